From an optimization exercise on the open Yosys and OpenROAD flow, aimed at a short achievable clock period and few clock cycles per item; shortcuts taken in it are not production practice.
In this exercise RTL edits were held to simulation tests only and were not proved equivalent to the original.
The runs stand in the order in which they began. Some may have run side by side, so a run need not build on the results above it, and the first need not be the original design.
The series may have gaps, and a smaller design here may also do less where the tests do not look.
Power figures rest on the tool's default switching activity, not on a simulated workload.

## flow/design.v

```verilog
`timescale 1ns/1ps
`default_nettype none
package cpu_pkg;
  localparam int XLEN       = 32;
  localparam int REG_ADDR_W = 5;
  typedef logic [XLEN-1:0]       word_t;
  typedef logic [REG_ADDR_W-1:0] reg_addr_t;
  localparam word_t BOOT_ADDR = '0;
  typedef enum logic [6:0] {
    OP     = 7'b0110011,
    OP_IMM = 7'b0010011,
    LOAD   = 7'b0000011,
    STORE  = 7'b0100011,
    BRANCH = 7'b1100011
  } opcode_e;
  localparam logic [2:0] F3_ADD_SUB = 3'b000;
  localparam logic [2:0] F3_SLT     = 3'b010;
  localparam logic [2:0] F3_XOR     = 3'b100;
  localparam logic [2:0] F3_OR      = 3'b110;
  localparam logic [2:0] F3_AND     = 3'b111;
  localparam logic [2:0] F3_BEQ = 3'b000;
  localparam logic [2:0] F3_BNE = 3'b001;
  typedef enum logic [2:0] {
    ALU_ADD,
    ALU_SUB,
    ALU_AND,
    ALU_OR,
    ALU_XOR,
    ALU_SLT
  } alu_op_e;
  typedef enum logic [1:0] {
    FWD_RF,
    FWD_MEM,
    FWD_WB
  } fwd_sel_e;
endpackage
`default_nettype wire
`timescale 1ns/1ps
`default_nettype none
module if_stage (
  input  logic           clk,
  input  logic           rst_n_i,
  input  logic           stall_i,
  input  logic           flush_i,
  input  logic           branch_taken_i,
  input  cpu_pkg::word_t branch_target_i,
  input  cpu_pkg::word_t instr_i,
  output cpu_pkg::word_t imem_addr_o,
  output cpu_pkg::word_t if_pc_o,
  output cpu_pkg::word_t if_instr_o,
  output logic           if_valid_o
);
  cpu_pkg::word_t pc_q;
  assign imem_addr_o = pc_q;
  always_ff @(posedge clk or negedge rst_n_i) begin
    if (!rst_n_i) begin
      pc_q <= cpu_pkg::BOOT_ADDR;
    end else if (branch_taken_i) begin
      pc_q <= branch_target_i;
    end else if (!stall_i) begin
      pc_q <= pc_q + cpu_pkg::word_t'(4);
    end
  end
  always_ff @(posedge clk or negedge rst_n_i) begin
    if (!rst_n_i) begin
      if_valid_o <= 1'b0;
    end else if (flush_i) begin
      if_valid_o <= 1'b0;
    end else if (!stall_i) begin
      if_valid_o <= 1'b1;
    end
  end
  always_ff @(posedge clk) begin
    if (!stall_i) begin
      if_pc_o    <= pc_q;
      if_instr_o <= instr_i;
    end
  end
endmodule
`default_nettype wire
`timescale 1ns/1ps
`default_nettype none
module id_stage (
  input  logic               clk,
  input  logic               rst_n_i,
  input  logic               stall_i,
  input  logic               flush_i,
  input  cpu_pkg::word_t     if_pc_i,
  input  cpu_pkg::word_t     if_instr_i,
  input  logic               if_valid_i,
  input  cpu_pkg::word_t     rs1_data_i,
  input  cpu_pkg::word_t     rs2_data_i,
  output cpu_pkg::reg_addr_t rs1_addr_o,
  output cpu_pkg::reg_addr_t rs2_addr_o,
  output cpu_pkg::word_t     ex_pc_o,
  output cpu_pkg::word_t     ex_rs1_data_o,
  output cpu_pkg::word_t     ex_rs2_data_o,
  output cpu_pkg::word_t     ex_imm_o,
  output cpu_pkg::reg_addr_t ex_rs1_addr_o,
  output cpu_pkg::reg_addr_t ex_rs2_addr_o,
  output cpu_pkg::reg_addr_t ex_rd_addr_o,
  output cpu_pkg::alu_op_e   ex_alu_op_o,
  output logic               ex_use_imm_o,
  output logic               ex_regwrite_o,
  output logic               ex_mem_rd_o,
  output logic               ex_mem_wr_o,
  output logic               ex_branch_o,
  output logic               ex_branch_ne_o
);
  cpu_pkg::opcode_e    opcode;
  logic [2:0] funct3;
  cpu_pkg::alu_op_e    alu_op;
  cpu_pkg::word_t      imm;
  logic       use_imm;
  logic       regwrite;
  logic       mem_rd;
  logic       mem_wr;
  logic       branch;
  logic       uses_rs2;
  logic       bubble;
  function automatic cpu_pkg::alu_op_e alu_decode(logic [2:0] f3, logic sub);
    case (f3)
      (cpu_pkg::F3_ADD_SUB): alu_decode = sub ? cpu_pkg::ALU_SUB : cpu_pkg::ALU_ADD;
      (cpu_pkg::F3_SLT):     alu_decode = cpu_pkg::ALU_SLT;
      (cpu_pkg::F3_XOR):     alu_decode = cpu_pkg::ALU_XOR;
      (cpu_pkg::F3_OR):      alu_decode = cpu_pkg::ALU_OR;
      (cpu_pkg::F3_AND):     alu_decode = cpu_pkg::ALU_AND;
      default:    alu_decode = cpu_pkg::ALU_ADD;
    endcase
  endfunction
  assign opcode = cpu_pkg::opcode_e'(if_instr_i[6:0]);
  assign funct3 = if_instr_i[14:12];
  assign bubble = stall_i || flush_i || !if_valid_i;
  assign rs1_addr_o = if_valid_i ? if_instr_i[19:15] : '0;
  assign rs2_addr_o = (if_valid_i && uses_rs2) ? if_instr_i[24:20] : '0;
  always_comb begin
    alu_op   = cpu_pkg::ALU_ADD;
    imm      = {{20{if_instr_i[31]}}, if_instr_i[31:20]};
    use_imm  = 1'b0;
    regwrite = 1'b0;
    mem_rd   = 1'b0;
    mem_wr   = 1'b0;
    branch   = 1'b0;
    uses_rs2 = 1'b0;
    case (opcode)
      (cpu_pkg::OP): begin
        alu_op   = alu_decode(funct3, if_instr_i[30]);
        regwrite = 1'b1;
        uses_rs2 = 1'b1;
      end
      (cpu_pkg::OP_IMM): begin
        alu_op   = alu_decode(funct3, 1'b0);
        use_imm  = 1'b1;
        regwrite = 1'b1;
      end
      (cpu_pkg::LOAD): begin
        use_imm  = 1'b1;
        regwrite = 1'b1;
        mem_rd   = 1'b1;
      end
      (cpu_pkg::STORE): begin
        imm      = {{20{if_instr_i[31]}}, if_instr_i[31:25], if_instr_i[11:7]};
        use_imm  = 1'b1;
        mem_wr   = 1'b1;
        uses_rs2 = 1'b1;
      end
      (cpu_pkg::BRANCH): begin
        imm      = {{19{if_instr_i[31]}}, if_instr_i[31], if_instr_i[7],
                    if_instr_i[30:25], if_instr_i[11:8], 1'b0};
        branch   = 1'b1;
        uses_rs2 = 1'b1;
      end
      default: ;
    endcase
  end
  always_ff @(posedge clk or negedge rst_n_i) begin
    if (!rst_n_i) begin
      ex_regwrite_o <= 1'b0;
      ex_mem_rd_o   <= 1'b0;
      ex_mem_wr_o   <= 1'b0;
      ex_branch_o   <= 1'b0;
    end else begin
      ex_regwrite_o <= regwrite && !bubble;
      ex_mem_rd_o   <= mem_rd && !bubble;
      ex_mem_wr_o   <= mem_wr && !bubble;
      ex_branch_o   <= branch && !bubble;
    end
  end
  always_ff @(posedge clk) begin
    ex_pc_o        <= if_pc_i;
    ex_rs1_data_o  <= rs1_data_i;
    ex_rs2_data_o  <= rs2_data_i;
    ex_imm_o       <= imm;
    ex_rs1_addr_o  <= rs1_addr_o;
    ex_rs2_addr_o  <= rs2_addr_o;
    ex_rd_addr_o   <= if_instr_i[11:7];
    ex_alu_op_o    <= alu_op;
    ex_use_imm_o   <= use_imm;
    ex_branch_ne_o <= (funct3 == cpu_pkg::F3_BNE);
  end
endmodule
`default_nettype wire
`timescale 1ns/1ps
`default_nettype none
module reg_file (
  input  logic               clk,
  input  logic               rst_n_i,
  input  cpu_pkg::reg_addr_t rs1_addr_i,
  input  cpu_pkg::reg_addr_t rs2_addr_i,
  input  cpu_pkg::reg_addr_t rd_addr_i,
  input  cpu_pkg::word_t     rd_data_i,
  input  logic               rd_we_i,
  output cpu_pkg::word_t     rs1_data_o,
  output cpu_pkg::word_t     rs2_data_o
);
  cpu_pkg::word_t regs [1:31];
  function automatic cpu_pkg::word_t read_port(cpu_pkg::reg_addr_t addr);
    if (addr == '0) begin
      read_port = '0;
    end else if (rd_we_i && (rd_addr_i == addr)) begin
      read_port = rd_data_i;
    end else begin
      read_port = regs[addr];
    end
  endfunction
  assign rs1_data_o = read_port(rs1_addr_i);
  assign rs2_data_o = read_port(rs2_addr_i);
  always_ff @(posedge clk or negedge rst_n_i) begin
    if (!rst_n_i) begin
      for (int i = 1; i < 32; i++) begin
        regs[i] <= '0;
      end
    end else if (rd_we_i && (rd_addr_i != '0)) begin
      regs[rd_addr_i] <= rd_data_i;
    end
  end
endmodule
`default_nettype wire
`timescale 1ns/1ps
`default_nettype none
module ex_stage (
  input  logic               clk,
  input  logic               rst_n_i,
  input  cpu_pkg::word_t     ex_pc_i,
  input  cpu_pkg::word_t     ex_rs1_data_i,
  input  cpu_pkg::word_t     ex_rs2_data_i,
  input  cpu_pkg::word_t     ex_imm_i,
  input  cpu_pkg::reg_addr_t ex_rd_addr_i,
  input  cpu_pkg::alu_op_e   ex_alu_op_i,
  input  logic               ex_use_imm_i,
  input  logic               ex_regwrite_i,
  input  logic               ex_mem_rd_i,
  input  logic               ex_mem_wr_i,
  input  logic               ex_branch_i,
  input  logic               ex_branch_ne_i,
  input  cpu_pkg::fwd_sel_e  fwd_a_i,
  input  cpu_pkg::fwd_sel_e  fwd_b_i,
  input  cpu_pkg::word_t     mem_fwd_data_i,
  input  cpu_pkg::word_t     wb_fwd_data_i,
  output logic               branch_taken_o,
  output cpu_pkg::word_t     branch_target_o,
  output cpu_pkg::word_t     mem_alu_result_o,
  output cpu_pkg::word_t     mem_store_data_o,
  output cpu_pkg::reg_addr_t mem_rd_addr_o,
  output logic               mem_regwrite_o,
  output logic               mem_rd_o,
  output logic               mem_wr_o
);
  cpu_pkg::word_t op_a;
  cpu_pkg::word_t rs2_val;
  cpu_pkg::word_t op_b;
  cpu_pkg::word_t alu_result;
  function automatic cpu_pkg::word_t fwd_mux(cpu_pkg::fwd_sel_e sel, cpu_pkg::word_t rf, cpu_pkg::word_t mem, cpu_pkg::word_t wb);
    case (sel)
      (cpu_pkg::FWD_MEM): fwd_mux = mem;
      (cpu_pkg::FWD_WB):  fwd_mux = wb;
      default: fwd_mux = rf;
    endcase
  endfunction
  assign op_a    = fwd_mux(fwd_a_i, ex_rs1_data_i, mem_fwd_data_i, wb_fwd_data_i);
  assign rs2_val = fwd_mux(fwd_b_i, ex_rs2_data_i, mem_fwd_data_i, wb_fwd_data_i);
  assign op_b    = ex_use_imm_i ? ex_imm_i : rs2_val;
  always_comb begin
    case (ex_alu_op_i)
      (cpu_pkg::ALU_SUB): alu_result = op_a - op_b;
      (cpu_pkg::ALU_AND): alu_result = op_a & op_b;
      (cpu_pkg::ALU_OR):  alu_result = op_a | op_b;
      (cpu_pkg::ALU_XOR): alu_result = op_a ^ op_b;
      (cpu_pkg::ALU_SLT): alu_result = cpu_pkg::word_t'($signed(op_a) < $signed(op_b));
      default: alu_result = op_a + op_b;
    endcase
  end
  assign branch_taken_o  = ex_branch_i && ((op_a == rs2_val) != ex_branch_ne_i);
  assign branch_target_o = ex_pc_i + ex_imm_i;
  always_ff @(posedge clk or negedge rst_n_i) begin
    if (!rst_n_i) begin
      mem_regwrite_o <= 1'b0;
      mem_rd_o       <= 1'b0;
      mem_wr_o       <= 1'b0;
    end else begin
      mem_regwrite_o <= ex_regwrite_i;
      mem_rd_o       <= ex_mem_rd_i;
      mem_wr_o       <= ex_mem_wr_i;
    end
  end
  always_ff @(posedge clk) begin
    mem_alu_result_o <= alu_result;
    mem_store_data_o <= rs2_val;
    mem_rd_addr_o    <= ex_rd_addr_i;
  end
endmodule
`default_nettype wire
`timescale 1ns/1ps
`default_nettype none
module mem_wb_stage (
  input  logic               clk,
  input  logic               rst_n_i,
  input  cpu_pkg::word_t     mem_alu_result_i,
  input  cpu_pkg::word_t     mem_store_data_i,
  input  cpu_pkg::reg_addr_t mem_rd_addr_i,
  input  logic               mem_regwrite_i,
  input  logic               mem_rd_i,
  input  logic               mem_wr_i,
  input  cpu_pkg::word_t     dmem_rdata_i,
  output cpu_pkg::word_t     dmem_addr_o,
  output cpu_pkg::word_t     dmem_wdata_o,
  output logic               dmem_rd_o,
  output logic               dmem_wr_o,
  output cpu_pkg::word_t     mem_fwd_data_o,
  output cpu_pkg::reg_addr_t wb_rd_addr_o,
  output cpu_pkg::word_t     wb_data_o,
  output logic               wb_regwrite_o
);
  cpu_pkg::word_t mem_result;
  assign dmem_addr_o  = mem_alu_result_i;
  assign dmem_wdata_o = mem_store_data_i;
  assign dmem_rd_o    = mem_rd_i;
  assign dmem_wr_o    = mem_wr_i;
  assign mem_fwd_data_o = mem_alu_result_i;
  assign mem_result = mem_rd_i ? dmem_rdata_i : mem_alu_result_i;
  always_ff @(posedge clk or negedge rst_n_i) begin
    if (!rst_n_i) begin
      wb_regwrite_o <= 1'b0;
    end else begin
      wb_regwrite_o <= mem_regwrite_i;
    end
  end
  always_ff @(posedge clk) begin
    wb_rd_addr_o <= mem_rd_addr_i;
    wb_data_o    <= mem_result;
  end
endmodule
`default_nettype wire
`timescale 1ns/1ps
`default_nettype none
module hazard_unit (
  input  cpu_pkg::reg_addr_t id_rs1_addr_i,
  input  cpu_pkg::reg_addr_t id_rs2_addr_i,
  input  cpu_pkg::reg_addr_t ex_rs1_addr_i,
  input  cpu_pkg::reg_addr_t ex_rs2_addr_i,
  input  cpu_pkg::reg_addr_t ex_rd_addr_i,
  input  logic               ex_mem_rd_i,
  input  cpu_pkg::reg_addr_t mem_rd_addr_i,
  input  logic               mem_regwrite_i,
  input  cpu_pkg::reg_addr_t wb_rd_addr_i,
  input  logic               wb_regwrite_i,
  input  logic               branch_taken_i,
  output logic               stall_o,
  output logic               flush_if_o,
  output logic               flush_id_o,
  output cpu_pkg::fwd_sel_e  fwd_a_o,
  output cpu_pkg::fwd_sel_e  fwd_b_o
);
  logic load_use;
  function automatic cpu_pkg::fwd_sel_e fwd_select(cpu_pkg::reg_addr_t src);
    if (src == '0) begin
      fwd_select = cpu_pkg::FWD_RF;
    end else if (mem_regwrite_i && (mem_rd_addr_i == src)) begin
      fwd_select = cpu_pkg::FWD_MEM;
    end else if (wb_regwrite_i && (wb_rd_addr_i == src)) begin
      fwd_select = cpu_pkg::FWD_WB;
    end else begin
      fwd_select = cpu_pkg::FWD_RF;
    end
  endfunction
  assign fwd_a_o = fwd_select(ex_rs1_addr_i);
  assign fwd_b_o = fwd_select(ex_rs2_addr_i);
  assign load_use = ex_mem_rd_i && (ex_rd_addr_i != '0) &&
                    ((ex_rd_addr_i == id_rs1_addr_i) || (ex_rd_addr_i == id_rs2_addr_i));
  assign stall_o    = load_use && !branch_taken_i;
  assign flush_if_o = branch_taken_i;
  assign flush_id_o = branch_taken_i;
endmodule
`default_nettype wire
`timescale 1ns/1ps
`default_nettype none
module cpu_top (
  input  logic           clk,
  input  logic           rst_n_i,
  input  cpu_pkg::word_t instr_i,
  input  cpu_pkg::word_t dmem_rdata_i,
  output cpu_pkg::word_t imem_addr_o,
  output cpu_pkg::word_t dmem_addr_o,
  output cpu_pkg::word_t dmem_wdata_o,
  output logic           dmem_rd_o,
  output logic           dmem_wr_o
);
  cpu_pkg::word_t     if_pc, if_instr;
  logic      if_valid;
  cpu_pkg::reg_addr_t rs1_addr, rs2_addr;
  cpu_pkg::word_t     rs1_data, rs2_data;
  cpu_pkg::word_t     ex_pc, ex_rs1_data, ex_rs2_data, ex_imm;
  cpu_pkg::reg_addr_t ex_rs1_addr, ex_rs2_addr, ex_rd_addr;
  cpu_pkg::alu_op_e   ex_alu_op;
  logic      ex_use_imm, ex_regwrite, ex_mem_rd, ex_mem_wr, ex_branch, ex_branch_ne;
  logic      branch_taken;
  cpu_pkg::word_t     branch_target;
  cpu_pkg::word_t     mem_alu_result, mem_store_data, mem_fwd_data;
  cpu_pkg::reg_addr_t mem_rd_addr;
  logic      mem_regwrite, mem_rd, mem_wr;
  cpu_pkg::reg_addr_t wb_rd_addr;
  cpu_pkg::word_t     wb_data;
  logic      wb_regwrite;
  logic      stall, flush_if, flush_id;
  cpu_pkg::fwd_sel_e  fwd_a, fwd_b;
  if_stage if_stage_i (
    .clk(clk), .rst_n_i(rst_n_i), .stall_i(stall), .flush_i(flush_if),
    .branch_taken_i(branch_taken), .branch_target_i(branch_target), .instr_i(instr_i),
    .imem_addr_o(imem_addr_o), .if_pc_o(if_pc), .if_instr_o(if_instr),
    .if_valid_o(if_valid)
  );
  id_stage id_stage_i (
    .clk(clk), .rst_n_i(rst_n_i), .stall_i(stall), .flush_i(flush_id),
    .if_pc_i(if_pc), .if_instr_i(if_instr), .if_valid_i(if_valid),
    .rs1_data_i(rs1_data), .rs2_data_i(rs2_data),
    .rs1_addr_o(rs1_addr), .rs2_addr_o(rs2_addr),
    .ex_pc_o(ex_pc), .ex_rs1_data_o(ex_rs1_data), .ex_rs2_data_o(ex_rs2_data),
    .ex_imm_o(ex_imm), .ex_rs1_addr_o(ex_rs1_addr), .ex_rs2_addr_o(ex_rs2_addr),
    .ex_rd_addr_o(ex_rd_addr), .ex_alu_op_o(ex_alu_op), .ex_use_imm_o(ex_use_imm),
    .ex_regwrite_o(ex_regwrite), .ex_mem_rd_o(ex_mem_rd), .ex_mem_wr_o(ex_mem_wr),
    .ex_branch_o(ex_branch), .ex_branch_ne_o(ex_branch_ne)
  );
  reg_file reg_file_i (
    .clk(clk), .rst_n_i(rst_n_i), .rs1_addr_i(rs1_addr), .rs2_addr_i(rs2_addr),
    .rd_addr_i(wb_rd_addr), .rd_data_i(wb_data), .rd_we_i(wb_regwrite),
    .rs1_data_o(rs1_data), .rs2_data_o(rs2_data)
  );
  ex_stage ex_stage_i (
    .clk(clk), .rst_n_i(rst_n_i),
    .ex_pc_i(ex_pc), .ex_rs1_data_i(ex_rs1_data), .ex_rs2_data_i(ex_rs2_data),
    .ex_imm_i(ex_imm), .ex_rd_addr_i(ex_rd_addr), .ex_alu_op_i(ex_alu_op),
    .ex_use_imm_i(ex_use_imm), .ex_regwrite_i(ex_regwrite), .ex_mem_rd_i(ex_mem_rd),
    .ex_mem_wr_i(ex_mem_wr), .ex_branch_i(ex_branch), .ex_branch_ne_i(ex_branch_ne),
    .fwd_a_i(fwd_a), .fwd_b_i(fwd_b), .mem_fwd_data_i(mem_fwd_data), .wb_fwd_data_i(wb_data),
    .branch_taken_o(branch_taken), .branch_target_o(branch_target),
    .mem_alu_result_o(mem_alu_result), .mem_store_data_o(mem_store_data),
    .mem_rd_addr_o(mem_rd_addr), .mem_regwrite_o(mem_regwrite),
    .mem_rd_o(mem_rd), .mem_wr_o(mem_wr)
  );
  mem_wb_stage mem_wb_stage_i (
    .clk(clk), .rst_n_i(rst_n_i),
    .mem_alu_result_i(mem_alu_result), .mem_store_data_i(mem_store_data),
    .mem_rd_addr_i(mem_rd_addr), .mem_regwrite_i(mem_regwrite),
    .mem_rd_i(mem_rd), .mem_wr_i(mem_wr), .dmem_rdata_i(dmem_rdata_i),
    .dmem_addr_o(dmem_addr_o), .dmem_wdata_o(dmem_wdata_o),
    .dmem_rd_o(dmem_rd_o), .dmem_wr_o(dmem_wr_o), .mem_fwd_data_o(mem_fwd_data),
    .wb_rd_addr_o(wb_rd_addr), .wb_data_o(wb_data), .wb_regwrite_o(wb_regwrite)
  );
  hazard_unit hazard_unit_i (
    .id_rs1_addr_i(rs1_addr), .id_rs2_addr_i(rs2_addr),
    .ex_rs1_addr_i(ex_rs1_addr), .ex_rs2_addr_i(ex_rs2_addr),
    .ex_rd_addr_i(ex_rd_addr), .ex_mem_rd_i(ex_mem_rd),
    .mem_rd_addr_i(mem_rd_addr), .mem_regwrite_i(mem_regwrite),
    .wb_rd_addr_i(wb_rd_addr), .wb_regwrite_i(wb_regwrite),
    .branch_taken_i(branch_taken), .stall_o(stall),
    .flush_if_o(flush_if), .flush_id_o(flush_id), .fwd_a_o(fwd_a), .fwd_b_o(fwd_b)
  );
endmodule
`default_nettype wire
```

## flow/constraint.sdc

```tcl
create_clock -name core_clock -period 6.3 [get_ports {clk}]
set_input_delay 1.2600 -clock core_clock [delete_from_list [all_inputs] [get_ports {clk}]]
set_output_delay 1.2600 -clock core_clock [all_outputs]
set_load 0.01 [all_outputs]
```

## flow/run.sh

```bash
#!/bin/bash
# synth_recipe.tcl (not shown) runs the flow's synth.tcl, then flattens the netlist and writes it again
# the make line also repeats each setting of config.mk as NAME=value (left out here)
make -C /OpenROAD-flow-scripts/flow DESIGN_CONFIG=/design/flow/config.mk WORK_HOME=/design/flow/orfs CLKGATE_MAP_FILE= SYNTH_SCRIPT=/design/flow/synth_recipe.tcl finish
```

## flow/config.mk

```make
export PLATFORM = sky130hd
export DESIGN_NAME = cpu_top
export DESIGN_NICKNAME = cpu_top
export VERILOG_FILES = /design/flow/design.v
export SDC_FILE = /design/flow/constraint.sdc
export NUM_CORES = 4
export LEC_CHECK = 0
export CAP_MARGIN = 20
export CORE_MARGIN = 2
export CORE_UTILIZATION = 40
export SLEW_MARGIN = 20
```

==> run notes, run 1 <==
Core Rows 150; Worst Tran Pin Value 1370 ps; Clock Path Buffers 3; critical path launch point type register; Num CTS Buffers 150; Arrival @ worst endpoint 6820 ps; pin count of the biggest net entering global routing 145; final setup TNS 0 ps; post-synthesis adder-cell area fraction 0.0253; clk sinks 1332; DR WL/cell 38.0 um; DIE HEIGHT 415 um; die width 415 um; All-Layer GR Usage 0.365; number of distinct library cells after synthesis 85; critical path class reg -> reg; drt initial violations 11600; vias in the first global route 57800; worst hold slack 333 ps; RSZ-0062 raised after global routing no; Core Util, Final 0.469; Setup Fix Bufs, Post-CTS 0; antenna viol nets, final 0; power density cells 251 mW/mm2; #FFs+latches synth 1332; post-synthesis simple-gate area fraction 0.0749; Synth area leaders dfrtp_1 38%, mux2_2 17%, dfxtp_1 7.0%; XOR/XNOR Fraction of Synth Area 0.0183; multiplexer share of the synthesized area 0.179; Syn. warnings 7; fraction of registers with async set/reset 0.776; compound-cell area share of the yosys netlist 0.184; Post-Layout Cell Count 8535; area delta synth->final 16.1%; Cells after Synth 6131; final setup fails 0; GPL Wtd Cong 1.01; dpl cells 8238; layout cell share with drive strength beyond 1 0.267; Initial Util 0.404; cell taking the most area after synthesis dfrtp_1; clock-pin slew on the worst setup and hold paths 60 ps; register area share after synthesis 0.480; floorplan core area 0.168 mm2; syn nets 6332; Total Power 0.0197 W; fmax 165 MHz; CTS tree built; Vias 60800; relative slew slack 0.0844; Mapped Area 0.0676 mm2; Max Slew Vio Count 0; Post-synth top cells 1033 x dfrtp_1, 1032 x mux2_2, 440 x a22oi_1, 404 x clkbuf_1, 340 x nand2_1; Worst Path Required 7050 ps; HPWL after DPL 198000 um; Peak supply drop 0.000254 V; Die ar. 0.172 mm2; CTS Hold Bufs 0; number of synthesized flops with an enable pin 64; Via density 7.12; final WL 324000 um; I/O pin total 164; GRT Residual Overflow 0; first-pass GRT wire length 450000 um; count leader, synth dfrtp_1; Setup crit end kind register; insertion delay to the later sink of the worst-skew pair 840 ps; ys flop type dfrtp_1; largest fanout on the critical path 14; Residual DRC 0; PortBufs 163; Mean Syn Cell Area 11.0 um2; final hold violation count 0; leakage power 34.4 nW; maxcap violations 0; fin nets 6395; combinational family with the most area after synthesis compound AO/OA/AOI/OAI gates; Worst Skew 52.5 ps; share of the synthesized area in the top cell type 0.382; crit path time final 6070 ps; Min-Delay Path Class reg -> reg; TritonRoute pass-1 iters 13; part of the cycle the worst path needs 0.963; outcome timing/DRC/antenna clean; max FFs per register 992; initial antenna violation count 26; register with the most flip-flops reg_file_i.regs; Root Buffer clkbuf_16; H-tree lvl count 4
## area by class of cell
cell class,instances,area [um2]
Fill cell,15200,89100
Clock inverter,67,782
Timing Repair Buffer,428,4190
Sequential cell,1332,32500
Clock buffer,210,4330
Antenna cell,12,30.0
Inverter,162,608
Tap cell,2204,2760
Multi-Input combinational cell,4120,33300
## metal layers
layer / track usage / wire length, um / vias to the layer above
li1: - / - / 23400
met1: 0.463 / 119000 / 30400
met2: 0.500 / 129000 / 5367
met3: 0.163 / 49200 / 1622
met4: 0.233 / 26800 / 28
met5: 0.00695 / 234 / -
## layout by cell type (no fill, tap or decap), types with 161 or more instances in the layout
master and count:
a221oi_1 243, nor2_1 244, dfxtp_1 228, nand2_1 325, o21ai_0 167, buf_4 222
a22o_1 192, clkdlybuf4s50_1 162, a21oi_1 228, inv_1 161, mux2_2 1032, a22oi_1 440
dfrtp_1 1033
## kinds of logic (layout without fill, tap and decap cells)
kind of cell | after synthesis | count (layout)
AO/OA/AOI/OAI | 1678 | 1678
flip-flops | 1332 | 1332
AND/OR/NAND/NOR | 1086 | 1086
multiplexers | 1080 | 1080
buffers and inverters | 679 | 867
XOR/XNOR | 141 | 141
adder cells (fa/ha/maj) | 135 | 135
other | 0 | 12
## report_power, final
group / switching (W) / internal (W)
sequential: 0.000189 / 0.00878
clock: 0.00390 / 0.00536
combinational: 0.000959 / 0.000500
total: 0.00505 / 0.0146
## critical path, stage by stage, from the launching register on
cell,delay [ps]
dfxtp_1,620
xnor2_1,170
nand3_1,110
or3_1,370
ha_2,500
buf_4,240
o21a_1,210
o21ai_0,140
ha_1,510
inv_1,160
a2111oi_0,460
a211oi_1,280
o41ai_2,910
o41ai_2,130
buf_4,200
a2111oi_2,390
nor2_1,120
a221o_1,370
o21ai_1,120
## per-stage QoR
stage	worst slack, ps	cell area, um2
floorplan	722	67600
finish	233	78500
detailed placement	194	73100
global placement	211	73000
global route	5.69	78500
CTS	166	78300
## timing repair
action / 4_1_cts / 5_1_grt
gates resized for setup: 0 / 10
hold endpoints to repair: 0 / 0
setup endpoints to repair: 0 / 9
## path summary, 6_finish.rpt
| path | startpoint | slack, ps | end | cells after the start |
|---|---|---|---|---|
| min in group asynchronous | rst_n_i | 440 | if_stage_i.pc_q[0]$_DFFE_PN0P_ | 1 |
| max reg2reg | mem_wb_stage_i.wb_rd_addr_o[1]$_DFF_P_ | 230 | ex_stage_i.mem_alu_result_o[29]$_DFF_P_ | 18 |
| min reg2reg | if_stage_i.if_pc_o[28]$_DFFE_PN_ | 330 | id_stage_i.ex_pc_o[28]$_DFF_P_ | 0 |
| max in group asynchronous | rst_n_i | 4400 | reg_file_i.regs[9][21]$_DFFE_PN0P_ | 2 |
| max | mem_wb_stage_i.wb_rd_addr_o[1]$_DFF_P_ | 230 | ex_stage_i.mem_alu_result_o[29]$_DFF_P_ | 18 |
| min | if_stage_i.if_pc_o[28]$_DFFE_PN_ | 330 | id_stage_i.ex_pc_o[28]$_DFF_P_ | 0 |
Testbench counts, summed over its fixed seeds: cycles 137,617, instrs 106,229.
==> run 2: changes to the inputs <==
==> flow/design.v (replaced) <==
`timescale 1ns/1ps
`default_nettype none
package cpu_pkg;
  localparam int XLEN       = 32;
  localparam int REG_ADDR_W = 5;
  typedef logic [XLEN-1:0]       word_t;
  typedef logic [REG_ADDR_W-1:0] reg_addr_t;
  localparam word_t BOOT_ADDR = '0;
  typedef enum logic [6:0] {
    OP     = 7'b0110011,
    OP_IMM = 7'b0010011,
    LOAD   = 7'b0000011,
    STORE  = 7'b0100011,
    BRANCH = 7'b1100011
  } opcode_e;
  localparam logic [2:0] F3_ADD_SUB = 3'b000;
  localparam logic [2:0] F3_SLT     = 3'b010;
  localparam logic [2:0] F3_XOR     = 3'b100;
  localparam logic [2:0] F3_OR      = 3'b110;
  localparam logic [2:0] F3_AND     = 3'b111;
  localparam logic [2:0] F3_BEQ = 3'b000;
  localparam logic [2:0] F3_BNE = 3'b001;
  typedef enum logic [2:0] {
    ALU_ADD,
    ALU_SUB,
    ALU_AND,
    ALU_OR,
    ALU_XOR,
    ALU_SLT
  } alu_op_e;
  typedef enum logic [1:0] {
    FWD_RF,
    FWD_MEM,
    FWD_WB
  } fwd_sel_e;
endpackage
`default_nettype wire
`timescale 1ns/1ps
`default_nettype none
module if_stage (
  input  logic [31:0] instr_i,
  input  logic [31:0] pc_i,
  input  logic        stall_i,
  input  logic        loop_exit_i,  
  output logic        pred_o,
  output logic [31:0] next_o,       
  output logic [31:0] alt_o         
);
  logic        is_br;
  logic        same;
  logic        pred;
  logic        neg;
  logic [12:0] bimm;
  logic [13:0] tgt_lo;
  logic        c;
  logic [31:0] pc4;
  logic [18:0] pc_hi, hi_p1, hi_m1;
  logic [18:0] tgt_hi1, tgt_hi0;    
  logic [18:0] next_hi1, next_hi0, alt_hi1, alt_hi0;
  assign is_br = (instr_i[6:0] == 7'b1100011);
  assign same  = (instr_i[19:15] == instr_i[24:20]);
  assign pred  = is_br && (same ? !instr_i[12] :
                                  (instr_i[31] ? !loop_exit_i : instr_i[12]));
  assign neg   = instr_i[31];
  assign bimm   = {instr_i[31], instr_i[7], instr_i[30:25], instr_i[11:8], 1'b0};
  assign tgt_lo = {1'b0, pc_i[12:0]} + {1'b0, bimm};
  assign c      = tgt_lo[13];
  assign pc4   = pc_i + 32'd4;
  assign pc_hi = pc_i[31:13];
  assign hi_p1 = pc_hi + 19'd1;
  assign hi_m1 = pc_hi - 19'd1;
  assign tgt_hi1 = neg ? pc_hi : hi_p1;
  assign tgt_hi0 = neg ? hi_m1 : pc_hi;
  assign next_hi1 = stall_i ? pc_hi : (pred ? tgt_hi1 : pc4[31:13]);
  assign next_hi0 = stall_i ? pc_hi : (pred ? tgt_hi0 : pc4[31:13]);
  assign alt_hi1  = pred ? pc4[31:13] : tgt_hi1;
  assign alt_hi0  = pred ? pc4[31:13] : tgt_hi0;
  assign next_o[31:13] = c ? next_hi1 : next_hi0;
  assign alt_o[31:13]  = c ? alt_hi1 : alt_hi0;
  assign next_o[12:0]  = stall_i ? pc_i[12:0] : (pred ? tgt_lo[12:0] : pc4[12:0]);
  assign alt_o[12:0]   = pred ? pc4[12:0] : tgt_lo[12:0];
  assign pred_o        = pred;
endmodule
module if_rs_decode (
  input  logic [31:0] instr_i,
  output logic [31:1] rs1_oh_o,
  output logic [31:1] rs2_oh_o
);
  always_comb begin
    for (int i = 1; i < 32; i++) begin
      rs1_oh_o[i] = (instr_i[19:15] == 5'(i));
      rs2_oh_o[i] = (instr_i[24:20] == 5'(i));
    end
  end
endmodule
`default_nettype wire
module loop_lookup #(
  parameter int N = 4
) (
  input  logic [10:0]    tag_i,
  input  logic [N-1:0]   valid_i,
  input  logic [N*11-1:0] tags_i,
  input  logic [N*4-1:0] cur_i,
  input  logic [N*4-1:0] trip_i,
  input  logic [N-1:0]   trip_valid_i,
  output logic           hit_o,
  output logic [N-1:0]   hit_oh_o,
  output logic           exit_o
);
  always_comb begin
    exit_o = 1'b0;
    for (int e = 0; e < N; e++) begin
      hit_oh_o[e] = valid_i[e] && (tags_i[e*11 +: 11] == tag_i);
      if (hit_oh_o[e] && trip_valid_i[e] && (cur_i[e*4 +: 4] == trip_i[e*4 +: 4])) begin
        exit_o = 1'b1;
      end
    end
    hit_o = |hit_oh_o;
  end
endmodule
`timescale 1ns/1ps
`default_nettype none
module id_stage (
  input  logic [31:0]      instr_i,
  input  logic [31:1]      rs1_oh_i,
  input  logic [31:1]      rs2_oh_i,
  input  logic [31*32-1:0] regs_i,
  input  logic             byp1_i,      
  input  logic             byp2_i,      
  input  logic [31:0]      wb_res_i,
  input  logic             ex_we_i,
  input  logic [4:0]       ex_rd_i,
  output logic [31:0]      addr_o,      
  output logic [31:0]      a_o,         
  output logic [31:0]      b_o,         
  output logic [31:0]      s_o,         
  output logic             eq_o,        
  output logic             fwd_a_o,     
  output logic             fwd_b_o,     
  output logic             fwd_s_o,     
  output logic             writes_o,    
  output logic             load_o,
  output logic             store_o,
  output logic             branch_o,
  output logic             bne_o,
  output logic             sub_o,
  output logic             add_o,
  output logic             slt_o,
  output logic             xor_o,
  output logic             or_o,
  output logic             and_o
);
  logic [6:0]  opc;
  logic [2:0]  f3;
  logic [4:0]  rs1, rs2, rd;
  logic        is_op, is_opimm, is_load, is_store, is_br;
  logic [31:0] imm_i, imm_s;
  logic [31:0] rs1_val, rs2_val, b_val;
  logic        sub;
  assign opc = instr_i[6:0];
  assign f3  = instr_i[14:12];
  assign rs1 = instr_i[19:15];
  assign rs2 = instr_i[24:20];
  assign rd  = instr_i[11:7];
  assign is_op    = (opc == 7'b0110011);
  assign is_opimm = (opc == 7'b0010011);
  assign is_load  = (opc == 7'b0000011);
  assign is_store = (opc == 7'b0100011);
  assign is_br    = (opc == 7'b1100011);
  assign imm_i = {{20{instr_i[31]}}, instr_i[31:20]};
  assign imm_s = {{20{instr_i[31]}}, instr_i[31:25], instr_i[11:7]};
  always_comb begin
    sub    = 1'b0;
    add_o  = 1'b0;
    slt_o  = 1'b0;
    xor_o  = 1'b0;
    or_o   = 1'b0;
    and_o  = 1'b0;
    if (is_op || is_opimm) begin
      case (f3)
        3'b000:  begin add_o = 1'b1; sub = is_op && instr_i[30]; end
        3'b010:  begin slt_o = 1'b1; sub = 1'b1; end
        3'b100:  xor_o = 1'b1;
        3'b110:  or_o  = 1'b1;
        3'b111:  and_o = 1'b1;
        default: ;
      endcase
    end
  end
  reg_file rd1_i (
    .regs_i(regs_i), .sel_oh_i(rs1_oh_i), .byp_i(byp1_i),
    .byp_data_i(wb_res_i), .data_o(rs1_val)
  );
  reg_file rd2_i (
    .regs_i(regs_i), .sel_oh_i(rs2_oh_i), .byp_i(byp2_i),
    .byp_data_i(wb_res_i), .data_o(rs2_val)
  );
  assign b_val = (is_op || is_br) ? rs2_val : imm_i;
  assign addr_o   = rs1_val + (is_store ? imm_s : imm_i);
  assign a_o      = rs1_val;
  assign b_o      = sub ? ~b_val : b_val;
  assign s_o      = rs2_val;
  assign eq_o     = (rs1_val == rs2_val);
  assign fwd_a_o  = ex_we_i && (ex_rd_i == rs1);
  assign fwd_s_o  = ex_we_i && (ex_rd_i == rs2);
  assign fwd_b_o  = fwd_s_o && (is_op || is_br);
  assign writes_o = (is_op || is_opimm || is_load) && (rd != 5'd0);
  assign load_o   = is_load;
  assign store_o  = is_store;
  assign branch_o = is_br;
  assign bne_o    = f3[0];
  assign sub_o    = sub;
endmodule
`default_nettype wire
`timescale 1ns/1ps
`default_nettype none
module reg_file (
  input  logic [31*32-1:0] regs_i,
  input  logic [31:1]      sel_oh_i,
  input  logic             byp_i,
  input  logic [31:0]      byp_data_i,
  output logic [31:0]      data_o
);
  logic [31:0] v;
  always_comb begin
    v = '0;
    for (int i = 1; i < 32; i++) begin
      v = v | (regs_i[(i-1)*32 +: 32] & {32{sel_oh_i[i]}});
    end
  end
  assign data_o = byp_i ? byp_data_i : v;
endmodule
`default_nettype wire
`timescale 1ns/1ps
`default_nettype none
module ex_stage (
  input  logic [31:0] a_i,
  input  logic [31:0] b_i,
  input  logic [31:0] fwd_i,
  input  logic        fwd_a_i,
  input  logic        fwd_b_i,
  input  logic        sub_i,
  input  logic        add_i,
  input  logic        slt_i,
  input  logic        xor_i,
  input  logic        or_i,
  input  logic        and_i,
  output logic [31:0] res_o
);
  logic [31:0] op_a, op_b;
  logic [32:0] sum;
  logic        lt;
  assign op_a = fwd_a_i ? fwd_i : a_i;
  assign op_b = fwd_b_i ? (fwd_i ^ {32{sub_i}}) : b_i;
  assign sum  = {op_a, 1'b1} + {op_b, sub_i};
  assign lt   = (op_a[31] != op_b[31]) ? sum[32] : op_a[31];
  assign res_o = ({32{add_i}} & sum[32:1])
               | ({32{slt_i}} & {31'd0, lt})
               | ({32{xor_i}} & (op_a ^ op_b))
               | ({32{or_i}}  & (op_a | op_b))
               | ({32{and_i}} & (op_a & op_b));
endmodule
module ex_branch (
  input  logic [31:0] a_i,
  input  logic [31:0] b_i,
  input  logic [31:0] fwd_i,
  input  logic        fwd_a_i,
  input  logic        fwd_b_i,
  input  logic        eq_i,         
  input  logic        bne_i,
  input  logic        pred_i,
  input  logic        branch_i,
  output logic        taken_o,
  output logic        mispredict_o
);
  logic eq;
  always_comb begin
    case ({fwd_a_i, fwd_b_i})
      2'b00:   eq = eq_i;
      2'b10:   eq = (fwd_i == b_i);
      2'b01:   eq = (a_i == fwd_i);
      default: eq = 1'b1;
    endcase
  end
  assign taken_o      = eq ^ bne_i;
  assign mispredict_o = branch_i && (taken_o != pred_i);
endmodule
`default_nettype wire
`timescale 1ns/1ps
`default_nettype none
module hazard_unit (
  input  logic [31:0] instr_i,      
  input  logic        id_valid_i,
  input  logic        id_writes_i,  
  input  logic [4:0]  id_rd_i,
  input  logic        stall_i,
  input  logic        mispredict_i,
  output logic        stall_d_o
);
  logic mem_op;
  assign mem_op    = (instr_i[6:0] == 7'b0000011) || (instr_i[6:0] == 7'b0100011);
  assign stall_d_o = !mispredict_i && !stall_i && id_valid_i && id_writes_i && mem_op &&
                     (id_rd_i == instr_i[19:15]);
endmodule
`default_nettype wire
`timescale 1ns/1ps
`default_nettype none
module cpu_top (
  input  logic           clk,
  input  logic           rst_n_i,
  input  cpu_pkg::word_t instr_i,
  input  cpu_pkg::word_t dmem_rdata_i,
  output cpu_pkg::word_t imem_addr_o,
  output cpu_pkg::word_t dmem_addr_o,
  output cpu_pkg::word_t dmem_wdata_o,
  output logic           dmem_rd_o,
  output logic           dmem_wr_o
);
  logic [31:0] pc_q;
  logic        id_valid_q;
  logic [31:0] id_instr_q;
  logic        id_pred_q;
  logic [31:0] id_alt_pc_q;     
  logic [31:1] id_rs1_oh_q;
  logic [31:1] id_rs2_oh_q;
  logic        id_byp1_q;       
  logic        id_byp2_q;
  logic [10:0] id_tag_q;        
  logic        ex_we_q;         
  logic        ex_load_q;       
  logic        ex_store_q;      
  logic        ex_branch_q;
  logic [4:0]  ex_rd_q;
  logic [31:0] ex_addr_q;
  logic [31:0] ex_wdata_q;
  logic [31:0] ex_a_q;
  logic [31:0] ex_b_q;
  logic        ex_fa_q;
  logic        ex_fb_q;
  logic        ex_eq_q;
  logic        ex_sub_q;
  logic        ex_add_q;
  logic        ex_slt_q;
  logic        ex_xor_q;
  logic        ex_or_q;
  logic        ex_and_q;
  logic        ex_bne_q;
  logic        ex_pred_q;
  logic [31:0] ex_alt_pc_q;
  logic [10:0] ex_tag_q;
  logic        ex_loop_q;       
  localparam int LP_N = 4;
  logic [LP_N-1:0]    lp_valid_q;
  logic [LP_N*11-1:0] lp_tag_q;
  logic [LP_N*4-1:0]  lp_cur_q;
  logic [LP_N*4-1:0]  lp_trip_q;
  logic [LP_N-1:0]    lp_trip_valid_q;
  logic [1:0]         lp_next_q;    
  logic        wb_we_q;
  logic [4:0]  wb_rd_q;
  logic [31:0] wb_res_q;
  logic [31:0] rf [1:31];
  logic [31*32-1:0] rf_flat;
  always_comb begin
    for (int i = 1; i < 32; i++) begin
      rf_flat[(i-1)*32 +: 32] = rf[i];
    end
  end
  assign imem_addr_o  = pc_q;
  assign dmem_addr_o  = ex_addr_q;
  assign dmem_wdata_o = ex_wdata_q;
  assign dmem_rd_o    = ex_load_q;
  assign dmem_wr_o    = ex_store_q;
  logic stall;
  logic mispredict;
  logic        if_pred;
  logic [31:0] if_next;
  logic [31:0] if_alt;
  logic [31:0] pc_d;
  logic [31:1] if_rs1_oh, if_rs2_oh;
  logic lp_exit;
  logic lp_if_hit;
  logic [LP_N-1:0] lp_if_hit_oh;
  loop_lookup #(.N(LP_N)) lp_if_i (
    .tag_i(pc_q[12:2]), .valid_i(lp_valid_q), .tags_i(lp_tag_q), .cur_i(lp_cur_q),
    .trip_i(lp_trip_q), .trip_valid_i(lp_trip_valid_q), .hit_o(lp_if_hit),
    .hit_oh_o(lp_if_hit_oh), .exit_o(lp_exit)
  );
  if_stage if_stage_i (
    .instr_i(instr_i), .pc_i(pc_q), .stall_i(stall), .loop_exit_i(lp_exit),
    .pred_o(if_pred), .next_o(if_next),
    .alt_o(if_alt)
  );
  if_rs_decode if_rs_decode_i (
    .instr_i(instr_i), .rs1_oh_o(if_rs1_oh), .rs2_oh_o(if_rs2_oh)
  );
  assign pc_d = mispredict ? ex_alt_pc_q : if_next;
  always_ff @(posedge clk or negedge rst_n_i) begin
    if (!rst_n_i) begin
      pc_q <= '0;
    end else begin
      pc_q <= pc_d;
    end
  end
  always_ff @(posedge clk or negedge rst_n_i) begin
    if (!rst_n_i) begin
      id_valid_q <= 1'b0;
    end else if (mispredict) begin
      id_valid_q <= 1'b0;
    end else if (!stall) begin
      id_valid_q <= 1'b1;
    end
  end
  always_ff @(posedge clk) begin
    if (!stall) begin
      id_byp1_q <= ex_we_q && (ex_rd_q == instr_i[19:15]);
      id_byp2_q <= ex_we_q && (ex_rd_q == instr_i[24:20]);
    end else begin
      id_byp1_q <= ex_we_q && (ex_rd_q == id_instr_q[19:15]);
      id_byp2_q <= ex_we_q && (ex_rd_q == id_instr_q[24:20]);
    end
  end
  always_ff @(posedge clk) begin
    if (!stall) begin
      id_instr_q  <= instr_i;
      id_tag_q    <= pc_q[12:2];
      id_pred_q   <= if_pred;
      id_alt_pc_q <= if_alt;
      id_rs1_oh_q <= if_rs1_oh;
      id_rs2_oh_q <= if_rs2_oh;
    end
  end
  logic [31:0] id_addr, id_a, id_b, id_s;
  logic        id_eq, id_fa, id_fb, id_fs;
  logic        id_writes, id_load, id_store, id_branch, id_bne;
  logic        id_sub, id_add, id_slt, id_xor, id_or, id_and;
  logic [31:0] alu_res;
  id_stage id_stage_i (
    .instr_i(id_instr_q), .rs1_oh_i(id_rs1_oh_q), .rs2_oh_i(id_rs2_oh_q), .regs_i(rf_flat),
    .byp1_i(id_byp1_q), .byp2_i(id_byp2_q), .wb_res_i(wb_res_q),
    .ex_we_i(ex_we_q), .ex_rd_i(ex_rd_q),
    .addr_o(id_addr), .a_o(id_a), .b_o(id_b), .s_o(id_s), .eq_o(id_eq),
    .fwd_a_o(id_fa), .fwd_b_o(id_fb), .fwd_s_o(id_fs),
    .writes_o(id_writes), .load_o(id_load), .store_o(id_store), .branch_o(id_branch),
    .bne_o(id_bne), .sub_o(id_sub), .add_o(id_add), .slt_o(id_slt), .xor_o(id_xor),
    .or_o(id_or), .and_o(id_and)
  );
  logic stall_d;
  hazard_unit hazard_unit_i (
    .instr_i(instr_i), .id_valid_i(id_valid_q), .id_writes_i(id_writes),
    .id_rd_i(id_instr_q[11:7]), .stall_i(stall), .mispredict_i(mispredict),
    .stall_d_o(stall_d)
  );
  always_ff @(posedge clk or negedge rst_n_i) begin
    if (!rst_n_i) begin
      stall <= 1'b0;
    end else begin
      stall <= stall_d;
    end
  end
  logic id_go;
  assign id_go = id_valid_q && !stall && !mispredict;
  always_ff @(posedge clk or negedge rst_n_i) begin
    if (!rst_n_i) begin
      ex_we_q     <= 1'b0;
      ex_load_q   <= 1'b0;
      ex_store_q  <= 1'b0;
      ex_branch_q <= 1'b0;
    end else begin
      ex_we_q     <= id_go && id_writes;
      ex_load_q   <= id_go && id_load;
      ex_store_q  <= id_go && id_store;
      ex_branch_q <= id_go && id_branch;
    end
  end
  always_ff @(posedge clk) begin
    ex_rd_q     <= id_instr_q[11:7];
    ex_addr_q   <= id_addr;
    ex_wdata_q  <= id_fs ? alu_res : id_s;
    ex_a_q      <= id_a;
    ex_b_q      <= id_b;
    ex_fa_q     <= id_fa;
    ex_fb_q     <= id_fb;
    ex_eq_q     <= id_eq;
    ex_sub_q    <= id_sub;
    ex_add_q    <= id_add;
    ex_slt_q    <= id_slt;
    ex_xor_q    <= id_xor;
    ex_or_q     <= id_or;
    ex_and_q    <= id_and;
    ex_bne_q    <= id_bne;
    ex_pred_q   <= id_pred_q;
    ex_alt_pc_q <= id_alt_pc_q;
    ex_tag_q    <= id_tag_q;
    ex_loop_q   <= id_instr_q[31] && (id_instr_q[19:15] != id_instr_q[24:20]);
  end
  logic [31:0] alu_core;
  logic        ex_taken;
  ex_stage ex_stage_i (
    .a_i(ex_a_q), .b_i(ex_b_q), .fwd_i(wb_res_q), .fwd_a_i(ex_fa_q), .fwd_b_i(ex_fb_q),
    .sub_i(ex_sub_q), .add_i(ex_add_q), .slt_i(ex_slt_q), .xor_i(ex_xor_q), .or_i(ex_or_q),
    .and_i(ex_and_q), .res_o(alu_core)
  );
  assign alu_res = alu_core | ({32{ex_load_q}} & dmem_rdata_i);
  ex_branch ex_branch_i (
    .a_i(ex_a_q), .b_i(ex_b_q), .fwd_i(wb_res_q), .fwd_a_i(ex_fa_q), .fwd_b_i(ex_fb_q),
    .eq_i(ex_eq_q), .bne_i(ex_bne_q), .pred_i(ex_pred_q), .branch_i(ex_branch_q),
    .taken_o(ex_taken), .mispredict_o(mispredict)
  );
  logic            lp_ex_hit;
  logic [LP_N-1:0] lp_ex_hit_oh;
  logic            lp_ex_exit_unused;
  loop_lookup #(.N(LP_N)) lp_ex_i (
    .tag_i(ex_tag_q), .valid_i(lp_valid_q), .tags_i(lp_tag_q), .cur_i(lp_cur_q),
    .trip_i(lp_trip_q), .trip_valid_i(lp_trip_valid_q), .hit_o(lp_ex_hit),
    .hit_oh_o(lp_ex_hit_oh), .exit_o(lp_ex_exit_unused)
  );
  always_ff @(posedge clk or negedge rst_n_i) begin
    if (!rst_n_i) begin
      lp_valid_q      <= '0;
      lp_tag_q        <= '0;
      lp_cur_q        <= '0;
      lp_trip_q       <= '0;
      lp_trip_valid_q <= '0;
      lp_next_q       <= '0;
    end else if (ex_branch_q && ex_loop_q) begin
      if (!lp_ex_hit) begin
        lp_next_q <= lp_next_q + 2'd1;
      end
      for (int e = 0; e < LP_N; e++) begin
        if (lp_ex_hit_oh[e]) begin
          if (ex_taken) begin
            if (lp_cur_q[e*4 +: 4] != 4'hf) lp_cur_q[e*4 +: 4] <= lp_cur_q[e*4 +: 4] + 4'd1;
          end else begin
            lp_trip_q[e*4 +: 4]  <= lp_cur_q[e*4 +: 4];
            lp_trip_valid_q[e]   <= (lp_cur_q[e*4 +: 4] != 4'hf);
            lp_cur_q[e*4 +: 4]   <= 4'd0;
          end
        end else if (!lp_ex_hit && (lp_next_q == 2'(e))) begin
          lp_valid_q[e]        <= 1'b1;
          lp_tag_q[e*11 +: 11] <= ex_tag_q;
          lp_cur_q[e*4 +: 4]   <= {3'd0, ex_taken};
          lp_trip_q[e*4 +: 4]  <= 4'd0;
          lp_trip_valid_q[e]   <= !ex_taken;
        end
      end
    end
  end
  always_ff @(posedge clk or negedge rst_n_i) begin
    if (!rst_n_i) begin
      wb_we_q <= 1'b0;
    end else begin
      wb_we_q <= ex_we_q;
    end
  end
  always_ff @(posedge clk) begin
    wb_rd_q  <= ex_rd_q;
    wb_res_q <= alu_res;
  end
  always_ff @(posedge clk or negedge rst_n_i) begin
    if (!rst_n_i) begin
      for (int i = 1; i < 32; i++) begin
        rf[i] <= '0;
      end
    end else if (wb_we_q) begin
      rf[wb_rd_q] <= wb_res_q;
    end
  end
endmodule
`default_nettype wire
--- a/flow/config.mk
+++ b/flow/config.mk
@@ -7,5 +7,8 @@
 export LEC_CHECK = 0
 export CAP_MARGIN = 20
 export CORE_MARGIN = 2
-export CORE_UTILIZATION = 40
+export CORE_UTILIZATION = 35
+export SETUP_SLACK_MARGIN = 2.8
 export SLEW_MARGIN = 20
+export SYNTH_HIERARCHICAL = 1
+export TNS_END_PERCENT = 20
==> run 2 against run 1 <==
Effect of this change: cell count rose by 12%; count of clock-buffer cells in the layout up 36; critical path type unchanged; critical path depth is 5 lower; largest cell class unchanged; routed wire length fell by 9.3%; first-iteration DRC count down 33%; synthesized area up 13%; synthesized cell count grew 5.6%; sequential share of layout area fell by 0.62 points; combinational power grew 55%; core utilization decreased by 5.4 points; highest routed layer unchanged; clock skew is 8.0 ps lower.
==> run notes, run 2 <==
TritonRoute pass-1 iters 8; Cells after Synth 6474; Total Power 0.0226 W; CTS Hold Bufs 0; r2r setup slk 2240 ps; final setup fails 0; GPL Wtd Cong 0.967; antenna viol nets, final 0; RSZ-0062 raised after global routing yes; Mean Syn Cell Area 11.8 um2; final WL 294000 um; Worst Path Required 7000 ps; HPWL after DPL 179000 um; Setup crit end kind register; insertion delay to the later sink of the worst-skew pair 830 ps; Max Slew Vio Count 0; Post-DP Area 0.0804 mm2; first-pass GRT wire length 417000 um; Num CTS Buffers 163; Peak supply drop 0.000302 V; Via density 6.28; largest fanout on the critical path 13; drt initial violations 7807; Core Rows 171; H-tree lvl count 4; Core Util, Final 0.414; min-delay src id_tag_q[9]$_DFFE_PN_; DR WL/cell 30.6 um; Min-Delay Path Class reg -> reg; layout cell share with drive strength beyond 1 0.322; relative slew slack 0.257; fin nets 6796; Clock Path Buffers 3; initial antenna violation count 14; Design Area, Final 0.0901 mm2; commonest non-fill, non-tap cells in the layout 1105 x mux2_2, 1105 x dfrtp_1, 325 x a22oi_1; Vias 60300; vias in the first global route 59000; Initial Util 0.352; sequence of cells on the critical path buf_12 > a22o_1 > a221oi_1 > nand4_1 > o32a_4 > ha_4 > nor2b_4 > o2111ai_4 > buf_6 > nand2_4 > a221o_1 > a21oi_1 > xnor2_1; Root Buffer clkbuf_16; r2r startpoint id_rs1_oh_q[12]$_DFFE_PN_; outcome timing/DRC/antenna clean; floorplan core area 0.217 mm2; crit path time final 4060 ps; critical path class reg -> reg; final setup TNS 0 ps; PortBufs 163; GRT Residual Overflow 0; fmax 246 MHz; DIE HEIGHT 472 um; part of the cycle the worst path needs 0.645; clk sinks 1482; leakage power 39.5 nW; area delta synth->final 17.7%; register with the most flip-flops rf; I/O pin total 164; Die ar. 0.222 mm2; CP max-delay cell o32a_4; max FFs per register 992; clock-pin slew on the worst setup and hold paths 60 ps; Worst Skew 44.4 ps; worst r2r path cells 13; final hold violation count 0; Worst Tran Pin Value 1110 ps; pin count of the biggest net entering global routing 146; critical path launch point type register; largest registers rf: 992 flops, lp_tag_q: 44 flops; Residual DRC 0; Min-Delay Path Depth 0; reg2reg end ex_addr_q[10]$_DFF_P_; Mapped Area 0.0765 mm2; slowest stage delay, CP 580 ps; die width 472 um; syn nets 6664; power density cells 251 mW/mm2; Syn. warnings 13; maxcap violations 0; Arrival @ worst endpoint 4760 ps; sink of the worst hold path ex_tag_q[9]$_DFF_P_; CTS tree built; All-Layer GR Usage 0.253
==> run 2: cell type report <==
class	count	area, um2
Antenna cell	4	10.0
Clock buffer	246	4860
Clock inverter	53	572
Fill cell	20200	127000
Inverter	113	428
Multi-Input combinational cell	4326	38600
Sequential cell	1482	36700
Tap cell	2854	3570
Timing Repair Buffer	520	5300
==> run 2: repair_timing <==
action,4_1_cts,5_1_grt
resized for setup,187,311
cloned,5,9
setup buffers,108,54
pin swaps,93,103
setup endpoints to repair,241,192
==> run 2: worst max-delay path: cells and delay by family (launching register included) <==
kind / cells / cell delay (ps)
adders and majority gates: 1 / 280
and+or+nand+nor: 3 / 790
AOI/OAI and AO/OA: 6 / 1780
DFF: 1 / 490
xor gates and xnor gates: 1 / 240
buffers and inverters: 2 / 350
==> run 2: stage by stage <==
stage          setup WS, ps  instances  hold WS, ps
2_1_floorplan          2610       6474          323
3_3_place_gp           1430       9117          324
3_5_place_dp           1370       9117          327
4_1_cts                2310       9529          341
5_1_grt                2140       9595          345
6_report               2240       9598          340
==> run 2: worst max path at each step <==
stage / start / endpoint / slack, ps
finish: id_rs1_oh_q[12]$_DFFE_PN_ / ex_addr_q[10]$_DFF_P_ / 2240
global route: id_rs1_oh_q[21]$_DFFE_PN_ / ex_addr_q[26]$_DFF_P_ / 2140
CTS: id_rs1_oh_q[24]$_DFFE_PN_ / ex_addr_q[21]$_DFF_P_ / 2310
detailed placement: id_rs1_oh_q[17]$_DFFE_PN_ / ex_addr_q[13]$_DFF_P_ / 1370
global placement: id_rs1_oh_q[17]$_DFFE_PN_ / ex_addr_q[30]$_DFF_P_ / 1430
floorplan: instr_i[8] / pc_q[21]$_DFF_PN0_ / 2610
==> run 2: routing by layer <==
metal / track usage / up-vias / share of wire
met1: 0.340 / 30900 / 0.40
met3: 0.0707 / 861 / 0.11
li1: - / 24900 / -
met5: 0 / - / 0.00035
met2: 0.364 / 3672 / 0.42
met4: 0.145 / 16 / 0.068
==> run 2: power breakdown <==
group	internal, W	switching [W]	leakage, nW
clock	0.00563	0.00416	2.64
combinational	0.00101	0.00126	17.9
sequential	0.0100	0.000546	19.0
total	0.0167	0.00597	39.5
Testbench counts for the RTL of run 2, summed over its fixed seeds: cycles 110,451, instrs 106,229.
==> run 3: changes to the inputs <==
--- a/flow/design.v
+++ b/flow/design.v
@@ -118,45 +118,86 @@
     hit_o = |hit_oh_o;
   end
 endmodule
+module loop_update #(
+  parameter int N = 4
+) (
+  input  logic [10:0]     tag_i,
+  input  logic [N-1:0]    hit_oh_i,
+  input  logic            hit_i,
+  input  logic [1:0]      next_i,
+  input  logic [N-1:0]    valid_i,
+  input  logic [N*11-1:0] tags_i,
+  input  logic [N*4-1:0]  cur_i,
+  input  logic [N*4-1:0]  trip_i,
+  input  logic [N-1:0]    trip_valid_i,
+  output logic [N-1:0]    valid_o,
+  output logic [N*11-1:0] tags_o,
+  output logic [N*4-1:0]  cur_t_o,          
+  output logic [N*4-1:0]  cur_n_o,          
+  output logic [N*4-1:0]  trip_n_o,         
+  output logic [N-1:0]    trip_valid_t_o,
+  output logic [N-1:0]    trip_valid_n_o,
+  output logic [1:0]      next_o
+);
+  always_comb begin
+    valid_o        = valid_i;
+    tags_o         = tags_i;
+    cur_t_o        = cur_i;
+    cur_n_o        = cur_i;
+    trip_n_o       = trip_i;
+    trip_valid_t_o = trip_valid_i;
+    trip_valid_n_o = trip_valid_i;
+    next_o         = hit_i ? next_i : next_i + 2'd1;
+    for (int e = 0; e < N; e++) begin
+      if (hit_oh_i[e]) begin
+        if (cur_i[e*4 +: 4] != 4'hf) cur_t_o[e*4 +: 4] = cur_i[e*4 +: 4] + 4'd1;
+        cur_n_o[e*4 +: 4]  = 4'd0;
+        trip_n_o[e*4 +: 4] = cur_i[e*4 +: 4];
+        trip_valid_n_o[e]  = (cur_i[e*4 +: 4] != 4'hf);
+      end else if (!hit_i && (next_i == 2'(e))) begin
+        valid_o[e]         = 1'b1;
+        tags_o[e*11 +: 11] = tag_i;
+        cur_t_o[e*4 +: 4]  = 4'd1;
+        cur_n_o[e*4 +: 4]  = 4'd0;
+        trip_n_o[e*4 +: 4] = 4'd0;
+        trip_valid_t_o[e]  = 1'b0;
+        trip_valid_n_o[e]  = 1'b1;
+      end
+    end
+  end
+endmodule
 `timescale 1ns/1ps
 `default_nettype none
 module id_stage (
-  input  logic [31:0]      instr_i,
-  input  logic [31:1]      rs1_oh_i,
-  input  logic [31:1]      rs2_oh_i,
-  input  logic [31*32-1:0] regs_i,
-  input  logic             byp1_i,      
-  input  logic             byp2_i,      
-  input  logic [31:0]      wb_res_i,
-  input  logic             ex_we_i,
-  input  logic [4:0]       ex_rd_i,
-  output logic [31:0]      addr_o,      
-  output logic [31:0]      a_o,         
-  output logic [31:0]      b_o,         
-  output logic [31:0]      s_o,         
-  output logic             eq_o,        
-  output logic             fwd_a_o,     
-  output logic             fwd_b_o,     
-  output logic             fwd_s_o,     
-  output logic             writes_o,    
-  output logic             load_o,
-  output logic             store_o,
-  output logic             branch_o,
-  output logic             bne_o,
-  output logic             sub_o,
-  output logic             add_o,
-  output logic             slt_o,
-  output logic             xor_o,
-  output logic             or_o,
-  output logic             and_o
+  input  logic [31:0] instr_i,
+  input  logic [31:0] rs1_val_i,
+  input  logic [31:0] rs2_val_i,
+  input  logic [31:0] mem_imm_i,   
+  input  logic        ex_we_i,
+  input  logic [4:0]  ex_rd_i,
+  output logic [31:0] addr_o,      
+  output logic [31:0] b_o,         
+  output logic        fwd_a_o,     
+  output logic        fwd_b_o,     
+  output logic        fwd_s_o,     
+  output logic        writes_o,    
+  output logic        load_o,
+  output logic        store_o,
+  output logic        branch_o,
+  output logic        loop_o,      
+  output logic        bne_o,
+  output logic        sub_o,
+  output logic        add_o,
+  output logic        slt_o,
+  output logic        xor_o,
+  output logic        or_o,
+  output logic        and_o
 );
   logic [6:0]  opc;
   logic [2:0]  f3;
   logic [4:0]  rs1, rs2, rd;
   logic        is_op, is_opimm, is_load, is_store, is_br;
-  logic [31:0] imm_i, imm_s;
-  logic [31:0] rs1_val, rs2_val, b_val;
-  logic        sub;
+  logic [31:0] imm_i;
   assign opc = instr_i[6:0];
   assign f3  = instr_i[14:12];
   assign rs1 = instr_i[19:15];
@@ -168,18 +209,17 @@
   assign is_store = (opc == 7'b0100011);
   assign is_br    = (opc == 7'b1100011);
   assign imm_i = {{20{instr_i[31]}}, instr_i[31:20]};
-  assign imm_s = {{20{instr_i[31]}}, instr_i[31:25], instr_i[11:7]};
   always_comb begin
-    sub    = 1'b0;
-    add_o  = 1'b0;
-    slt_o  = 1'b0;
-    xor_o  = 1'b0;
-    or_o   = 1'b0;
-    and_o  = 1'b0;
+    sub_o = 1'b0;
+    add_o = 1'b0;
+    slt_o = 1'b0;
+    xor_o = 1'b0;
+    or_o  = 1'b0;
+    and_o = 1'b0;
     if (is_op || is_opimm) begin
       case (f3)
-        3'b000:  begin add_o = 1'b1; sub = is_op && instr_i[30]; end
-        3'b010:  begin slt_o = 1'b1; sub = 1'b1; end
+        3'b000:  begin add_o = 1'b1; sub_o = is_op && instr_i[30]; end
+        3'b010:  begin slt_o = 1'b1; sub_o = 1'b1; end
         3'b100:  xor_o = 1'b1;
         3'b110:  or_o  = 1'b1;
         3'b111:  and_o = 1'b1;
@@ -187,20 +227,8 @@
       endcase
     end
   end
-  reg_file rd1_i (
-    .regs_i(regs_i), .sel_oh_i(rs1_oh_i), .byp_i(byp1_i),
-    .byp_data_i(wb_res_i), .data_o(rs1_val)
-  );
-  reg_file rd2_i (
-    .regs_i(regs_i), .sel_oh_i(rs2_oh_i), .byp_i(byp2_i),
-    .byp_data_i(wb_res_i), .data_o(rs2_val)
-  );
-  assign b_val = (is_op || is_br) ? rs2_val : imm_i;
-  assign addr_o   = rs1_val + (is_store ? imm_s : imm_i);
-  assign a_o      = rs1_val;
-  assign b_o      = sub ? ~b_val : b_val;
-  assign s_o      = rs2_val;
-  assign eq_o     = (rs1_val == rs2_val);
+  assign addr_o   = rs1_val_i + mem_imm_i;
+  assign b_o      = (is_op || is_br) ? rs2_val_i : imm_i;
   assign fwd_a_o  = ex_we_i && (ex_rd_i == rs1);
   assign fwd_s_o  = ex_we_i && (ex_rd_i == rs2);
   assign fwd_b_o  = fwd_s_o && (is_op || is_br);
@@ -208,8 +236,8 @@
   assign load_o   = is_load;
   assign store_o  = is_store;
   assign branch_o = is_br;
+  assign loop_o   = instr_i[31] && (rs1 != rs2);
   assign bne_o    = f3[0];
-  assign sub_o    = sub;
 endmodule
 `default_nettype wire
 `timescale 1ns/1ps
@@ -236,9 +264,6 @@
 module ex_stage (
   input  logic [31:0] a_i,
   input  logic [31:0] b_i,
-  input  logic [31:0] fwd_i,
-  input  logic        fwd_a_i,
-  input  logic        fwd_b_i,
   input  logic        sub_i,
   input  logic        add_i,
   input  logic        slt_i,
@@ -247,42 +272,26 @@
   input  logic        and_i,
   output logic [31:0] res_o
 );
-  logic [31:0] op_a, op_b;
   logic [32:0] sum;
   logic        lt;
-  assign op_a = fwd_a_i ? fwd_i : a_i;
-  assign op_b = fwd_b_i ? (fwd_i ^ {32{sub_i}}) : b_i;
-  assign sum  = {op_a, 1'b1} + {op_b, sub_i};
-  assign lt   = (op_a[31] != op_b[31]) ? sum[32] : op_a[31];
+  assign sum = {a_i, 1'b1} + {b_i, sub_i};
+  assign lt  = (a_i[31] != b_i[31]) ? sum[32] : a_i[31];
   assign res_o = ({32{add_i}} & sum[32:1])
                | ({32{slt_i}} & {31'd0, lt})
-               | ({32{xor_i}} & (op_a ^ op_b))
-               | ({32{or_i}}  & (op_a | op_b))
-               | ({32{and_i}} & (op_a & op_b));
+               | ({32{xor_i}} & (a_i ^ b_i))
+               | ({32{or_i}}  & (a_i | b_i))
+               | ({32{and_i}} & (a_i & b_i));
 endmodule
 module ex_branch (
   input  logic [31:0] a_i,
   input  logic [31:0] b_i,
-  input  logic [31:0] fwd_i,
-  input  logic        fwd_a_i,
-  input  logic        fwd_b_i,
-  input  logic        eq_i,         
   input  logic        bne_i,
   input  logic        pred_i,
   input  logic        branch_i,
   output logic        taken_o,
   output logic        mispredict_o
 );
-  logic eq;
-  always_comb begin
-    case ({fwd_a_i, fwd_b_i})
-      2'b00:   eq = eq_i;
-      2'b10:   eq = (fwd_i == b_i);
-      2'b01:   eq = (a_i == fwd_i);
-      default: eq = 1'b1;
-    endcase
-  end
-  assign taken_o      = eq ^ bne_i;
+  assign taken_o      = (a_i == b_i) ^ bne_i;
   assign mispredict_o = branch_i && (taken_o != pred_i);
 endmodule
 `default_nettype wire
@@ -321,23 +330,23 @@
   logic [31:0] id_instr_q;
   logic        id_pred_q;
   logic [31:0] id_alt_pc_q;     
-  logic [31:1] id_rs1_oh_q;
-  logic [31:1] id_rs2_oh_q;
+  logic [10:0] id_tag_q;        
+  logic [31:0] id_rs1_q;        
+  logic [31:0] id_rs2_q;
+  logic [31:0] id_mem_imm_q;    
   logic        id_byp1_q;       
   logic        id_byp2_q;
-  logic [10:0] id_tag_q;        
+  logic        stall;           
   logic        ex_we_q;         
   logic        ex_load_q;       
   logic        ex_store_q;      
   logic        ex_branch_q;
+  logic        ex_ld_sel_q;     
   logic [4:0]  ex_rd_q;
   logic [31:0] ex_addr_q;
   logic [31:0] ex_wdata_q;
-  logic [31:0] ex_a_q;
-  logic [31:0] ex_b_q;
-  logic        ex_fa_q;
-  logic        ex_fb_q;
-  logic        ex_eq_q;
+  logic [31:0] ex_a_q;          
+  logic [31:0] ex_b_q;          
   logic        ex_sub_q;
   logic        ex_add_q;
   logic        ex_slt_q;
@@ -349,6 +358,11 @@
   logic [31:0] ex_alt_pc_q;
   logic [10:0] ex_tag_q;
   logic        ex_loop_q;       
+  logic        wb_we_q;
+  logic [4:0]  wb_rd_q;
+  logic [31:0] wb_res_q;
+  logic [31:0] rf [1:31];
+  logic [31*32-1:0] rf_flat;
   localparam int LP_N = 4;
   logic [LP_N-1:0]    lp_valid_q;
   logic [LP_N*11-1:0] lp_tag_q;
@@ -356,11 +370,6 @@
   logic [LP_N*4-1:0]  lp_trip_q;
   logic [LP_N-1:0]    lp_trip_valid_q;
   logic [1:0]         lp_next_q;    
-  logic        wb_we_q;
-  logic [4:0]  wb_rd_q;
-  logic [31:0] wb_res_q;
-  logic [31:0] rf [1:31];
-  logic [31*32-1:0] rf_flat;
   always_comb begin
     for (int i = 1; i < 32; i++) begin
       rf_flat[(i-1)*32 +: 32] = rf[i];
@@ -371,29 +380,38 @@
   assign dmem_wdata_o = ex_wdata_q;
   assign dmem_rd_o    = ex_load_q;
   assign dmem_wr_o    = ex_store_q;
-  logic stall;
-  logic mispredict;
+  logic        mispredict;
+  logic        ex_taken;
+  logic [31:0] alu_res;
   logic        if_pred;
   logic [31:0] if_next;
   logic [31:0] if_alt;
   logic [31:0] pc_d;
   logic [31:1] if_rs1_oh, if_rs2_oh;
-  logic lp_exit;
-  logic lp_if_hit;
-  logic [LP_N-1:0] lp_if_hit_oh;
+  logic [31:0] if_rs1, if_rs2;
+  logic        lp_exit;
+  logic        lp_if_hit_unused;
+  logic [LP_N-1:0] lp_if_hit_oh_unused;
   loop_lookup #(.N(LP_N)) lp_if_i (
     .tag_i(pc_q[12:2]), .valid_i(lp_valid_q), .tags_i(lp_tag_q), .cur_i(lp_cur_q),
-    .trip_i(lp_trip_q), .trip_valid_i(lp_trip_valid_q), .hit_o(lp_if_hit),
-    .hit_oh_o(lp_if_hit_oh), .exit_o(lp_exit)
+    .trip_i(lp_trip_q), .trip_valid_i(lp_trip_valid_q), .hit_o(lp_if_hit_unused),
+    .hit_oh_o(lp_if_hit_oh_unused), .exit_o(lp_exit)
   );
   if_stage if_stage_i (
     .instr_i(instr_i), .pc_i(pc_q), .stall_i(stall), .loop_exit_i(lp_exit),
-    .pred_o(if_pred), .next_o(if_next),
-    .alt_o(if_alt)
+    .pred_o(if_pred), .next_o(if_next), .alt_o(if_alt)
   );
   if_rs_decode if_rs_decode_i (
     .instr_i(instr_i), .rs1_oh_o(if_rs1_oh), .rs2_oh_o(if_rs2_oh)
   );
+  reg_file rd1_i (
+    .regs_i(rf_flat), .sel_oh_i(if_rs1_oh), .byp_i(wb_we_q && (wb_rd_q == instr_i[19:15])),
+    .byp_data_i(wb_res_q), .data_o(if_rs1)
+  );
+  reg_file rd2_i (
+    .regs_i(rf_flat), .sel_oh_i(if_rs2_oh), .byp_i(wb_we_q && (wb_rd_q == instr_i[24:20])),
+    .byp_data_i(wb_res_q), .data_o(if_rs2)
+  );
   assign pc_d = mispredict ? ex_alt_pc_q : if_next;
   always_ff @(posedge clk or negedge rst_n_i) begin
     if (!rst_n_i) begin
@@ -411,13 +429,20 @@
       id_valid_q <= 1'b1;
     end
   end
+  logic [31:0] id_rs1, id_rs2;
+  assign id_rs1 = id_byp1_q ? wb_res_q : id_rs1_q;
+  assign id_rs2 = id_byp2_q ? wb_res_q : id_rs2_q;
   always_ff @(posedge clk) begin
     if (!stall) begin
       id_byp1_q <= ex_we_q && (ex_rd_q == instr_i[19:15]);
       id_byp2_q <= ex_we_q && (ex_rd_q == instr_i[24:20]);
+      id_rs1_q  <= if_rs1;
+      id_rs2_q  <= if_rs2;
     end else begin
       id_byp1_q <= ex_we_q && (ex_rd_q == id_instr_q[19:15]);
       id_byp2_q <= ex_we_q && (ex_rd_q == id_instr_q[24:20]);
+      id_rs1_q  <= id_rs1;
+      id_rs2_q  <= id_rs2;
     end
   end
   always_ff @(posedge clk) begin
@@ -426,24 +451,22 @@
       id_tag_q    <= pc_q[12:2];
       id_pred_q   <= if_pred;
       id_alt_pc_q <= if_alt;
-      id_rs1_oh_q <= if_rs1_oh;
-      id_rs2_oh_q <= if_rs2_oh;
+      id_mem_imm_q <= (instr_i[6:4] == 3'b010) ?
+                      {{20{instr_i[31]}}, instr_i[31:25], instr_i[11:7]} :
+                      {{20{instr_i[31]}}, instr_i[31:20]};
     end
   end
-  logic [31:0] id_addr, id_a, id_b, id_s;
-  logic        id_eq, id_fa, id_fb, id_fs;
-  logic        id_writes, id_load, id_store, id_branch, id_bne;
+  logic [31:0] id_addr, id_b;
+  logic        id_fa, id_fb, id_fs;
+  logic        id_writes, id_load, id_store, id_branch, id_loop, id_bne;
   logic        id_sub, id_add, id_slt, id_xor, id_or, id_and;
-  logic [31:0] alu_res;
   id_stage id_stage_i (
-    .instr_i(id_instr_q), .rs1_oh_i(id_rs1_oh_q), .rs2_oh_i(id_rs2_oh_q), .regs_i(rf_flat),
-    .byp1_i(id_byp1_q), .byp2_i(id_byp2_q), .wb_res_i(wb_res_q),
+    .instr_i(id_instr_q), .rs1_val_i(id_rs1), .rs2_val_i(id_rs2), .mem_imm_i(id_mem_imm_q),
     .ex_we_i(ex_we_q), .ex_rd_i(ex_rd_q),
-    .addr_o(id_addr), .a_o(id_a), .b_o(id_b), .s_o(id_s), .eq_o(id_eq),
-    .fwd_a_o(id_fa), .fwd_b_o(id_fb), .fwd_s_o(id_fs),
+    .addr_o(id_addr), .b_o(id_b), .fwd_a_o(id_fa), .fwd_b_o(id_fb), .fwd_s_o(id_fs),
     .writes_o(id_writes), .load_o(id_load), .store_o(id_store), .branch_o(id_branch),
-    .bne_o(id_bne), .sub_o(id_sub), .add_o(id_add), .slt_o(id_slt), .xor_o(id_xor),
-    .or_o(id_or), .and_o(id_and)
+    .loop_o(id_loop), .bne_o(id_bne), .sub_o(id_sub), .add_o(id_add), .slt_o(id_slt),
+    .xor_o(id_xor), .or_o(id_or), .and_o(id_and)
   );
   logic stall_d;
   hazard_unit hazard_unit_i (
@@ -475,13 +498,16 @@
   end
   always_ff @(posedge clk) begin
     ex_rd_q     <= id_instr_q[11:7];
+    ex_ld_sel_q <= id_load;
     ex_addr_q   <= id_addr;
-    ex_wdata_q  <= id_fs ? alu_res : id_s;
-    ex_a_q      <= id_a;
-    ex_b_q      <= id_b;
-    ex_fa_q     <= id_fa;
-    ex_fb_q     <= id_fb;
-    ex_eq_q     <= id_eq;
+    ex_wdata_q  <= id_fs ? alu_res : id_rs2;
+    ex_a_q      <= id_fa ? alu_res : id_rs1;
+    case ({id_fb, id_sub})
+      2'b11:   ex_b_q <= ~alu_res;
+      2'b10:   ex_b_q <= alu_res;
+      2'b01:   ex_b_q <= ~id_b;
+      default: ex_b_q <= id_b;
+    endcase
     ex_sub_q    <= id_sub;
     ex_add_q    <= id_add;
     ex_slt_q    <= id_slt;
@@ -492,20 +518,17 @@
     ex_pred_q   <= id_pred_q;
     ex_alt_pc_q <= id_alt_pc_q;
     ex_tag_q    <= id_tag_q;
-    ex_loop_q   <= id_instr_q[31] && (id_instr_q[19:15] != id_instr_q[24:20]);
+    ex_loop_q   <= id_loop;
   end
   logic [31:0] alu_core;
-  logic        ex_taken;
   ex_stage ex_stage_i (
-    .a_i(ex_a_q), .b_i(ex_b_q), .fwd_i(wb_res_q), .fwd_a_i(ex_fa_q), .fwd_b_i(ex_fb_q),
-    .sub_i(ex_sub_q), .add_i(ex_add_q), .slt_i(ex_slt_q), .xor_i(ex_xor_q), .or_i(ex_or_q),
-    .and_i(ex_and_q), .res_o(alu_core)
+    .a_i(ex_a_q), .b_i(ex_b_q), .sub_i(ex_sub_q), .add_i(ex_add_q), .slt_i(ex_slt_q),
+    .xor_i(ex_xor_q), .or_i(ex_or_q), .and_i(ex_and_q), .res_o(alu_core)
   );
-  assign alu_res = alu_core | ({32{ex_load_q}} & dmem_rdata_i);
+  assign alu_res = alu_core | ({32{ex_ld_sel_q}} & dmem_rdata_i);
   ex_branch ex_branch_i (
-    .a_i(ex_a_q), .b_i(ex_b_q), .fwd_i(wb_res_q), .fwd_a_i(ex_fa_q), .fwd_b_i(ex_fb_q),
-    .eq_i(ex_eq_q), .bne_i(ex_bne_q), .pred_i(ex_pred_q), .branch_i(ex_branch_q),
-    .taken_o(ex_taken), .mispredict_o(mispredict)
+    .a_i(ex_a_q), .b_i(ex_b_q), .bne_i(ex_bne_q), .pred_i(ex_pred_q),
+    .branch_i(ex_branch_q), .taken_o(ex_taken), .mispredict_o(mispredict)
   );
   logic            lp_ex_hit;
   logic [LP_N-1:0] lp_ex_hit_oh;
@@ -515,6 +538,18 @@
     .trip_i(lp_trip_q), .trip_valid_i(lp_trip_valid_q), .hit_o(lp_ex_hit),
     .hit_oh_o(lp_ex_hit_oh), .exit_o(lp_ex_exit_unused)
   );
+  logic [LP_N-1:0]    lp_valid_d;
+  logic [LP_N*11-1:0] lp_tag_d;
+  logic [LP_N*4-1:0]  lp_cur_t, lp_cur_n, lp_trip_n;
+  logic [LP_N-1:0]    lp_trip_valid_t, lp_trip_valid_n;
+  logic [1:0]         lp_next_d;
+  loop_update #(.N(LP_N)) lp_upd_i (
+    .tag_i(ex_tag_q), .hit_oh_i(lp_ex_hit_oh), .hit_i(lp_ex_hit), .next_i(lp_next_q),
+    .valid_i(lp_valid_q), .tags_i(lp_tag_q), .cur_i(lp_cur_q), .trip_i(lp_trip_q),
+    .trip_valid_i(lp_trip_valid_q), .valid_o(lp_valid_d), .tags_o(lp_tag_d),
+    .cur_t_o(lp_cur_t), .cur_n_o(lp_cur_n), .trip_n_o(lp_trip_n),
+    .trip_valid_t_o(lp_trip_valid_t), .trip_valid_n_o(lp_trip_valid_n), .next_o(lp_next_d)
+  );
   always_ff @(posedge clk or negedge rst_n_i) begin
     if (!rst_n_i) begin
       lp_valid_q      <= '0;
@@ -524,26 +559,12 @@
       lp_trip_valid_q <= '0;
       lp_next_q       <= '0;
     end else if (ex_branch_q && ex_loop_q) begin
-      if (!lp_ex_hit) begin
-        lp_next_q <= lp_next_q + 2'd1;
-      end
-      for (int e = 0; e < LP_N; e++) begin
-        if (lp_ex_hit_oh[e]) begin
-          if (ex_taken) begin
-            if (lp_cur_q[e*4 +: 4] != 4'hf) lp_cur_q[e*4 +: 4] <= lp_cur_q[e*4 +: 4] + 4'd1;
-          end else begin
-            lp_trip_q[e*4 +: 4]  <= lp_cur_q[e*4 +: 4];
-            lp_trip_valid_q[e]   <= (lp_cur_q[e*4 +: 4] != 4'hf);
-            lp_cur_q[e*4 +: 4]   <= 4'd0;
-          end
-        end else if (!lp_ex_hit && (lp_next_q == 2'(e))) begin
-          lp_valid_q[e]        <= 1'b1;
-          lp_tag_q[e*11 +: 11] <= ex_tag_q;
-          lp_cur_q[e*4 +: 4]   <= {3'd0, ex_taken};
-          lp_trip_q[e*4 +: 4]  <= 4'd0;
-          lp_trip_valid_q[e]   <= !ex_taken;
-        end
-      end
+      lp_valid_q      <= lp_valid_d;
+      lp_tag_q        <= lp_tag_d;
+      lp_next_q       <= lp_next_d;
+      lp_cur_q        <= ex_taken ? lp_cur_t : lp_cur_n;
+      lp_trip_q       <= ex_taken ? lp_trip_q : lp_trip_n;
+      lp_trip_valid_q <= ex_taken ? lp_trip_valid_t : lp_trip_valid_n;
     end
   end
   always_ff @(posedge clk or negedge rst_n_i) begin
==> run 3 against run 2 <==
Effect of this change: sequential cell count up 5; fmax increased by 12%; sequential power hardly changed; synthesized cell count rose by 6.0%; count of clock-buffer cells in the layout is 11 lower; first-iteration DRC count rose by 5.0%; routed wire length increased by 0.37%; non-clock buffer count shrank 81; power fell by 0.63%; hold slack got worse by 9.0 ps; register-to-register slack gained 560 ps; final area shrank 0.95%; largest cell class unchanged; largest power group unchanged; highest routed layer is now met4.
==> run notes, run 3 <==
outcome timing/DRC/antenna clean; Gate power share 0.109; largest fanout on the critical path 20; HPWL after DPL 184000 um; Min-Delay Path Class reg -> reg; critical path launch point type primary input; TritonRoute pass-1 iters 6; crit path time final 3630 ps; PortBufs 163; leakage power 39.6 nW; syn nets 7050; Die ar. 0.226 mm2; CTS Hold Bufs 0; initial antenna violation count 11; final WL 295000 um; drt initial violations 8199; register with the most flip-flops rf; I/O pin total 164; All-Layer GR Usage 0.252; RSZ-0062 raised after global routing yes; fmax 276 MHz; GRT Residual Overflow 0; Arrival @ worst endpoint 4350 ps; Max Slew Vio Count 0; Core Rows 173; insertion delay to the later sink of the worst-skew pair 830 ps; Vias 62100; Residual DRC 0; Mean Syn Cell Area 11.3 um2; max FFs per register 992; Num CTS Buffers 158; pin count of the biggest net entering global routing 138; Worst Path Required 7030 ps; sequential power share 0.464; Clk pwr share 0.426; Via density 6.21; largest registers rf: 992 flops, lp_tag_q: 44 flops; CTS tree built; Peak supply drop 0.000226 V; power density cells 252 mW/mm2; slowest stage delay, CP 770 ps; final setup fails 0; Total Power 0.0225 W; DIE HEIGHT 476 um; GPL Wtd Cong 0.933; vias in the first global route 60600; sequence of cells on the critical path clkdlybuf4s50_1 > buf_6 > nand2b_4 > buf_4 > nor2_4 > buf_4 > a221oi_1 > nand4_1 > o32a_1 > nor2_1 > nor2_1; critical path class in -> reg; commonest non-fill, non-tap cell in the layout mux2_2; Psw 0.00601 W; DR WL/cell 29.5 um; maxcap violations 0; die width 476 um; CP max-delay cell nor2_4; final setup TNS 0 ps; antenna viol nets, final 0; Switching Fraction 0.267; clk sinks 1487; Worst Skew 72.8 ps; floorplan core area 0.222 mm2; H-tree lvl count 4; clock-pin slew on the worst setup and hold paths 60 ps; relative slew slack 0.175; layout cell share with drive strength beyond 1 0.297; P_int 0.0165 W; Root Buffer clkbuf_16; Worst Tran Pin Value 1240 ps; final hold violation count 0; area delta synth->final 14.6%; Clock Path Buffers 3; Syn. warnings 13; Setup crit end kind register; first-pass GRT wire length 422000 um; Cells after Synth 6863; commonest non-fill, non-tap cells in the layout 1202 x mux2_2, 1108 x dfrtp_1, 396 x nor2_1; part of the cycle the worst path needs 0.576; Mapped Area 0.0779 mm2; Initial Util 0.351; fin nets 7064
[run 3: stage by stage]
stage	cell area [um2]	util	hold WS (ps)	cells	setup WS (ps)
after floorplan	78000	-	323	6863	2790
after global placement	82500	0.372	324	9612	1160
after detailed placement	82500	0.372	327	9612	1220
after CTS	88300	0.399	327	9921	2640
after global routing	89200	0.402	326	9984	2690
final	89200	0.402	331	9989	2670
[run 3: routing by layer]
metal  wire (um)  up-vias  global-route usage
met4       17900        0               0.138
met5           0        -                   0
met1      119000    31600               0.335
met2      128000     3644               0.375
li1            -    25900                   -
met3       30100      848              0.0620
[run 3: worst max-delay path, delay by kind of cell]
kind,cells,cell delay (ps)
buffers and inverters,4,1230
and+or+nand+nor,5,1460
AOI/OAI and AO/OA,2,350
[run 3: repair_timing]
action | in CTS | in global routing
endpoints found under the setup margin | 245 | 237
gates cloned | 2 | 3
resized for setup | 103 | 109
pin swaps | 12 | 32
setup buffers | 23 | 51
[run 3: worst paths after layout]
check,from,endpoint,slack [ps],cells past startpoint
min in group asynchronous,rst_n_i,rf[22][18]$_DFFE_PN0P_,490,1
setup reg to reg,id_byp1_q$_DFF_P_,ex_addr_q[27]$_DFF_P_,2800,9
max in group asynchronous,rst_n_i,rf[25][30]$_DFFE_PN0P_,4210,3
hold reg to reg,id_tag_q[0]$_DFFE_PN_,ex_tag_q[0]$_DFF_P_,330,0
hold / removal,id_tag_q[0]$_DFFE_PN_,ex_tag_q[0]$_DFF_P_,330,0
setup / recovery,instr_i[19],id_rs1_q[28]$_DFF_P_,2670,11
[run 3: power by group through the flow]
stage,Sequential (W),Combinational [W],Clock [W]
2_1_floorplan,0.0104,0.00156,0
3_3_place_gp,0.0106,0.00219,0
3_5_place_dp,0.0106,0.00221,0
4_1_cts,0.0105,0.00230,0.00969
5_1_grt,0.0105,0.00265,0.0101
6_report,0.0104,0.00246,0.00959
[run 3: layout make-up]
cell class,instances,area [um2]
inverters,145,568
clock buffers,235,4630
flip-flops and latches,1487,36200
diodes,13,32.5
well taps,2975,3720
repair inverters,2,17.5
clock inverters,49,658
repair buffers,439,4180
fillers,21100,132000
multi-input cells,4644,39200
Testbench counts for the RTL of run 3, summed over its fixed seeds: cycles 110,451, instrs 106,229.
==> run 4: changes to the inputs <==
--- a/flow/design.v
+++ b/flow/design.v
@@ -173,8 +173,8 @@
   input  logic [31:0] rs1_val_i,
   input  logic [31:0] rs2_val_i,
   input  logic [31:0] mem_imm_i,   
-  input  logic        ex_we_i,
-  input  logic [4:0]  ex_rd_i,
+  input  logic        fwd1_i,      
+  input  logic        fwd2_i,
   output logic [31:0] addr_o,      
   output logic [31:0] b_o,         
   output logic        fwd_a_o,     
@@ -229,9 +229,9 @@
   end
   assign addr_o   = rs1_val_i + mem_imm_i;
   assign b_o      = (is_op || is_br) ? rs2_val_i : imm_i;
-  assign fwd_a_o  = ex_we_i && (ex_rd_i == rs1);
-  assign fwd_s_o  = ex_we_i && (ex_rd_i == rs2);
-  assign fwd_b_o  = fwd_s_o && (is_op || is_br);
+  assign fwd_a_o  = fwd1_i;
+  assign fwd_s_o  = fwd2_i;
+  assign fwd_b_o  = fwd2_i && (is_op || is_br);
   assign writes_o = (is_op || is_opimm || is_load) && (rd != 5'd0);
   assign load_o   = is_load;
   assign store_o  = is_store;
@@ -295,6 +295,36 @@
   assign mispredict_o = branch_i && (taken_o != pred_i);
 endmodule
 `default_nettype wire
+module id_branch (
+  input  logic [31:0] rs1_i,        
+  input  logic [31:0] rs2_i,
+  input  logic        fwd1_i,       
+  input  logic        fwd2_i,
+  input  logic [31:0] ex_a_i,       
+  input  logic [31:0] ex_b_i,
+  input  logic        ex_cin_i,
+  input  logic        ex_add_i,     
+  input  logic        bne_i,
+  input  logic        pred_i,
+  input  logic        branch_i,     
+  output logic        resolved_o,   
+  output logic        mispredict_o
+);
+  logic eq_rr, eq_1, eq_2, eq;
+  function automatic logic sum_is(logic [31:0] a, logic [31:0] b, logic cin, logic [31:0] k);
+    logic [31:0] need_c, gen_c;
+    need_c = a ^ b ^ k;
+    gen_c  = (a & b) | ((a ^ b) & ~k);
+    sum_is = (need_c == {gen_c[30:0], cin});
+  endfunction
+  assign eq_rr = (rs1_i == rs2_i);
+  assign eq_1  = sum_is(ex_a_i, ex_b_i, ex_cin_i, rs2_i);    
+  assign eq_2  = sum_is(ex_a_i, ex_b_i, ex_cin_i, rs1_i);    
+  assign eq = (!fwd1_i && !fwd2_i && eq_rr) || (fwd1_i && fwd2_i) ||
+              (fwd1_i && !fwd2_i && eq_1) || (!fwd1_i && fwd2_i && eq_2);
+  assign resolved_o   = branch_i && (!(fwd1_i ^ fwd2_i) || ex_add_i);
+  assign mispredict_o = resolved_o && (eq != (pred_i ^ bne_i));
+endmodule
 `timescale 1ns/1ps
 `default_nettype none
 module hazard_unit (
@@ -334,13 +364,14 @@
   logic [31:0] id_rs1_q;        
   logic [31:0] id_rs2_q;
   logic [31:0] id_mem_imm_q;    
-  logic        id_byp1_q;       
-  logic        id_byp2_q;
+  logic        id_fwd1_q;       
+  logic        id_fwd2_q;
   logic        stall;           
   logic        ex_we_q;         
   logic        ex_load_q;       
   logic        ex_store_q;      
   logic        ex_branch_q;
+  logic        ex_check_q;      
   logic        ex_ld_sel_q;     
   logic [4:0]  ex_rd_q;
   logic [31:0] ex_addr_q;
@@ -412,7 +443,8 @@
     .regs_i(rf_flat), .sel_oh_i(if_rs2_oh), .byp_i(wb_we_q && (wb_rd_q == instr_i[24:20])),
     .byp_data_i(wb_res_q), .data_o(if_rs2)
   );
-  assign pc_d = mispredict ? ex_alt_pc_q : if_next;
+  logic id_mispredict;
+  assign pc_d = mispredict ? ex_alt_pc_q : (id_mispredict ? id_alt_pc_q : if_next);
   always_ff @(posedge clk or negedge rst_n_i) begin
     if (!rst_n_i) begin
       pc_q <= '0;
@@ -423,26 +455,26 @@
   always_ff @(posedge clk or negedge rst_n_i) begin
     if (!rst_n_i) begin
       id_valid_q <= 1'b0;
-    end else if (mispredict) begin
+    end else if (mispredict || id_mispredict) begin
       id_valid_q <= 1'b0;
     end else if (!stall) begin
       id_valid_q <= 1'b1;
     end
   end
   logic [31:0] id_rs1, id_rs2;
-  assign id_rs1 = id_byp1_q ? wb_res_q : id_rs1_q;
-  assign id_rs2 = id_byp2_q ? wb_res_q : id_rs2_q;
+  assign id_rs1 = id_rs1_q;
+  assign id_rs2 = id_rs2_q;
   always_ff @(posedge clk) begin
     if (!stall) begin
-      id_byp1_q <= ex_we_q && (ex_rd_q == instr_i[19:15]);
-      id_byp2_q <= ex_we_q && (ex_rd_q == instr_i[24:20]);
-      id_rs1_q  <= if_rs1;
-      id_rs2_q  <= if_rs2;
+      id_rs1_q  <= (ex_we_q && (ex_rd_q == instr_i[19:15])) ? alu_res : if_rs1;
+      id_rs2_q  <= (ex_we_q && (ex_rd_q == instr_i[24:20])) ? alu_res : if_rs2;
+      id_fwd1_q <= id_valid_q && id_writes && (id_instr_q[11:7] == instr_i[19:15]);
+      id_fwd2_q <= id_valid_q && id_writes && (id_instr_q[11:7] == instr_i[24:20]);
     end else begin
-      id_byp1_q <= ex_we_q && (ex_rd_q == id_instr_q[19:15]);
-      id_byp2_q <= ex_we_q && (ex_rd_q == id_instr_q[24:20]);
-      id_rs1_q  <= id_rs1;
-      id_rs2_q  <= id_rs2;
+      id_rs1_q  <= (ex_we_q && (ex_rd_q == id_instr_q[19:15])) ? alu_res : id_rs1_q;
+      id_rs2_q  <= (ex_we_q && (ex_rd_q == id_instr_q[24:20])) ? alu_res : id_rs2_q;
+      id_fwd1_q <= 1'b0;
+      id_fwd2_q <= 1'b0;
     end
   end
   always_ff @(posedge clk) begin
@@ -462,7 +494,7 @@
   logic        id_sub, id_add, id_slt, id_xor, id_or, id_and;
   id_stage id_stage_i (
     .instr_i(id_instr_q), .rs1_val_i(id_rs1), .rs2_val_i(id_rs2), .mem_imm_i(id_mem_imm_q),
-    .ex_we_i(ex_we_q), .ex_rd_i(ex_rd_q),
+    .fwd1_i(id_fwd1_q), .fwd2_i(id_fwd2_q),
     .addr_o(id_addr), .b_o(id_b), .fwd_a_o(id_fa), .fwd_b_o(id_fb), .fwd_s_o(id_fs),
     .writes_o(id_writes), .load_o(id_load), .store_o(id_store), .branch_o(id_branch),
     .loop_o(id_loop), .bne_o(id_bne), .sub_o(id_sub), .add_o(id_add), .slt_o(id_slt),
@@ -483,13 +515,22 @@
   end
   logic id_go;
   assign id_go = id_valid_q && !stall && !mispredict;
+  logic id_resolved;
+  id_branch id_branch_i (
+    .rs1_i(id_rs1), .rs2_i(id_rs2), .fwd1_i(id_fa), .fwd2_i(id_fs), .ex_a_i(ex_a_q),
+    .ex_b_i(ex_b_q), .ex_cin_i(ex_sub_q), .ex_add_i(ex_add_q), .bne_i(id_bne),
+    .pred_i(id_pred_q), .branch_i(id_valid_q && id_branch && !mispredict),
+    .resolved_o(id_resolved), .mispredict_o(id_mispredict)
+  );
   always_ff @(posedge clk or negedge rst_n_i) begin
     if (!rst_n_i) begin
       ex_we_q     <= 1'b0;
       ex_load_q   <= 1'b0;
       ex_store_q  <= 1'b0;
       ex_branch_q <= 1'b0;
+      ex_check_q  <= 1'b0;
     end else begin
+      ex_check_q  <= id_go && id_branch && !id_resolved;
       ex_we_q     <= id_go && id_writes;
       ex_load_q   <= id_go && id_load;
       ex_store_q  <= id_go && id_store;
@@ -528,7 +569,7 @@
   assign alu_res = alu_core | ({32{ex_ld_sel_q}} & dmem_rdata_i);
   ex_branch ex_branch_i (
     .a_i(ex_a_q), .b_i(ex_b_q), .bne_i(ex_bne_q), .pred_i(ex_pred_q),
-    .branch_i(ex_branch_q), .taken_o(ex_taken), .mispredict_o(mispredict)
+    .branch_i(ex_check_q), .taken_o(ex_taken), .mispredict_o(mispredict)
   );
   logic            lp_ex_hit;
   logic [LP_N-1:0] lp_ex_hit_oh;
==> flow/flow/run.sh (new file) <==
#!/bin/bash
# The standard layout (standard.sh, standard synthesis included), except that the port
# buffers that global placement inserts are sky130_fd_sc_hd__buf_4 rather than the delay
# buffer buffer_ports picks by itself. Every input and output port still gets its buffer.
# The whole output of the make run goes to standard_flow.log in the work folder.
set -euo pipefail
bash standard.sh 'BUFFER_PORTS_ARGS=-buffer_cell sky130_fd_sc_hd__buf_4' finish > standard_flow.log 2>&1
==> flow/standard.sh (new file) <==
#!/bin/bash
# synth_recipe.tcl (not shown) runs the flow's synth.tcl, then flattens the netlist and writes it again
# the make line also repeats each setting of config.mk as NAME=value (left out here)
make -C /OpenROAD-flow-scripts/flow DESIGN_CONFIG=/design/flow/config.mk WORK_HOME=/design/flow/orfs CLKGATE_MAP_FILE= SYNTH_SCRIPT=/design/flow/synth_recipe.tcl "${@:-finish}"
--- a/flow/config.mk
+++ b/flow/config.mk
@@ -8,7 +8,7 @@
 export CAP_MARGIN = 20
 export CORE_MARGIN = 2
 export CORE_UTILIZATION = 35
-export SETUP_SLACK_MARGIN = 2.8
+export SETUP_SLACK_MARGIN = 3.1
 export SLEW_MARGIN = 20
 export SYNTH_HIERARCHICAL = 1
-export TNS_END_PERCENT = 20
+export TNS_END_PERCENT = 50
removed: flow/run.sh
==> run 4 against run 3 <==
Effect of this change: synthesized area is 3.9% higher; global-route usage is 0.21 points higher; fmax is 0.19% lower; routed wire length is 4.6% higher; non-clock buffer count is 134 higher; cell count is 3.9% higher; first-iteration DRC count is 5.5% lower; critical path type is now reg -> reg.
==> run notes, run 4 <==
Setup crit end kind register; CTS Hold Bufs 0; Worst Skew 43.5 ps; Total Power 0.0235 W; final setup TNS 0 ps; sink of the worst hold path ex_tag_q[0]$_DFF_P_; HPWL after DPL 194000 um; GPL Wtd Cong 0.942; Root Buffer clkbuf_16; vias in the first global route 63500; CTS tree built; P_int 0.0170 W; part of the cycle the worst path needs 0.577; clk sinks 1488; r2r startpoint ex_b_q[0]$_DFF_P_; Worst Tran Pin Value 1350 ps; sequential power share 0.456; RSZ-0062 raised after global routing yes; Design Area, Final 0.0944 mm2; insertion delay to the later sink of the worst-skew pair 850 ps; maxcap violations 0; GRT Residual Overflow 0; Max Slew Vio Count 0; Peak supply drop 0.000308 V; Num CTS Buffers 164; max FFs per register 992; clock-pin slew on the worst setup and hold paths 70 ps; first-pass GRT wire length 445000 um; syn nets 7303; Syn. warnings 14; Gate power share 0.116; I/O pin total 164; fin nets 7456; final WL 309000 um; register with the most flip-flops rf; largest fanout on the critical path 4; leakage power 41.9 nW; pin count of the biggest net entering global routing 154; worst r2r path cells 15; Post-Layout Cell Count 10400; critical path class reg -> reg; r2r setup slk 2670 ps; area delta synth->final 16.6%; Cells after Synth 7050; DIE HEIGHT 485 um; reg2reg end id_rs1_q[31]$_DFFE_PP_; power density cells 249 mW/mm2; commonest non-fill, non-tap cell in the layout mux2_2; floorplan core area 0.230 mm2; Clk pwr share 0.428; Core Rows 176; Critical Path Source ex_b_q[0]$_DFF_P_; Residual DRC 0; Post-DP Area 0.0850 mm2; Mapped Area 0.0809 mm2; Min-Delay Path Class reg -> reg; Worst Path Required 6900 ps; final setup fails 0; DR WL/cell 29.7 um; dpl cells 9832; initial antenna violation count 22; fillers 21500; Vias 64500; min-delay src id_tag_q[0]$_DFFE_PN_; Switching Fraction 0.275; crit path time final 3630 ps; fmax 275 MHz; Min-Delay Path Depth 0; Die ar. 0.235 mm2; TritonRoute pass-1 iters 9; drt initial violations 7744; Arrival @ worst endpoint 4230 ps; All-Layer GR Usage 0.254; final hold violation count 0; relative slew slack 0.102; Initial Util 0.352; critical path launch point type register; outcome timing/DRC/antenna clean; H-tree lvl count 4; die width 485 um; layout cell share with drive strength beyond 1 0.341; Mean Syn Cell Area 11.5 um2; PortBufs 163; largest registers rf: 992 flops, lp_tag_q: 44 flops; antenna viol nets, final 0; Psw 0.00646 W; commonest non-fill, non-tap cells in the layout 1118 x mux2_2, 1108 x dfrtp_1, 489 x buf_4; Via density 6.21; Clock Path Buffers 3
run 4: per-stage QoR:
stage | setup WS (ps) | util | hold slack, ps
2_1_floorplan | 2670 | - | 323
3_3_place_gp | 1560 | 0.370 | 325
3_5_place_dp | 1570 | 0.370 | 328
4_1_cts | 2670 | 0.404 | 342
5_1_grt | 2590 | 0.410 | 344
6_report | 2670 | 0.411 | 340
run 4: critical path, cell delays in order (launching register included):
cell      delay, ps
dfxtp_4         360
fa_2            420
a21oi_4         210
nor4b_4          90
o21ai_2         220
a211oi_4        130
a311oi_4        350
nor4_4           50
buf_4           160
o211ai_1        410
and3_1          260
o31ai_2          70
a21oi_1         160
buf_4           190
inv_4            50
mux2_4          250
run 4: worst max-delay path by stage:
stage | slack, ps | cells after the start | endpoint
after floorplan | 2670 | 12 | pc_q[27]$_DFF_PN0_
after global placement | 1560 | 9 | id_rs2_q[13]$_DFFE_PP_
after detailed placement | 1570 | 9 | id_rs2_q[13]$_DFFE_PP_
after CTS | 2670 | 15 | id_rs1_q[31]$_DFFE_PP_
after global routing | 2590 | 14 | id_rs2_q[25]$_DFFE_PP_
final | 2670 | 15 | id_rs1_q[31]$_DFFE_PP_
run 4: final cells by class:
| class | count | area, um2 | share of cell area |
|---|---|---|---|
| Timing Repair Buffer | 573 | 4980 | 0.0528 |
| Inverter | 217 | 865 | 0.00916 |
| Tap cell | 3026 | 3790 | 0.0401 |
| Multi-Input combinational cell | 4759 | 42100 | 0.446 |
| Clock inverter | 75 | 913 | 0.00968 |
| Antenna cell | 15 | 37.5 | 0.000398 |
| Clock buffer | 229 | 4660 | 0.0494 |
| Sequential cell | 1488 | 37000 | 0.392 |
run 4: power groups by stage:
stage	logic [W]	registers [W]	clock network [W]
6_report	0.00271	0.0107	0.0101
5_1_grt	0.00292	0.0108	0.0106
4_1_cts	0.00262	0.0107	0.0102
3_5_place_dp	0.00243	0.0109	0
3_3_place_gp	0.00241	0.0109	0
2_1_floorplan	0.00180	0.0105	0
run 4: routing by layer:
layer	routed length, um	track usage
met5	109	0
met4	18700	0.138
met3	32300	0.0742
met2	135000	0.382
met1	123000	0.328
run 4: what timing repair did:
action	in CTS	in global routing
setup endpoints to repair	317	246
setup buffers	135	89
pin swaps	61	88
cloned	6	1
gates resized for setup	294	197
Testbench counts for the RTL of run 4, summed over its fixed seeds: cycles 108,760, instrs 106,229.
==> run 5: changes to the inputs <==
--- a/flow/design.v
+++ b/flow/design.v
@@ -401,6 +401,9 @@
   logic [LP_N*4-1:0]  lp_trip_q;
   logic [LP_N-1:0]    lp_trip_valid_q;
   logic [1:0]         lp_next_q;    
+  logic               lp_upd_q;     
+  logic               lp_taken_q;
+  logic [10:0]        lp_upd_tag_q;
   always_comb begin
     for (int i = 1; i < 32; i++) begin
       rf_flat[(i-1)*32 +: 32] = rf[i];
@@ -542,10 +545,10 @@
     ex_ld_sel_q <= id_load;
     ex_addr_q   <= id_addr;
     ex_wdata_q  <= id_fs ? alu_res : id_rs2;
-    ex_a_q      <= id_fa ? alu_res : id_rs1;
+    ex_a_q      <= id_fa ? alu_fwd : id_rs1;
     case ({id_fb, id_sub})
-      2'b11:   ex_b_q <= ~alu_res;
-      2'b10:   ex_b_q <= alu_res;
+      2'b11:   ex_b_q <= ~alu_fwd;
+      2'b10:   ex_b_q <= alu_fwd;
       2'b01:   ex_b_q <= ~id_b;
       default: ex_b_q <= id_b;
     endcase
@@ -562,20 +565,38 @@
     ex_loop_q   <= id_loop;
   end
   logic [31:0] alu_core;
+  logic [31:0] alu_core_fwd;
+  logic [31:0] alu_fwd;         
   ex_stage ex_stage_i (
     .a_i(ex_a_q), .b_i(ex_b_q), .sub_i(ex_sub_q), .add_i(ex_add_q), .slt_i(ex_slt_q),
     .xor_i(ex_xor_q), .or_i(ex_or_q), .and_i(ex_and_q), .res_o(alu_core)
   );
   assign alu_res = alu_core | ({32{ex_ld_sel_q}} & dmem_rdata_i);
+  ex_stage ex_stage_fwd_i (
+    .a_i(ex_a_q), .b_i(ex_b_q), .sub_i(ex_sub_q), .add_i(ex_add_q), .slt_i(ex_slt_q),
+    .xor_i(ex_xor_q), .or_i(ex_or_q), .and_i(ex_and_q), .res_o(alu_core_fwd)
+  );
+  assign alu_fwd = alu_core_fwd | ({32{ex_ld_sel_q}} & dmem_rdata_i);
   ex_branch ex_branch_i (
     .a_i(ex_a_q), .b_i(ex_b_q), .bne_i(ex_bne_q), .pred_i(ex_pred_q),
     .branch_i(ex_check_q), .taken_o(ex_taken), .mispredict_o(mispredict)
   );
+  always_ff @(posedge clk or negedge rst_n_i) begin
+    if (!rst_n_i) begin
+      lp_upd_q <= 1'b0;
+    end else begin
+      lp_upd_q <= ex_branch_q && ex_loop_q;
+    end
+  end
+  always_ff @(posedge clk) begin
+    lp_taken_q   <= ex_taken;
+    lp_upd_tag_q <= ex_tag_q;
+  end
   logic            lp_ex_hit;
   logic [LP_N-1:0] lp_ex_hit_oh;
   logic            lp_ex_exit_unused;
   loop_lookup #(.N(LP_N)) lp_ex_i (
-    .tag_i(ex_tag_q), .valid_i(lp_valid_q), .tags_i(lp_tag_q), .cur_i(lp_cur_q),
+    .tag_i(lp_upd_tag_q), .valid_i(lp_valid_q), .tags_i(lp_tag_q), .cur_i(lp_cur_q),
     .trip_i(lp_trip_q), .trip_valid_i(lp_trip_valid_q), .hit_o(lp_ex_hit),
     .hit_oh_o(lp_ex_hit_oh), .exit_o(lp_ex_exit_unused)
   );
@@ -585,7 +606,7 @@
   logic [LP_N-1:0]    lp_trip_valid_t, lp_trip_valid_n;
   logic [1:0]         lp_next_d;
   loop_update #(.N(LP_N)) lp_upd_i (
-    .tag_i(ex_tag_q), .hit_oh_i(lp_ex_hit_oh), .hit_i(lp_ex_hit), .next_i(lp_next_q),
+    .tag_i(lp_upd_tag_q), .hit_oh_i(lp_ex_hit_oh), .hit_i(lp_ex_hit), .next_i(lp_next_q),
     .valid_i(lp_valid_q), .tags_i(lp_tag_q), .cur_i(lp_cur_q), .trip_i(lp_trip_q),
     .trip_valid_i(lp_trip_valid_q), .valid_o(lp_valid_d), .tags_o(lp_tag_d),
     .cur_t_o(lp_cur_t), .cur_n_o(lp_cur_n), .trip_n_o(lp_trip_n),
@@ -599,13 +620,13 @@
       lp_trip_q       <= '0;
       lp_trip_valid_q <= '0;
       lp_next_q       <= '0;
-    end else if (ex_branch_q && ex_loop_q) begin
+    end else if (lp_upd_q) begin
       lp_valid_q      <= lp_valid_d;
       lp_tag_q        <= lp_tag_d;
       lp_next_q       <= lp_next_d;
-      lp_cur_q        <= ex_taken ? lp_cur_t : lp_cur_n;
-      lp_trip_q       <= ex_taken ? lp_trip_q : lp_trip_n;
-      lp_trip_valid_q <= ex_taken ? lp_trip_valid_t : lp_trip_valid_n;
+      lp_cur_q        <= lp_taken_q ? lp_cur_t : lp_cur_n;
+      lp_trip_q       <= lp_taken_q ? lp_trip_q : lp_trip_n;
+      lp_trip_valid_q <= lp_taken_q ? lp_trip_valid_t : lp_trip_valid_n;
     end
   end
   always_ff @(posedge clk or negedge rst_n_i) begin
==> run 5 against run 4 <==
Effect of this change: global-route usage grew 1.2 points; die area up 4.3%; core utilization hardly changed; critical path depth down 3; routed wire length rose by 10%; first-iteration DRC count is 15% higher; critical endpoint is now pc_q[0]$_DFF_PN0_; final area grew 4.4%; still clean on timing, DRC and antenna; via count up 7.5%; power grew 2.4%; hold slack worse by 15 ps; largest power group unchanged; clock power is essentially flat; sequential cell count grew 13; critical path type unchanged.
==> run notes, run 5 <==
vias in the first global route 67100; DR WL/cell 31.1 um; critical path class reg -> reg; clock-pin slew on the worst setup and hold paths 60 ps; Core Util, Final 0.410; HPWL after DPL 212000 um; Peak supply drop 0.000293 V; Initial Util 0.351; Via density 6.33; GRT Residual Overflow 0; fillers 22400; Num CTS Buffers 167; floorplan core area 0.240 mm2; TritonRoute pass-1 iters 10; leakage power 43.7 nW; CTS Hold Bufs 0; Vias 69300; r2r setup slk 2800 ps; Cells after Synth 7490; fmax 286 MHz; pin count of the biggest net entering global routing 136; relative slew slack 0.137; clk sinks 1501; die width 495 um; Syn. warnings 14; r2r startpoint id_rs1_q[24]$_DFFE_PP_; Worst Path Required 7000 ps; crit path time final 3500 ps; I/O pin total 164; commonest non-fill, non-tap cells in the layout 1145 x mux2_2, 1110 x dfrtp_1, 469 x buf_4; initial antenna violation count 22; Core Rows 180; layout cell share with drive strength beyond 1 0.332; drt initial violations 8919; PortBufs 163; RSZ-0062 raised after global routing yes; H-tree lvl count 4; max FFs per register 992; largest registers rf: 992 flops, lp_tag_q: 44 flops; Root Buffer clkbuf_16; GPL Wtd Cong 0.963; Min-Delay Path Class reg -> reg; Mapped Area 0.0845 mm2; syn nets 7808; sink of the worst hold path lp_upd_tag_q[7]$_DFF_P_; final setup TNS 0 ps; largest fanout on the critical path 8; outcome timing/DRC/antenna clean; first-pass GRT wire length 482000 um; final WL 340000 um; Residual DRC 0; Mean Syn Cell Area 11.3 um2; antenna viol nets, final 0; sequential standard cell area 0.0373 mm2; insertion delay to the later sink of the worst-skew pair 840 ps; DIE HEIGHT 495 um; final hold violation count 0; commonest non-fill, non-tap cell in the layout mux2_2; power density cells 244 mW/mm2; Clock Path Buffers 3; multi-input logic area 0.0455 mm2; maxcap violations 0; Total Power 0.0241 W; fin nets 7925; Arrival @ worst endpoint 4200 ps; Min-Delay Path Depth 0; min-delay src ex_tag_q[7]$_DFF_P_; Die ar. 0.245 mm2; worst r2r path cells 12; All-Layer GR Usage 0.266; CTS tree built; Setup crit end kind register; Max Slew Vio Count 0; final setup fails 0; register with the most flip-flops rf; part of the cycle the worst path needs 0.555; Worst Skew 56.7 ps; critical path launch point type register; Worst Tran Pin Value 1290 ps; reg2reg end pc_q[0]$_DFF_PN0_; area delta synth->final 16.7%
-- run 5: worst max path at each step --
| stage | start | to | slack, ps | depth (start not counted) |
|---|---|---|---|---|
| 2_1_floorplan | instr_i[8] | pc_q[27]$_DFF_PN0_ | 2670 | 12 |
| 3_3_place_gp | instr_i[19] | id_rs1_q[5]$_DFFE_PP_ | 1370 | 8 |
| 3_5_place_dp | instr_i[19] | id_rs1_q[5]$_DFFE_PP_ | 1340 | 8 |
| 4_1_cts | id_rs1_q[12]$_DFFE_PP_ | pc_q[8]$_DFF_PN0_ | 2870 | 13 |
| 5_1_grt | id_rs1_q[28]$_DFFE_PP_ | pc_q[29]$_DFF_PN0_ | 2740 | 13 |
| 6_report | id_rs1_q[24]$_DFFE_PP_ | pc_q[0]$_DFF_PN0_ | 2800 | 12 |
-- run 5: critical path, stage by stage, from the launching register on --
cell and delay (ps):
edfxtp_1 550, inv_1 140, fa_1 590, xor2_1 210, nand4_1 130, or4_4 580
nand3_4 150, mux2i_4 290, buf_6 130, buf_12 130, buf_16 160, mux2i_1 190
o21ai_0 90
-- run 5: repair_timing --
action	4_1_cts	5_1_grt
cloned	11	7
pin swaps	81	84
endpoints found under the setup margin	296	220
gates resized for setup	322	195
setup buffers	141	62
-- run 5: power breakdown --
part	internal (W)	leakage [nW]	switching, W
registers	0.0102	19.2	0.000651
clock network	0.00591	2.80	0.00430
logic	0.00125	21.6	0.00171
total	0.0174	43.7	0.00667
-- run 5: metal layers --
layer / GRT usage / part of all wire / vias to the layer above
li1: - / - / 28500
met3: 0.0730 / 0.11 / 1291
met4: 0.162 / 0.073 / 20
met2: 0.397 / 0.43 / 4599
met5: 0 / 0.00042 / -
met1: 0.344 / 0.38 / 35000
-- run 5: per-stage QoR --
stage | setup slack, ps | hold slack, ps | std cells | area (um2)
CTS | 2870 | 326 | 10900 | 97000
detailed placement | 1340 | 312 | 10400 | 88700
floorplan | 2670 | 310 | 7490 | 84600
global route | 2740 | 331 | 10900 | 98500
global placement | 1370 | 312 | 10400 | 88700
finish | 2800 | 325 | 10900 | 98600
-- run 5: cell type report --
type | count | area share
multi-input cells | 5129 | 0.462
clock buffers | 255 | 0.0509
well taps | 3185 | 0.0404
diodes | 12 | 0.000305
repair buffers | 555 | 0.0508
flip-flops and latches | 1501 | 0.379
inverters | 253 | 0.00978
clock inverters | 59 | 0.00720
Testbench counts for the RTL of run 5, summed over its fixed seeds: cycles 108,905, instrs 106,229.
==> run 6: changes to the inputs <==
--- a/flow/config.mk
+++ b/flow/config.mk
@@ -7,7 +7,8 @@
 export LEC_CHECK = 0
 export CAP_MARGIN = 20
 export CORE_MARGIN = 2
-export CORE_UTILIZATION = 35
+export CORE_UTILIZATION = 50
+export PLACE_DENSITY = 0.72
 export SETUP_SLACK_MARGIN = 3.1
 export SLEW_MARGIN = 20
 export SYNTH_HIERARCHICAL = 1
==> run 6 against run 5 <==
Effect of this change: still clean on timing, DRC and antenna; register-to-register slack got worse by 60 ps; sequential power barely moved; largest cell class unchanged; non-clock buffer count decreased by 28.
==> run notes, run 6 <==
fin nets 7885; Worst Skew 54.8 ps; GRT Residual Overflow 0; drt initial violations 10400; Min-Delay Path Class reg -> reg; H-tree lvl count 4; final WL 319000 um; final setup fails 0; Cells after Synth 7490; largest registers rf: 992 flops, lp_tag_q: 44 flops; relative slew slack 0.123; power density cells 245 mW/mm2; area delta synth->final 14.3%; critical path class reg -> reg; Peak supply drop 0.000222 V; Residual DRC 0; Vias 70000; syn nets 7808; part of the cycle the worst path needs 0.565; max FFs per register 992; Num CTS Buffers 158; DR WL/cell 32.2 um; CTS Hold Bufs 0; fmax 281 MHz; CTS tree built; initial antenna violation count 17; commonest non-fill, non-tap cell in the layout mux2_2; final hold violation count 0; CP max-delay cell edfxtp_1; first-pass GRT wire length 455000 um; commonest non-fill, non-tap cells in the layout 1147 x mux2_2, 1109 x dfrtp_1, 456 x buf_4; GPL Wtd Cong 0.986; floorplan core area 0.167 mm2; HPWL after DPL 203000 um; slowest stage delay, CP 570 ps; I/O pin total 164; Root Buffer clkbuf_16; TritonRoute pass-1 iters 12; vias in the first global route 67200; leakage power 43.2 nW; crit path time final 3560 ps; cell repeated most along the worst path buf_12; clk sinks 1501; final setup TNS 0 ps; PortBufs 163; maxcap violations 0; clock-pin slew on the worst setup and hold paths 60 ps; Worst Tran Pin Value 1320 ps; CP top delay family simple AND/OR/NAND/NOR gates; All-Layer GR Usage 0.355; insertion delay to the later sink of the worst-skew pair 870 ps; Worst Path Required 6980 ps; largest fanout on the critical path 6; antenna viol nets, final 0; register with the most flip-flops rf; Mapped Area 0.0845 mm2; layout cell share with drive strength beyond 1 0.329; die width 415 um; Max Slew Vio Count 0; Setup crit end kind register; Mean Syn Cell Area 11.3 um2; outcome timing/DRC/antenna clean; Clock Path Buffers 3; DIE HEIGHT 415 um; sequence of cells on the critical path inv_1 > fa_1 > xnor2_1 > nor4_1 > nand4_1 > or4_4 > nand3_4 > mux2i_4 > buf_12 > buf_12 > mux2i_1 > o21ai_1; Core Rows 150; Arrival @ worst endpoint 4250 ps; Syn. warnings 14; Initial Util 0.504; Worst Path Buf+Inv 3; Die ar. 0.172 mm2; Via density 7.06; Total Power 0.0236 W; RSZ-0062 raised after global routing yes; pin count of the biggest net entering global routing 167; critical path launch point type register
## run 6: cell types whose count changed in the layout (fill, tap and decap cells not counted), sizes merged, moves of 3 or more
cell    change
bufinv      +3
buf        -24
clkinv     +11
clkbuf     -34
## run 6: power by group
group	switching, W	total (W)	leakage, nW	internal [W]
Clock	0.00421	0.00978	2.64	0.00557
Combinational	0.00165	0.00289	21.3	0.00124
Sequential	0.000724	0.0109	19.2	0.0102
Total	0.00658	0.0236	43.2	0.0170
## run 6: area by class of cell
| type | instances | area (um2) |
|---|---|---|
| antenna | 11 | 27.5 |
| inverter | 253 | 956 |
| fill | 13400 | 70900 |
| sequential | 1501 | 37300 |
| timing repair buffer | 527 | 4570 |
| clock buffer | 223 | 4530 |
| clock inverter | 71 | 877 |
| multi-input combinational | 5126 | 45400 |
| tap | 2204 | 2760 |
## run 6: worst paths after layout
kind / start / end / slack, ps / depth (start not counted)
max in group asynchronous: rst_n_i / rf[17][31]$_DFFE_PN0P_ / 4220 / 2
hold reg to reg: ex_tag_q[4]$_DFF_P_ / lp_upd_tag_q[4]$_DFF_P_ / 330 / 0
setup / recovery: id_rs1_q[28]$_DFFE_PP_ / pc_q[4]$_DFF_PN0_ / 2740 / 12
min in group asynchronous: rst_n_i / rf[16][19]$_DFFE_PN0P_ / 530 / 1
hold / removal: ex_tag_q[4]$_DFF_P_ / lp_upd_tag_q[4]$_DFF_P_ / 330 / 0
setup reg to reg: id_rs1_q[28]$_DFFE_PP_ / pc_q[4]$_DFF_PN0_ / 2740 / 12
## run 6: per-stage QoR
step                      cells  setup slack, ps  instance area, um2  hold WS, ps  utilization
after floorplan            7490             2670               84600          310            -
after global placement     9408             1670               87400          310        0.522
after detailed placement   9409             1640               87400          313        0.522
after CTS                  9815             2850               94800          326        0.567
after global routing       9911             2730               96500          329        0.576
final                      9916             2740               96500          326        0.576
## run 6: what timing repair did
item                       in CTS  in global routing
gates cloned                    5                  4
resized for setup             283                209
pin swaps                      59                114
setup buffers                 107                 84
setup endpoints to repair     298                218
## run 6: routing by layer
metal  wire (um)  up-vias  global-route usage
met4       26000       16               0.250
met1      118000    34900               0.446
met3       41700     1503               0.124
li1            -    28400                   -
met2      134000     5201               0.510
met5         138        -             0.00222
==> run 7: changes to the inputs <==
--- a/flow/design.v
+++ b/flow/design.v
@@ -417,6 +417,7 @@
   logic        mispredict;
   logic        ex_taken;
   logic [31:0] alu_res;
+  logic [31:0] alu_id;          
   logic        if_pred;
   logic [31:0] if_next;
   logic [31:0] if_alt;
@@ -447,7 +448,11 @@
     .byp_data_i(wb_res_q), .data_o(if_rs2)
   );
   logic id_mispredict;
-  assign pc_d = mispredict ? ex_alt_pc_q : (id_mispredict ? id_alt_pc_q : if_next);
+  logic id_mispredict_hi;      
+  assign pc_d[15:0]  = mispredict ? ex_alt_pc_q[15:0] :
+                       (id_mispredict ? id_alt_pc_q[15:0] : if_next[15:0]);
+  assign pc_d[31:16] = mispredict ? ex_alt_pc_q[31:16] :
+                       (id_mispredict_hi ? id_alt_pc_q[31:16] : if_next[31:16]);
   always_ff @(posedge clk or negedge rst_n_i) begin
     if (!rst_n_i) begin
       pc_q <= '0;
@@ -469,13 +474,13 @@
   assign id_rs2 = id_rs2_q;
   always_ff @(posedge clk) begin
     if (!stall) begin
-      id_rs1_q  <= (ex_we_q && (ex_rd_q == instr_i[19:15])) ? alu_res : if_rs1;
-      id_rs2_q  <= (ex_we_q && (ex_rd_q == instr_i[24:20])) ? alu_res : if_rs2;
+      id_rs1_q  <= (ex_we_q && (ex_rd_q == instr_i[19:15])) ? alu_id : if_rs1;
+      id_rs2_q  <= (ex_we_q && (ex_rd_q == instr_i[24:20])) ? alu_id : if_rs2;
       id_fwd1_q <= id_valid_q && id_writes && (id_instr_q[11:7] == instr_i[19:15]);
       id_fwd2_q <= id_valid_q && id_writes && (id_instr_q[11:7] == instr_i[24:20]);
     end else begin
-      id_rs1_q  <= (ex_we_q && (ex_rd_q == id_instr_q[19:15])) ? alu_res : id_rs1_q;
-      id_rs2_q  <= (ex_we_q && (ex_rd_q == id_instr_q[24:20])) ? alu_res : id_rs2_q;
+      id_rs1_q  <= (ex_we_q && (ex_rd_q == id_instr_q[19:15])) ? alu_id : id_rs1_q;
+      id_rs2_q  <= (ex_we_q && (ex_rd_q == id_instr_q[24:20])) ? alu_id : id_rs2_q;
       id_fwd1_q <= 1'b0;
       id_fwd2_q <= 1'b0;
     end
@@ -525,6 +530,13 @@
     .pred_i(id_pred_q), .branch_i(id_valid_q && id_branch && !mispredict),
     .resolved_o(id_resolved), .mispredict_o(id_mispredict)
   );
+  logic id_resolved_unused;
+  id_branch id_branch_hi_i (
+    .rs1_i(id_rs1), .rs2_i(id_rs2), .fwd1_i(id_fa), .fwd2_i(id_fs), .ex_a_i(ex_a_q),
+    .ex_b_i(ex_b_q), .ex_cin_i(ex_sub_q), .ex_add_i(ex_add_q), .bne_i(id_bne),
+    .pred_i(id_pred_q), .branch_i(id_valid_q && id_branch && !mispredict),
+    .resolved_o(id_resolved_unused), .mispredict_o(id_mispredict_hi)
+  );
   always_ff @(posedge clk or negedge rst_n_i) begin
     if (!rst_n_i) begin
       ex_we_q     <= 1'b0;
@@ -577,6 +589,12 @@
     .xor_i(ex_xor_q), .or_i(ex_or_q), .and_i(ex_and_q), .res_o(alu_core_fwd)
   );
   assign alu_fwd = alu_core_fwd | ({32{ex_ld_sel_q}} & dmem_rdata_i);
+  logic [31:0] alu_core_id;
+  ex_stage ex_stage_id_i (
+    .a_i(ex_a_q), .b_i(ex_b_q), .sub_i(ex_sub_q), .add_i(ex_add_q), .slt_i(ex_slt_q),
+    .xor_i(ex_xor_q), .or_i(ex_or_q), .and_i(ex_and_q), .res_o(alu_core_id)
+  );
+  assign alu_id = alu_core_id | ({32{ex_ld_sel_q}} & dmem_rdata_i);
   ex_branch ex_branch_i (
     .a_i(ex_a_q), .b_i(ex_b_q), .bne_i(ex_bne_q), .pred_i(ex_pred_q),
     .branch_i(ex_check_q), .taken_o(ex_taken), .mispredict_o(mispredict)
--- a/flow/config.mk
+++ b/flow/config.mk
@@ -7,8 +7,7 @@
 export LEC_CHECK = 0
 export CAP_MARGIN = 20
 export CORE_MARGIN = 2
-export CORE_UTILIZATION = 50
-export PLACE_DENSITY = 0.72
+export CORE_UTILIZATION = 35
 export SETUP_SLACK_MARGIN = 3.1
 export SLEW_MARGIN = 20
 export SYNTH_HIERARCHICAL = 1
==> run 7 against run 6 <==
Effect of this change: still clean on timing, DRC and antenna; setup slack improved by 110 ps; count of clock-buffer cells in the layout grew 20; sequential share of layout area is 4.3 points lower; clock skew up 17 ps; synthesized cell count grew 12%; combinational power increased by 24%; sequential cell count did not move; critical path depth did not move; highest routed layer unchanged.
==> run notes, run 7 <==
outcome timing/DRC/antenna clean; GRT Max-Usage Layer met2; min setup slack post-route 2850 ps; final WL 390000 um; Root Buffer clkbuf_16; commonest non-fill, non-tap cells in the layout 1148 x mux2_2, 1110 x dfrtp_1, 648 x buf_4; Initial Util 0.352; Die ar. 0.266 mm2; Setup crit end kind register; CP max-delay cell edfxtp_1; P_int 0.0175 W; All-Layer GR Usage 0.282; floorplan core area 0.260 mm2; clk sinks 1501; Arrival @ worst endpoint 4130 ps; pin count of the biggest net entering global routing 167; relative slew slack 0.172; power density cells 224 mW/mm2; Psw 0.00689 W; Worst Tran Pin Value 1240 ps; DR WL/cell 31.5 um; layout cell share with drive strength beyond 1 0.336; Num CTS Buffers 163; area delta synth->final 18.9%; largest fanout on the critical path 8; slowest stage delay, CP 550 ps; Via density 6.32; sequential power share 0.442; Worst Skew 72.1 ps; Cells after Synth 8425; fin nets 9181; Design Area, Final 0.109 mm2; drt initial violations 10600; fmax 290 MHz; final hold violation count 0; HPWL after DPL 243000 um; CTS tree built; CP top delay family simple AND/OR/NAND/NOR gates; RSZ-0062 raised after global routing yes; commonest non-fill, non-tap cell in the layout mux2_2; PortBufs 163; DIE HEIGHT 515 um; register with the most flip-flops rf; Placement Setup Slack 1570 ps; part of the cycle the worst path needs 0.548; met1 usage 0.354; Max Slew Vio Count 0; critical path launch point type register; Vias 78200; Clk pwr share 0.412; Worst Path Buf+Inv 3; Total Power 0.0244 W; syn nets 8874; Switching Fraction 0.283; Mapped Area 0.0915 mm2; insertion delay to the later sink of the worst-skew pair 890 ps; critical path class reg -> reg; r2r setup slk 2850 ps; final setup fails 0; antenna viol nets, final 0; leakage power 48.0 nW; initial antenna violation count 27; die width 515 um; Post-DP Area 0.0959 mm2; Min-Delay Path Class reg -> reg; CTS Hold Bufs 0; max FFs per register 992; GRT Residual Overflow 0; H-tree lvl count 4; vias in the first global route 75100; I/O pin total 164; Worst Path Required 6980 ps; Mean Syn Cell Area 10.9 um2; Core Rows 187; first-pass GRT wire length 548000 um; Clock Path Buffers 3; Residual DRC 0; TritonRoute pass-1 iters 9; worst hold slack 325 ps; sequence of cells on the critical path inv_1 > fa_1 > xor2_2 > nand4_1 > nor4_4 > a31oi_2 > nand3_4 > mux2i_4 > buf_6 > buf_12 > mux2i_1 > o21ai_0; Syn. warnings 14; final setup TNS 0 ps; GPL Wtd Cong 1.05; GRT met2 Usage 0.415; crit path time final 3450 ps; maxcap violations 0; largest registers rf: 992 flops, lp_tag_q: 44 flops; routing usage on met3 0.0884; Gate power share 0.146; clock-pin slew on the worst setup and hold paths 60 ps; Peak supply drop 0.000247 V
-- run 7: area by class of cell --
| class | instances | area (um2) |
|---|---|---|
| timing repair buffer | 793 | 7290 |
| fill | 24300 | 151000 |
| clock inverter | 56 | 732 |
| clock buffer | 243 | 4860 |
| tap | 3496 | 4370 |
| antenna | 13 | 32.5 |
| sequential | 1501 | 37400 |
| multi-input combinational | 5866 | 52600 |
| inverter | 407 | 1550 |
-- run 7: what timing repair did --
action / CTS / global route
endpoints found under the setup margin: 297 / 177
setup buffers: 287 / 158
pin swaps: 98 / 157
gates resized for setup: 405 / 338
cloned: 8 / 5
hold endpoints to repair: 0 / 0
-- run 7: power by group through the flow --
stage                     sequential (W)  combinational [W]  clock, W
after global routing              0.0108            0.00381    0.0105
final                             0.0108            0.00357    0.0100
after global placement            0.0110            0.00287         0
after floorplan                   0.0107            0.00206         0
after CTS                         0.0108            0.00328    0.0101
after detailed placement          0.0110            0.00289         0
-- run 7: worst reg2reg max path: stages (launching register included) --
cell and delay, ps:
edfxtp_1 550, inv_1 130, fa_1 480, xor2_2 340, nand4_1 290, nor4_4 340, a31oi_2 160, nand3_4 120
mux2i_4 260, buf_6 130, buf_12 140, mux2i_1 210, o21ai_0 90
-- run 7: routing by layer --
layer  vias up  wire length [um]  share of wire
met1     39400            147000           0.38
met5         -               628         0.0016
met3      1535             45600           0.12
li1      32000                 -              -
met4        30             31300          0.080
met2      5315            166000           0.42
-- run 7: stage by stage --
| step | utilization | instances |
|---|---|---|
| floorplan | - | 8425 |
| global placement | 0.369 | 11600 |
| detailed placement | 0.369 | 11600 |
| CTS | 0.407 | 12200 |
| global route | 0.419 | 12400 |
| finish | 0.419 | 12400 |
-- run 7: worst paths after layout --
kind                                              from                      end  cells past startpoint
worst max-delay path            id_rs2_q[25]$_DFFE_PP_       pc_q[25]$_DFF_PN0_                     12
worst min-delay path               ex_tag_q[8]$_DFF_P_  lp_upd_tag_q[8]$_DFF_P_                      0
worst max register to register  id_rs2_q[25]$_DFFE_PP_       pc_q[25]$_DFF_PN0_                     12
worst min register to register     ex_tag_q[8]$_DFF_P_  lp_upd_tag_q[8]$_DFF_P_                      0
max in group asynchronous                      rst_n_i   rf[27][15]$_DFFE_PN0P_                      3
min in group asynchronous                      rst_n_i   rf[23][24]$_DFFE_PN0P_                      1
Testbench counts for the RTL of run 7, summed over its fixed seeds: cycles 108,905, instrs 106,229.
==> run 8: changes to the inputs <==
--- a/flow/config.mk
+++ b/flow/config.mk
@@ -8,7 +8,7 @@
 export CAP_MARGIN = 20
 export CORE_MARGIN = 2
 export CORE_UTILIZATION = 35
-export SETUP_SLACK_MARGIN = 3.1
+export SETUP_SLACK_MARGIN = 3.3
 export SLEW_MARGIN = 20
 export SYNTH_HIERARCHICAL = 1
-export TNS_END_PERCENT = 50
+export TNS_END_PERCENT = 100
==> run 8 against run 7 <==
Effect of this change: global-route usage rose by 0.53 points; core utilization rose by 2.1 points; setup slack got worse by 100 ps; power rose by 1.6%; die area did not move; sequential cell count did not move; final area rose by 5.0%; still clean; count of clock-buffer cells in the layout rose by 2; highest routed layer unchanged; largest power group unchanged; cell count rose by 2.6%; hold slack barely moved.
==> run notes, run 8 <==
outcome timing/DRC/antenna clean; Die ar. 0.266 mm2; Vias 79800; area delta synth->final 24.8%; CTS Hold Bufs 0; syn nets 8874; slowest stage delay, CP 560 ps; critical path class reg -> reg; critical path launch point type register; Cells after Synth 8425; crit path time final 3550 ps; TritonRoute pass-1 iters 9; final setup fails 0; Max Slew Vio Count 0; Worst Path Required 7040 ps; register with the most flip-flops rf; floorplan core area 0.260 mm2; power density cells 217 mW/mm2; antenna viol nets, final 0; Clock Path Buffers 3; clk sinks 1501; pin count of the biggest net entering global routing 140; fin nets 9482; Root Buffer clkbuf_16; leakage power 50.2 nW; Core Rows 187; RSZ-0062 raised after global routing yes; initial antenna violation count 32; Num CTS Buffers 170; vias in the first global route 76600; worst hold slack 325 ps; Peak supply drop 0.000329 V; largest fanout on the critical path 8; HPWL after DPL 246000 um; GRT Residual Overflow 0; GPL Wtd Cong 1.02; final WL 401000 um; PortBufs 163; maxcap violations 0; Syn. warnings 14; final hold violation count 0; Mapped Area 0.0915 mm2; final setup TNS 0 ps; drt initial violations 10800; Post-Layout Cell Count 12700; H-tree lvl count 4; clock-pin slew on the worst setup and hold paths 60 ps; Mean Syn Cell Area 10.9 um2; DIE HEIGHT 515 um; CTS tree built; first-pass GRT wire length 558000 um; CP max-delay cell fa_1; Worst Skew 60.3 ps; commonest non-fill, non-tap cell in the layout mux2_2; Arrival @ worst endpoint 4290 ps; min setup slack post-route 2750 ps; Post-DP Area 0.0967 mm2; dpl cells 11600; die width 515 um; I/O pin total 164; part of the cycle the worst path needs 0.564; DR WL/cell 31.6 um; Design Area, Final 0.114 mm2; Residual DRC 0; All-Layer GR Usage 0.288; insertion delay to the later sink of the worst-skew pair 880 ps; Setup crit end kind register; relative slew slack 0.202; Worst Tran Pin Value 1200 ps; Initial Util 0.352; Via density 6.28; max FFs per register 992; largest registers rf: 992 flops, lp_tag_q: 44 flops; Min-Delay Path Class reg -> reg; sequence of cells on the critical path inv_1 > fa_1 > xor2_1 > nand4_1 > nor4_4 > a31oi_4 > nand3_4 > mux2i_4 > buf_6 > buf_16 > mux2i_2 > o21ai_1; layout cell share with drive strength beyond 1 0.385; Placement Setup Slack 1410 ps; fmax 282 MHz; commonest non-fill, non-tap cells in the layout 1114 x mux2_2, 1103 x dfrtp_1, 803 x buf_4
-- run 8: cell count changes in the layout (fill, tap and decap cells not counted), sizes merged --
cell      before   now
buf          786  1070
clkbuf       250   257
diode         13    20
clkinv        44    49
inv          410   413
bufinv         8     7
bufbuf         0     3
nor2         314   317
clkinvlp       1     9
o32ai          2     1
-- run 8: metal layers --
layer,track usage,vias up,share of wire
li1,-,32600,-
met1,0.353,40100,0.37
met2,0.431,5378,0.43
met3,0.0808,1615,0.11
met4,0.209,16,0.087
met5,0,-,0.00028
-- run 8: cell type report --
class | instances | area (um2)
Tap cell | 3496 | 4370
Fill cell | 23700 | 146000
Multi-Input combinational cell | 5868 | 54300
Clock inverter | 71 | 903
Inverter | 407 | 1550
Sequential cell | 1501 | 37400
Antenna cell | 20 | 50.0
Clock buffer | 245 | 4920
Timing Repair Buffer | 1085 | 10800
-- run 8: worst paths after layout --
check | endpoint | startpoint | cells after the start | slack [ps]
min in group asynchronous | rf[2][25]$_DFFE_PN0P_ | rst_n_i | 1 | 440
worst max-delay path | pc_q[14]$_DFF_PN0_ | id_rs2_q[26]$_DFFE_PP_ | 12 | 2750
worst min-delay path | lp_upd_tag_q[3]$_DFF_P_ | ex_tag_q[3]$_DFF_P_ | 0 | 330
max in group asynchronous | rf[12][18]$_DFFE_PN0P_ | rst_n_i | 2 | 4160
worst max register to register | pc_q[14]$_DFF_PN0_ | id_rs2_q[26]$_DFFE_PP_ | 12 | 2750
worst min register to register | lp_upd_tag_q[3]$_DFF_P_ | ex_tag_q[3]$_DFF_P_ | 0 | 330
-- run 8: timing repair --
action / 4_1_cts / 5_1_grt
pin swaps: 188 / 290
setup buffers: 451 / 240
gates cloned: 16 / 14
endpoints found under the setup margin: 347 / 230
resized for setup: 733 / 440
-- run 8: critical path, delay by kind of cell, from the launching register on --
family | cells | cell delay, ps
muxes | 2 | 480
and+or+nand+nor | 3 | 730
AOI/OAI and AO/OA | 2 | 320
xor gates and xnor gates | 1 | 320
adders and majority gates | 1 | 560
buffers and inverters | 3 | 430
DFF | 1 | 530
-- run 8: per-stage QoR --
step | total power, W | utilization
3_5_place_dp | 0.0139 | 0.372
2_1_floorplan | 0.0128 | -
3_3_place_gp | 0.0139 | 0.372
4_1_cts | 0.0246 | 0.423
6_report | 0.0248 | 0.440
5_1_grt | 0.0255 | 0.439
-- run 8: power breakdown --
group / internal (W) / total, W / switching (W)
Clock: 0.00581 / 0.0103 / 0.00450
Sequential: 0.0102 / 0.0109 / 0.000638
Combinational: 0.00159 / 0.00360 / 0.00201
==> run 9: changes to the inputs <==
--- a/flow/design.v
+++ b/flow/design.v
@@ -448,11 +448,15 @@
     .byp_data_i(wb_res_q), .data_o(if_rs2)
   );
   logic id_mispredict;
-  logic id_mispredict_hi;      
-  assign pc_d[15:0]  = mispredict ? ex_alt_pc_q[15:0] :
-                       (id_mispredict ? id_alt_pc_q[15:0] : if_next[15:0]);
-  assign pc_d[31:16] = mispredict ? ex_alt_pc_q[31:16] :
-                       (id_mispredict_hi ? id_alt_pc_q[31:16] : if_next[31:16]);
+  logic [3:1] id_mispredict_c;   
+  assign pc_d[7:0]   = mispredict ? ex_alt_pc_q[7:0] :
+                       (id_mispredict ? id_alt_pc_q[7:0] : if_next[7:0]);
+  assign pc_d[15:8]  = mispredict ? ex_alt_pc_q[15:8] :
+                       (id_mispredict_c[1] ? id_alt_pc_q[15:8] : if_next[15:8]);
+  assign pc_d[23:16] = mispredict ? ex_alt_pc_q[23:16] :
+                       (id_mispredict_c[2] ? id_alt_pc_q[23:16] : if_next[23:16]);
+  assign pc_d[31:24] = mispredict ? ex_alt_pc_q[31:24] :
+                       (id_mispredict_c[3] ? id_alt_pc_q[31:24] : if_next[31:24]);
   always_ff @(posedge clk or negedge rst_n_i) begin
     if (!rst_n_i) begin
       pc_q <= '0;
@@ -530,13 +534,15 @@
     .pred_i(id_pred_q), .branch_i(id_valid_q && id_branch && !mispredict),
     .resolved_o(id_resolved), .mispredict_o(id_mispredict)
   );
-  logic id_resolved_unused;
-  id_branch id_branch_hi_i (
-    .rs1_i(id_rs1), .rs2_i(id_rs2), .fwd1_i(id_fa), .fwd2_i(id_fs), .ex_a_i(ex_a_q),
-    .ex_b_i(ex_b_q), .ex_cin_i(ex_sub_q), .ex_add_i(ex_add_q), .bne_i(id_bne),
-    .pred_i(id_pred_q), .branch_i(id_valid_q && id_branch && !mispredict),
-    .resolved_o(id_resolved_unused), .mispredict_o(id_mispredict_hi)
-  );
+  logic [3:1] id_resolved_unused;
+  for (genvar c = 1; c < 4; c++) begin : g_id_branch_copy
+    id_branch id_branch_copy_i (
+      .rs1_i(id_rs1), .rs2_i(id_rs2), .fwd1_i(id_fa), .fwd2_i(id_fs), .ex_a_i(ex_a_q),
+      .ex_b_i(ex_b_q), .ex_cin_i(ex_sub_q), .ex_add_i(ex_add_q), .bne_i(id_bne),
+      .pred_i(id_pred_q), .branch_i(id_valid_q && id_branch && !mispredict),
+      .resolved_o(id_resolved_unused[c]), .mispredict_o(id_mispredict_c[c])
+    );
+  end
   always_ff @(posedge clk or negedge rst_n_i) begin
     if (!rst_n_i) begin
       ex_we_q     <= 1'b0;
--- a/flow/config.mk
+++ b/flow/config.mk
@@ -8,7 +8,7 @@
 export CAP_MARGIN = 20
 export CORE_MARGIN = 2
 export CORE_UTILIZATION = 35
-export SETUP_SLACK_MARGIN = 3.3
+export SETUP_SLACK_MARGIN = 3.1
 export SLEW_MARGIN = 20
 export SYNTH_HIERARCHICAL = 1
-export TNS_END_PERCENT = 100
+export TNS_END_PERCENT = 50
==> run 9 against run 8 <==
Effect of this change: still clean; routed wire length grew 6.9%; sequential power is essentially flat; final area grew 2.7%; non-clock buffer count shrank 74; count of clock-buffer cells in the layout shrank 4; power shrank 0.55%; combinational power grew 5%; die area grew 5.8%; global-route usage grew 0.34 points; critical path type unchanged; largest power group unchanged.
==> run notes, run 9 <==
Via density 6.25; Psw 0.00703 W; critical path class reg -> reg; dpl cells 12400; die width 530 um; Worst Skew 74.0 ps; fillers 25800; antenna viol nets, final 0; GRT met2 Usage 0.438; outcome timing/DRC/antenna clean; final setup fails 0; Root Buffer clkbuf_16; HPWL after DPL 266000 um; Switching Fraction 0.285; GRT Residual Overflow 0; Worst Path Required 6990 ps; final setup TNS 0 ps; RSZ-0062 raised after global routing yes; Max Slew Vio Count 0; syn nets 9546; layout cell share with drive strength beyond 1 0.332; largest fanout on the critical path 8; met1 usage 0.365; Die ar. 0.281 mm2; Clk pwr share 0.408; max FFs per register 992; register with the most flip-flops rf; floorplan core area 0.276 mm2; min setup slack post-route 2740 ps; final hold violation count 0; initial antenna violation count 24; Initial Util 0.351; I/O pin total 164; Post-Layout Cell Count 13300; vias in the first global route 80500; relative slew slack 0.291; Syn. warnings 14; All-Layer GR Usage 0.291; part of the cycle the worst path needs 0.566; fmax 281 MHz; critical path launch point type register; largest registers rf: 992 flops, lp_tag_q: 44 flops; Cells after Synth 8965; Core Util, Final 0.425; power density cells 210 mW/mm2; clk sinks 1501; insertion delay to the later sink of the worst-skew pair 900 ps; DIE HEIGHT 530 um; Arrival @ worst endpoint 4260 ps; drt initial violations 11200; Peak supply drop 0.000191 V; pin count of the biggest net entering global routing 187; Clock Path Buffers 4; GRT Max-Usage Layer met2; DR WL/cell 32.1 um; P_int 0.0176 W; fin nets 10100; H-tree lvl count 4; Min-Delay Path Class reg -> reg; crit path time final 3560 ps; first-pass GRT wire length 594000 um; routing usage on met3 0.0846; Mapped Area 0.0969 mm2; Setup crit end kind register; Vias 83400; Gate power share 0.153; maxcap violations 0; sequential power share 0.439; clock-pin slew on the worst setup and hold paths 70 ps; Placement Setup Slack 1460 ps; commonest non-fill, non-tap cell in the layout mux2_2; Worst Tran Pin Value 1060 ps; worst hold slack 325 ps; area delta synth->final 21.1%; GPL Wtd Cong 1.01; PortBufs 163; commonest non-fill, non-tap cells in the layout 1112 x mux2_2, 1108 x dfrtp_1, 768 x buf_4; leakage power 51.6 nW; Num CTS Buffers 168; CTS tree built; Core Rows 193; final WL 429000 um; TritonRoute pass-1 iters 8; Residual DRC 0; Mean Syn Cell Area 10.8 um2
run 9: layout make-up:
cell class,instances,area [um2],share of cell area
multi-input cells,6275,57600,0.491
flip-flops and latches,1501,37400,0.319
repair buffers,1011,10100,0.0863
clock buffers,241,4800,0.0409
well taps,3705,4640,0.0395
inverters,537,2050,0.0175
clock inverters,54,636,0.00542
diodes,16,40.0,0.000341
run 9: worst paths after layout:
kind                                                end  slack (ps)  depth (start not counted)                start
worst max-delay path                 pc_q[22]$_DFF_PN0_        2740                         11    ex_a_q[9]$_DFF_P_
worst min-delay path            lp_upd_tag_q[9]$_DFF_P_         330                          0  ex_tag_q[9]$_DFF_P_
worst max register to register       pc_q[22]$_DFF_PN0_        2740                         11    ex_a_q[9]$_DFF_P_
worst min register to register  lp_upd_tag_q[9]$_DFF_P_         330                          0  ex_tag_q[9]$_DFF_P_
max in group asynchronous        rf[19][30]$_DFFE_PN0P_        4120                          3              rst_n_i
min in group asynchronous         rf[19][7]$_DFFE_PN0P_         450                          1              rst_n_i
run 9: through the flow:
step / power (W) / cell area (um2)
after floorplan: 0.0130 / 97100
after global placement: 0.0141 / 102000
after detailed placement: 0.0141 / 102000
after CTS: 0.0244 / 114000
after global routing: 0.0254 / 117000
final: 0.0246 / 117000
run 9: power groups by stage:
stage	Sequential [W]	Clock (W)	Combinational (W)
after floorplan	0.0107	0	0.00223
after global placement	0.0111	0	0.00300
after detailed placement	0.0111	0	0.00302
after CTS	0.0108	0.0101	0.00344
after global routing	0.0109	0.0105	0.00400
final	0.0108	0.0101	0.00377
run 9: what timing repair did:
action | CTS | global route
hold buffers | 0 | 0
setup endpoints to repair | 327 | 169
setup buffers | 445 | 156
pin swaps | 119 | 149
gates cloned | 7 | 17
gates resized for setup | 475 | 357
run 9: critical path, cell delays in order, from the launching register on:
cell,delay (ps)
dfxtp_4,400
buf_4,170
fa_1,510
xnor2_2,170
nor4_4,450
nand4_1,190
or4_4,500
nand3_4,160
mux2i_2,260
buf_6,240
mux2i_2,260
o21ai_1,80
run 9: metal layers:
metal / share of wire / vias up / wire, um
met5: 0.00014 / - / 58
met1: 0.37 / 42500 / 160000
li1: - / 34000 / -
met4: 0.075 / 10 / 32400
met3: 0.12 / 1416 / 50400
met2: 0.43 / 5416 / 186000
Testbench counts for the RTL of run 9, summed over its fixed seeds: cycles 108,905, instrs 106,229.

[port drivers added, routing unchanged]
No port has a modelled driver above. Below, the same layouts with a new extraction and two added sets of constraints. Step 1: set_driving_cell puts a clkbuf_16 on clk and a buf_2 on each other input, an assumption about the parent block. Step 2 moves the port delays by t, midway between the first and last clock arrival at a register: inputs arrive t later, outputs are due t later. That takes back most of the time a late clock gives input paths. Three values: no drivers, after step 1, after step 2; two values: the first two.
run	t, ns	setup WS [ns]	latest minus earliest clock arrival (ns)	slew at the worst register clock pin (ns)
run 1	0.901	0.233 / 0.233 / 0.233	0.055 / 0.055	0.08 / 0.08
run 2	0.895	2.236 / 2.236 / 1.889	0.053 / 0.053	0.07 / 0.07
run 3	0.885	2.672 / 2.741 / 1.856	0.081 / 0.081	0.07 / 0.07
run 4	0.924	2.665 / 2.665 / 1.979	0.054 / 0.055	0.07 / 0.07
run 5	0.922	2.802 / 2.802 / 1.991	0.074 / 0.074	0.08 / 0.08
run 6	0.928	2.738 / 2.738 / 1.866	0.059 / 0.059	0.07 / 0.07
run 7	0.960	2.851 / 2.851 / 2.024	0.076 / 0.076	0.07 / 0.07
run 8	0.943	2.750 / 2.750 / 2.016	0.075 / 0.074	0.07 / 0.07
run 9	0.955	2.735 / 2.735 / 2.050	0.095 / 0.095	0.07 / 0.07
After both steps every run listed still meets setup and hold. For run 6, which loses most, drivers alone change the setup slack by 0.000 ns; drivers and shift together by -0.872 ns.
